Background: an optimization exercise with open tools, aiming at small area and a short achievable clock period. Do not read the settings as production practice.
In this exercise RTL edits were held to simulation tests only and were not proved equivalent to the original.
The runs stand in the order in which they began. Some may have run side by side, so a run need not build on the results above it, and the first need not be the original design.
Not every run is shown, and edits may drop behaviour that the tests do not exercise.

==> design/flow/design.v <==
module sample_strobe (
  input  logic clk,
  input  logic nrst,
  input  logic hold,
  output logic strobe
);
  localparam int CNT_W = $clog2(16);
  localparam logic [CNT_W-1:0] CNT_LAST = CNT_W'(16 - 1);
  logic [CNT_W-1:0] cnt;
  always_ff @(posedge clk or negedge nrst) begin
    if (!nrst) begin
      cnt    <= '0;
      strobe <= 1'b0;
    end else begin
      strobe <= 1'b0;
      if (!hold) begin
        if (cnt == CNT_LAST) begin
          cnt    <= '0;
          strobe <= 1'b1;
        end else begin
          cnt <= cnt + 1'b1;
        end
      end
    end
  end
endmodule
module section_sequencer (
  input  logic       clk,
  input  logic       nrst,
  input  logic       strobe,
  input  logic       stall,
  output logic       running,
  output logic       phase,
  output logic [1:0] idx
);
  always_ff @(posedge clk or negedge nrst) begin
    if (!nrst) begin
      idx   <= 2'd3;
      phase <= 1'b0;
    end else if (strobe) begin
      idx   <= 2'd0;
      phase <= 1'b0;
    end else if (running && !stall) begin
      phase <= ~phase;
      if (phase) begin
        idx <= idx + 2'd1;
      end
    end
  end
  assign running = (idx != 2'd3);
endmodule
module biquad_section (
  input  logic signed [15:0] a,
  input  logic signed [31:0] b,
  output logic signed [47:0] p
);
  assign p = a * b;
endmodule
module iir_filter (
  input  logic                          clk,
  input  logic                          nrst,
  input  logic                          coef_we,
  input  logic [4-1:0]        coef_addr,
  input  logic signed [16-1:0] coef_data,
  input  logic signed [16-1:0]   din,
  output logic signed [21-1:0]  dout
);
  logic        strobe;
  logic        running;
  logic        phase;
  logic [1:0]  idx;
  logic [2:0][15:0] gain, b1, a1, a2;
  logic [2:0][31:0] w1, w2;
  logic [2:0][33:0] p1, p2;
  logic signed [31:0] w_q;
  logic signed [23:0] cur;
  logic [2:0]  rr;
  sample_strobe u_strobe (
    .clk    (clk),
    .nrst   (nrst),
    .hold   (coef_we),
    .strobe (strobe)
  );
  section_sequencer u_seq (
    .clk     (clk),
    .nrst    (nrst),
    .strobe  (strobe),
    .stall   (coef_we),
    .running (running),
    .phase   (phase),
    .idx     (idx)
  );
  logic       free;
  logic [1:0] ws;
  logic       wr_p;
  logic [1:0] rs;
  assign free = !coef_we && !running;
  assign ws   = coef_addr[3:2];
  assign wr_p = coef_we && (ws != 2'd3) && coef_addr[1];
  assign rs   = rr[2:1];
  logic signed [15:0] m_a;
  logic signed [31:0] m_b;
  logic signed [47:0] m_p;
  always_comb begin
    if (coef_we) begin
      m_a = coef_data;
      m_b = coef_addr[0] ? w2[ws] : w1[ws];
    end else if (running) begin
      m_a = phase ? b1[idx] : gain[idx];
      m_b = phase ? w1[idx] : {{8{cur[23]}}, cur};
    end else begin
      m_a = rr[0] ? a2[rs] : a1[rs];
      m_b = rr[0] ? w2[rs] : w1[rs];
    end
  end
  biquad_section u_mul (
    .a (m_a),
    .b (m_b),
    .p (m_p)
  );
  logic signed [33:0] m_tr;
  logic signed [32:0] g_rnd;
  logic signed [23:0] x;
  logic signed [35:0] w_sum;
  logic signed [31:0] w_new;
  logic signed [35:0] y_sum;
  logic signed [23:0] y;
  logic signed [20:0] y_out;
  assign m_tr  = m_p[47:14];
  assign g_rnd = (m_p + 48'sd16384) >>> 15;
  always_comb begin
    if (g_rnd > 33'sd8388607)       x = 24'sh7FFFFF;
    else if (g_rnd < -33'sd8388608) x = 24'sh800000;
    else                            x = g_rnd[23:0];
  end
  logic signed [33:0] p1_s, p2_s;
  logic signed [31:0] w2_s;
  assign p1_s  = p1[idx];
  assign p2_s  = p2[idx];
  assign w2_s  = w2[idx];
  assign w_sum = x - p1_s - p2_s;
  always_comb begin
    if (w_sum > 36'sd2147483647)       w_new = 32'sh7FFFFFFF;
    else if (w_sum < -36'sd2147483648) w_new = 32'sh80000000;
    else                               w_new = w_sum[31:0];
  end
  assign y_sum = w_q + m_tr + w2_s;
  always_comb begin
    if (y_sum > 36'sd8388607)       y = 24'sh7FFFFF;
    else if (y_sum < -36'sd8388608) y = 24'sh800000;
    else                            y = y_sum[23:0];
  end
  always_comb begin
    if (y > 24'sd1048575)       y_out = 21'sh0FFFFF;
    else if (y < -24'sd1048576) y_out = 21'sh100000;
    else                        y_out = y[20:0];
  end
  always_ff @(posedge clk or negedge nrst) begin
    if (!nrst) begin
      gain <= '0;
      b1   <= '0;
      a1   <= '0;
      a2   <= '0;
    end else if (coef_we) begin
      case (coef_addr)
        4'd0:  gain[0] <= coef_data;
        4'd1:  b1[0]   <= coef_data;
        4'd2:  a1[0]   <= coef_data;
        4'd3:  a2[0]   <= coef_data;
        4'd4:  gain[1] <= coef_data;
        4'd5:  b1[1]   <= coef_data;
        4'd6:  a1[1]   <= coef_data;
        4'd7:  a2[1]   <= coef_data;
        4'd8:  gain[2] <= coef_data;
        4'd9:  b1[2]   <= coef_data;
        4'd10: a1[2]   <= coef_data;
        4'd11: a2[2]   <= coef_data;
        default: ;
      endcase
    end
  end
  logic ld;
  assign ld = running && !coef_we && phase;
  always_ff @(posedge clk or negedge nrst) begin
    if (!nrst) begin
      w1   <= '0;
      w2   <= '0;
      dout <= '0;
    end else if (ld) begin
      w1[idx] <= w_q;
      w2[idx] <= w1[idx];
      if (idx == 2'd2) dout <= y_out;
    end
  end
  always_ff @(posedge clk or negedge nrst) begin
    if (!nrst) begin
      rr <= '0;
    end else if (free) begin
      rr <= (rr == 3'd5) ? 3'd0 : rr + 3'd1;
    end
  end
  always_ff @(posedge clk) begin
    if (wr_p) begin
      if (coef_addr[0]) p2[ws] <= m_tr;
      else              p1[ws] <= m_tr;
    end else if (free) begin
      if (rr[0]) p2[rs] <= m_tr;
      else       p1[rs] <= m_tr;
    end
  end
  always_ff @(posedge clk) begin
    if (strobe) begin
      cur <= {{3{din[15]}}, din, 5'd0};
    end else if (ld) begin
      cur <= y;
    end
  end
  always_ff @(posedge clk) begin
    if (running && !coef_we && !phase) begin
      w_q <= w_new;
    end
  end
endmodule
==> design/flow/run.sh <==
#!/bin/bash
# synth_recipe.tcl (not shown) runs the flow's synth.tcl, then flattens the netlist and writes it again
# the make line also repeats each setting of config.mk as NAME=value (left out here)
make -C /OpenROAD-flow-scripts/flow DESIGN_CONFIG=/design/flow/config.mk WORK_HOME=/design/flow/orfs CLKGATE_MAP_FILE= SYNTH_SCRIPT=/design/flow/synth_recipe.tcl finish
==> design/flow/config.mk <==
export PLATFORM = sky130hd
export DESIGN_NAME = iir_filter
export DESIGN_NICKNAME = iir_filter
export VERILOG_FILES = /design/flow/design.v
export SDC_FILE = /design/flow/constraint.sdc
export NUM_CORES = 4
export LEC_CHECK = 0
export CAP_MARGIN = 20
export CORE_MARGIN = 2
export CORE_UTILIZATION = 40
export SLEW_MARGIN = 20
==> design/flow/constraint.sdc <==
create_clock -name core_clock -period 20.0 [get_ports {clk}]
set_input_delay 4.0000 -clock core_clock [delete_from_list [all_inputs] [get_ports {clk}]]
set_output_delay 4.0000 -clock core_clock [all_outputs]
set_load 0.01 [all_outputs]
==> results.txt, run 1 <==
Layout area overhead=9.16%; cell with the most instances after synthesis=inv_1; die area=163000 um2; IO Port Bufs=slightly below 60; relative slew slack=around 15%; cell taking the most area after synthesis=fa_1; post-DR wirelength/cell=~27 um; Post-synth EDFFs=around 260; met3 usage=roughly 6.4%; Clk Latency, worst-skew pair=0.75 ns; final setup vio count=0; Cells after Synth=between 6000 and 7000; Netlist cell types=108; largest net degree at the start of global routing=117; fin crit period=18.96 ns; Final TNS setup=0 ns; Non-Filler Instances=8813; Bufs and invs on worst path=6; DR vias=between 50000 and 60000; status=finished clean; die width=404 um; FF+latch count, synth=676; # Max-Cap Violations=0; Initial Util=40.4%; # IOs=60; max-slew violations=0; RSZ-0062 raised after global routing=false; GPL Wtd Cong=1.01; worst setup path startpoint=coef_addr[0]; clk slew on worst S/H paths=roughly 0.06 ns; vias in the first global route=around 54000; First-pass DRT Iterations=6; CTS root buffer=clkbuf_16; Die H=around 400 um; Clock Sink Count=just under 700; fill count=15356; Synth Warn #=3; r2r setup slk=2.76 ns; most frequent CP cell=fa_1; CP max stage cell=o41ai_1; Fmax=52.7 MHz; Total GRT Usage=29.1%; post-layout net count=7469; Seq/Total Area, Yosys=28.4%; family with the most delay on the worst path=compound AO/OA/AOI/OAI gates; gr busiest metal=met2; 1st-iter DRT viols=5864; core box area=around 160000 um2; antenna violations before repair=5; worst endpoint data arrival time=19.50 ns; worst slew pin tran=1.27 ns; synthesized cell area=64100 um2; CTS tree=built; CTS Buf Count=82; clk_skew=~0.097 ns; aggregate global routing overflow=0; ANT nets after route=0; met1 Resource Use GR=between 30% and 40%; delay of the slowest cell on the worst path=between 0.8 and 0.9 ns; number of vias per cell=approximately 6.1; met2 Resource Use GR=45.0%; Post-synth top cells=inv_1, nor2_1, nand2_1; # placed instances=8663; layout cell share with drive strength beyond 1=12.5%; fraction of registers with async set/reset=61.5%; worst-path maximum fanout=31; Req. time, crit path=20.54 ns; min-delay worst type=reg -> reg; CTS Buffer Depth=3; hold_sp=u_strobe.cnt[2]; WS Path Type=in -> reg; first-pass GRT wire length=357 mm; Startpoint Class=input pin; worst flop-to-flop path startpoint=u_seq.idx[0]; row count=146; Synth top area share=17.3%; number of hold-repair buffers added at the cts stage=0; Most used DFF post-synth=dfrtp_1; drc violations=0; Final HPWL DP=175 mm; Final Hold Fails=0; H-tree Lvls=3; Worst setup EP type=flip-flop; average size of a mapped cell=9.45 um2; Synth area leaders=fa_1, dfrtp_1, edfxtp_1; Tcrit/Tclk final=94.8%; drt total wl=238 mm
cell families (layout without fill, tap and decap cells):
logic type | count (synthesis) | after routing | synth area share (%)
other | 0 | 2 | 0
DFF | 676 | 676 | 28.4
xor gates and xnor gates | 117 | 117 | 1.62
buffers and inverters | 1224 | 1184 | 7.33
and+or+nand+nor | 1738 | 1738 | 11.9
muxes | 589 | 589 | 11.6
adders and majority gates | 752 | 752 | 21.2
AOI/OAI and AO/OA | 1683 | 1683 | 18.1
repair_timing:
| action | CTS | global route |
|---|---|---|
| endpoints found under the setup margin | 0 | 31 |
| setup buffers | 0 | 0 |
| gates resized for setup | 0 | 1 |
worst paths after layout:
kind                                    to  cells past startpoint
max                                 w_q[0]                     52
min                        u_strobe.cnt[2]                      1
max reg2reg                         w_q[0]                     55
min reg2reg                u_strobe.cnt[2]                      1
max in group asynchronous           b1[35]                      3
min in group asynchronous          dout[0]                      1
metal layers:
metal | share of wire (%) | vias to the layer above
met3 | 9.3 | 566
met5 | 0.019 | -
met4 | 5.7 | 6
li1 | - | 23156
met2 | 45 | 2593
met1 | 40 | 27066
layout make-up:
cell class / count / area [um2] / area share [%]
Sequential cell: 676 / 18200 / 26.0
Timing Repair Buffer: 256 / 2160 / 3.09
Antenna cell: 2 / 5.00 / 0.00715
Clock inverter: 31 / 404 / 0.578
Inverter: 783 / 2940 / 4.20
Clock buffer: 114 / 2260 / 3.24
Tap cell: 2072 / 2590 / 3.71
Multi-Input combinational cell: 4879 / 41400 / 59.2
placed cells by master (no fill, tap or decap), types with 55 or more instances in the layout:
cell,Yosys,routed
mux2_2,214,214
o21a_1,111,111
nor2_1,733,728
fa_1,554,554
a21o_1,77,77
inv_1,775,774
a22o_1,245,245
nand2b_1,77,76
dfrtp_1,414,411
mux2i_1,274,274
clkbuf_16,0,83
clkdlybuf4s50_1,0,55
nand3_1,56,56
ha_1,198,194
a21oi_1,478,470
edfxtp_1,255,255
o21ai_0,280,272
xnor2_1,90,90
mux4_2,99,99
buf_4,12,191
nand2_1,564,557
state kept, by name (all words and copies together) (netlist names):
register and count:
a1 48, a2 48, b1 48, cur 24
dout 21, gain 48, p1 102, p2 102
rr 3, u_seq.idx 2, u_seq.phase 1, u_strobe.cnt 4
u_strobe.strobe 1, w1 96, w2 96, w_q 32
per-stage QoR:
| step | cell area, um2 | hold slack [ns] | setup WS [ns] | util, % |
|---|---|---|---|---|
| floorplan | 64100 | 0.438 | 0.781 | - |
| global placement | 67200 | 0.455 | 0.332 | 42.3 |
| detailed placement | 67200 | 0.457 | 0.305 | 42.3 |
| CTS | 69900 | 0.472 | 1.00 | 44.0 |
| global route | 70000 | 0.512 | 0.130 | 44.1 |
| finish | 70000 | 0.477 | 1.04 | 44.1 |
Power of run 1 is left out: the tool's default activity adds up to more than one toggle a clock period on the data nets, which glitch-free logic cannot reach.
==> run 2: too many edits to list; what changed since run 1 <==
design/flow/design.v: 223 -> 2463 lines; modules unchanged: 2
  iir_mul_g: new, 577 lines, not shown
  iir_mul_f: new, 1707 lines, shown in part
  iir_filter: edited, 165 -> 128 lines
  removed: biquad_section
==> module iir_mul_f as of run 2, first 35 of 1707 lines <==
module iir_mul_f (
  input  wire        ph,
  input  wire [15:0] c1,
  input  wire [31:0] v1,
  input  wire [15:0] c2,
  input  wire [31:0] v2,
  input  wire [31:0] wv,
  output wire [34:0] s
);
  wire ta_n0 = c1[1];
  wire ta_n1 = c1[0] ^ 1'b0;
  wire ta_n2 = (c1[1] & ~c1[0] & ~1'b0) | (~c1[1] & c1[0] & 1'b0);
  wire ta_n3 = (((ta_n1 & v1[0]) | (ta_n2 & 1'b0)) ^ ta_n0);
  wire ta_n4 = (((ta_n1 & v1[1]) | (ta_n2 & v1[0])) ^ ta_n0);
  wire ta_n5 = (((ta_n1 & v1[2]) | (ta_n2 & v1[1])) ^ ta_n0);
  wire ta_n6 = (((ta_n1 & v1[3]) | (ta_n2 & v1[2])) ^ ta_n0);
  wire ta_n7 = (((ta_n1 & v1[4]) | (ta_n2 & v1[3])) ^ ta_n0);
  wire ta_n8 = (((ta_n1 & v1[5]) | (ta_n2 & v1[4])) ^ ta_n0);
  wire ta_n9 = (((ta_n1 & v1[6]) | (ta_n2 & v1[5])) ^ ta_n0);
  wire ta_n10 = (((ta_n1 & v1[7]) | (ta_n2 & v1[6])) ^ ta_n0);
  wire ta_n11 = (((ta_n1 & v1[8]) | (ta_n2 & v1[7])) ^ ta_n0);
  wire ta_n12 = (((ta_n1 & v1[9]) | (ta_n2 & v1[8])) ^ ta_n0);
  wire ta_n13 = (((ta_n1 & v1[10]) | (ta_n2 & v1[9])) ^ ta_n0);
  wire ta_n14 = (((ta_n1 & v1[11]) | (ta_n2 & v1[10])) ^ ta_n0);
  wire ta_n15 = (((ta_n1 & v1[12]) | (ta_n2 & v1[11])) ^ ta_n0);
  wire ta_n16 = (((ta_n1 & v1[13]) | (ta_n2 & v1[12])) ^ ta_n0);
  wire ta_n17 = (((ta_n1 & v1[14]) | (ta_n2 & v1[13])) ^ ta_n0);
  wire ta_n18 = (((ta_n1 & v1[15]) | (ta_n2 & v1[14])) ^ ta_n0);
  wire ta_n19 = (((ta_n1 & v1[16]) | (ta_n2 & v1[15])) ^ ta_n0);
  wire ta_n20 = (((ta_n1 & v1[17]) | (ta_n2 & v1[16])) ^ ta_n0);
  wire ta_n21 = (((ta_n1 & v1[18]) | (ta_n2 & v1[17])) ^ ta_n0);
  wire ta_n22 = (((ta_n1 & v1[19]) | (ta_n2 & v1[18])) ^ ta_n0);
  wire ta_n23 = (((ta_n1 & v1[20]) | (ta_n2 & v1[19])) ^ ta_n0);
  wire ta_n24 = (((ta_n1 & v1[21]) | (ta_n2 & v1[20])) ^ ta_n0);
  wire ta_n25 = (((ta_n1 & v1[22]) | (ta_n2 & v1[21])) ^ ta_n0);
==> module iir_filter as of run 2 <==
module iir_filter (
  input  logic                          clk,
  input  logic                          nrst,
  input  logic                          coef_we,
  input  logic [4-1:0]        coef_addr,
  input  logic signed [16-1:0] coef_data,
  input  logic signed [16-1:0]   din,
  output logic signed [21-1:0]  dout
);
  logic        strobe;
  logic        running;
  logic        phase;
  logic [1:0]  idx;
  logic [2:0][15:0] gain, b1, a1, a2;
  logic [2:0][31:0] w1, w2;
  logic signed [23:0] cur;
  logic signed [34:0] fb;
  sample_strobe u_strobe (
    .clk    (clk),
    .nrst   (nrst),
    .hold   (coef_we),
    .strobe (strobe)
  );
  section_sequencer u_seq (
    .clk     (clk),
    .nrst    (nrst),
    .strobe  (strobe),
    .stall   (coef_we),
    .running (running),
    .phase   (phase),
    .idx     (idx)
  );
  logic ph0, ph1;
  assign ph0 = running && !coef_we && !phase;
  assign ph1 = running && !coef_we && phase;
  logic [15:0] c_g, c_1, c_2;
  logic [31:0] d_1, d_2;
  logic signed [23:0] x;
  logic signed [34:0] f_s;
  logic signed [35:0] w_sum;
  logic signed [31:0] w_new;
  logic signed [23:0] y;
  logic signed [20:0] y_out;
  assign c_g = gain[idx];
  assign c_1 = phase ? b1[idx] : a1[idx];
  assign d_1 = w1[idx];
  assign c_2 = a2[idx];
  assign d_2 = w2[idx];
  iir_mul_g u_mul_g (
    .g   (c_g),
    .xin (cur),
    .x   (x)
  );
  assign w_sum = cur - fb;
  always_comb begin
    if (w_sum > 36'sd2147483647)       w_new = 32'sh7FFFFFFF;
    else if (w_sum < -36'sd2147483648) w_new = 32'sh80000000;
    else                               w_new = w_sum[31:0];
  end
  iir_mul_f u_mul_f (
    .ph (phase),
    .c1 (c_1),
    .v1 (d_1),
    .c2 (c_2),
    .v2 (d_2),
    .wv (w_new),
    .s  (f_s)
  );
  always_comb begin
    if (f_s > 35'sd8388607)       y = 24'sh7FFFFF;
    else if (f_s < -35'sd8388608) y = 24'sh800000;
    else                          y = f_s[23:0];
  end
  always_comb begin
    if (y > 24'sd1048575)       y_out = 21'sh0FFFFF;
    else if (y < -24'sd1048576) y_out = 21'sh100000;
    else                        y_out = y[20:0];
  end
  always_ff @(posedge clk or negedge nrst) begin
    if (!nrst) begin
      gain <= '0;
      b1   <= '0;
      a1   <= '0;
      a2   <= '0;
    end else if (coef_we) begin
      case (coef_addr)
        4'd0:  gain[0] <= coef_data;
        4'd1:  b1[0]   <= coef_data;
        4'd2:  a1[0]   <= coef_data;
        4'd3:  a2[0]   <= coef_data;
        4'd4:  gain[1] <= coef_data;
        4'd5:  b1[1]   <= coef_data;
        4'd6:  a1[1]   <= coef_data;
        4'd7:  a2[1]   <= coef_data;
        4'd8:  gain[2] <= coef_data;
        4'd9:  b1[2]   <= coef_data;
        4'd10: a1[2]   <= coef_data;
        4'd11: a2[2]   <= coef_data;
        default: ;
      endcase
    end
  end
  always_ff @(posedge clk or negedge nrst) begin
    if (!nrst) begin
      w1   <= '0;
      w2   <= '0;
      dout <= '0;
    end else if (ph1) begin
      w1[idx] <= w_new;
      w2[idx] <= w1[idx];
      if (idx == 2'd2) dout <= y_out;
    end
  end
  always_ff @(posedge clk) begin
    if (strobe) begin
      cur <= {{3{din[15]}}, din, 5'd0};
    end else if (ph0) begin
      cur <= x;
    end else if (ph1) begin
      cur <= y;
    end
  end
  always_ff @(posedge clk) begin
    if (ph0) begin
      fb <= f_s;
    end
  end
endmodule
==> run 2 against run 1 <==
Compared with the run above: still clean; die area increased by 4.1%; worst hold slack improved by 0.0026 ns; synthesized cell count increased by 26%; first-iteration DRC count increased by 85%; core utilization decreased by 1.4 points; global-route usage increased by 4.9 points; wire length increased by 25%; setup slack improved by 6.0 ns; via count increased by 29%; sequential share of layout area decreased by 8.9 points; register-to-register slack improved by 4.3 ns; critical endpoint is now cur[12].
==> results.txt, run 2 <==
CP max stage cell=a21oi_4; Synth Warn #=4 (+1); Setup Buffers After CTS=0 (unchanged); Startpoint Class=flip-flop; die width=412 um (+2.0%); vias in the first global route=65234 (+21%); Fmax=77.0 MHz (+46%); worst-path maximum fanout=54 (+74%); number of hold-repair buffers added at the cts stage=0 (unchanged); synthesized cell area=66700 um2 (+4.1%); Clock Sink Count=472 (-30%); first-pass GRT wire length=441 mm (+23%); Layout area overhead=5.83%; Clk Latency, worst-skew pair=0.64 ns (-0.11 ns); main combinational cell family by area after synthesis=compound AO/OA/AOI/OAI gates; Final TNS setup=0 ns (unchanged); Req. time, crit path=20.44 ns (-0.10 ns); relative slew slack=8.29% (-6.6 points); commonest non-fill, non-tap cell in the layout=o21ai_0; Tcrit/Tclk final=64.9% (-30 points); FF/Latch Area=12100 um2 (-34%); First-pass DRT Iterations=8 (+2); aggregate global routing overflow=0 (unchanged); CTS tree=built; post-synthesis compound-gate area fraction=31.6% (+14 points); worst slew pin tran=1.37 ns (+0.0957 ns); ANT nets after route=0 (unchanged); cell taking the most area after synthesis=fa_1; Synth top area share=16.7% (-0.60 points); largest net degree at the start of global routing=129 (+10%); die area=170000 um2 (+4.1%); drt total wl=297 mm (+25%); post-layout net count=8850 (+18%); Simple-Gate Fraction of Synth Area=10.8% (-1.1 points); multiplexer area fraction after synthesis=5.94% (-5.6 points); Worst setup EP type=flip-flop; setup slack after placement=7.29 ns (+6.99 ns); 1st-iter DRT viols=10838 (+85%); post-DR wirelength/cell=29.1 um (+8.1%); DR vias=69035 (+29%); GPL Wtd Cong=1.05 (+4.8%); fill count=16430 (+7.0%); Most used DFF post-synth=dfrtp_1; number of vias per cell=6.77 (+12%); multi-input gate area in the final layout=48700 um2 (+18%); delay of the slowest cell on the worst path=0.89 ns (about the same); Die H=412 um (+2.0%); status=finished clean; WS Path Type=reg -> reg; antenna violations before repair=6 (+1); Cells after Synth=8558 (+26%); H-tree Lvls=2 (-1); Initial Util=40.4% (about the same); clk slew on worst S/H paths=0.07 ns (about the same); Post-CTS Resized=0 (unchanged); core box area=165000 um2 (+4.2%); CTS root buffer=clkbuf_16; worst endpoint data arrival time=13.43 ns (-6.07 ns); Seq/Total Area, Yosys=18.1% (-10 points); Netlist cell types=115 (+6.5%); FF+latch count, synth=472 (-30%); row count=149 (+2.1%); post-synthesis adder-cell area fraction=22.0% (+0.81 points); Final HPWL DP=206 mm (+18%); drc violations=0 (unchanged); Final Hold Fails=0 (unchanged); max-slew violations=0 (unchanged); CTS Buffer Depth=3 (unchanged); min-delay worst type=reg -> reg; fin crit period=12.99 ns (-5.97 ns); Post-synth top cells=o21ai_0, a21oi_1, clkbuf_1; clk_skew=0.0250 ns (-0.0718 ns); # Max-Cap Violations=0 (unchanged); xor/xnor cell area share of the yosys netlist=1.70% (+0.076 points); fraction of registers with async set/reset=87.5% (+26 points); IO Port Bufs=59 (unchanged); # IOs=60 (unchanged); CTS Buf Count=47 (-43%); RSZ-0062 raised after global routing=false; Final WS setup=7.01 ns (+5.97 ns); layout cell share with drive strength beyond 1=9.69% (-2.8 points); Regs by FF count=w1 x96, w2 x96; Post-synth EDFFs=54 (-79%); cell with the most instances after synthesis=o21ai_0; average size of a mapped cell=7.80 um2 (-18%); commonest cells after routing, fill and taps aside=o21ai_0, a21oi_1, nand2_1; Total GRT Usage=34.0% (+4.9 points); final setup vio count=0 (unchanged); most frequent CP cell=fa_1; Synth area leaders=fa_1, dfrtp_1, o21ai_0
## run 2: cell count changes in the layout (fill, tap and decap cells not counted), moves of 84 or more
cell / previous run / this run
ha_1: 194 / 281
a221oi_1: 23 / 169
nor2_1: 728 / 644
a22oi_1: 49 / 158
mux2i_1: 274 / 137
o22ai_1: 35 / 343
o221ai_1: 6 / 346
a21oi_1: 470 / 746
a22o_1: 245 / 45
o21ai_0: 272 / 888
nand2_1: 557 / 745
o21a_1: 111 / 24
edfxtp_1: 255 / 54
## run 2: final cells by class
| cell class | count | share of cell area, % |
|---|---|---|
| multi-input cells | 6384 | 69.0 |
| repair buffers | 336 | 3.81 |
| clock inverters | 22 | 0.374 |
| inverters | 732 | 3.89 |
| well taps | 2189 | 3.88 |
| flip-flops and latches | 472 | 17.1 |
| clock buffers | 65 | 1.95 |
| diodes | 3 | 0.0106 |
## run 2: cells by family (layout without fill, tap and decap cells)
group | Yosys count | after routing
and+or+nand+nor | 1720 | 1720
muxes | 351 | 351
other | 0 | 3
xor gates and xnor gates | 126 | 126
buffers and inverters | 1702 | 1155
AOI/OAI and AO/OA | 3349 | 3349
DFF | 472 | 472
adders and majority gates | 838 | 838
## run 2: path summary, 6_finish.rpt
check,start,endpoint,slack (ns),cells after the start
setup reg to reg,u_seq.idx[0],cur[12],7.01,31
setup / recovery,u_seq.idx[0],cur[12],7.01,31
max in group asynchronous,nrst,gain[36],14.38,3
min in group asynchronous,nrst,w2[55],3.41,1
hold / removal,w2[11],w2[11],0.48,2
hold reg to reg,w2[11],w2[11],0.48,2
## run 2: per-stage QoR
stage	hold WS, ns	cell area, um2	util (%)	cells
floorplan	0.449	66700	-	8558
global placement	0.460	68900	41.7	10111
detailed placement	0.469	68900	41.7	10111
CTS	0.483	70600	42.7	10198
global route	0.503	70600	42.7	10200
finish	0.479	70600	42.7	10203
## run 2: worst max-delay path, delay by kind of cell, from the launching register on
kind,cells,cell delay [ns]
fa+ha+maj,8,3.79
simple gates,6,2.60
buf+inv,6,1.05
flops,1,0.83
compound gates,11,4.38
## run 2: routing by layer
metal  vias up  GRT usage, %  share of wire [%]
met5         -             0              0.010
met4         4          20.8                7.3
met3      1030          7.85                 12
met2      4961          50.3                 42
met1     33701          44.8                 39
li1      29339             -                  -
Power of run 2 is left out for the same reason.
==> run 3: changes to the inputs <==
--- a/design/flow/config.mk
+++ b/design/flow/config.mk
@@ -5,6 +5,7 @@
 export SDC_FILE = /design/flow/constraint.sdc
 export NUM_CORES = 4
 export LEC_CHECK = 0
+export ABC_AREA = 1
 export CAP_MARGIN = 20
 export CORE_MARGIN = 2
 export CORE_UTILIZATION = 40
==> run 3 against run 2 <==
Compared with the run above: still clean on timing, DRC and antenna; final area decreased by 12%; core utilization up 0.67 points; synthesized area shrank 13%; clock skew grew 0.036 ns; flip-flop and latch count unchanged; synthesized cell count down 14%; non-clock buffer count is 118 lower; count of clock-buffer cells in the layout is 17 higher; cell count is 11% lower; global-route usage decreased by 4.8 points; critical path depth grew 14; first-iteration DRC count down 46%.
==> results.txt, run 3 <==
Synth top area share=19.2% (+2.5 points); fraction of registers with async set/reset=87.5% (unchanged); DR vias=52442 (-24%); average size of a mapped cell=7.88 um2 (+1.1%); max-slew violations=0 (unchanged); Regs by FF count=w1 x96, w2 x96; # Max-Cap Violations=0 (unchanged); commonest non-fill, non-tap cell in the layout=nand2_1; RSZ-0062 raised after global routing=false; Final Hold Fails=0 (unchanged); most frequent CP cell=nand2_1; Clock Sink Count=472 (unchanged); IO Port Bufs=59 (unchanged); Post-synth EDFFs=54 (unchanged); CTS root buffer=clkbuf_16; CTS Buf Count=55 (+17%); fill count=14641 (-11%); number of vias per cell=5.75 (-15%); largest net degree at the start of global routing=82 (-36%); Startpoint Class=flip-flop; Tcrit/Tclk final=63.2% (-1.8 points); Post-synth top cells=nand2_1, inv_1, o22ai_1; Final WS setup=7.36 ns (+0.352 ns); Layout area overhead=7.46%; synthesized cell area=58100 um2 (-13%); vias in the first global route=52384 (-20%); cell taking the most area after synthesis=fa_1; core box area=144000 um2 (-13%); final setup vio count=0 (unchanged); First-pass DRT Iterations=6 (-2); Worst setup EP type=flip-flop; WS Path Type=reg -> reg; status=finished clean; GPL Wtd Cong=0.959 (-9.0%); met2 Resource Use GR=45.0% (-5.3 points); Die H=385 um (-6.6%); 1st-iter DRT viols=5837 (-46%); Setup Buffers After CTS=0 (unchanged); FF+latch count, synth=472 (unchanged); H-tree Lvls=2 (unchanged); CTS tree=built; delay of the slowest cell on the worst path=1.07 ns (+0.18 ns); clk slew on worst S/H paths=0.07 ns (about the same); area of placed instances=60600 um2 (-12%); die width=385 um (-6.6%); Post-CTS Resized=0 (unchanged); gr busiest metal=met2; Design Area, Final=62500 um2 (-12%); worst-path maximum fanout=53 (-1.9%); Initial Util=40.4% (about the same); post-DR wirelength/cell=24.0 um (-18%); min-delay worst type=reg -> reg; Req. time, crit path=20.60 ns (+0.16 ns); drc violations=0 (unchanged); clk_skew=0.0611 ns (+0.0361 ns); Synth Warn #=4 (unchanged); number of hold-repair buffers added at the cts stage=0 (unchanged); post-layout net count=8046 (-9.1%); layout cell share with drive strength beyond 1=6.60% (-3.1 points); ANT nets after route=0 (unchanged); Final HPWL DP=157 mm (-24%); Most used DFF post-synth=dfrtp_1; relative slew slack=17.6% (+9.3 points); Netlist cell types=61 (-47%); Cells after Synth=7374 (-14%); FF/Latch Area=12100 um2 (about the same); first-pass GRT wire length=331 mm (-25%); Fmax=79.1 MHz (+2.8%); aggregate global routing overflow=0 (unchanged); Final Util=43.4% (+0.67 points); multi-input gate area in the final layout=39900 um2 (-18%); worst slew pin tran=1.23 ns (-0.140 ns); commonest cells after routing, fill and taps aside=nand2_1, inv_1, o22ai_1; drt total wl=219 mm (-26%); setup slack after placement=7.56 ns (+0.267 ns); die area=148000 um2 (-13%); Clk Latency, worst-skew pair=0.73 ns (+0.09 ns); antenna violations before repair=3 (-3); met3 usage=4.70% (-3.2 points); Synth area leaders=fa_1, dfrtp_1, xor2_1; CP max stage cell=dfstp_4; Total GRT Usage=29.2% (-4.8 points); worst endpoint data arrival time=13.23 ns (-0.20 ns); # IOs=60 (unchanged); cell with the most instances after synthesis=nand2_1; fin crit period=12.64 ns (-0.352 ns); Seq/Total Area, Yosys=20.7% (+2.7 points); met1 Resource Use GR=39.9% (-4.9 points); row count=139 (-6.7%); Final TNS setup=0 ns (unchanged); CTS Buffer Depth=3 (unchanged)
-- run 3: worst paths after layout --
kind / startpoint / cells past startpoint / slack, ns / to
max reg2reg: u_seq.idx[1] / 45 / 7.36 / dout[12]
min: w1[39] / 2 / 0.47 / w1[39]
max: u_seq.idx[1] / 45 / 7.36 / dout[12]
min in group asynchronous: nrst / 1 / 3.20 / dout[6]
min reg2reg: w1[39] / 2 / 0.47 / w1[39]
max in group asynchronous: nrst / 3 / 14.43 / w1[61]
-- run 3: area by class of cell --
| type | instances | share of cell area (%) |
|---|---|---|
| sequential | 472 | 19.3 |
| clock inverter | 19 | 0.419 |
| clock buffer | 82 | 2.62 |
| tap | 1903 | 3.81 |
| timing repair buffer | 218 | 2.88 |
| antenna | 1 | 0.00401 |
| inverter | 1164 | 7.00 |
| multi-input combinational | 5258 | 63.9 |
-- run 3: through the flow --
stage          std cells  hold slack, ns
2_1_floorplan       7374           0.442
3_3_place_gp        9014           0.455
3_5_place_dp        9015           0.458
4_1_cts             9116           0.475
5_1_grt             9116           0.489
6_report            9117           0.471
-- run 3: metal layers --
metal  up-vias  wire length (um)
met4         0             11600
li1      23488                 -
met3       514             18500
met5         -                 0
met2      2629             96600
met1     25811             92200
-- run 3: kinds of logic (layout without fill, tap and decap cells) --
logic type	count (synthesis)	count (layout)	share of synthesized area, %
xor+xnor	763	763	11.5
buf+inv	1644	1483	11.1
flops	472	472	20.7
compound gates	1668	1668	17.3
other cells	0	1	0
mux	5	5	0.0861
simple gates	1984	1984	14.0
fa+ha+maj	838	838	25.2
-- run 3: worst max-delay path: cells and delay by family (launching register included) --
kind,cells,cell delay (ns)
flip-flops,1,1.07
buffers and inverters,12,3.29
AND/OR/NAND/NOR,20,3.06
adder cells (fa/ha/maj),8,3.12
XOR/XNOR,2,0.58
AO/OA/AOI/OAI,3,1.27
Power of run 3 is left out for the same reason.
--- run 4: outline of the changes from run 3 ---
design/flow/design.v: 2463 -> 2567 lines; modules unchanged: 2
  iir_mul_g: edited, 577 -> 575 lines, not shown
  iir_mul_f: edited, 1707 -> 1805 lines, shown in part
  iir_filter: edited, 128 -> 136 lines
==> module iir_mul_f, changes in run 4, first 37 of 3506 lines <==
@@ -1,1707 +1,1805 @@
 module iir_mul_f (
-  input  wire        ph,
   input  wire [15:0] c1,
   input  wire [31:0] v1,
   input  wire [15:0] c2,
   input  wire [31:0] v2,
-  input  wire [31:0] wv,
-  output wire [34:0] s
+  input  wire [31:0] w2g,
+  input  wire [31:0] wl,
+  output wire [34:0] y,
+  output wire [34:0] fb
 );
-  wire ta_n0 = c1[1];
-  wire ta_n1 = c1[0] ^ 1'b0;
-  wire ta_n2 = (c1[1] & ~c1[0] & ~1'b0) | (~c1[1] & c1[0] & 1'b0);
-  wire ta_n3 = (((ta_n1 & v1[0]) | (ta_n2 & 1'b0)) ^ ta_n0);
-  wire ta_n4 = (((ta_n1 & v1[1]) | (ta_n2 & v1[0])) ^ ta_n0);
-  wire ta_n5 = (((ta_n1 & v1[2]) | (ta_n2 & v1[1])) ^ ta_n0);
-  wire ta_n6 = (((ta_n1 & v1[3]) | (ta_n2 & v1[2])) ^ ta_n0);
-  wire ta_n7 = (((ta_n1 & v1[4]) | (ta_n2 & v1[3])) ^ ta_n0);
-  wire ta_n8 = (((ta_n1 & v1[5]) | (ta_n2 & v1[4])) ^ ta_n0);
-  wire ta_n9 = (((ta_n1 & v1[6]) | (ta_n2 & v1[5])) ^ ta_n0);
-  wire ta_n10 = (((ta_n1 & v1[7]) | (ta_n2 & v1[6])) ^ ta_n0);
-  wire ta_n11 = (((ta_n1 & v1[8]) | (ta_n2 & v1[7])) ^ ta_n0);
-  wire ta_n12 = (((ta_n1 & v1[9]) | (ta_n2 & v1[8])) ^ ta_n0);
-  wire ta_n13 = (((ta_n1 & v1[10]) | (ta_n2 & v1[9])) ^ ta_n0);
-  wire ta_n14 = (((ta_n1 & v1[11]) | (ta_n2 & v1[10])) ^ ta_n0);
-  wire ta_n15 = (((ta_n1 & v1[12]) | (ta_n2 & v1[11])) ^ ta_n0);
-  wire ta_n16 = (((ta_n1 & v1[13]) | (ta_n2 & v1[12])) ^ ta_n0);
-  wire ta_n17 = (((ta_n1 & v1[14]) | (ta_n2 & v1[13])) ^ ta_n0);
-  wire ta_n18 = (((ta_n1 & v1[15]) | (ta_n2 & v1[14])) ^ ta_n0);
-  wire ta_n19 = (((ta_n1 & v1[16]) | (ta_n2 & v1[15])) ^ ta_n0);
-  wire ta_n20 = (((ta_n1 & v1[17]) | (ta_n2 & v1[16])) ^ ta_n0);
-  wire ta_n21 = (((ta_n1 & v1[18]) | (ta_n2 & v1[17])) ^ ta_n0);
-  wire ta_n22 = (((ta_n1 & v1[19]) | (ta_n2 & v1[18])) ^ ta_n0);
==> module iir_filter as of run 4 <==
module iir_filter (
  input  logic                          clk,
  input  logic                          nrst,
  input  logic                          coef_we,
  input  logic [4-1:0]        coef_addr,
  input  logic signed [16-1:0] coef_data,
  input  logic signed [16-1:0]   din,
  output logic signed [21-1:0]  dout
);
  logic        strobe;
  logic        running;
  logic        phase;
  logic [1:0]  idx;
  logic [2:0][15:0] gain, b1, a1, a2;
  logic [2:0][31:0] w1, w2;
  logic signed [23:0] cur;
  logic signed [34:0] fb;
  sample_strobe u_strobe (
    .clk    (clk),
    .nrst   (nrst),
    .hold   (coef_we),
    .strobe (strobe)
  );
  section_sequencer u_seq (
    .clk     (clk),
    .nrst    (nrst),
    .strobe  (strobe),
    .stall   (coef_we),
    .running (running),
    .phase   (phase),
    .idx     (idx)
  );
  logic ph0, ph1;
  assign ph0 = running && !coef_we && !phase;
  assign ph1 = running && !coef_we && phase;
  logic [15:0] c_1;
  logic [31:0] w_l, w2_g;
  logic signed [34:0] f_fb;
  logic signed [23:0] x;
  logic signed [34:0] f_s;
  logic signed [35:0] w_sum;
  logic signed [31:0] w_new;
  logic signed [23:0] y;
  logic signed [20:0] y_out;
  iir_mul_g u_mul_g (
    .g   (gain[0]),
    .xin (cur),
    .x   (x)
  );
  assign w_sum = cur - fb;
  always_comb begin
    if (w_sum > 36'sd2147483647)       w_new = 32'sh7FFFFFFF;
    else if (w_sum < -36'sd2147483648) w_new = 32'sh80000000;
    else                               w_new = w_sum[31:0];
  end
  assign c_1  = phase ? b1[0] : a1[0];
  assign w2_g = phase ? w2[0] : 32'd0;
  assign w_l  = phase ? w_new : 32'd0;
  iir_mul_f u_mul_f (
    .c1  (c_1),
    .v1  (w1[0]),
    .c2  (a2[0]),
    .v2  (w2[0]),
    .w2g (w2_g),
    .wl  (w_l),
    .y   (f_s),
    .fb  (f_fb)
  );
  always_comb begin
    if (f_s > 35'sd8388607)       y = 24'sh7FFFFF;
    else if (f_s < -35'sd8388608) y = 24'sh800000;
    else                          y = f_s[23:0];
  end
  always_comb begin
    if (y > 24'sd1048575)       y_out = 21'sh0FFFFF;
    else if (y < -24'sd1048576) y_out = 21'sh100000;
    else                        y_out = y[20:0];
  end
  logic [1:0] base;
  logic [1:0] wsec;
  logic [1:0] wpos;
  assign base = running ? idx : 2'd0;
  assign wsec = coef_addr[3:2];
  always_comb begin
    case ({wsec, base})
      4'b00_00, 4'b01_01, 4'b10_10: wpos = 2'd0;
      4'b01_00, 4'b10_01, 4'b00_10: wpos = 2'd1;
      default:                      wpos = 2'd2;
    endcase
  end
  always_ff @(posedge clk or negedge nrst) begin
    if (!nrst) begin
      gain <= '0;
      b1   <= '0;
      a1   <= '0;
      a2   <= '0;
    end else if (ph1) begin
      gain <= {gain[0], gain[2:1]};
      b1   <= {b1[0], b1[2:1]};
      a1   <= {a1[0], a1[2:1]};
      a2   <= {a2[0], a2[2:1]};
    end else if (coef_we && wsec != 2'd3) begin
      case (coef_addr[1:0])
        2'd0: gain[wpos] <= coef_data;
        2'd1: b1[wpos]   <= coef_data;
        2'd2: a1[wpos]   <= coef_data;
        default: a2[wpos] <= coef_data;
      endcase
    end
  end
  always_ff @(posedge clk or negedge nrst) begin
    if (!nrst) begin
      w1   <= '0;
      w2   <= '0;
      dout <= '0;
    end else if (ph1) begin
      w1 <= {w_new, w1[2:1]};
      w2 <= {w1[0], w2[2:1]};
      if (idx == 2'd2) dout <= y_out;
    end
  end
  always_ff @(posedge clk) begin
    if (strobe) begin
      cur <= {{3{din[15]}}, din, 5'd0};
    end else if (ph0) begin
      cur <= x;
    end else if (ph1) begin
      cur <= y;
    end
  end
  always_ff @(posedge clk) begin
    if (ph0) begin
      fb <= f_fb;
    end
  end
endmodule
--- a/design/flow/config.mk
+++ b/design/flow/config.mk
@@ -8,5 +8,5 @@
 export ABC_AREA = 1
 export CAP_MARGIN = 20
 export CORE_MARGIN = 2
-export CORE_UTILIZATION = 40
+export CORE_UTILIZATION = 55
 export SLEW_MARGIN = 20
==> run 4 against run 3 <==
Compared with the run above: synthesized cell count increased by 2.0%; still clean; clock skew is 0.0042 ns lower; worst hold slack worse by 0.0028 ns; die area is 26% lower; first-iteration DRC count rose by 13%; critical endpoint is now dout[5]; highest routed layer is now met5; critical path type unchanged; critical path depth shrank 3; wire length grew 2.4%; flip-flop and latch count unchanged; count of clock-buffer cells in the layout shrank 11; sequential share of layout area decreased by 0.091 points.
==> results.txt, run 4 <==
status=finished clean; Clk Latency, worst-skew pair=0.69 ns (-0.04 ns); Post-synth top cells=nand2_1, inv_1, xor2_1; most frequent CP cell=nand2_1; Setup Buffers After CTS=0 (unchanged); Initial Util=55.3% (+15 points); clk slew on worst S/H paths=0.09 ns (+0.02 ns); Most used DFF post-synth=dfrtp_1; row count=120 (-14%); post-layout net count=8262 (+2.7%); Netlist cell types=54 (-11%); Tcrit/Tclk final=53.8% (-9.4 points); antenna violations before repair=11 (+8); min-delay worst type=reg -> reg; IO Port Bufs=59 (unchanged); Cells after Synth=7523 (+2.0%); Final WS setup=9.24 ns (+1.88 ns); fill count=9980 (-32%); FF+latch count, synth=472 (unchanged); Post-synth EDFFs=54 (unchanged); family with the most delay on the worst path=simple AND/OR/NAND/NOR gates; # Max-Cap Violations=0 (unchanged); Total GRT Usage=40.1% (+11 points); drt total wl=224 mm (+2.4%); final setup vio count=0 (unchanged); Final Hold Fails=0 (unchanged); drc violations=0 (unchanged); First-pass DRT Iterations=8 (+2); CTS root buffer=clkbuf_16; die area=110000 um2 (-26%); post-route worst hold slack=0.468 ns (-0.00276 ns); clk_skew=0.0569 ns (-0.00419 ns); layout cell share with drive strength beyond 1=4.26% (-2.3 points); RSZ-0062 raised after global routing=false; Seq/Total Area, Yosys=20.4% (-0.31 points); Worst setup EP type=flip-flop; Synth top area share=20.9% (+1.7 points); number of vias per cell=6.18 (+7.4%); CTS Buffer Depth=3 (unchanged); delay of the slowest cell on the worst path=0.99 ns (-0.08 ns); post-DR wirelength/cell=25.6 um (+6.7%); fraction of registers with async set/reset=87.5% (unchanged); setup slack after placement=9.53 ns (+1.97 ns); ANT nets after route=0 (unchanged); core box area=107000 um2 (-26%); commonest cells after routing, fill and taps aside=nand2_1, inv_1, xor2_1; CTS tree=built; CP max stage cell=o21ai_4; average size of a mapped cell=7.84 um2 (-0.48%); H-tree Lvls=2 (unchanged); Bufs and invs on worst path=4 (-8); Fmax=93.0 MHz (+17%); GPL Wtd Cong=1.04 (+8.0%); aggregate global routing overflow=0 (unchanged); fin crit period=10.76 ns (-1.88 ns); first-pass GRT wire length=335 mm (+1.2%); vias in the first global route=52375 (-0.017%); cell with the most instances after synthesis=nand2_1; worst endpoint data arrival time=11.32 ns (-1.91 ns); cell taking the most area after synthesis=fa_1; Req. time, crit path=20.56 ns (-0.04 ns); Final HPWL DP=164 mm (+4.6%); Final TNS setup=0 ns (unchanged); CTS Buf Count=54 (-1.8%); Synth area leaders=fa_1, dfrtp_1, xor2_1; # IOs=60 (unchanged); synthesized cell area=59000 um2 (+1.5%); Die H=332 um (-14%); Post-CTS Resized=0 (unchanged); WS Path Type=reg -> reg; largest net degree at the start of global routing=223 (+170%); DR vias=54067 (+3.1%); max-slew violations=0 (unchanged); 1st-iter DRT viols=6599 (+13%); worst-path maximum fanout=42 (-21%); number of hold-repair buffers added at the cts stage=0 (unchanged); Synth Warn #=4 (unchanged); Layout area overhead=6.31%; worst slew pin tran=1.30 ns (+0.0706 ns); die width=332 um (-14%); relative slew slack=12.7% (-4.9 points); commonest non-fill, non-tap cell in the layout=nand2_1; Clock Sink Count=472 (unchanged); Startpoint Class=flip-flop
run 4: cell count changes in the layout (fill, tap and decap cells not counted), sizes merged, moves of 64 or more:
| cell | previous run | this run |
|---|---|---|
| a21oi | 282 | 411 |
| a22oi | 73 | 3 |
| a31oi | 18 | 82 |
| clkinv | 17 | 85 |
| inv | 1160 | 1092 |
| nand2 | 1284 | 1386 |
| nor2 | 332 | 436 |
| o21ai | 450 | 316 |
| or2 | 110 | 42 |
run 4: final cells by class:
| type | count | area [um2] | share of cell area (%) |
|---|---|---|---|
| antenna | 5 | 12.5 | 0.0199 |
| clock buffer | 71 | 1490 | 2.37 |
| clock inverter | 27 | 353 | 0.562 |
| inverter | 1158 | 4350 | 6.94 |
| multi-input combinational | 5435 | 41100 | 65.5 |
| sequential | 472 | 12100 | 19.2 |
| tap | 1403 | 1760 | 2.80 |
| timing repair buffer | 183 | 1620 | 2.58 |
run 4: layer usage:
metal,vias up,track usage (%),wire (um)
li1,23900,-,-
met1,26397,56.6,92600
met2,3221,57.8,93100
met3,535,11.1,27500
met4,14,16.6,10600
met5,-,0.999,250
run 4: stage by stage:
step	area, um2	utilization (%)	instances
finish	62700	58.8	8754
global route	62700	58.8	8749
CTS	62600	58.7	8745
detailed placement	60800	56.9	8647
global placement	60800	56.9	8647
floorplan	59000	-	7523
run 4: final timing paths:
kind                             startpoint         endpoint  slack [ns]  cells past startpoint
worst max-delay path            u_seq.phase          dout[5]        9.24                     42
worst min-delay path                 w1[91]           w1[59]        0.47                      2
worst max register to register  u_seq.phase          dout[5]        9.24                     42
worst min register to register       w1[91]           w1[59]        0.47                      2
max in group asynchronous              nrst           w1[95]       14.59                      5
min in group asynchronous              nrst  u_strobe.cnt[2]        3.25                      1
run 4: logic make-up (layout without fill, tap and decap cells):
group / Yosys count / in the layout / synth area share, %
xor gates and xnor gates: 786 / 786 / 11.7
DFF: 472 / 472 / 20.4
adders and majority gates: 919 / 919 / 27.3
AOI/OAI and AO/OA: 1627 / 1627 / 16.0
and+or+nand+nor: 2102 / 2102 / 14.2
buffers and inverters: 1616 / 1439 / 10.3
other: 0 / 5 / 0
muxes: 1 / 1 / 0.0191
run 4: tightest hold or removal path, stage by stage (launching register included):
cell and delay, ns:
dfrtp_1 0.34, nand2_1 0.05, nand2_1 0.05
Power of run 4 is left out for the same reason.
==> run 5: too many edits to list; what changed since run 4 <==
design/flow/design.v: 2567 -> 2560 lines; modules unchanged: 3
  iir_mul_f: edited, 1805 -> 1782 lines, shown in part
  iir_filter: edited, 136 -> 152 lines
==> module iir_mul_f as of run 5, first 35 of 1782 lines <==
module iir_mul_f (
  input  wire [15:0] c1,
  input  wire [31:0] v1,
  input  wire [15:0] c2,
  input  wire [31:0] v2,
  input  wire [31:0] wl,
  output wire [34:0] y,
  output wire [34:0] fb,
  output wire        fk
);
  wire t1_n0 = c1[1];
  wire t1_n1 = c1[0] ^ 1'b0;
  wire t1_n2 = (c1[1] & ~c1[0] & ~1'b0) | (~c1[1] & c1[0] & 1'b0);
  wire t1_n3 = (((t1_n1 & v1[0]) | (t1_n2 & 1'b0)) ^ t1_n0);
  wire t1_n4 = (((t1_n1 & v1[1]) | (t1_n2 & v1[0])) ^ t1_n0);
  wire t1_n5 = (((t1_n1 & v1[2]) | (t1_n2 & v1[1])) ^ t1_n0);
  wire t1_n6 = (((t1_n1 & v1[3]) | (t1_n2 & v1[2])) ^ t1_n0);
  wire t1_n7 = (((t1_n1 & v1[4]) | (t1_n2 & v1[3])) ^ t1_n0);
  wire t1_n8 = (((t1_n1 & v1[5]) | (t1_n2 & v1[4])) ^ t1_n0);
  wire t1_n9 = (((t1_n1 & v1[6]) | (t1_n2 & v1[5])) ^ t1_n0);
  wire t1_n10 = (((t1_n1 & v1[7]) | (t1_n2 & v1[6])) ^ t1_n0);
  wire t1_n11 = (((t1_n1 & v1[8]) | (t1_n2 & v1[7])) ^ t1_n0);
  wire t1_n12 = (((t1_n1 & v1[9]) | (t1_n2 & v1[8])) ^ t1_n0);
  wire t1_n13 = (((t1_n1 & v1[10]) | (t1_n2 & v1[9])) ^ t1_n0);
  wire t1_n14 = (((t1_n1 & v1[11]) | (t1_n2 & v1[10])) ^ t1_n0);
  wire t1_n15 = (((t1_n1 & v1[12]) | (t1_n2 & v1[11])) ^ t1_n0);
  wire t1_n16 = (((t1_n1 & v1[13]) | (t1_n2 & v1[12])) ^ t1_n0);
  wire t1_n17 = (((t1_n1 & v1[14]) | (t1_n2 & v1[13])) ^ t1_n0);
  wire t1_n18 = (((t1_n1 & v1[15]) | (t1_n2 & v1[14])) ^ t1_n0);
  wire t1_n19 = (((t1_n1 & v1[16]) | (t1_n2 & v1[15])) ^ t1_n0);
  wire t1_n20 = (((t1_n1 & v1[17]) | (t1_n2 & v1[16])) ^ t1_n0);
  wire t1_n21 = (((t1_n1 & v1[18]) | (t1_n2 & v1[17])) ^ t1_n0);
  wire t1_n22 = (((t1_n1 & v1[19]) | (t1_n2 & v1[18])) ^ t1_n0);
  wire t1_n23 = (((t1_n1 & v1[20]) | (t1_n2 & v1[19])) ^ t1_n0);
  wire t1_n24 = (((t1_n1 & v1[21]) | (t1_n2 & v1[20])) ^ t1_n0);
==> module iir_filter as of run 5 <==
module iir_filter (
  input  logic                          clk,
  input  logic                          nrst,
  input  logic                          coef_we,
  input  logic [4-1:0]        coef_addr,
  input  logic signed [16-1:0] coef_data,
  input  logic signed [16-1:0]   din,
  output logic signed [21-1:0]  dout
);
  logic        strobe;
  logic        running;
  logic        phase;
  logic [1:0]  idx;
  logic [2:0][15:0] gain, a2;
  logic [5:0][15:0] ab;
  logic [2:0][31:0] w1, w2;
  logic signed [23:0] cur;
  logic signed [34:0] fb;
  logic               fk;
  sample_strobe u_strobe (
    .clk    (clk),
    .nrst   (nrst),
    .hold   (coef_we),
    .strobe (strobe)
  );
  section_sequencer u_seq (
    .clk     (clk),
    .nrst    (nrst),
    .strobe  (strobe),
    .stall   (coef_we),
    .running (running),
    .phase   (phase),
    .idx     (idx)
  );
  logic ph0, ph1;
  assign ph0 = running && !coef_we && !phase;
  assign ph1 = running && !coef_we && phase;
  logic signed [34:0] f_fb;
  logic               f_fk;
  logic [35:0]        w_cy;
  logic signed [23:0] x;
  logic signed [34:0] f_s;
  logic signed [35:0] w_sum;
  logic signed [31:0] w_new;
  logic signed [23:0] y;
  logic signed [20:0] y_out;
  iir_mul_g u_mul_g (
    .g   (gain[0]),
    .xin (cur),
    .x   (x)
  );
  assign w_cy  = {cur[23], cur[23], cur[23], cur[23], cur[23], cur[23], cur[23], cur[23],
                  cur[23], cur[23], cur[23], cur, 1'b1} + {~fb, ~fk};
  assign w_sum = {w_cy[35], w_cy[35:1]};
  always_comb begin
    if (w_sum > 36'sd2147483647)       w_new = 32'sh7FFFFFFF;
    else if (w_sum < -36'sd2147483648) w_new = 32'sh80000000;
    else                               w_new = w_sum[31:0];
  end
  iir_mul_f u_mul_f (
    .c1 (ab[0]),
    .v1 (w1[0]),
    .c2 (a2[0]),
    .v2 (w2[0]),
    .wl (w_new),
    .y  (f_s),
    .fb (f_fb),
    .fk (f_fk)
  );
  always_comb begin
    if (f_s > 35'sd8388607)       y = 24'sh7FFFFF;
    else if (f_s < -35'sd8388608) y = 24'sh800000;
    else                          y = f_s[23:0];
  end
  always_comb begin
    if (y > 24'sd1048575)       y_out = 21'sh0FFFFF;
    else if (y < -24'sd1048576) y_out = 21'sh100000;
    else                        y_out = y[20:0];
  end
  logic [1:0] base;
  logic [1:0] wsec;
  logic [1:0] wpos;
  assign base = running ? idx : 2'd0;
  assign wsec = coef_addr[3:2];
  always_comb begin
    case ({wsec, base})
      4'b00_00, 4'b01_01, 4'b10_10: wpos = 2'd0;
      4'b01_00, 4'b10_01, 4'b00_10: wpos = 2'd1;
      default:                      wpos = 2'd2;
    endcase
  end
  logic [2:0] step;
  logic [2:0] abi;
  logic [3:0] abd;
  logic [2:0] abpos;
  assign step  = running ? {idx, phase} : 3'd0;
  assign abi   = {wsec, ~coef_addr[1]};
  assign abd   = {1'b0, abi} - {1'b0, step};
  assign abpos = abd[3] ? abd[2:0] + 3'd6 : abd[2:0];
  logic ph;
  assign ph = running && !coef_we;
  always_ff @(posedge clk or negedge nrst) begin
    if (!nrst) begin
      gain <= '0;
      a2   <= '0;
    end else if (ph1) begin
      gain <= {gain[0], gain[2:1]};
      a2   <= {a2[0], a2[2:1]};
    end else if (coef_we && wsec != 2'd3) begin
      case (coef_addr[1:0])
        2'd0:    gain[wpos] <= coef_data;
        2'd3:    a2[wpos]   <= coef_data;
        default: ;
      endcase
    end
  end
  always_ff @(posedge clk or negedge nrst) begin
    if (!nrst) begin
      ab <= '0;
    end else if (ph) begin
      ab <= {ab[0], ab[5:1]};
    end else if (coef_we && wsec != 2'd3 && (coef_addr[1] ^ coef_addr[0])) begin
      ab[abpos] <= coef_data;
    end
  end
  always_ff @(posedge clk or negedge nrst) begin
    if (!nrst) begin
      w1   <= '0;
      w2   <= '0;
      dout <= '0;
    end else if (ph1) begin
      w1 <= {w_new, w1[2:1]};
      w2 <= {w1[0], w2[2:1]};
      if (idx == 2'd2) dout <= y_out;
    end
  end
  always_ff @(posedge clk) begin
    if (strobe) begin
      cur <= {{3{din[15]}}, din, 5'd0};
    end else if (ph0) begin
      cur <= x;
    end else if (ph1) begin
      cur <= y;
    end
  end
  always_ff @(posedge clk) begin
    if (ph0) begin
      fb <= f_fb;
      fk <= f_fk;
    end
  end
endmodule
removed: design/flow/run.sh
==> design/flow/flow/run.sh (new file) <==
#!/bin/bash
# The standard layout, with the setup repair asked to leave a margin
# below the clock period so that it sizes the critical paths up.
set -euo pipefail
bash standard.sh SETUP_SLACK_MARGIN=12.5 finish > standard_finish.log 2>&1
==> design/flow/standard.sh (new file) <==
#!/bin/bash
# synth_recipe.tcl (not shown) runs the flow's synth.tcl, then flattens the netlist and writes it again
# the make line also repeats each setting of config.mk as NAME=value (left out here)
make -C /OpenROAD-flow-scripts/flow DESIGN_CONFIG=/design/flow/config.mk WORK_HOME=/design/flow/orfs CLKGATE_MAP_FILE= SYNTH_SCRIPT=/design/flow/synth_recipe.tcl "${@:-finish}"
==> run 5 against run 4 <==
Compared with the run above: wire length increased by 1.2%; count of clock-buffer cells in the layout increased by 9; global-route usage decreased by 0.61 points; still clean; fmax increased by 45%; flip-flop and latch count increased by 1; first-iteration DRC count decreased by 5.5%; via count increased by 0.92%; setup slack improved by 3.3 ns.
==> results.txt, run 5 <==
antenna violations before repair=4 (-7); RSZ-0062 raised after global routing=true; CTS Buf Count=58 (+7.4%); multi-input gate area in the final layout=42800 um2 (+4.1%); post-DR wirelength/cell=25.8 um (+0.73%); Hold Path Cell Cnt=2 (unchanged); Clk Latency, worst-skew pair=0.71 ns (+0.02 ns); Min-Delay Endpoint=w1[41]; r2r setup slk=12.57 ns (+3.33 ns); fin crit period=7.43 ns (-3.33 ns); Post-synth EDFFs=55 (+1.9%); Synth area leaders=fa_1, dfrtp_1, xor2_1; aggregate global routing overflow=0 (unchanged); Synth Warn #=4 (unchanged); status=finished clean; Clock Sink Count=473 (+0.21%); Worst setup EP type=flip-flop; worst flop-to-flop path startpoint=ab[5]; min-delay worst type=reg -> reg; 1st-iter DRT viols=6238 (-5.5%); synthesized cell area=59400 um2 (+0.64%); worst reg2reg path endpoint=dout[3]; worst-path maximum fanout=7 (-83%); Synth top area share=20.9% (-0.065 points); post-layout net count=8292 (+0.36%); first-pass GRT wire length=331 mm (-1.1%); largest net degree at the start of global routing=148 (-34%); drc violations=0 (unchanged); core box area=107000 um2 (+0.28%); WS Path Type=reg -> reg; # IOs=60 (unchanged); GPL Wtd Cong=0.993 (-4.2%); hold_sp=w1[73]; First-pass DRT Iterations=6 (-2); Netlist cell types=60 (+11%); final setup vio count=0 (unchanged); die width=333 um (+0.31%); row count=120 (unchanged); drt total wl=227 mm (+1.2%); CTS root buffer=clkbuf_16; fill count=9538 (-4.4%); Startpoint Class=flip-flop; vias in the first global route=52089 (-0.55%); Initial Util=55.5% (+0.20 points); Total GRT Usage=39.5% (-0.61 points); Final HPWL DP=156 mm (-4.8%); most frequent CP cell=nand2_1; worst slew pin tran=1.16 ns (-0.133 ns); worst setup path startpoint=ab[5]; relative slew slack=22.1% (+9.4 points); average size of a mapped cell=8.00 um2 (+2.0%); Seq/Total Area, Yosys=20.4% (-0.079 points); FF+latch count, synth=473 (+0.21%); delay of the slowest cell on the worst path=0.54 ns (-0.45 ns); layout cell share with drive strength beyond 1=11.6% (+7.4 points); Die H=333 um (+0.31%); cell taking the most area after synthesis=fa_1; commonest non-fill, non-tap cell in the layout=nand2_1; Cells after Synth=7422 (-1.3%); commonest cells after routing, fill and taps aside=nand2_1, inv_1, xor2_1; Tcrit/Tclk final=37.1% (-17 points); cell with the most instances after synthesis=nand2_1; Regs by FF count=ab x96, w1 x96, w2 x96; worst endpoint data arrival time=8.02 ns (-3.30 ns); Req. time, crit path=20.60 ns (+0.04 ns); Fmax=135 MHz (+45%); fraction of registers with async set/reset=87.3% (-0.18 points); ANT nets after route=0 (unchanged); clk slew on worst S/H paths=0.06 ns (-0.03 ns); clk_skew=0.0687 ns (+0.0118 ns); Layout area overhead=13.0%; # Max-Cap Violations=0 (unchanged); IO Port Bufs=59 (unchanged); Final Hold Fails=0 (unchanged); Post-synth top cells=nand2_1, inv_1, xor2_1; FF/Latch Area=12100 um2 (+0.47%); CTS tree=built; number of vias per cell=6.21 (+0.49%); Most used DFF post-synth=dfrtp_1; CTS Buffer Depth=3 (unchanged); H-tree Lvls=2 (unchanged); CP max stage cell=fa_1; die area=111000 um2 (+0.63%); max-slew violations=0 (unchanged); R2R cell count=35 (-17%); DR vias=54564 (+0.92%); Antenna diodes=0 (-5); Final TNS setup=0 ns (unchanged)
-- run 5: repair_timing --
item / in CTS / in global routing
setup endpoints to repair: 157 / 181
pin swaps: 23 / 118
setup buffers: 35 / 99
gates resized for setup: 236 / 377
hold buffers: 0 / 0
cloned: 17 / 21
-- run 5: area by class of cell --
class / count / area share, %
inverters: 1190 / 6.95
multi-input cells: 5287 / 63.8
clock buffers: 80 / 2.54
clock inverters: 24 / 0.412
flip-flops and latches: 473 / 18.1
repair buffers: 334 / 5.67
well taps: 1403 / 2.62
-- run 5: worst max-delay path, delay by kind of cell (launching register included) --
| family | cells | cell delay [ns] |
|---|---|---|
| AO/OA/AOI/OAI | 3 | 0.45 |
| flip-flops | 1 | 0.39 |
| XOR/XNOR | 2 | 0.48 |
| AND/OR/NAND/NOR | 13 | 1.43 |
| adder cells (fa/ha/maj) | 7 | 3.24 |
| buffers and inverters | 10 | 1.28 |
-- run 5: worst max-delay path by stage --
stage | endpoint | slack (ns) | depth (start not counted)
3_3_place_gp | dout[14] | 11.02 | 37
5_1_grt | dout[12] | 12.36 | 39
2_1_floorplan | cur[17] | 13.01 | 35
3_5_place_dp | dout[3] | 11.01 | 34
4_1_cts | dout[3] | 12.50 | 38
6_report | dout[3] | 12.57 | 35
-- run 5: stage by stage --
stage | util, % | hold WS [ns] | setup WS, ns | area, um2 | instances
after floorplan | - | 0.442 | 13.01 | 59400 | 7422
after global placement | 56.9 | 0.453 | 11.02 | 60900 | 8514
after detailed placement | 56.9 | 0.458 | 11.01 | 60900 | 8514
after CTS | 60.1 | 0.456 | 12.50 | 64400 | 8670
after global routing | 62.7 | 0.482 | 12.36 | 67100 | 8791
final | 62.7 | 0.455 | 12.57 | 67100 | 8791
-- run 5: kinds of logic after synthesis --
| logic type | after synthesis | synth area share (%) |
|---|---|---|
| flip-flops | 473 | 20.4 |
| multiplexers | 1 | 0.0169 |
| AO/OA/AOI/OAI | 1927 | 19.0 |
| adder cells (fa/ha/maj) | 909 | 27.0 |
| buffers and inverters | 1675 | 10.7 |
| AND/OR/NAND/NOR | 1626 | 10.9 |
| XOR/XNOR | 811 | 12.0 |
-- run 5: metal layers --
| metal | track usage, % | vias up | share of wire [%] |
|---|---|---|---|
| li1 | - | 24115 | - |
| met1 | 55.1 | 26445 | 41 |
| met2 | 56.8 | 3318 | 41 |
| met3 | 11.3 | 682 | 13 |
| met4 | 17.6 | 4 | 5.5 |
| met5 | 0.651 | - | 0.048 |
Power of run 5 is left out for the same reason.
==> run 6: changes to the inputs <==
==> design/flow/run.sh (new file) <==
#!/bin/bash
# synth_recipe.tcl (not shown) runs the flow's synth.tcl, then flattens the netlist and writes it again
# the make line also repeats each setting of config.mk as NAME=value (left out here)
make -C /OpenROAD-flow-scripts/flow DESIGN_CONFIG=/design/flow/config.mk WORK_HOME=/design/flow/orfs CLKGATE_MAP_FILE= SYNTH_SCRIPT=/design/flow/synth_recipe.tcl finish
removed: design/flow/flow/run.sh
removed: design/flow/standard.sh
==> run 6 against run 5 <==
Compared with the run above: non-clock buffer count fell by 159; global-route usage fell by 0.69 points; critical path depth rose by 2; critical path type unchanged; critical endpoint is now dout[1]; largest cell class unchanged.
==> results.txt, run 6 <==
clk slew on worst S/H paths=0.06 ns (about the same); Design Area, Final=62900 um2 (-6.3%); drt total wl=217 mm (-4.4%); post-DR wirelength/cell=25.1 um (-2.5%); max-slew violations=0 (unchanged); Antenna diodes=0 (unchanged); fraction of registers with async set/reset=87.3% (unchanged); worst slew pin tran=1.17 ns (+0.00221 ns); Total GRT Usage=38.8% (-0.69 points); row count=120 (unchanged); relative slew slack=22.0% (-0.037 points); delay of the slowest cell on the worst path=0.77 ns (+0.23 ns); Regs by FF count=ab x96, w1 x96, w2 x96; Layout area overhead=5.88%; RSZ-0062 raised after global routing=false; GPL Wtd Cong=0.993 (unchanged); family with the most delay on the worst path=simple AND/OR/NAND/NOR gates; Worst setup EP type=flip-flop; cell taking the most area after synthesis=fa_1; core box area=107000 um2 (unchanged); Post-synth top cells=nand2_1, inv_1, xor2_1; Hold Path Cell Cnt=2 (unchanged); Clock Sink Count=473 (unchanged); Seq/Total Area, Yosys=20.4% (unchanged); commonest cells after routing, fill and taps aside=nand2_1, inv_1, xor2_1; Req. time, crit path=20.60 ns (about the same); FF+latch count, synth=473 (unchanged); H-tree Lvls=2 (unchanged); min-delay worst type=reg -> reg; number of hold-repair buffers added at the cts stage=0 (unchanged); Final HPWL DP=156 mm (unchanged); layout cell share with drive strength beyond 1=4.68% (-6.9 points); average size of a mapped cell=8.00 um2 (unchanged); Netlist cell types=60 (unchanged); antenna violations before repair=5 (+1); vias in the first global route=51454 (-1.2%); CP max stage cell=fa_1; Worst path depth=37 (+5.7%); Initial Util=55.5% (unchanged); Fmax=109 MHz (-19%); worst-path maximum fanout=25 (+18); # IOs=60 (unchanged); area of placed instances=60900 um2 (unchanged); Bufs and invs on worst path=3 (-7); R2R cell count=37 (+5.7%); status=finished clean; IO Port Bufs=59 (unchanged); Tcrit/Tclk final=46.1% (+8.9 points); Cells after Synth=7422 (unchanged); worst endpoint data arrival time=9.81 ns (+1.79 ns); Synth top area share=20.9% (unchanged); Post-CTS Resized=0 (-100%); Startpoint Class=flip-flop; aggregate global routing overflow=0 (unchanged); final setup vio count=0 (unchanged); ANT nets after route=0 (unchanged); synthesized cell area=59400 um2 (unchanged); number of vias per cell=6.17 (-0.62%); first-pass GRT wire length=326 mm (-1.5%); DR vias=53166 (-2.6%); Clk Latency, worst-skew pair=0.71 ns (about the same); largest net degree at the start of global routing=148 (unchanged); First-pass DRT Iterations=6 (unchanged); most frequent CP cell=nand2_1; # Max-Cap Violations=0 (unchanged); drc violations=0 (unchanged); Most used DFF post-synth=dfrtp_1; post-layout net count=8120 (-2.1%); die width=333 um (unchanged); Final TNS setup=0 ns (unchanged); Synth area leaders=fa_1, dfrtp_1, xor2_1; Final Hold Fails=0 (unchanged); cell with the most instances after synthesis=nand2_1; clk_skew=0.0680 ns (-0.000795 ns); die area=111000 um2 (unchanged); WS Path Type=reg -> reg; 1st-iter DRT viols=5998 (-3.8%); commonest non-fill, non-tap cell in the layout=nand2_1; Die H=333 um (unchanged); CTS root buffer=clkbuf_16; Setup Buffers After CTS=0 (-100%); Synth Warn #=4 (unchanged); CTS Buf Count=58 (unchanged); Post-synth EDFFs=55 (unchanged); fin crit period=9.21 ns (+1.78 ns); CTS tree=built; CTS Buffer Depth=3 (unchanged)
## run 6: worst paths after layout
kind	slack, ns	to	startpoint
max in group asynchronous	14.40	w2[78]	nrst
hold / removal	0.45	w1[45]	w1[77]
hold reg to reg	0.45	w1[45]	w1[77]
setup reg to reg	10.79	dout[1]	cur[0]
min in group asynchronous	3.29	dout[4]	nrst
setup / recovery	10.79	dout[1]	cur[0]
## run 6: logic make-up (layout without fill, tap and decap cells)
group | Yosys count | count (layout) | synth area share [%]
muxes | 1 | 1 | 0.0169
AOI/OAI and AO/OA | 1927 | 1927 | 19.0
buffers and inverters | 1675 | 1469 | 10.7
and+or+nand+nor | 1626 | 1626 | 10.9
adders and majority gates | 909 | 909 | 27.0
DFF | 473 | 473 | 20.4
xor gates and xnor gates | 811 | 811 | 12.0
## run 6: worst register-to-register path, delay by kind of cell, from the launching register on
kind	cells	cell delay, ns
buffers and inverters	3	1.04
XOR/XNOR	1	0.07
flip-flops	1	0.59
AO/OA/AOI/OAI	8	1.90
adder cells (fa/ha/maj)	4	2.13
AND/OR/NAND/NOR	21	3.42
## run 6: routing by layer
layer	vias to the layer above	wire, um	GRT usage [%]
li1	23740	-	-
met4	6	9620	15.0
met2	3015	90900	56.6
met1	25880	90400	54.8
met5	-	125	0.695
met3	525	25700	10.4
## run 6: final cells by class
cell class	instances	area, um2
sequential	473	12100
multi-input combinational	5274	41100
clock buffer	80	1710
tap	1403	1760
fill	9959	44200
timing repair buffer	175	1470
clock inverter	24	277
inverter	1190	4480
## run 6: metrics by stage
step	hold WS (ns)	setup slack, ns	std cells	utilization [%]
3_3_place_gp	0.453	11.02	8514	56.9
4_1_cts	0.456	10.98	8618	58.7
5_1_grt	0.478	10.23	8619	58.7
3_5_place_dp	0.458	11.01	8514	56.9
2_1_floorplan	0.442	13.01	7422	-
6_report	0.446	10.79	8619	58.7
Power of run 6 is left out for the same reason.
## Run 7: large edit since run 6, in outline
design/flow/design.v: 2560 -> 2567 lines; modules unchanged: 2
  iir_fa: new, 4 lines
  iir_ha: new, 4 lines
  iir_mul_g: edited, 575 -> 575 lines, not shown
  iir_mul_f: edited, 1782 -> 1782 lines, shown in part
  iir_filter: edited, 152 -> 151 lines
==> module iir_fa as of run 7 <==
module iir_fa (input wire a, input wire b, input wire c, output wire s, output wire co);
  assign s  = a ^ b ^ c;
  assign co = (a & b) | (a & c) | (b & c);
endmodule
==> module iir_ha as of run 7 <==
module iir_ha (input wire a, input wire b, output wire s, output wire co);
  assign s  = a ^ b;
  assign co = a & b;
endmodule
==> module iir_mul_f as of run 7, first 35 of 1782 lines <==
module iir_mul_f (
  input  wire [15:0] c1,
  input  wire [31:0] v1,
  input  wire [15:0] c2,
  input  wire [31:0] v2,
  input  wire [31:0] wl,
  output wire [34:0] y,
  output wire [34:0] fb,
  output wire        fk
);
  wire t1_n0 = c1[1];
  wire t1_n1 = c1[0] ^ 1'b0;
  wire t1_n2 = (c1[1] & ~c1[0] & ~1'b0) | (~c1[1] & c1[0] & 1'b0);
  wire t1_n3 = (((t1_n1 & v1[0]) | (t1_n2 & 1'b0)) ^ t1_n0);
  wire t1_n4 = (((t1_n1 & v1[1]) | (t1_n2 & v1[0])) ^ t1_n0);
  wire t1_n5 = (((t1_n1 & v1[2]) | (t1_n2 & v1[1])) ^ t1_n0);
  wire t1_n6 = (((t1_n1 & v1[3]) | (t1_n2 & v1[2])) ^ t1_n0);
  wire t1_n7 = (((t1_n1 & v1[4]) | (t1_n2 & v1[3])) ^ t1_n0);
  wire t1_n8 = (((t1_n1 & v1[5]) | (t1_n2 & v1[4])) ^ t1_n0);
  wire t1_n9 = (((t1_n1 & v1[6]) | (t1_n2 & v1[5])) ^ t1_n0);
  wire t1_n10 = (((t1_n1 & v1[7]) | (t1_n2 & v1[6])) ^ t1_n0);
  wire t1_n11 = (((t1_n1 & v1[8]) | (t1_n2 & v1[7])) ^ t1_n0);
  wire t1_n12 = (((t1_n1 & v1[9]) | (t1_n2 & v1[8])) ^ t1_n0);
  wire t1_n13 = (((t1_n1 & v1[10]) | (t1_n2 & v1[9])) ^ t1_n0);
  wire t1_n14 = (((t1_n1 & v1[11]) | (t1_n2 & v1[10])) ^ t1_n0);
  wire t1_n15 = (((t1_n1 & v1[12]) | (t1_n2 & v1[11])) ^ t1_n0);
  wire t1_n16 = (((t1_n1 & v1[13]) | (t1_n2 & v1[12])) ^ t1_n0);
  wire t1_n17 = (((t1_n1 & v1[14]) | (t1_n2 & v1[13])) ^ t1_n0);
  wire t1_n18 = (((t1_n1 & v1[15]) | (t1_n2 & v1[14])) ^ t1_n0);
  wire t1_n19 = (((t1_n1 & v1[16]) | (t1_n2 & v1[15])) ^ t1_n0);
  wire t1_n20 = (((t1_n1 & v1[17]) | (t1_n2 & v1[16])) ^ t1_n0);
  wire t1_n21 = (((t1_n1 & v1[18]) | (t1_n2 & v1[17])) ^ t1_n0);
  wire t1_n22 = (((t1_n1 & v1[19]) | (t1_n2 & v1[18])) ^ t1_n0);
  wire t1_n23 = (((t1_n1 & v1[20]) | (t1_n2 & v1[19])) ^ t1_n0);
  wire t1_n24 = (((t1_n1 & v1[21]) | (t1_n2 & v1[20])) ^ t1_n0);
==> module iir_filter as of run 7 <==
module iir_filter (
  input  logic                          clk,
  input  logic                          nrst,
  input  logic                          coef_we,
  input  logic [4-1:0]        coef_addr,
  input  logic signed [16-1:0] coef_data,
  input  logic signed [16-1:0]   din,
  output logic signed [21-1:0]  dout
);
  logic        strobe;
  logic        running;
  logic        phase;
  logic [1:0]  idx;
  logic [2:0][15:0] gain, a2;
  logic [5:0][15:0] ab;
  logic [2:0][31:0] w1, w2;
  logic signed [23:0] cur;
  logic signed [34:0] fb;
  logic               fk;
  sample_strobe u_strobe (
    .clk    (clk),
    .nrst   (nrst),
    .hold   (coef_we),
    .strobe (strobe)
  );
  section_sequencer u_seq (
    .clk     (clk),
    .nrst    (nrst),
    .strobe  (strobe),
    .stall   (coef_we),
    .running (running),
    .phase   (phase),
    .idx     (idx)
  );
  logic ph0, ph1;
  assign ph0 = running && !coef_we && !phase;
  assign ph1 = running && !coef_we && phase;
  logic signed [34:0] f_fb;
  logic               f_fk;
  logic [35:0]        w_cy;
  logic signed [23:0] x;
  logic signed [34:0] f_s;
  logic signed [35:0] w_sum;
  logic signed [31:0] w_new;
  logic signed [23:0] y;
  logic signed [20:0] y_out;
  iir_mul_g u_mul_g (
    .g   (gain[0]),
    .xin (cur),
    .x   (x)
  );
  assign w_cy  = {cur[23], cur[23], cur[23], cur[23], cur[23], cur[23], cur[23], cur[23],
                  cur[23], cur[23], cur[23], cur, 1'b1} + {~fb, ~fk};
  assign w_sum = {w_cy[35], w_cy[35:1]};
  logic ovf_w;
  assign ovf_w = !((&w_sum[35:31]) || !(|w_sum[35:31]));
  assign w_new = ovf_w ? {w_sum[35], {31{~w_sum[35]}}} : w_sum[31:0];
  iir_mul_f u_mul_f (
    .c1 (ab[0]),
    .v1 (w1[0]),
    .c2 (a2[0]),
    .v2 (w2[0]),
    .wl (w_new),
    .y  (f_s),
    .fb (f_fb),
    .fk (f_fk)
  );
  logic ovf_y, ovf_o;
  assign ovf_y = !((&f_s[34:23]) || !(|f_s[34:23]));
  assign ovf_o = !((&f_s[34:20]) || !(|f_s[34:20]));
  assign y     = ovf_y ? {f_s[34], {23{~f_s[34]}}} : f_s[23:0];
  assign y_out = ovf_o ? {f_s[34], {20{~f_s[34]}}} : f_s[20:0];
  logic [1:0] base;
  logic [2:0] step;
  assign base = running ? idx : 2'd0;
  assign step = running ? {idx, phase} : 3'd0;
  logic [2:0][1:0] sec_at;
  logic [5:0][3:0] ab_at;
  always_comb begin
    for (int p = 0; p < 3; p++) begin
      sec_at[p] = 2'((base + 2'(p)) % 3);
    end
    for (int p = 0; p < 6; p++) begin
      logic [2:0] sl;
      sl = 3'((step + 3'(p)) % 6);
      ab_at[p] = {sl[2:1], sl[0] ? 2'b01 : 2'b10};
    end
  end
  logic [2:0] hit_g, hit_a2;
  logic [5:0] hit_ab;
  always_comb begin
    for (int p = 0; p < 3; p++) begin
      hit_g[p]  = (coef_addr == {sec_at[p], 2'b00});
      hit_a2[p] = (coef_addr == {sec_at[p], 2'b11});
    end
    for (int p = 0; p < 6; p++) begin
      hit_ab[p] = (coef_addr == ab_at[p]);
    end
  end
  always_ff @(posedge clk or negedge nrst) begin
    if (!nrst) begin
      gain <= '0;
      a2   <= '0;
    end else if (coef_we) begin
      for (int p = 0; p < 3; p++) begin
        if (hit_g[p])  gain[p] <= coef_data;
        if (hit_a2[p]) a2[p]   <= coef_data;
      end
    end else if (running && phase) begin
      gain <= {gain[0], gain[2:1]};
      a2   <= {a2[0], a2[2:1]};
    end
  end
  always_ff @(posedge clk or negedge nrst) begin
    if (!nrst) begin
      ab <= '0;
    end else if (coef_we) begin
      for (int p = 0; p < 6; p++) begin
        if (hit_ab[p]) ab[p] <= coef_data;
      end
    end else if (running) begin
      ab <= {ab[0], ab[5:1]};
    end
  end
  always_ff @(posedge clk or negedge nrst) begin
    if (!nrst) begin
      w1   <= '0;
      w2   <= '0;
      dout <= '0;
    end else if (ph1) begin
      w1 <= {w_new, w1[2:1]};
      w2 <= {w1[0], w2[2:1]};
      if (idx == 2'd2) dout <= y_out;
    end
  end
  always_ff @(posedge clk) begin
    if (strobe) begin
      cur <= {{3{din[15]}}, din, 5'd0};
    end else if (ph0) begin
      cur <= x;
    end else if (ph1) begin
      cur <= y;
    end
  end
  always_ff @(posedge clk) begin
    if (ph0) begin
      fb <= f_fb;
      fk <= f_fk;
    end
  end
endmodule
removed: design/flow/run.sh
==> design/flow/flow/run.sh (new file) <==
#!/bin/bash
# The standard layout, with the setup repair asked to leave a margin
# below the clock period so that it sizes the critical paths up.
set -euo pipefail
bash standard.sh SETUP_SLACK_MARGIN=13 finish > standard_finish.log 2>&1
==> design/flow/standard.sh (new file) <==
#!/bin/bash
# synth_recipe.tcl (not shown) runs the flow's synth.tcl, then flattens the netlist and writes it again
# the make line also repeats each setting of config.mk as NAME=value (left out here)
make -C /OpenROAD-flow-scripts/flow DESIGN_CONFIG=/design/flow/config.mk WORK_HOME=/design/flow/orfs CLKGATE_MAP_FILE= SYNTH_SCRIPT=/design/flow/synth_recipe.tcl "${@:-finish}"
--- a/design/flow/config.mk
+++ b/design/flow/config.mk
@@ -10,3 +10,4 @@
 export CORE_MARGIN = 2
 export CORE_UTILIZATION = 55
 export SLEW_MARGIN = 20
+export SYNTH_HIERARCHICAL = 1
==> run 7 against run 6 <==
Compared with the run above: non-clock buffer count rose by 199; largest cell class unchanged; still clean on timing, DRC and antenna; clock skew decreased by 0.015 ns; first-iteration DRC count up 3.5%; worst hold slack gained 0.022 ns; cell count decreased by 1.4%; final area rose by 5.7%; count of clock-buffer cells in the layout decreased by 1; via count is 0.26% lower; critical path depth decreased by 3.
==> results.txt, run 7 <==
IO Port Bufs=59 (unchanged); CTS Buffer Depth=3 (unchanged); vias in the first global route=51989 (+1.0%); Startpoint Class=flip-flop; Fmax=133 MHz (+23%); Synth top area share=22.4% (+1.6 points); CTS Buf Count=55 (-5.2%); Regs by FF count=ab x96, w1 x96, w2 x96; fraction of registers with async set/reset=87.3% (unchanged); Clk Latency, worst-skew pair=0.69 ns (-0.02 ns); largest net degree at the start of global routing=157 (+6.1%); worst slew pin tran=1.33 ns (+0.161 ns); final setup vio count=0 (unchanged); average size of a mapped cell=8.25 um2 (+3.1%); Die H=329 um (-1.1%); Total GRT Usage=39.7% (+0.92 points); DR vias=53030 (-0.26%); delay of the slowest cell on the worst path=0.58 ns (-0.19 ns); WS Path Type=reg -> reg; CTS root buffer=clkbuf_16; Synth area leaders=fa_1, dfrtp_1, xor2_1; Initial Util=55.3% (-0.18 points); commonest cells after routing, fill and taps aside=nand2_1, xor2_1, o22ai_1; FF+latch count, synth=473 (unchanged); aggregate global routing overflow=0 (unchanged); Post-synth EDFFs=55 (unchanged); # Max-Cap Violations=0 (unchanged); drt total wl=217 mm (+0.20%); post-layout net count=8036 (-1.0%); First-pass DRT Iterations=9 (+3); number of hold-repair buffers added at the cts stage=0 (unchanged); cell taking the most area after synthesis=fa_1; clk_skew=0.0530 ns (-0.0149 ns); ANT nets after route=0 (unchanged); post-DR wirelength/cell=25.6 um (+1.6%); antenna violations before repair=6 (+1); Clock Sink Count=473 (unchanged); # IOs=60 (unchanged); worst endpoint data arrival time=8.06 ns (-1.75 ns); RSZ-0062 raised after global routing=true; die width=329 um (-1.1%); layout cell share with drive strength beyond 1=13.8% (+9.1 points); row count=119 (-0.83%); number of vias per cell=6.24 (+1.2%); GPL Wtd Cong=0.998 (+0.46%); Most used DFF post-synth=dfrtp_1; 1st-iter DRT viols=6208 (+3.5%); die area=108000 um2 (-2.2%); drc violations=0 (unchanged); relative slew slack=11.0% (-11 points); fin crit period=7.49 ns (-1.72 ns); clk slew on worst S/H paths=0.06 ns (about the same); Synth Warn #=10 (+6); first-pass GRT wire length=325 mm (-0.34%); min-delay worst type=reg -> reg; Final HPWL DP=150 mm (-4.3%); Layout area overhead=14.6%; Tcrit/Tclk final=37.5% (-8.6 points); CTS tree=built; Cells after Synth=7039 (-5.2%); Seq/Total Area, Yosys=20.8% (+0.47 points); Final TNS setup=0 ns (unchanged); core box area=105000 um2 (-1.9%); Post-synth top cells=nand2_1, xor2_1, o22ai_1; max-slew violations=0 (unchanged); Req. time, crit path=20.57 ns (-0.03 ns); commonest non-fill, non-tap cell in the layout=nand2_1; cell with the most instances after synthesis=nand2_1; most frequent CP cell=fa_2; synthesized cell area=58000 um2 (-2.3%); H-tree Lvls=2 (unchanged); worst-path maximum fanout=7 (-72%); Final Hold Fails=0 (unchanged); status=finished clean; Worst setup EP type=flip-flop; Netlist cell types=65 (+8.3%); CP max stage cell=fa_2
run 7: worst paths after layout:
kind                        start       end  slack [ns]  cells after the start
max                         ab[5]  dout[11]       12.51                     34
min                        w1[34]    w1[34]        0.47                      2
max reg2reg                 ab[5]  dout[11]       12.51                     34
min reg2reg                w1[34]    w1[34]        0.47                      2
max in group asynchronous    nrst    w1[78]       14.41                      3
min in group asynchronous    nrst    ab[50]        3.36                      1
run 7: logic make-up after synthesis:
logic type | synth area share (%)
AND/OR/NAND/NOR | 15.6
AO/OA/AOI/OAI | 15.4
buffers and inverters | 7.34
adder cells (fa/ha/maj) | 28.6
XOR/XNOR | 12.2
flip-flops | 20.8
other | 0.0194
multiplexers | 0.0194
run 7: layout make-up:
cell class              count  area (um2)
diodes                      1        2.50
clock buffers              79        1610
clock inverters            22         348
fillers                  9194       38500
inverters                 609        2340
multi-input cells        5545       44100
flip-flops and latches    473       12100
well taps                1391        1740
repair buffers            374        4200
repair inverters            4        30.0
run 7: through the flow:
step	instances	area (um2)	hold slack [ns]	setup WS, ns	utilization [%]
after global placement	8148	59300	0.454	10.91	56.5
after global routing	8497	66500	0.489	12.31	63.3
after CTS	8451	65700	0.473	12.75	62.6
after floorplan	7076	58200	0.442	13.05	-
final	8498	66500	0.468	12.51	63.3
after detailed placement	8148	59300	0.458	10.83	56.5
run 7: worst max-delay path: cells and delay by family, from the launching register on:
kind                     cells  cell delay [ns]
flip-flops                   1             0.56
AO/OA/AOI/OAI                6             0.97
buffers and inverters       10             1.36
XOR/XNOR                     2             0.42
adder cells (fa/ha/maj)      7             3.28
AND/OR/NAND/NOR              9             0.76
run 7: what timing repair did:
| item | 4_1_cts | 5_1_grt |
|---|---|---|
| resized for setup | 554 | 83 |
| gates cloned | 39 | 2 |
| pin swaps | 159 | 65 |
| endpoints found under the setup margin | 74 | 62 |
| setup buffers | 163 | 44 |
run 7: per-module statistics from Yosys, one instance, submodules excluded:
module	flops+latches	times used	area, um2	cells
iir_fa	0	647	20.0	1
iir_filter	465	1	22600	2789
iir_ha	0	109	12.5	1
iir_mul_f	0	1	14100	2277
iir_mul_g	0	1	6560	1171
sample_strobe	5	1	229	28
section_sequencer	3	1	155	18
run 7: per-layer routing:
layer	global-route usage, %	up-vias	wire length, um
li1	-	23217	-
met1	53.1	25925	85800
met2	59.4	3106	92800
met3	11.6	772	25900
met4	18.3	10	12700
met5	0	-	59
Power of run 7 is left out for the same reason.
==> run 8: changes to the inputs <==
==> design/flow/flow/run.sh (replaced) <==
#!/bin/bash
# The standard layout, with the setup repair asked to leave a margin
# below the clock period so that it sizes the critical paths up.
set -euo pipefail
bash standard.sh SETUP_SLACK_MARGIN=14 finish > standard_finish.log 2>&1
==> run 8 against run 7 <==
Compared with the run above: still clean on timing, DRC and antenna; synthesized area stayed put; non-clock buffer count is 56 higher; count of clock-buffer cells in the layout shrank 4; fmax is 1.2% higher; first-iteration DRC count is 11% lower; core utilization rose by 1.4 points; critical path type unchanged; highest routed layer unchanged.
==> results.txt, run 8 <==
antenna violations before repair=2 (-4); Post-synth EDFFs=55 (unchanged); core box area=105000 um2 (unchanged); Clock Sink Count=473 (unchanged); number of vias per cell=6.22 (-0.40%); Clk Latency, worst-skew pair=0.68 ns (about the same); layout cell share with drive strength beyond 1=16.1% (+2.2 points); # Max-Cap Violations=0 (unchanged); IO Port Bufs=59 (unchanged); CP max stage cell=fa_1; Regs by FF count=ab x96, w1 x96, w2 x96; Detail Route met3 WL=24.8 mm (-4.1%); GPL Wtd Cong=0.976 (-2.2%); clk slew on worst S/H paths=0.07 ns (about the same); worst slew pin tran=1.08 ns (-0.250 ns); relative slew slack=28.0% (+17 points); DR top layer=met5; First-pass DRT Iterations=8 (-1); FF+latch count, synth=473 (unchanged); RSZ-0062 raised after global routing=true; Req. time, crit path=20.57 ns (about the same); ANT nets after route=0 (unchanged); Worst setup EP type=flip-flop; fin crit period=7.40 ns (-0.0891 ns); first-pass GRT wire length=323 mm (-0.46%); Layout area overhead=17.0%; Met1 Wirelength=87.4 mm (+1.9%); vias in the first global route=52004 (+0.029%); worst-path maximum fanout=5 (-2); Synth area leaders=fa_1, dfrtp_1, xor2_1; worst endpoint data arrival time=7.97 ns (-0.09 ns); min-delay worst type=reg -> reg; Bufs and invs on worst path=7 (-3); post-DR wirelength/cell=25.5 um (-0.23%); CTS tree=built; 1st-iter DRT viols=5495 (-11%); Synth Warn #=10 (unchanged); Startpoint Class=flip-flop; WS Path Type=reg -> reg; row count=119 (unchanged); drt total wl=218 mm (+0.52%); Total GRT Usage=39.6% (-0.14 points); Worst path depth=31 (-8.8%); clk_skew=0.0465 ns (-0.00657 ns); area of placed instances=59900 um2 (+1.0%); DR vias=53213 (+0.35%); average size of a mapped cell=8.25 um2 (unchanged); H-tree Lvls=2 (unchanged); Die H=329 um (unchanged); max-slew violations=0 (unchanged); cell with the most instances after synthesis=nand2_1; CTS root buffer=clkbuf_16; Netlist cell types=65 (unchanged); Final HPWL DP=149 mm (-0.24%); delay of the slowest cell on the worst path=0.52 ns (-0.06 ns); Design Area, Final=67900 um2 (+2.2%); die area=108000 um2 (unchanged); met2 routed WL=93.5 mm (+0.73%); fraction of registers with async set/reset=87.3% (unchanged); Most used DFF post-synth=dfrtp_1; die width=329 um (unchanged); Synth top area share=22.4% (unchanged); status=finished clean; drc violations=0 (unchanged); Final TNS setup=0 ns (unchanged); post-layout net count=8095 (+0.73%); CTS Buffer Depth=3 (unchanged); most frequent CP cell=fa_1; Non-Filler Instances=8562 (+0.75%); largest net degree at the start of global routing=164 (+4.5%); # IOs=60 (unchanged); CTS Buf Count=54 (-1.8%); final setup vio count=0 (unchanged); R2R cell count=31 (-8.8%); commonest cells after routing, fill and taps aside=nand2_1, xor2_1, o22ai_1; Post-synth top cells=nand2_1, xor2_1, o22ai_1; Final Hold Fails=0 (unchanged); Cells after Synth=7039 (unchanged); Seq/Total Area, Yosys=20.8% (unchanged); family with the most delay on the worst path=adder cells; synthesized cell area=58000 um2 (unchanged); commonest non-fill, non-tap cell in the layout=nand2_1; Fmax=135 MHz (+1.2%); Hold Path Cell Cnt=2 (unchanged); cell taking the most area after synthesis=fa_1; Tcrit/Tclk final=37.0% (-0.45 points); aggregate global routing overflow=0 (unchanged); Initial Util=55.3% (unchanged); # placed instances=8144 (-0.049%)
==> run 8: cell counts after synthesis <==
Identical to the previous run, type by type.
==> run 8: kinds of logic (layout without fill, tap and decap cells) <==
group,Yosys count,in the layout,share of synthesized area (%)
adder cells (fa/ha/maj),935,935,28.6
multiplexers,1,1,0.0194
buffers and inverters,1069,1144,7.34
flip-flops,473,473,20.8
other,3,44,0.0194
XOR/XNOR,804,804,12.2
AO/OA/AOI/OAI,1534,1548,15.4
AND/OR/NAND/NOR,2220,2222,15.6
==> run 8: Yosys stat by module, one instance, submodules excluded <==
module,flops+latches,cells
iir_fa,0,1
iir_mul_g,0,1171
section_sequencer,3,18
sample_strobe,5,28
iir_ha,0,1
iir_mul_f,0,2277
iir_filter,465,2789
==> run 8: worst register-to-register path, delay by kind of cell (launching register included) <==
| family | cells | cell delay [ns] |
|---|---|---|
| flip-flops | 1 | 0.48 |
| adder cells (fa/ha/maj) | 7 | 3.14 |
| AO/OA/AOI/OAI | 10 | 1.45 |
| buffers and inverters | 7 | 1.05 |
| XOR/XNOR | 2 | 0.41 |
| AND/OR/NAND/NOR | 5 | 0.77 |
==> run 8: routing by layer <==
layer / vias up / GRT usage (%)
met1: 25962 / 52.9
met5: - / 1.46
met3: 755 / 11.4
met2: 3152 / 58.8
met4: 4 / 19.0
li1: 23340 / -
==> run 8: cell type report <==
| type | count | area (um2) |
|---|---|---|
| multi-input combinational | 5550 | 44900 |
| fill | 9084 | 37100 |
| sequential | 473 | 12100 |
| timing repair buffer | 430 | 4910 |
| inverter | 609 | 2350 |
| tap | 1391 | 1740 |
| clock buffer | 75 | 1480 |
| clock inverter | 27 | 345 |
| timing repair inverter | 3 | 22.5 |
| antenna | 4 | 10.0 |
==> run 8: worst paths after layout <==
path,start,to,slack (ns)
worst max-delay path,ab[7],dout[0],12.60
worst min-delay path,w1[80],w1[48],0.47
worst max register to register,ab[7],dout[0],12.60
worst min register to register,w1[80],w1[48],0.47
max in group asynchronous,nrst,w2[29],14.48
min in group asynchronous,nrst,dout[1],3.33
==> run 8: through the flow <==
step                hold WS [ns]  setup WS (ns)  utilization [%]
floorplan                  0.442          13.49                -
global route               0.480          12.45             64.7
global placement           0.454          11.13             57.1
detailed placement         0.458          11.12             57.1
finish                     0.466          12.60             64.7
CTS                        0.469          12.75             62.9
==> run 8: timing repair <==
action / CTS / global route
pin swaps: 153 / 161
setup buffers: 179 / 89
hold buffers: 0 / 0
endpoints found under the setup margin: 173 / 241
gates cloned: 37 / 7
hold endpoints to repair: 0 / 0
resized for setup: 465 / 231
Power of run 8 is left out for the same reason.
==> run 9: changes to the inputs <==
--- a/design/flow/design.v
+++ b/design/flow/design.v
@@ -2430,7 +2430,8 @@
   logic [2:0][15:0] gain, a2;
   logic [5:0][15:0] ab;
   logic [2:0][31:0] w1, w2;
-  logic signed [23:0] cur;
+  logic signed [34:0] cur;
+  logic signed [34:0] dq;
   logic signed [34:0] fb;
   logic               fk;
   sample_strobe u_strobe (
@@ -2458,15 +2459,14 @@
   logic signed [34:0] f_s;
   logic signed [35:0] w_sum;
   logic signed [31:0] w_new;
-  logic signed [23:0] y;
-  logic signed [20:0] y_out;
+  logic signed [23:0] cur_s;
+  logic               ovf_c, ovf_o;
   iir_mul_g u_mul_g (
     .g   (gain[0]),
-    .xin (cur),
+    .xin (cur_s),
     .x   (x)
   );
-  assign w_cy  = {cur[23], cur[23], cur[23], cur[23], cur[23], cur[23], cur[23], cur[23],
-                  cur[23], cur[23], cur[23], cur, 1'b1} + {~fb, ~fk};
+  assign w_cy  = {cur, 1'b1} + {~fb, ~fk};
   assign w_sum = {w_cy[35], w_cy[35:1]};
   logic ovf_w;
   assign ovf_w = !((&w_sum[35:31]) || !(|w_sum[35:31]));
@@ -2481,11 +2481,10 @@
     .fb (f_fb),
     .fk (f_fk)
   );
-  logic ovf_y, ovf_o;
-  assign ovf_y = !((&f_s[34:23]) || !(|f_s[34:23]));
-  assign ovf_o = !((&f_s[34:20]) || !(|f_s[34:20]));
-  assign y     = ovf_y ? {f_s[34], {23{~f_s[34]}}} : f_s[23:0];
-  assign y_out = ovf_o ? {f_s[34], {20{~f_s[34]}}} : f_s[20:0];
+  assign ovf_c = !((&cur[34:23]) || !(|cur[34:23]));
+  assign cur_s = ovf_c ? {cur[34], {23{~cur[34]}}} : cur[23:0];
+  assign ovf_o = !((&dq[34:20]) || !(|dq[34:20]));
+  assign dout  = ovf_o ? {dq[34], {20{~dq[34]}}} : dq[20:0];
   logic [1:0] base;
   logic [2:0] step;
   assign base = running ? idx : 2'd0;
@@ -2542,20 +2541,20 @@
     if (!nrst) begin
       w1   <= '0;
       w2   <= '0;
-      dout <= '0;
+      dq   <= '0;
     end else if (ph1) begin
       w1 <= {w_new, w1[2:1]};
       w2 <= {w1[0], w2[2:1]};
-      if (idx == 2'd2) dout <= y_out;
+      if (idx == 2'd2) dq <= f_s;
     end
   end
   always_ff @(posedge clk) begin
     if (strobe) begin
-      cur <= {{3{din[15]}}, din, 5'd0};
+      cur <= {{14{din[15]}}, din, 5'd0};
     end else if (ph0) begin
-      cur <= x;
+      cur <= {{11{x[23]}}, x};
     end else if (ph1) begin
-      cur <= y;
+      cur <= f_s;
     end
   end
   always_ff @(posedge clk) begin
==> design/flow/flow/run.sh (replaced) <==
#!/bin/bash
# The standard layout, with the setup repair asked to leave a margin
# below the clock period so that it sizes the critical paths up.
set -euo pipefail
bash standard.sh SETUP_SLACK_MARGIN=13.5 finish > standard_finish.log 2>&1
==> run 9 against run 8 <==
Compared with the run above: clock skew increased by 0.018 ns; global-route usage increased by 0.53 points; flip-flop and latch count increased by 25; setup slack improved by 0.69 ns; via count increased by 4.9%; largest cell class unchanged.
==> results.txt, run 9 <==
status=finished clean; cell taking the most area after synthesis=fa_1; Cells after Synth=7203 (+2.3%); final setup vio count=0 (unchanged); worst slew pin tran=1.22 ns (+0.139 ns); Regs by FF count=ab x96, w1 x96, w2 x96; vias in the first global route=54258 (+4.3%); aggregate global routing overflow=0 (unchanged); GPL Wtd Cong=1.03 (+5.7%); Most used DFF post-synth=dfrtp_1; Req. time, crit path=20.43 ns (-0.14 ns); WS Path Type=reg -> reg; Post-synth EDFFs=66 (+20%); commonest non-fill, non-tap cell in the layout=nand2_1; first-pass GRT wire length=337 mm (+4.2%); relative slew slack=18.8% (-9.3 points); clk slew on worst S/H paths=0.06 ns (about the same); Initial Util=55.4% (+0.081 points); max-slew violations=0 (unchanged); Seq/Total Area, Yosys=21.6% (+0.74 points); min-delay worst type=reg -> reg; worst setup path startpoint=ab[5]; Final HPWL DP=153 mm (+2.6%); setup slack after placement=11.86 ns (+0.740 ns); CTS Buf Count=56 (+3.7%); Final WS setup=13.29 ns (+0.687 ns); CTS root buffer=clkbuf_16; CTS Buffer Depth=3 (unchanged); CTS tree=built; post-layout net count=8407 (+3.9%); largest net degree at the start of global routing=121 (-26%); Synth area leaders=fa_1, dfrtp_1, xor2_1; Final Util=67.5% (+2.8 points); Die H=332 um (+0.98%); Clock Sink Count=498 (+5.3%); die width=332 um (+0.98%); worst flop-to-flop path startpoint=ab[5]; drc violations=0 (unchanged); Layout area overhead=21.9%; fraction of registers with async set/reset=85.7% (-1.6 points); H-tree Lvls=2 (unchanged); layout cell share with drive strength beyond 1=21.2% (+5.2 points); FF+latch count, synth=498 (+5.3%); worst-path maximum fanout=7 (+2); ANT nets after route=0 (unchanged); commonest cells after routing, fill and taps aside=nand2_1, xor2_1, o22ai_1; RSZ-0062 raised after global routing=true; cell with the most instances after synthesis=nand2_1; post-DR wirelength/cell=26.1 um (+2.5%); worst endpoint data arrival time=7.14 ns (-0.83 ns); # IOs=60 (unchanged); antenna violations before repair=5 (+3); Clk Latency, worst-skew pair=0.71 ns (+0.03 ns); Post-synth top cells=nand2_1, xor2_1, o22ai_1; core box area=107000 um2 (+1.8%); Final TNS setup=0 ns (unchanged); Synth top area share=22.0% (-0.44 points); DR vias=55819 (+4.9%); row count=120 (+0.84%); drt total wl=232 mm (+6.4%); Synth Warn #=10 (unchanged); Final Hold Fails=0 (unchanged); IO Port Bufs=59 (unchanged); hold_sp=w2[76]; average size of a mapped cell=8.22 um2 (-0.33%); fin crit period=6.71 ns (-0.687 ns); 1st-iter DRT viols=6608 (+20%); Worst setup EP type=flip-flop; Total GRT Usage=40.1% (+0.53 points); number of vias per cell=6.28 (+1.1%); synthesized cell area=59200 um2 (+2.0%); Fmax=149 MHz (+10%); Tcrit/Tclk final=33.6% (-3.4 points); Netlist cell types=62 (-4.6%); die area=110000 um2 (+2.0%); Startpoint Class=flip-flop; First-pass DRT Iterations=9 (+1); clk_skew=0.0645 ns (+0.0180 ns); # Max-Cap Violations=0 (unchanged)
run 9: cell count changes in the layout (fill, tap and decap cells not counted), moves of 33 or more:
cell / previous run / this run
nor2_1: 302 / 241
nand3_1: 156 / 112
buf_4: 232 / 351
o21ai_0: 367 / 480
inv_1: 572 / 612
ha_1: 237 / 204
nand2_2: 117 / 174
run 9: repair_timing:
item,CTS,global route
hold buffers,0,0
endpoints found under the setup margin,124,221
setup buffers,209,195
pin swaps,120,381
resized for setup,505,758
cloned,46,16
run 9: worst max-delay path, stage by stage, from the launching register on:
cell	delay [ns]
dfrtp_2	0.42
buf_12	0.16
nor2_4	0.12
buf_4	0.16
a21oi_4	0.09
buf_12	0.15
o22ai_1	0.34
xor2_1	0.35
fa_2	0.59
fa_1	0.47
fa_1	0.47
fa_2	0.46
fa_1	0.49
fa_1	0.59
ha_4	0.24
a21oi_2	0.18
o21ai_0	0.18
a21oi_1	0.29
o2111ai_2	0.16
xor2_1	0.19
inv_1	0.13
o21ai_2	0.07
nand2_1	0.08
nand2_1	0.06
run 9: worst paths after layout:
| kind | endpoint | slack [ns] | depth (start not counted) |
|---|---|---|---|
| max in group asynchronous | a2[7] | 14.11 | 4 |
| max | cur[33] | 13.29 | 23 |
| min | w2[44] | 0.47 | 2 |
| min in group asynchronous | dq[8] | 3.25 | 1 |
| min reg2reg | w2[44] | 0.47 | 2 |
| max reg2reg | cur[33] | 13.29 | 23 |
run 9: logic make-up after synthesis:
group / count (synthesis) / synth area share, %
flops: 498 / 21.6
xor+xnor: 805 / 11.9
mux: 18 / 0.340
simple gates: 2199 / 15.0
buf+inv: 1148 / 7.62
other cells: 3 / 0.0190
fa+ha+maj: 935 / 28.0
compound gates: 1597 / 15.5
run 9: metrics by stage:
step           hold WS (ns)  area, um2  instances
6_report              0.468      72200       8886
5_1_grt               0.485      72100       8883
4_1_cts               0.471      67200       8672
3_5_place_dp          0.458      60500       8312
3_3_place_gp          0.454      60500       8312
2_1_floorplan         0.442      59300       7240
run 9: area by class of cell:
type	instances	area, um2
multi-input combinational	5617	46600
fill	8752	34700
inverter	679	2690
antenna	3	7.51
timing repair inverter	5	35.0
tap	1403	1760
clock buffer	79	1600
timing repair buffer	576	6360
sequential	498	12800
clock inverter	26	309
run 9: layer usage:
metal	GRT usage (%)	part of all wire, %	up-vias
li1	-	-	24114
met1	52.0	38	27109
met2	61.7	43	3583
met3	11.4	12	1009
met4	19.9	6.9	4
met5	0	0.013	-
run 9: modules after synthesis, one instance, submodules excluded:
module | area [um2] | flip-flops and latches | cells inside | copies in the design
sample_strobe | 229 | 5 | 28 | 1
iir_mul_g | 6560 | 0 | 1171 | 1
iir_ha | 12.5 | 0 | 1 | 109
iir_fa | 20.0 | 0 | 1 | 647
iir_filter | 23800 | 490 | 2953 | 1
section_sequencer | 155 | 3 | 18 | 1
iir_mul_f | 14100 | 0 | 2277 | 1
Power of run 9 is left out for the same reason.
==> run 10: changes to the inputs <==
--- a/design/flow/config.mk
+++ b/design/flow/config.mk
@@ -8,6 +8,6 @@
 export ABC_AREA = 1
 export CAP_MARGIN = 20
 export CORE_MARGIN = 2
-export CORE_UTILIZATION = 55
+export CORE_UTILIZATION = 65
 export SLEW_MARGIN = 20
 export SYNTH_HIERARCHICAL = 1
==> run 10 against run 9 <==
Compared with the run above: still clean on timing, DRC and antenna; setup slack got worse by 0.37 ns; count of clock-buffer cells in the layout is 2 higher; fmax decreased by 5.3%; first-iteration DRC count grew 35%; sequential share of layout area rose by 0.35 points; die area shrank 15%; global-route usage rose by 5.6 points; worst hold slack gained 0.0017 ns.
==> results.txt, run 10 <==
antenna violations before repair=4 (-1); drc violations=0 (unchanged); first-pass GRT wire length=325 mm (-3.5%); # IOs=60 (unchanged); clk slew on worst S/H paths=0.06 ns (about the same); post-layout net count=8357 (-0.59%); commonest cells after routing, fill and taps aside=nand2_1, xor2_1, o22ai_1; max-slew violations=0 (unchanged); Fmax=141 MHz (-5.3%); Die H=306 um (-7.9%); most frequent CP cell=nand2_1; R2R cell count=25 (+8.7%); layout cell share with drive strength beyond 1=19.9% (-1.3 points); Regs by FF count=ab x96, w1 x96, w2 x96; Netlist cell types=62 (unchanged); average size of a mapped cell=8.22 um2 (unchanged); cell with the most instances after synthesis=nand2_1; CTS Buffer Depth=3 (unchanged); setup slack after placement=11.95 ns (+0.0886 ns); Total GRT Usage=45.7% (+5.6 points); clk_skew=0.0403 ns (-0.0241 ns); worst flop-to-flop path startpoint=ab[0]; commonest non-fill, non-tap cell in the layout=nand2_1; relative slew slack=10.8% (-8.0 points); 1st-iter DRT viols=8893 (+35%); largest net degree at the start of global routing=122 (+0.83%); Tcrit/Tclk final=35.4% (+1.9 points); Min-Delay Endpoint=w2[19]; Final HPWL DP=146 mm (-4.4%); CTS Buf Count=54 (-3.6%); Final WS setup=12.91 ns (-0.372 ns); vias in the first global route=54171 (-0.16%); Most used DFF post-synth=dfrtp_1; Hold Path Cell Cnt=2 (unchanged); Synth top area share=22.0% (unchanged); Synth area leaders=fa_1, dfrtp_1, xor2_1; Synth Warn #=10 (unchanged); CTS tree=built; GPL Wtd Cong=1.12 (+8.9%); RSZ-0062 raised after global routing=true; final setup vio count=0 (unchanged); fill count=6025 (-31%); First-pass DRT Iterations=14 (+5); delay of the slowest cell on the worst path=0.63 ns (+0.04 ns); DR vias=58220 (+4.3%); Clk Latency, worst-skew pair=0.71 ns (about the same); Worst setup EP type=flip-flop; worst reg2reg path endpoint=cur[22]; worst endpoint data arrival time=7.47 ns (+0.33 ns); Startpoint Class=flip-flop; Final TNS setup=0 ns (unchanged); core box area=90100 um2 (-16%); Clock Sink Count=498 (unchanged); row count=110 (-8.3%); number of hold-repair buffers added at the cts stage=0 (unchanged); aggregate global routing overflow=0 (unchanged); ANT nets after route=0 (unchanged); Final Hold Fails=0 (unchanged); Post-synth EDFFs=66 (unchanged); Post-synth top cells=nand2_1, xor2_1, o22ai_1; Layout area overhead=19.6%; die width=306 um (-7.9%); r2r setup slk=12.91 ns (-0.37 ns); min-delay worst type=reg -> reg; worst slew pin tran=1.34 ns (+0.122 ns); die area=93500 um2 (-15%); H-tree Lvls=2 (unchanged); IO Port Bufs=59 (unchanged); synthesized cell area=59200 um2 (unchanged); worst-path maximum fanout=10 (+3); Seq/Total Area, Yosys=21.6% (unchanged); WS Path Type=reg -> reg; Req. time, crit path=20.38 ns (-0.05 ns); drt total wl=234 mm (+0.50%); post-DR wirelength/cell=27.1 um (+3.7%); Cells after Synth=7203 (unchanged); CTS root buffer=clkbuf_16; fraction of registers with async set/reset=85.7% (unchanged); # Max-Cap Violations=0 (unchanged); number of vias per cell=6.76 (+7.6%); FF+latch count, synth=498 (unchanged); hold_sp=w2[51]; status=finished clean; fin crit period=7.09 ns (+0.372 ns); CP max stage cell=o22ai_1; cell taking the most area after synthesis=fa_1; Initial Util=65.7% (+10 points)
run 10: cell counts after synthesis:
No cell type changed its count.
run 10: final cells by class:
class / count / area, um2 / area share (%)
multi-input cells: 5617 / 46300 / 65.4
flip-flops and latches: 498 / 12800 / 18.1
repair buffers: 521 / 5620 / 7.94
inverters: 679 / 2700 / 3.81
clock buffers: 81 / 1580 / 2.24
well taps: 1176 / 1470 / 2.08
clock inverters: 21 / 204 / 0.288
repair inverters: 12 / 87.6 / 0.124
diodes: 5 / 12.5 / 0.0177
run 10: cells by family after synthesis:
logic type                 count (synthesis)  synth area share (%)
adders and majority gates                935                  28.0
xor gates and xnor gates                 805                  11.9
DFF                                      498                  21.6
other                                      3                0.0190
muxes                                     18                 0.340
and+or+nand+nor                         2199                  15.0
AOI/OAI and AO/OA                       1597                  15.5
buffers and inverters                   1148                  7.62
run 10: modules after synthesis (local to each module, per instance):
module	flops+latches	cells	copies in the design	cell area, um2
sample_strobe	5	28	1	229
iir_ha	0	1	109	12.5
iir_mul_f	0	2277	1	14100
iir_mul_g	0	1171	1	6560
iir_fa	0	1	647	20.0
iir_filter	490	2953	1	23800
section_sequencer	3	18	1	155
run 10: critical path, delay by kind of cell, from the launching register on:
family,cells,cell delay [ns]
flops,1,0.48
fa+ha+maj,7,3.40
buf+inv,4,0.61
xor+xnor,1,0.23
compound gates,4,1.05
simple gates,9,1.00
run 10: how the worst max path moves through the flow:
stage                     to  slack [ns]     from  cells past startpoint
finish               cur[22]       12.91    ab[0]                     25
global route         cur[22]       12.84    ab[0]                     25
CTS                 dout[17]       13.43   dq[22]                     10
detailed placement   cur[32]       11.95    ab[3]                     24
global placement     cur[32]       11.92    ab[3]                     24
floorplan            cur[21]       13.88  cur[34]                     31
run 10: through the flow:
stage	area (um2)	instances	hold slack, ns	util [%]
2_1_floorplan	59300	7240	0.442	-
4_1_cts	65300	8361	0.471	72.5
6_report	70800	8610	0.470	78.5
3_5_place_dp	60200	8082	0.458	66.8
5_1_grt	70800	8605	0.493	78.5
3_3_place_gp	60200	8082	0.454	66.8
run 10: layer usage:
layer,track usage (%),up-vias,routed length (um)
li1,-,23990,-
met1,58.2,27509,79700
met4,26.5,11,21600
met2,67.9,5028,97300
met3,15.5,1682,34700
met5,1.19,-,243
run 10: what timing repair did:
action                                  CTS  global route
pin swaps                                73           322
endpoints found under the hold margin     0             0
gates resized for setup                 399           773
setup buffers                           132           219
cloned                                   45            25
endpoints found under the setup margin  124           104
Power of run 10 is left out for the same reason.
==> run 11: changes to the inputs <==
==> design/flow/flow/run.sh (replaced) <==
#!/bin/bash
# The standard layout, with the setup repair asked to leave a margin
# below the clock period so that it sizes the critical paths up.
set -euo pipefail
bash standard.sh SETUP_SLACK_MARGIN=12.0 finish > standard_finish.log 2>&1
--- a/design/flow/config.mk
+++ b/design/flow/config.mk
@@ -8,6 +8,6 @@
 export ABC_AREA = 1
 export CAP_MARGIN = 20
 export CORE_MARGIN = 2
-export CORE_UTILIZATION = 65
+export CORE_UTILIZATION = 55
 export SLEW_MARGIN = 20
 export SYNTH_HIERARCHICAL = 1
==> run 11 against run 10 <==
Compared with the run above: synthesized cell count did not move; count of clock-buffer cells in the layout fell by 2; still clean on timing, DRC and antenna; via count fell by 12%; core utilization fell by 20 points; critical path depth fell by 2; largest cell class unchanged; fmax fell by 8.7%; cell count fell by 2.1%; worst hold slack got worse by 0.00089 ns.
==> results.txt, run 11 <==
worst reg2reg path endpoint=cur[19]; Seq/Total Area, Yosys=21.6% (unchanged); 1st-iter DRT viols=5358 (-40%); Final Util=58.7% (-20 points); Die H=332 um (+8.6%); Layout area overhead=5.99%; row count=120 (+9.1%); drt total wl=206 mm (-12%); FF+latch count, synth=498 (unchanged); post-DR wirelength/cell=24.5 um (-9.8%); IO Port Bufs=59 (unchanged); r2r setup slk=12.23 ns (-0.68 ns); fin crit period=7.77 ns (+0.679 ns); worst-path maximum fanout=41 (+31); worst endpoint data arrival time=8.26 ns (+0.79 ns); commonest cells after routing, fill and taps aside=nand2_1, xor2_1, o22ai_1; Min-Delay Endpoint=w2[39]; cell with the most instances after synthesis=nand2_1; H-tree Lvls=2 (unchanged); Startpoint Class=flip-flop; ANT nets after route=0 (unchanged); status=finished clean; Fmax=129 MHz (-8.7%); post-layout net count=7951 (-4.9%); max-slew violations=0 (unchanged); Regs by FF count=ab x96, w1 x96, w2 x96; Synth top area share=22.0% (unchanged); Cells after Synth=7203 (unchanged); CTS tree=built; clk_skew=0.0719 ns (+0.0315 ns); Final Hold Fails=0 (unchanged); first-pass GRT wire length=315 mm (-2.9%); Final WS setup=12.23 ns (-0.679 ns); final setup vio count=0 (unchanged); Final HPWL DP=153 mm (+4.6%); Synth area leaders=fa_1, dfrtp_1, xor2_1; Final TNS setup=0 ns (unchanged); layout cell share with drive strength beyond 1=5.69% (-14 points); die area=110000 um2 (+18%); relative slew slack=21.3% (+10 points); worst flop-to-flop path startpoint=ab[7]; vias in the first global route=51252 (-5.4%); Clock Sink Count=498 (unchanged); CTS Buf Count=56 (+3.7%); Post-synth top cells=nand2_1, xor2_1, o22ai_1; commonest non-fill, non-tap cell in the layout=nand2_1; largest net degree at the start of global routing=121 (-0.82%); Worst setup EP type=flip-flop; WS Path Type=reg -> reg; Tcrit/Tclk final=38.8% (+3.4 points); delay of the slowest cell on the worst path=0.79 ns (+0.16 ns); CTS Buffer Depth=3 (unchanged); hold_sp=w2[39]; Hold Path Cell Cnt=2 (unchanged); number of vias per cell=6.11 (-9.6%); core box area=107000 um2 (+19%); fraction of registers with async set/reset=85.7% (unchanged); cell taking the most area after synthesis=fa_1; synthesized cell area=59200 um2 (unchanged); die width=332 um (+8.6%); family with the most delay on the worst path=adder cells; Initial Util=55.4% (-10 points); Netlist cell types=62 (unchanged); CP max stage cell=a21oi_2; Req. time, crit path=20.49 ns (+0.11 ns); Total GRT Usage=37.2% (-8.5 points); most frequent CP cell=fa_1; Most used DFF post-synth=dfrtp_1; # IOs=60 (unchanged); # Max-Cap Violations=0 (unchanged); min-delay worst type=reg -> reg; GPL Wtd Cong=1.03 (-8.1%); R2R cell count=23 (-8.0%); RSZ-0062 raised after global routing=true; CTS root buffer=clkbuf_16; Synth Warn #=10 (unchanged); antenna violations before repair=6 (+2); number of hold-repair buffers added at the cts stage=0 (unchanged); Post-synth EDFFs=66 (unchanged); Bufs and invs on worst path=1 (-3); Clk Latency, worst-skew pair=0.71 ns (about the same); DR vias=51520 (-12%); First-pass DRT Iterations=6 (-8); aggregate global routing overflow=0 (unchanged); drc violations=0 (unchanged); setup slack after placement=11.86 ns (-0.0886 ns); crit path cell chain=buf_6 > nor2_1 > a21oi_2 > o22ai_1 > xor2_1 > fa_1 > fa_1 > fa_1 > fa_1 > fa_1 > fa_1 > ha_1 > a21oi_1 > o21ai_0 > a21oi_1 > o21ai_2 > nand2_1 > nand2_2 > nand2_1 > nand2_1 > xor2_2 > nand2_1 > a21oi_1; clk slew on worst S/H paths=0.07 ns (about the same); worst slew pin tran=1.18 ns (-0.160 ns); average size of a mapped cell=8.22 um2 (unchanged)
==> run 11: cell counts after synthesis <==
No cell type changed its count.
==> run 11: routing by layer <==
layer / GRT usage, % / part of all wire [%] / vias to the layer above
met4: 14.8 / 4.6 / 8
met1: 50.6 / 41 / 25206
li1: - / - / 23135
met3: 8.87 / 10 / 509
met2: 57.5 / 44 / 2662
met5: 0 / 0.026 / -
==> run 11: cell families (layout without fill, tap and decap cells) <==
group	count (synthesis)	in the layout	share of synthesized area, %
and+or+nand+nor	2199	2199	15.0
AOI/OAI and AO/OA	1597	1600	15.5
buffers and inverters	1148	929	7.62
adders and majority gates	935	935	28.0
xor gates and xnor gates	805	805	11.9
DFF	498	498	21.6
muxes	18	18	0.340
other	3	42	0.0190
==> run 11: worst max-delay path by stage <==
stage	start	end	slack, ns	cells after the start
floorplan	cur[34]	cur[21]	13.88	31
global placement	ab[3]	cur[19]	11.73	29
detailed placement	ab[3]	cur[19]	11.86	29
CTS	ab[7]	cur[19]	12.09	25
global route	ab[13]	cur[34]	11.94	25
finish	ab[7]	cur[19]	12.23	23
==> run 11: layout make-up <==
class                      count  area, um2
timing repair buffer         145       1310
clock buffer                  79       1600
multi-input combinational   5597      42300
clock inverter                26        309
inverter                     679       2630
sequential                   498      12800
fill                        9913      44200
tap                         1403       1760
antenna                        2       5.00
==> run 11: timing repair <==
item / in CTS / in global routing
setup endpoints to repair: 5 / 60
pin swaps: 2 / 4
gates cloned: 2 / 1
gates resized for setup: 7 / 39
setup buffers: 0 / 6
==> run 11: per-module statistics from Yosys (local to each module, per instance) <==
module / copies in the design / flip-flops and latches / cell area, um2
iir_mul_f: 1 / 0 / 14100
sample_strobe: 1 / 5 / 229
iir_fa: 647 / 0 / 20.0
iir_filter: 1 / 490 / 23800
section_sequencer: 1 / 3 / 155
iir_ha: 109 / 0 / 12.5
iir_mul_g: 1 / 0 / 6560
==> run 11: worst min-delay path: stages (launching register included) <==
cell     delay (ns)
dfrtp_1        0.34
nand2_1        0.05
nand2_1        0.05
==> run 11: stage by stage <==
step | area [um2] | std cells | hold slack (ns)
after floorplan | 59300 | 7240 | 0.442
after global placement | 60500 | 8312 | 0.454
after detailed placement | 60500 | 8312 | 0.458
after CTS | 62500 | 8419 | 0.471
after global routing | 62700 | 8427 | 0.485
final | 62700 | 8429 | 0.469
Power of run 11 is left out for the same reason.
==> run 12: changes to the inputs <==
==> design/flow/flow/run.sh (replaced) <==
#!/bin/bash
# The standard layout, with the setup repair asked to leave a margin
# below the clock period so that it sizes the critical paths up.
set -euo pipefail
bash standard.sh SETUP_SLACK_MARGIN=12.5 finish > standard_finish.log 2>&1
==> run 12 against run 11 <==
Compared with the run above: still clean on timing, DRC and antenna; die area did not move; critical path depth shrank 2; fmax up 6.4%; register-to-register slack better by 0.47 ns; highest routed layer unchanged.
==> results.txt, run 12 <==
status=finished clean; Final HPWL DP=153 mm (unchanged); CTS root buffer=clkbuf_16; post-layout net count=8004 (+0.67%); synthesized cell area=59200 um2 (unchanged); Post-synth top cells=nand2_1, xor2_1, o22ai_1; Simple-Gate Fraction of Synth Area=15.0% (unchanged); fill count=9875 (-0.38%); multi-input gate area in the final layout=42600 um2 (+0.55%); relative slew slack=23.0% (+1.8 points); cell with the most instances after synthesis=nand2_1; FF/Latch Area=12800 um2 (unchanged); Design Area, Final=63500 um2 (+1.3%); xor/xnor cell area share of the yosys netlist=11.9% (unchanged); CTS tree=built; core box area=107000 um2 (unchanged); WS Path Type=reg -> reg; First-pass DRT Iterations=9 (+3); cell taking the most area after synthesis=fa_1; # IOs=60 (unchanged); die width=332 um (unchanged); commonest cells after routing, fill and taps aside=nand2_1, xor2_1, o22ai_1; Worst setup EP type=flip-flop; antenna violations before repair=5 (-1); row count=120 (unchanged); number of vias per cell=6.16 (+0.71%); drc violations=0 (unchanged); Netlist cell types=62 (unchanged); Regs by FF count=ab x96, w1 x96, w2 x96; average size of a mapped cell=8.22 um2 (unchanged); area of placed instances=60500 um2 (unchanged); vias in the first global route=51442 (+0.37%); Post-synth EDFFs=66 (unchanged); Synth area leaders=fa_1, dfrtp_1, xor2_1; Synth Warn #=10 (unchanged); worst-path maximum fanout=40 (-2.4%); clk_skew=0.0683 ns (-0.00362 ns); Die H=332 um (unchanged); Synth top area share=22.0% (unchanged); post-DR wirelength/cell=24.7 um (+0.84%); GPL Wtd Cong=1.03 (unchanged); fin crit period=7.30 ns (-0.468 ns); worst endpoint data arrival time=7.84 ns (-0.42 ns); final setup vio count=0 (unchanged); Clk Latency, worst-skew pair=0.70 ns (about the same); min-delay worst type=reg -> reg; post-synthesis adder-cell area fraction=28.0% (unchanged); aggregate global routing overflow=0 (unchanged); # Max-Cap Violations=0 (unchanged); CTS Buf Count=56 (unchanged); H-tree Lvls=2 (unchanged); Req. time, crit path=20.55 ns (+0.06 ns); die area=110000 um2 (unchanged); Tcrit/Tclk final=36.5% (-2.3 points); ANT nets after route=0 (unchanged); worst slew pin tran=1.15 ns (-0.0264 ns); Final Util=59.4% (+0.74 points); Layout area overhead=7.33%; Startpoint Class=flip-flop; Clock Sink Count=498 (unchanged); RSZ-0062 raised after global routing=true; Most used DFF post-synth=dfrtp_1; r2r setup slk=12.70 ns (+0.47 ns); Initial Util=55.4% (unchanged); Seq/Total Area, Yosys=21.6% (unchanged); commonest non-fill, non-tap cell in the layout=nand2_1; DR vias=52204 (+1.3%); post-synthesis compound-gate area fraction=15.5% (unchanged); multiplexer area fraction after synthesis=0.340% (unchanged); drt total wl=209 mm (+1.5%); Fmax=137 MHz (+6.4%); fraction of registers with async set/reset=85.7% (unchanged); clk slew on worst S/H paths=0.06 ns (about the same); layout cell share with drive strength beyond 1=6.61% (+0.92 points); main combinational cell family by area after synthesis=adder cells; largest net degree at the start of global routing=121 (unchanged); Final TNS setup=0 ns (unchanged); CTS Buffer Depth=3 (unchanged); Cells after Synth=7203 (unchanged); 1st-iter DRT viols=5531 (+3.2%); IO Port Bufs=59 (unchanged); FF+latch count, synth=498 (unchanged); post-route worst hold slack=0.468 ns (-0.000431 ns); first-pass GRT wire length=316 mm (+0.36%); Total GRT Usage=37.4% (+0.17 points); Final Hold Fails=0 (unchanged); max-slew violations=0 (unchanged)
run 12: cell counts after synthesis:
Identical to the previous run, type by type.
run 12: final cells by class:
| cell class | count | area share (%) |
|---|---|---|
| diodes | 1 | 0.00394 |
| clock buffers | 79 | 2.52 |
| well taps | 1403 | 2.76 |
| clock inverters | 26 | 0.486 |
| multi-input cells | 5603 | 67.0 |
| repair buffers | 191 | 2.93 |
| flip-flops and latches | 498 | 20.1 |
| inverters | 679 | 4.14 |
| repair inverters | 1 | 0.00788 |
run 12: kinds of logic (layout without fill, tap and decap cells):
kind of cell             after synthesis  count (layout)
AO/OA/AOI/OAI                       1597            1605
multiplexers                          18              18
other                                  3              41
adder cells (fa/ha/maj)              935             935
XOR/XNOR                             805             805
flip-flops                           498             498
buffers and inverters               1148             976
AND/OR/NAND/NOR                     2199            2200
run 12: repair_timing:
item                       CTS  global route
hold buffers                 0             0
hold endpoints to repair     0             0
setup buffers                4            47
cloned                       5             6
resized for setup           48            72
setup endpoints to repair   61            67
pin swaps                    5            12
run 12: per-stage QoR:
stage,instances,worst slack (ns)
floorplan,7240,13.88
finish,8481,12.70
global route,8480,12.41
global placement,8312,11.73
CTS,8426,12.48
detailed placement,8312,11.86
run 12: final timing paths:
check	startpoint	to	depth (start not counted)
min in group asynchronous	nrst	dq[8]	1
max in group asynchronous	nrst	a2[3]	4
setup reg to reg	ab[5]	cur[11]	21
hold reg to reg	w2[39]	w2[7]	2
hold / removal	w2[39]	w2[7]	2
setup / recovery	ab[5]	cur[11]	21
run 12: Yosys stat by module (local to each module, per instance):
module | copies in the design | flip-flops and latches | cells inside | area (um2)
sample_strobe | 1 | 5 | 28 | 229
iir_ha | 109 | 0 | 1 | 12.5
iir_mul_g | 1 | 0 | 1171 | 6560
iir_filter | 1 | 490 | 2953 | 23800
iir_mul_f | 1 | 0 | 2277 | 14100
section_sequencer | 1 | 3 | 18 | 155
iir_fa | 647 | 0 | 1 | 20.0
run 12: worst max-delay path, stage by stage, from the launching register on:
cell and delay [ns]:
dfrtp_2 0.37, buf_12 0.28, nand2_1 0.20, nand2_4 0.27, buf_4 0.29, o22ai_1 0.12
xor2_1 0.21, fa_1 0.52, fa_1 0.47, fa_1 0.49, fa_1 0.57, fa_1 0.56
fa_1 0.43, ha_1 0.37, nand2_1 0.18, o21ai_2 0.26, a21oi_2 0.13, o21ai_2 0.27
buf_4 0.16, xor2_1 0.66, nand2_1 0.13, a21oi_1 0.17
run 12: per-layer routing:
layer  global-route usage (%)  share of wire (%)  up-vias
met5                        0              0.011        -
met4                     14.8                4.8        4
met3                     8.94                 10      545
met2                     57.8                 44     2731
met1                     50.8                 41    25662
li1                         -                  -    23262
Power of run 12 is left out for the same reason.
==> run 13: changes to the inputs <==
==> design/flow/flow/run.sh (replaced) <==
#!/bin/bash
# The standard layout, with the setup repair asked to leave a margin
# below the clock period so that it sizes the critical paths up.
set -euo pipefail
bash standard.sh SETUP_SLACK_MARGIN=12.9 finish > standard_finish.log 2>&1
--- a/design/flow/config.mk
+++ b/design/flow/config.mk
@@ -9,5 +9,6 @@
 export CAP_MARGIN = 20
 export CORE_MARGIN = 2
 export CORE_UTILIZATION = 55
+export PLACE_DENSITY = 0.75
 export SLEW_MARGIN = 20
 export SYNTH_HIERARCHICAL = 1
==> run 13 against run 12 <==
Compared with the run above: still clean on timing, DRC and antenna; final area rose by 2.4%; sequential share of layout area fell by 0.45 points; fmax rose by 4.5%; setup slack improved by 0.32 ns; cell count rose by 1.2%; critical endpoint is now fb[29].
==> results.txt, run 13 <==
aggregate global routing overflow=0 (unchanged); CTS Buf Count=54 (-3.6%); First-pass DRT Iterations=10 (+1); post-DR wirelength/cell=24.4 um (-1.1%); # IOs=60 (unchanged); Synth Warn #=10 (unchanged); Clock Sink Count=498 (unchanged); RSZ-0062 raised after global routing=true; IO Port Bufs=59 (unchanged); worst-path maximum fanout=42 (+5.0%); worst slew pin tran=1.16 ns (+0.0130 ns); DR vias=54432 (+4.3%); clk slew on worst S/H paths=0.07 ns (about the same); Most used DFF post-synth=dfrtp_1; Hold Path Cell Cnt=2 (unchanged); Worst setup EP type=flip-flop; WS Path Type=reg -> reg; Min-Delay Endpoint=w2[23]; H-tree Lvls=2 (unchanged); final setup vio count=0 (unchanged); Regs by FF count=ab x96, w1 x96, w2 x96; antenna violations before repair=5 (unchanged); Cells after Synth=7203 (unchanged); r2r setup slk=13.02 ns (+0.32 ns); Synth top area share=22.0% (unchanged); worst reg2reg path endpoint=fb[29]; Fmax=143 MHz (+4.5%); Tcrit/Tclk final=34.9% (-1.6 points); number of hold-repair buffers added at the cts stage=0 (unchanged); Req. time, crit path=20.39 ns (-0.16 ns); status=finished clean; Die H=332 um (unchanged); average size of a mapped cell=8.22 um2 (unchanged); Layout area overhead=9.94%; row count=120 (unchanged); die width=332 um (unchanged); CTS tree=built; Non-Filler Instances=8582 (+1.2%); hold_sp=w2[55]; cell taking the most area after synthesis=fa_1; Bufs and invs on worst path=2 (-1); FF+latch count, synth=498 (unchanged); Clk Latency, worst-skew pair=0.68 ns (-0.02 ns); # placed instances=8309 (-0.036%); worst flop-to-flop path startpoint=a2[13]; Seq/Total Area, Yosys=21.6% (unchanged); largest net degree at the start of global routing=153 (+26%); commonest cells after routing, fill and taps aside=nand2_1, xor2_1, o22ai_1; crit path cell chain=buf_8 > nor2_1 > a21oi_2 > buf_4 > o22ai_1 > xor2_1 > fa_1 > fa_1 > fa_1 > fa_1 > fa_1 > fa_1 > ha_1 > a21oi_1 > o21ai_0 > o21bai_1 > a221oi_1 > nand2_1 > nand2_1 > nand2_1; Netlist cell types=62 (unchanged); CP max stage cell=fa_1; GPL Wtd Cong=1.07 (+3.3%); post-layout net count=8108 (+1.3%); fraction of registers with async set/reset=85.7% (unchanged); ANT nets after route=0 (unchanged); layout cell share with drive strength beyond 1=9.03% (+2.4 points); first-pass GRT wire length=312 mm (-1.5%); relative slew slack=21.9% (-1.2 points); 1st-iter DRT viols=7643 (+38%); die area=110000 um2 (unchanged); max-slew violations=0 (unchanged); most frequent CP cell=fa_1; Post-synth EDFFs=66 (unchanged); Synth area leaders=fa_1, dfrtp_1, xor2_1; family with the most delay on the worst path=adder cells; clk_skew=0.0373 ns (-0.0310 ns); synthesized cell area=59200 um2 (unchanged); Post-synth top cells=nand2_1, xor2_1, o22ai_1; worst endpoint data arrival time=7.37 ns (-0.47 ns); Final HPWL DP=147 mm (-3.9%); commonest non-fill, non-tap cell in the layout=nand2_1; number of vias per cell=6.34 (+3.0%); Final Hold Fails=0 (unchanged); Total GRT Usage=36.4% (-0.93 points); cell with the most instances after synthesis=nand2_1; drc violations=0 (unchanged); CTS root buffer=clkbuf_16; drt total wl=210 mm (+0.11%); CTS Buffer Depth=3 (unchanged); min-delay worst type=reg -> reg; R2R cell count=20 (-4.8%); vias in the first global route=52363 (+1.8%); # Max-Cap Violations=0 (unchanged); delay of the slowest cell on the worst path=0.56 ns (-0.10 ns); Initial Util=55.4% (unchanged); fin crit period=6.98 ns (-0.317 ns); Startpoint Class=flip-flop; Final TNS setup=0 ns (unchanged); core box area=107000 um2 (unchanged)
## run 13: cell counts after synthesis
Identical to the previous run, type by type.
## run 13: routing by layer
metal  track usage (%)  part of all wire (%)  up-vias
met1              47.6                    37    26143
met3              10.2                    13     1022
met5                 0                 0.026        -
li1                  -                     -    23477
met4              18.6                   7.1        8
met2              55.5                    43     3782
## run 13: worst min-delay path, cell delays in order, from the launching register on
cell,delay (ns)
dfrtp_1,0.34
nand2_1,0.05
nand2_1,0.05
## run 13: layout make-up
| type | count | area, um2 |
|---|---|---|
| antenna | 1 | 2.50 |
| clock buffer | 78 | 1590 |
| clock inverter | 22 | 238 |
| fill | 9286 | 41800 |
| inverter | 679 | 2630 |
| multi-input combinational | 5606 | 42900 |
| sequential | 498 | 12800 |
| tap | 1403 | 1760 |
| timing repair buffer | 289 | 3070 |
| timing repair inverter | 6 | 42.5 |
## run 13: how the worst max path moves through the flow
stage	start	endpoint	slack, ns	depth (start not counted)
after CTS	ab[11]	cur[34]	12.83	26
after global placement	ab[0]	cur[19]	11.50	27
after floorplan	cur[34]	cur[21]	13.88	31
final	a2[13]	fb[29]	13.02	20
after detailed placement	ab[0]	cur[19]	11.46	27
after global routing	cur[26]	cur[10]	12.71	31
## run 13: logic make-up after synthesis
| logic type | share of synthesized area (%) |
|---|---|
| compound gates | 15.5 |
| xor+xnor | 11.9 |
| fa+ha+maj | 28.0 |
| buf+inv | 7.62 |
| flops | 21.6 |
| mux | 0.340 |
| other cells | 0.0190 |
| simple gates | 15.0 |
## run 13: Yosys stat by module (local to each module, per instance)
module             flops+latches  cell area (um2)  cells inside  times used
iir_ha                         0             12.5             1         109
iir_fa                         0             20.0             1         647
iir_mul_g                      0             6560          1171           1
iir_mul_f                      0            14100          2277           1
section_sequencer              3              155            18           1
sample_strobe                  5              229            28           1
iir_filter                   490            23800          2953           1
## run 13: what timing repair did
action	CTS	global route
setup buffers	27	115
resized for setup	111	155
cloned	11	18
pin swaps	8	19
endpoints found under the setup margin	165	150
## run 13: stage by stage
stage / hold slack [ns] / cell area, um2 / setup WS (ns) / utilization (%)
2_1_floorplan: 0.442 / 59300 / 13.88 / -
3_3_place_gp: 0.452 / 60500 / 11.50 / 56.6
3_5_place_dp: 0.459 / 60500 / 11.46 / 56.6
4_1_cts: 0.471 / 63100 / 12.83 / 59.1
5_1_grt: 0.484 / 65100 / 12.71 / 60.9
6_report: 0.468 / 65100 / 13.02 / 60.9
Power of run 13 is left out for the same reason.
==> run 14: changes to the inputs <==
--- a/design/flow/config.mk
+++ b/design/flow/config.mk
@@ -9,6 +9,5 @@
 export CAP_MARGIN = 20
 export CORE_MARGIN = 2
 export CORE_UTILIZATION = 55
-export PLACE_DENSITY = 0.75
 export SLEW_MARGIN = 20
 export SYNTH_HIERARCHICAL = 1
==> run 14 against run 13 <==
Compared with the run above: cell count shrank 0.36%; flip-flop and latch count unchanged; fmax fell by 0.14%; clock skew up 0.031 ns; synthesized cell count stayed put; global-route usage is 1.2 points higher; highest routed layer unchanged.
==> results.txt, run 14 <==
status=finished clean; CTS Buffer Depth=3 (unchanged); GPL Wtd Cong=1.03 (-3.2%); relative slew slack=22.6% (+0.76 points); Seq/Total Area, Yosys=21.6% (unchanged); Die H=332 um (unchanged); # IOs=60 (unchanged); delay of the slowest cell on the worst path=0.54 ns (-0.02 ns); post-DR wirelength/cell=25.1 um (+2.9%); CP max stage cell=fa_1; row count=120 (unchanged); First-pass DRT Iterations=6 (-4); 1st-iter DRT viols=5998 (-22%); die width=332 um (unchanged); antenna violations before repair=6 (+1); number of hold-repair buffers added at the cts stage=0 (unchanged); vias in the first global route=51855 (-0.97%); CTS Buf Count=56 (+3.7%); Final Hold Fails=0 (unchanged); number of vias per cell=6.19 (-2.5%); worst endpoint data arrival time=7.49 ns (+0.12 ns); commonest cells after routing, fill and taps aside=nand2_1, xor2_1, o22ai_1; Clock Sink Count=498 (unchanged); min-delay worst type=reg -> reg; first-pass GRT wire length=319 mm (+2.3%); die area=110000 um2 (unchanged); worst-path maximum fanout=20 (-52%); Design Area, Final=64900 um2 (-0.25%); clk slew on worst S/H paths=0.06 ns (about the same); most frequent CP cell=fa_1; Startpoint Class=flip-flop; Worst setup EP type=flip-flop; max-slew violations=0 (unchanged); area of placed instances=60500 um2 (about the same); Most used DFF post-synth=dfrtp_1; Layout area overhead=9.66%; layout cell share with drive strength beyond 1=8.80% (-0.23 points); core box area=107000 um2 (unchanged); final setup vio count=0 (unchanged); largest net degree at the start of global routing=121 (-21%); Fmax=143 MHz (-0.14%); ANT nets after route=0 (unchanged); Post-synth top cells=nand2_1, xor2_1, o22ai_1; Cells after Synth=7203 (unchanged); CTS tree=built; H-tree Lvls=2 (unchanged); # Max-Cap Violations=0 (unchanged); average size of a mapped cell=8.22 um2 (unchanged); Non-Filler Instances=8551 (-0.36%); # placed instances=8312 (+0.036%); Tcrit/Tclk final=35.0% (+0.048 points); Synth area leaders=fa_1, dfrtp_1, xor2_1; DR vias=52895 (-2.8%); FF+latch count, synth=498 (unchanged); Post-synth EDFFs=66 (unchanged); IO Port Bufs=59 (unchanged); post-layout net count=8073 (-0.43%); cell with the most instances after synthesis=nand2_1; drc violations=0 (unchanged); Initial Util=55.4% (unchanged); Synth top area share=22.0% (unchanged); fin crit period=6.99 ns (+0.00950 ns); Final TNS setup=0 ns (unchanged); Req. time, crit path=20.50 ns (+0.11 ns); drt total wl=215 mm (+2.5%); Netlist cell types=62 (unchanged); commonest non-fill, non-tap cell in the layout=nand2_1; clk_skew=0.0684 ns (+0.0311 ns); worst slew pin tran=1.16 ns (-0.00716 ns); post-route worst hold slack=0.468 ns (-0.000534 ns); Final HPWL DP=153 mm (+4.0%); CTS root buffer=clkbuf_16; WS Path Type=reg -> reg; synthesized cell area=59200 um2 (unchanged); Total GRT Usage=37.7% (+1.2 points); Clk Latency, worst-skew pair=0.71 ns (+0.03 ns); Regs by FF count=ab x96, w1 x96, w2 x96; cell taking the most area after synthesis=fa_1; fraction of registers with async set/reset=85.7% (unchanged); Synth Warn #=10 (unchanged); RSZ-0062 raised after global routing=false; aggregate global routing overflow=0 (unchanged)
## run 14: cell counts after synthesis
Identical to the previous run, type by type.
## run 14: critical path: cells and delay by family (launching register included)
family | cells | cell delay (ns)
AOI/OAI and AO/OA | 5 | 0.91
xor gates and xnor gates | 2 | 0.47
adders and majority gates | 7 | 3.31
buffers and inverters | 3 | 0.52
DFF | 1 | 0.47
and+or+nand+nor | 8 | 1.06
## run 14: layer usage
layer  global-route usage, %  vias to the layer above  share of wire, %
met4                    15.8                        6               5.2
met1                    51.0                    26006                40
li1                        -                    23405                 -
met2                    58.2                     2830                44
met5                       0                        -             0.019
met3                    8.89                      648                10
## run 14: area by class of cell
class	count	area (um2)
clock inverter	26	309
timing repair inverter	4	22.5
fill	9690	42000
tap	1403	1760
timing repair buffer	249	2670
clock buffer	79	1600
sequential	498	12800
multi-input combinational	5611	43100
antenna	2	5.00
inverter	679	2630
## run 14: final timing paths
check                      cells after the start  endpoint  slack (ns)    from
setup / recovery                              25   cur[19]       13.01   ab[5]
max in group asynchronous                      4     a2[7]       13.85    nrst
min in group asynchronous                      1     dq[8]        3.27    nrst
hold / removal                                 2     w2[7]        0.47  w2[39]
setup reg to reg                              25   cur[19]       13.01   ab[5]
hold reg to reg                                2     w2[7]        0.47  w2[39]
## run 14: logic make-up (layout without fill, tap and decap cells)
family          Yosys count  count (layout)  share of synthesized area [%]
xor+xnor                805             805                           11.9
simple gates           2199            2206                           15.0
buf+inv                1148            1037                           7.62
mux                      18              18                          0.340
other cells               3              42                         0.0190
compound gates         1597            1607                           15.5
flops                   498             498                           21.6
fa+ha+maj               935             935                           28.0
## run 14: modules after synthesis, one instance, submodules excluded
module,cell area (um2),cells,flops+latches,times used
section_sequencer,155,18,3,1
sample_strobe,229,28,5,1
iir_mul_g,6560,1171,0,1
iir_filter,23800,2953,490,1
iir_ha,12.5,1,0,109
iir_mul_f,14100,2277,0,1
iir_fa,20.0,1,0,647
## run 14: per-stage QoR
stage,util [%],setup WS (ns)
final,60.7,13.01
after global routing,60.7,12.75
after CTS,59.3,12.90
after detailed placement,56.6,11.86
after global placement,56.6,11.73
after floorplan,-,13.88
## run 14: repair_timing
| item | in CTS | in global routing |
|---|---|---|
| setup endpoints to repair | 92 | 78 |
| gates resized for setup | 111 | 164 |
| cloned | 10 | 21 |
| pin swaps | 11 | 29 |
| setup buffers | 30 | 71 |
Power of run 14 is left out for the same reason.
==> run 15: changes to the inputs <==
==> design/flow/flow/run.sh (replaced) <==
#!/bin/bash
# The standard layout, with the setup repair asked to leave a margin
# below the clock period so that it sizes the critical paths up.
set -euo pipefail
bash standard.sh SETUP_SLACK_MARGIN=13.2 finish > standard_finish.log 2>&1
==> run 15 against run 14 <==
Compared with the run above: sequential share of layout area down 0.82 points; critical path depth down 17; cell count up 1.6%; clock skew down 0.0029 ns; synthesized cell count unchanged; still clean on timing, DRC and antenna; non-clock buffer count up 128; core utilization up 2.7 points; global-route usage up 0.92 points; first-iteration DRC count down 1.1%; flip-flop and latch count unchanged; via count up 2.3%.
==> results.txt, run 15 <==
status=finished clean; Cells after Synth=7203 (unchanged); cell taking the most area after synthesis=fa_1; Startpoint Class=flip-flop; WS Path Type=reg -> out; RSZ-0062 raised after global routing=true; layout cell share with drive strength beyond 1=13.0% (+4.2 points); min-delay worst type=reg -> reg; fraction of registers with async set/reset=85.7% (unchanged); fill count=9408 (-2.9%); 1st-iter DRT viols=5934 (-1.1%); drc violations=0 (unchanged); die area=110000 um2 (unchanged); Worst setup EP type=output port; Die H=332 um (unchanged); Post-synth top cells=nand2_1, xor2_1, o22ai_1; cell with the most instances after synthesis=nand2_1; post-layout net count=8210 (+1.7%); R2R cell count=29 (+16%); commonest cells after routing, fill and taps aside=nand2_1, xor2_1, o22ai_1; relative slew slack=20.9% (-1.8 points); DR vias=54100 (+2.3%); Netlist cell types=62 (unchanged); # IOs=60 (unchanged); worst endpoint data arrival time=2.73 ns (-4.76 ns); Synth area leaders=fa_1, dfrtp_1, xor2_1; Clock Sink Count=498 (unchanged); multi-input gate area in the final layout=44300 um2 (+2.8%); H-tree Lvls=2 (unchanged); drt total wl=222 mm (+3.5%); Fmax=149 MHz (+3.8%); Most used DFF post-synth=dfrtp_1; first-pass GRT wire length=325 mm (+2.1%); ANT nets after route=0 (unchanged); Final WS setup=13.27 ns (+0.258 ns); worst flop-to-flop path startpoint=cur[25]; IO Port Bufs=59 (unchanged); Post-synth EDFFs=66 (unchanged); Non-Filler Instances=8688 (+1.6%); worst-path maximum fanout=13 (-35%); post-DR wirelength/cell=25.6 um (+1.8%); Clk Latency, worst-skew pair=0.71 ns (about the same); number of hold-repair buffers added at the cts stage=0 (unchanged); Seq/Total Area, Yosys=21.6% (unchanged); Req. time, crit path=16.00 ns (-4.50 ns); worst reg2reg path endpoint=cur[19]; Synth Warn #=10 (unchanged); GPL Wtd Cong=1.03 (unchanged); row count=120 (unchanged); commonest non-fill, non-tap cell in the layout=nand2_1; clk slew on worst S/H paths=0.06 ns (about the same); Tcrit/Tclk final=33.7% (-1.3 points); Total GRT Usage=38.6% (+0.92 points); CTS root buffer=clkbuf_16; largest net degree at the start of global routing=121 (unchanged); Min-Delay Endpoint=w2[39]; max-slew violations=0 (unchanged); FF/Latch Area=12800 um2 (about the same); Initial Util=55.4% (unchanged); r2r setup slk=13.29 ns (+0.28 ns); post-route worst hold slack=0.471 ns (+0.00271 ns); vias in the first global route=52610 (+1.5%); First-pass DRT Iterations=7 (+1); # placed instances=8312 (unchanged); core box area=107000 um2 (unchanged); average size of a mapped cell=8.22 um2 (unchanged); # Max-Cap Violations=0 (unchanged); Regs by FF count=ab x96, w1 x96, w2 x96; Final Hold Fails=0 (unchanged); fin crit period=6.73 ns (-0.258 ns); Hold Path Cell Cnt=2 (unchanged); CTS tree=built; CTS Buf Count=56 (unchanged); FF+latch count, synth=498 (unchanged); Synth top area share=22.0% (unchanged); hold_sp=w2[39]; die width=332 um (unchanged); synthesized cell area=59200 um2 (unchanged); setup slack after placement=11.86 ns (unchanged); aggregate global routing overflow=0 (unchanged); clk_skew=0.0654 ns (-0.00294 ns); Layout area overhead=14.5%; number of vias per cell=6.23 (+0.67%); Final TNS setup=0 ns (unchanged); antenna violations before repair=7 (+1); Final HPWL DP=153 mm (unchanged); worst slew pin tran=1.18 ns (+0.0264 ns); CTS Buffer Depth=3 (unchanged); final setup vio count=0 (unchanged)
run 15: cell counts after synthesis:
Identical to the previous run, type by type.
run 15: cell families after synthesis:
family	count (synthesis)	share of synthesized area [%]
simple gates	2199	15.0
flops	498	21.6
other cells	3	0.0190
xor+xnor	805	11.9
mux	18	0.340
compound gates	1597	15.5
fa+ha+maj	935	28.0
buf+inv	1148	7.62
run 15: Yosys stat by module, one instance, submodules excluded:
module | times used | cells inside | flops+latches
iir_mul_f | 1 | 2277 | 0
iir_fa | 647 | 1 | 0
iir_ha | 109 | 1 | 0
sample_strobe | 1 | 28 | 5
iir_filter | 1 | 2953 | 490
section_sequencer | 1 | 18 | 3
iir_mul_g | 1 | 1171 | 0
run 15: final cells by class:
class	count	area share [%]
diodes	2	0.00738
clock buffers	79	2.36
clock inverters	26	0.456
inverters	679	3.90
multi-input cells	5617	65.4
flip-flops and latches	498	18.9
well taps	1403	2.59
repair buffers	377	6.29
repair inverters	7	0.0775
run 15: per-stage QoR:
step           util (%)  instance area (um2)
2_1_floorplan         -                59300
3_3_place_gp       56.6                60500
3_5_place_dp       56.6                60500
4_1_cts            60.4                64600
5_1_grt            63.4                67800
6_report           63.4                67800
run 15: worst max-delay path by stage:
| stage | start | end | slack [ns] | cells after the start |
|---|---|---|---|---|
| CTS | dq[34] | dout[12] | 13.16 | 6 |
| global placement | ab[3] | cur[19] | 11.73 | 29 |
| detailed placement | ab[3] | cur[19] | 11.86 | 29 |
| finish | dq[28] | dout[13] | 13.27 | 8 |
| global route | cur[25] | cur[19] | 13.07 | 30 |
| floorplan | cur[34] | cur[21] | 13.88 | 31 |
run 15: critical path, cell delays in order (launching register included):
cell and delay, ns:
dfrtp_1 0.43, nor4_2 0.28, nand4_1 0.19, o41ai_4 0.09, buf_6 0.19, buf_12 0.15
or2_4 0.17, nand2_1 0.06, clkdlybuf4s50_1 0.47
run 15: what timing repair did:
item	in CTS	in global routing
endpoints found under the hold margin	0	0
gates resized for setup	225	376
setup endpoints to repair	121	99
cloned	26	27
pin swaps	31	149
setup buffers	84	132
run 15: per-layer routing:
layer  routed length [um]  share of wire, %  track usage [%]  vias up
met2                97700                44             59.4     3216
met3                24100                11             9.65      753
met5                  180             0.081                0        -
li1                     -                 -                -    23705
met4                12900               5.8             17.8        6
met1                87400                39             51.4    26420
Power of run 15 is left out for the same reason.

afterwards: timing with drivers on the ports:
The results above use ideal ports. As a check the final layouts listed here were re-extracted and re-timed, cells and wires unchanged. Step 1 sets driving cells, clkbuf_16 on the clock port and buf_2 on the other inputs (assumed; they add their load-dependent delay and slew). Step 2 times the ports against the registers' clock, not the clock port: input delays grow and output delays shrink by t, the midpoint of the rising clock arrivals with the driver on. Slacks: ideal ports / drivers / drivers and shift; pairs: ideal ports / drivers.
run | t, ns | slack for setup (ns) | hold slack, ns
run 1 | 0.787 | 1.041 / 0.972 / 0.185 | 0.477 / 0.477 / 0.477
run 2 | 0.698 | 7.013 / 7.013 / 7.013 | 0.479 / 0.479 / 0.479
run 3 | 0.772 | 7.365 / 7.365 / 7.365 | 0.471 / 0.471 / 0.471
run 4 | 0.744 | 9.242 / 9.242 / 9.242 | 0.468 / 0.468 / 0.468
run 5 | 0.759 | 12.570 / 12.570 / 12.088 | 0.455 / 0.455 / 0.455
run 6 | 0.761 | 10.788 / 10.788 / 10.788 | 0.446 / 0.446 / 0.446
run 7 | 0.742 | 12.509 / 12.509 / 12.484 | 0.468 / 0.468 / 0.468
run 8 | 0.739 | 12.598 / 12.598 / 12.598 | 0.466 / 0.466 / 0.466
run 9 | 0.758 | 13.285 / 13.285 / 13.192 | 0.468 / 0.468 / 0.468
run 10 | 0.762 | 12.913 / 12.913 / 12.881 | 0.470 / 0.470 / 0.470
run 11 | 0.751 | 12.234 / 12.234 / 12.234 | 0.469 / 0.469 / 0.469
run 12 | 0.752 | 12.702 / 12.702 / 12.702 | 0.468 / 0.468 / 0.468
run 13 | 0.736 | 13.019 / 13.019 / 12.741 | 0.468 / 0.468 / 0.468
run 14 | 0.756 | 13.009 / 12.931 / 13.009 | 0.468 / 0.468 / 0.468
run 15 | 0.754 | 13.267 / 13.186 / 13.118 | 0.471 / 0.471 / 0.471
After both steps every run listed still meets setup and hold. The setup slack of run 1, which loses most, moves by -0.069 ns with the drivers and by -0.856 ns with both steps. The worst setup slack also covers recovery checks on asynchronous resets.
